This is an optimization exercise on Yosys and OpenROAD, whose aim is small area, not a production implementation. RTL that was checked went through simulation tests only; none was proved equivalent to the original. Order is by start time. A run may have started before the one above it ended, and the first run may already hold edits. The series may have gaps, and a smaller design here may also do less where the tests do not look. No functional check of the RTL was part of run 2. No activity file was given, so power comes from the tool's default toggle rates. The clock port is modelled as an ideal driver; clocking choices that lean on that would not hold on a real chip.

**flow/config.mk**
```make
export PLATFORM = sky130hd
export DESIGN_NAME = iperf_stats_top
export DESIGN_NICKNAME = iperf_stats_top
export VERILOG_FILES = /design/flow/design.v
export SDC_FILE = /design/flow/constraint.sdc
export NUM_CORES = 4
export LEC_CHECK = 0
export CAP_MARGIN = 20
export CORE_AREA = 5 5 275 275
export DIE_AREA = 0 0 280 280
export SLEW_MARGIN = 20
```
**flow/constraint.sdc**
```tcl
create_clock -name core_clock -period 4.0 [get_ports {ap_clk}]
set_input_delay 0.8000 -clock core_clock [delete_from_list [all_inputs] [get_ports {ap_clk}]]
set_output_delay 0.8000 -clock core_clock [all_outputs]
set_load 0.01 [all_outputs]
```
**flow/design.v**
```verilog
`default_nettype none
`timescale 1ns/1ps
package iperf_stats_pkg;
  localparam int STACK_WIDTH = 64;  
  localparam int KEEP_WIDTH = STACK_WIDTH / 8;  
  localparam int BEAT_BYTES_WIDTH = $clog2(KEEP_WIDTH + 1);  
  localparam int BYTE_CNT_WIDTH = 48;
  localparam int EVENT_CNT_WIDTH = 32;
  localparam int CYCLE_CNT_WIDTH = 64;  
  localparam int TX_STATUS_WIDTH = 64;
  localparam int TX_STS_ERR_MSB = 63;
  localparam int TX_STS_ERR_LSB = 62;
  localparam int OPEN_STATUS_WIDTH = 24;
  localparam int OPEN_OK_BIT = 16;  
  localparam int READ_PKG_WIDTH = 32;
  localparam int READ_LEN_LSB = 16;
  localparam int READ_LEN_WIDTH = 16;
endpackage
`default_nettype wire
`timescale 1ns/1ps
`default_nettype none
module run_control (
  input  wire logic                                        ap_clk,
  input  wire logic                                        ap_rst_n,
  input  wire logic                                        ap_start,
  input  wire logic [iperf_stats_pkg::CYCLE_CNT_WIDTH-1:0] time_in_cycles,
  input  wire logic                                        stat_load,
  input  wire logic [iperf_stats_pkg::CYCLE_CNT_WIDTH-1:0] stat_load_value,
  output logic                                             run_start,
  output logic                                             running,
  output logic                                             ap_done,
  output logic                                             ap_idle,
  output logic [iperf_stats_pkg::CYCLE_CNT_WIDTH-1:0]      exec_cycles
);
  logic                                        ap_start_q;  
  logic [iperf_stats_pkg::CYCLE_CNT_WIDTH-1:0] run_len;  
  assign run_start = ap_start & ~ap_start_q;
  always_ff @(posedge ap_clk) begin
    if (!ap_rst_n) begin
      ap_start_q  <= 1'b0;
      running     <= 1'b0;
      ap_done     <= 1'b0;
      exec_cycles <= '0;
    end else begin
      ap_start_q <= ap_start;
      ap_done    <= 1'b0;  
      if (run_start) begin
        running     <= 1'b1;  
        exec_cycles <= '0;
      end else begin
        if (stat_load) begin
          exec_cycles <= stat_load_value;  
        end else if (running) begin
          exec_cycles <= exec_cycles + 1'b1;
        end
        if (running && exec_cycles == run_len) begin
          running <= 1'b0;  
          ap_done <= 1'b1;
        end
      end
    end
  end
  always_ff @(posedge ap_clk) begin
    if (run_start) begin
      run_len <= time_in_cycles;
    end
  end
  always_ff @(posedge ap_clk) begin
    if (!ap_rst_n) begin
      ap_idle <= 1'b1;
    end else if (run_start) begin
      ap_idle <= 1'b0;
    end else if (ap_done) begin
      ap_idle <= 1'b1;
    end
  end
endmodule
`default_nettype wire
`timescale 1ns/1ps
`default_nettype none
module tap_sampler (
  input  wire logic                                          ap_clk,
  input  wire logic                                          ap_rst_n,
  input  wire logic                                          rx_data_valid,
  input  wire logic                                          rx_data_ready,
  input  wire logic [iperf_stats_pkg::KEEP_WIDTH-1:0]        rx_data_keep,
  input  wire logic                                          rx_data_last,
  input  wire logic                                          tx_data_valid,
  input  wire logic                                          tx_data_ready,
  input  wire logic [iperf_stats_pkg::KEEP_WIDTH-1:0]        tx_data_keep,
  input  wire logic                                          tx_data_last,
  input  wire logic                                          tx_meta_valid,
  input  wire logic                                          tx_meta_ready,
  input  wire logic                                          tx_status_valid,
  input  wire logic                                          tx_status_ready,
  input  wire logic [iperf_stats_pkg::TX_STATUS_WIDTH-1:0]   tx_status_data,
  input  wire logic                                          open_status_valid,
  input  wire logic                                          open_status_ready,
  input  wire logic [iperf_stats_pkg::OPEN_STATUS_WIDTH-1:0] open_status_data,
  input  wire logic                                          read_pkg_valid,
  input  wire logic                                          read_pkg_ready,
  input  wire logic [iperf_stats_pkg::READ_PKG_WIDTH-1:0]    read_pkg_data,
  output logic                                               rx_beat,
  output logic [iperf_stats_pkg::BEAT_BYTES_WIDTH-1:0]       rx_beat_bytes,
  output logic                                               rx_pkt,
  output logic                                               tx_beat,
  output logic [iperf_stats_pkg::BEAT_BYTES_WIDTH-1:0]       tx_beat_bytes,
  output logic                                               tx_pkt,
  output logic                                               tx_cmd,
  output logic                                               tx_sts,
  output logic                                               tx_sts_good,
  output logic                                               open_sts,
  output logic                                               open_ok,
  output logic                                               rd_req,
  output logic [iperf_stats_pkg::READ_LEN_WIDTH-1:0]         rd_req_bytes
);
  logic rx_hs;
  logic tx_hs;
  logic meta_hs;
  logic sts_hs;
  logic open_hs;
  logic rd_hs;
  function automatic logic [iperf_stats_pkg::BEAT_BYTES_WIDTH-1:0] count_keep(
    input logic [iperf_stats_pkg::KEEP_WIDTH-1:0] keep
  );
    logic [iperf_stats_pkg::BEAT_BYTES_WIDTH-1:0] n;
    n = '0;
    for (int i = 0; i < iperf_stats_pkg::KEEP_WIDTH; i++) begin
      n = n + keep[i];  
    end
    count_keep = n;
  endfunction
  assign rx_hs   = rx_data_valid & rx_data_ready;
  assign tx_hs   = tx_data_valid & tx_data_ready;
  assign meta_hs = tx_meta_valid & tx_meta_ready;
  assign sts_hs  = tx_status_valid & tx_status_ready;
  assign open_hs = open_status_valid & open_status_ready;
  assign rd_hs   = read_pkg_valid & read_pkg_ready;
  always_ff @(posedge ap_clk) begin
    if (!ap_rst_n) begin
      rx_beat     <= 1'b0;
      rx_pkt      <= 1'b0;
      tx_beat     <= 1'b0;
      tx_pkt      <= 1'b0;
      tx_cmd      <= 1'b0;
      tx_sts      <= 1'b0;
      tx_sts_good <= 1'b0;
      open_sts    <= 1'b0;
      open_ok     <= 1'b0;
      rd_req      <= 1'b0;
    end else begin
      rx_beat     <= rx_hs;
      rx_pkt      <= rx_hs & rx_data_last;
      tx_beat     <= tx_hs;
      tx_pkt      <= tx_hs & tx_data_last;
      tx_cmd      <= meta_hs;
      tx_sts      <= sts_hs;
      tx_sts_good <= sts_hs & (tx_status_data[iperf_stats_pkg::TX_STS_ERR_MSB:iperf_stats_pkg::TX_STS_ERR_LSB] == '0);
      open_sts    <= open_hs;
      open_ok     <= open_hs & open_status_data[iperf_stats_pkg::OPEN_OK_BIT];
      rd_req      <= rd_hs;
    end
  end
  always_ff @(posedge ap_clk) begin
    rx_beat_bytes <= count_keep(rx_data_keep);
    tx_beat_bytes <= count_keep(tx_data_keep);
    rd_req_bytes  <= read_pkg_data[iperf_stats_pkg::READ_LEN_LSB +: iperf_stats_pkg::READ_LEN_WIDTH];
  end
endmodule
`default_nettype wire
`timescale 1ns/1ps
`default_nettype none
module stat_accumulator (
  input  wire logic                                         ap_clk,
  input  wire logic                                         ap_rst_n,
  input  wire logic                                         run_start,
  input  wire logic                                         stat_load,
  input  wire logic [iperf_stats_pkg::CYCLE_CNT_WIDTH-1:0]  stat_load_value,
  input  wire logic                                         rx_beat,
  input  wire logic [iperf_stats_pkg::BEAT_BYTES_WIDTH-1:0] rx_beat_bytes,
  input  wire logic                                         rx_pkt,
  input  wire logic                                         tx_beat,
  input  wire logic [iperf_stats_pkg::BEAT_BYTES_WIDTH-1:0] tx_beat_bytes,
  input  wire logic                                         tx_pkt,
  input  wire logic                                         tx_cmd,
  input  wire logic                                         tx_sts,
  input  wire logic                                         tx_sts_good,
  input  wire logic                                         open_sts,
  input  wire logic                                         open_ok,
  input  wire logic                                         rd_req,
  input  wire logic [iperf_stats_pkg::READ_LEN_WIDTH-1:0]   rd_req_bytes,
  output logic [iperf_stats_pkg::BYTE_CNT_WIDTH-1:0]        rx_bytes,
  output logic [iperf_stats_pkg::BYTE_CNT_WIDTH-1:0]        tx_bytes,
  output logic [iperf_stats_pkg::EVENT_CNT_WIDTH-1:0]       rx_pkts,
  output logic [iperf_stats_pkg::EVENT_CNT_WIDTH-1:0]       tx_pkts,
  output logic [iperf_stats_pkg::EVENT_CNT_WIDTH-1:0]       tx_cmds,
  output logic [iperf_stats_pkg::EVENT_CNT_WIDTH-1:0]       tx_stss,
  output logic [iperf_stats_pkg::EVENT_CNT_WIDTH-1:0]       tx_stss_good,
  output logic [iperf_stats_pkg::EVENT_CNT_WIDTH-1:0]       open_stss,
  output logic [iperf_stats_pkg::EVENT_CNT_WIDTH-1:0]       open_oks,
  output logic [iperf_stats_pkg::BYTE_CNT_WIDTH-1:0]        rd_req_total
);
  always_ff @(posedge ap_clk) begin
    if (!ap_rst_n || run_start) begin
      rx_bytes     <= '0;  
      tx_bytes     <= '0;
      rd_req_total <= '0;
    end else if (stat_load) begin
      rx_bytes     <= stat_load_value[iperf_stats_pkg::BYTE_CNT_WIDTH-1:0];  
      tx_bytes     <= stat_load_value[iperf_stats_pkg::BYTE_CNT_WIDTH-1:0];
      rd_req_total <= stat_load_value[iperf_stats_pkg::BYTE_CNT_WIDTH-1:0];
    end else begin
      if (rx_beat) begin
        rx_bytes <= rx_bytes + {{(iperf_stats_pkg::BYTE_CNT_WIDTH-$bits(rx_beat_bytes)){1'b0}}, rx_beat_bytes};
      end
      if (tx_beat) begin
        tx_bytes <= tx_bytes + {{(iperf_stats_pkg::BYTE_CNT_WIDTH-$bits(tx_beat_bytes)){1'b0}}, tx_beat_bytes};
      end
      if (rd_req) begin
        rd_req_total <= rd_req_total + {{(iperf_stats_pkg::BYTE_CNT_WIDTH-$bits(rd_req_bytes)){1'b0}}, rd_req_bytes};
      end
    end
  end
  always_ff @(posedge ap_clk) begin
    if (!ap_rst_n || run_start) begin
      rx_pkts      <= '0;
      tx_pkts      <= '0;
      tx_cmds      <= '0;
      tx_stss      <= '0;
      tx_stss_good <= '0;
      open_stss    <= '0;
      open_oks     <= '0;
    end else if (stat_load) begin
      rx_pkts      <= stat_load_value[iperf_stats_pkg::EVENT_CNT_WIDTH-1:0];
      tx_pkts      <= stat_load_value[iperf_stats_pkg::EVENT_CNT_WIDTH-1:0];
      tx_cmds      <= stat_load_value[iperf_stats_pkg::EVENT_CNT_WIDTH-1:0];
      tx_stss      <= stat_load_value[iperf_stats_pkg::EVENT_CNT_WIDTH-1:0];
      tx_stss_good <= stat_load_value[iperf_stats_pkg::EVENT_CNT_WIDTH-1:0];
      open_stss    <= stat_load_value[iperf_stats_pkg::EVENT_CNT_WIDTH-1:0];
      open_oks     <= stat_load_value[iperf_stats_pkg::EVENT_CNT_WIDTH-1:0];
    end else begin
      if (rx_pkt) begin
        rx_pkts <= rx_pkts + 1'b1;
      end
      if (tx_pkt) begin
        tx_pkts <= tx_pkts + 1'b1;
      end
      if (tx_cmd) begin
        tx_cmds <= tx_cmds + 1'b1;
      end
      if (tx_sts) begin
        tx_stss <= tx_stss + 1'b1;
      end
      if (tx_sts_good) begin
        tx_stss_good <= tx_stss_good + 1'b1;  
      end
      if (open_sts) begin
        open_stss <= open_stss + 1'b1;
      end
      if (open_ok) begin
        open_oks <= open_oks + 1'b1;
      end
    end
  end
endmodule
`default_nettype wire
`timescale 1ns/1ps
`default_nettype none
module iperf_stats_top (
  input  wire logic                                          ap_clk,
  input  wire logic                                          ap_rst_n,
  input  wire logic                                          ap_start,
  input  wire logic [iperf_stats_pkg::CYCLE_CNT_WIDTH-1:0]   time_in_cycles,
  input  wire logic                                          stat_load,
  input  wire logic [iperf_stats_pkg::CYCLE_CNT_WIDTH-1:0]   stat_load_value,
  input  wire logic                                          rx_data_valid,
  input  wire logic                                          rx_data_ready,
  input  wire logic [iperf_stats_pkg::KEEP_WIDTH-1:0]        rx_data_keep,
  input  wire logic                                          rx_data_last,
  input  wire logic                                          tx_data_valid,
  input  wire logic                                          tx_data_ready,
  input  wire logic [iperf_stats_pkg::KEEP_WIDTH-1:0]        tx_data_keep,
  input  wire logic                                          tx_data_last,
  input  wire logic                                          tx_meta_valid,
  input  wire logic                                          tx_meta_ready,
  input  wire logic                                          tx_status_valid,
  input  wire logic                                          tx_status_ready,
  input  wire logic [iperf_stats_pkg::TX_STATUS_WIDTH-1:0]   tx_status_data,
  input  wire logic                                          open_status_valid,
  input  wire logic                                          open_status_ready,
  input  wire logic [iperf_stats_pkg::OPEN_STATUS_WIDTH-1:0] open_status_data,
  input  wire logic                                          read_pkg_valid,
  input  wire logic                                          read_pkg_ready,
  input  wire logic [iperf_stats_pkg::READ_PKG_WIDTH-1:0]    read_pkg_data,
  output logic                                               running,
  output logic                                               ap_done,
  output logic                                               ap_idle,
  output logic [iperf_stats_pkg::CYCLE_CNT_WIDTH-1:0]        exec_cycles,
  output logic [iperf_stats_pkg::BYTE_CNT_WIDTH-1:0]         rx_bytes,
  output logic [iperf_stats_pkg::BYTE_CNT_WIDTH-1:0]         tx_bytes,
  output logic [iperf_stats_pkg::EVENT_CNT_WIDTH-1:0]        rx_pkts,
  output logic [iperf_stats_pkg::EVENT_CNT_WIDTH-1:0]        tx_pkts,
  output logic [iperf_stats_pkg::EVENT_CNT_WIDTH-1:0]        tx_cmds,
  output logic [iperf_stats_pkg::EVENT_CNT_WIDTH-1:0]        tx_stss,
  output logic [iperf_stats_pkg::EVENT_CNT_WIDTH-1:0]        tx_stss_good,
  output logic [iperf_stats_pkg::EVENT_CNT_WIDTH-1:0]        open_stss,
  output logic [iperf_stats_pkg::EVENT_CNT_WIDTH-1:0]        open_oks,
  output logic [iperf_stats_pkg::BYTE_CNT_WIDTH-1:0]         rd_req_total
);
  logic                        run_start;  
  logic                        rx_beat;
  logic [iperf_stats_pkg::BEAT_BYTES_WIDTH-1:0] rx_beat_bytes;
  logic                        rx_pkt;
  logic                        tx_beat;
  logic [iperf_stats_pkg::BEAT_BYTES_WIDTH-1:0] tx_beat_bytes;
  logic                        tx_pkt;
  logic                        tx_cmd;
  logic                        tx_sts;
  logic                        tx_sts_good;
  logic                        open_sts;
  logic                        open_ok;
  logic                        rd_req;
  logic [iperf_stats_pkg::READ_LEN_WIDTH-1:0]   rd_req_bytes;
  run_control u_run_control (
    .ap_clk         (ap_clk),
    .ap_rst_n       (ap_rst_n),
    .ap_start       (ap_start),
    .time_in_cycles (time_in_cycles),
    .stat_load      (stat_load),
    .stat_load_value(stat_load_value),
    .run_start      (run_start),
    .running        (running),
    .ap_done        (ap_done),
    .ap_idle        (ap_idle),
    .exec_cycles    (exec_cycles)
  );
  tap_sampler u_tap_sampler (
    .ap_clk            (ap_clk),
    .ap_rst_n          (ap_rst_n),
    .rx_data_valid     (rx_data_valid),
    .rx_data_ready     (rx_data_ready),
    .rx_data_keep      (rx_data_keep),
    .rx_data_last      (rx_data_last),
    .tx_data_valid     (tx_data_valid),
    .tx_data_ready     (tx_data_ready),
    .tx_data_keep      (tx_data_keep),
    .tx_data_last      (tx_data_last),
    .tx_meta_valid     (tx_meta_valid),
    .tx_meta_ready     (tx_meta_ready),
    .tx_status_valid   (tx_status_valid),
    .tx_status_ready   (tx_status_ready),
    .tx_status_data    (tx_status_data),
    .open_status_valid (open_status_valid),
    .open_status_ready (open_status_ready),
    .open_status_data  (open_status_data),
    .read_pkg_valid    (read_pkg_valid),
    .read_pkg_ready    (read_pkg_ready),
    .read_pkg_data     (read_pkg_data),
    .rx_beat           (rx_beat),
    .rx_beat_bytes     (rx_beat_bytes),
    .rx_pkt            (rx_pkt),
    .tx_beat           (tx_beat),
    .tx_beat_bytes     (tx_beat_bytes),
    .tx_pkt            (tx_pkt),
    .tx_cmd            (tx_cmd),
    .tx_sts            (tx_sts),
    .tx_sts_good       (tx_sts_good),
    .open_sts          (open_sts),
    .open_ok           (open_ok),
    .rd_req            (rd_req),
    .rd_req_bytes      (rd_req_bytes)
  );
  stat_accumulator u_stat_accumulator (
    .ap_clk        (ap_clk),
    .ap_rst_n      (ap_rst_n),
    .run_start     (run_start),
    .stat_load     (stat_load),
    .stat_load_value(stat_load_value),
    .rx_beat       (rx_beat),
    .rx_beat_bytes (rx_beat_bytes),
    .rx_pkt        (rx_pkt),
    .tx_beat       (tx_beat),
    .tx_beat_bytes (tx_beat_bytes),
    .tx_pkt        (tx_pkt),
    .tx_cmd        (tx_cmd),
    .tx_sts        (tx_sts),
    .tx_sts_good   (tx_sts_good),
    .open_sts      (open_sts),
    .open_ok       (open_ok),
    .rd_req        (rd_req),
    .rd_req_bytes  (rd_req_bytes),
    .rx_bytes      (rx_bytes),
    .tx_bytes      (tx_bytes),
    .rx_pkts       (rx_pkts),
    .tx_pkts       (tx_pkts),
    .tx_cmds       (tx_cmds),
    .tx_stss       (tx_stss),
    .tx_stss_good  (tx_stss_good),
    .open_stss     (open_stss),
    .open_oks      (open_oks),
    .rd_req_total  (rd_req_total)
  );
endmodule
`default_nettype wire
```
**flow/run.sh**
```bash
#!/bin/bash
# synth_recipe.tcl (not shown) runs the flow's synth.tcl, then flattens the netlist and writes it again
# the make line also repeats each setting of config.mk as NAME=value (left out here)
make -C /OpenROAD-flow-scripts/flow DESIGN_CONFIG=/design/flow/config.mk WORK_HOME=/design/flow/orfs CLKGATE_MAP_FILE= SYNTH_SCRIPT=/design/flow/synth_recipe.tcl finish
```
==> run summary, run 1 <==
status finished clean; CP Data Arrival Time 3.48 ns; area delta synth->final 39.13%; sequential share of the synthesized area 0.4559; Syn Area/Cell 9.403 µm²; multi-input logic area 0.01284 mm²; switching power 3.774 mW; core area 0.07259 mm²; Seq pwr share 0.434; Slew Limit Fails 0; TritonCTS buffer count 66; Ys Warns 3; FF-to-FF path depth 8; critical path's slowest cell nor2_1; first-pass GRT wire length between 100000 and 150000 µm; CP peak stage delay 0.64 ns; Highest Clock Rate around 330 MHz; Clk pwr share 0.426; area post-placement approximately 0.032 mm²; Starting Density 0.3424; Root Buffer clkbuf_16; fill cell count 7077; IO buf count 615; die area 0.07840 mm²; ys async rst share 0; CTS tree built; post-CTS setup buffer count 0; top post-synthesis cells by area dfxtp_1 38%, xor2_1 8.8%, edfxtp_1 7.7%; clk buf depth 3; Worst Setup End Kind flip-flop; io pins 717; Tot GR Track Use 0.2472; top post-synthesis cells by count 470 x dfxtp_1, 266 x a21oi_1, 249 x xor2_1; most numerous cell in the Yosys netlist dfxtp_1; DIE WIDTH approximately 280 µm; HPWL after DPL 75130 µm; CP Cell Sequence ha_1 > nand2_1 > nor3_1 > nand4_2 > nor2_1 > nand3_1 > xor2_1 > a211oi_1; sw frac 0.2666; Int Power ~10 mW; Unique masters post-synth 67; Synth top area share 0.3786; cell type with the highest aggregate area in the netlist dfxtp_1; H-tree depth 3; initial antenna violation count 20; ys flop type dfxtp_1; Worst-Margin Slew 0.9664 ns; Crit Path Max Fanout 10; Detailed Routing Iterations Pass 1 5; Post-CTS Resized 0; pin count of the biggest net entering global routing 119; VDD IR max 0.0003391 V; setup tns final 0 ns; Post-Synthesis Cell Area 0.02485 mm²; Synth Instances 2643; post-DR wirelength/cell 24.02 µm; Cell Pwr Density 409.3 mW/mm²; Starting DRT DRC Count 1508; drt via density 5.180; Mapped Nets roughly 3000; Clk Latency, worst-skew pair 0.59 ns; share of cells above drive strength 1 0.06556; WP data required 4.48 ns; crit share post-route 0.7506; max_cap viols 0; via count about 22000; Post-synth EDFFs 64; Pleak approximately 12 nW; worst hold path type flip-flop to flip-flop; vias in the first global route 21050; Core Rows between 90 and 100; Final min period ~3.0 ns; RSZ-0062 raised after global routing no; Die Height 280 µm; Comb pwr share 0.140; fin nets 3596; CTS Sinks 534; endpoints failing hold 0; final setup fails 0; DRT antenna net count 0; drt total wl 102800 µm; final routed DRC violation total 0; Design Area, Final ~0.035 mm²; synthesis-stage register bit count around 530; register area 0.01133 mm²; Hold Path Depth 2; total grt overflow 0; hold_buf cts 0; Clock Skew 0.02631 ns; relative slew slack 0.3557; critical path class flip-flop to flip-flop; clock slew at reported path FFs 0.06 ns; crit path launch type flip-flop; gpl congestion 0.8640
-- area by class of cell --
| cell class | count | area share |
|---|---|---|
| multi-input cells | 1905 | 0.3714 |
| inverters | 80 | 0.008901 |
| clock buffers | 99 | 0.05659 |
| diodes | 11 | 0.0007961 |
| well taps | 959 | 0.03470 |
| flip-flops and latches | 534 | 0.3277 |
| repair buffers | 678 | 0.1938 |
| clock inverters | 14 | 0.006115 |
-- power groups by stage --
| stage | Sequential (mW) | Clock, mW | Combinational (mW) |
|---|---|---|---|
| 5_1_grt | 6.18 | 6.38 | 2.11 |
| 6_report | 6.14 | 6.04 | 1.98 |
| 3_3_place_gp | 6.24 | 0 | 1.97 |
| 4_1_cts | 6.13 | 6.17 | 1.99 |
| 2_1_floorplan | 6.25 | 0 | 0.746 |
| 3_5_place_dp | 6.24 | 0 | 1.98 |
-- worst paths after layout --
check | start | to | slack [ns]
setup / recovery | u_run_control.exec_cycles[0]$_SDFFE_PP0P_ | u_run_control.exec_cycles[50]$_SDFFE_PP0P_ | 1.0
hold reg to reg | u_run_control.ap_idle$_SDFFE_PN1P_ | u_run_control.ap_idle$_SDFFE_PN1P_ | 0.50
setup reg to reg | u_run_control.exec_cycles[0]$_SDFFE_PP0P_ | u_run_control.exec_cycles[50]$_SDFFE_PP0P_ | 1.0
hold / removal | u_run_control.ap_idle$_SDFFE_PN1P_ | u_run_control.ap_idle$_SDFFE_PN1P_ | 0.50
-- layout by cell type, fill, tap and decap left out, types with 111 or more instances in the layout --
cell type,synthesis,routed
clkdlybuf4s50_1,0,614
a21boi_0,128,128
nor2_1,150,150
xnor2_1,214,214
dfxtp_1,470,470
a21oi_1,266,266
nand4_1,111,111
xor2_1,249,249
nand3_1,125,125
nand2_1,164,164
-- per-layer routing --
layer | GRT usage | vias up | routed length (µm)
met3 | 0.05683 | 159 | 7277
li1 | - | 10530 | -
met5 | 0 | - | 13
met1 | 0.3267 | 10770 | 44680
met2 | 0.3941 | 712 | 46880
met4 | 0.09765 | 2 | 3953
-- worst max-delay path: cells and delay by family, from the launching register on --
kind,cells,cell delay [ns]
compound gates,1,0.22
xor+xnor,1,0.18
fa+ha+maj,1,0.25
flops,1,0.46
simple gates,5,1.79
-- kinds of logic (layout without fill, tap and decap cells) --
logic type,count (synthesis),after routing,synth area share
AOI/OAI and AO/OA,578,578,0.1438
adders and majority gates,49,49,0.02799
muxes,13,13,0.005236
xor gates and xnor gates,463,463,0.1632
DFF,534,534,0.4559
and+or+nand+nor,802,802,0.1724
other,0,11,0
buffers and inverters,204,871,0.03142
-- metrics by stage --
step,utilization,std cells,power [mW],setup WS [ns],hold WS [ns]
2_1_floorplan,-,2643,6.999,0.9830,0.5152
3_3_place_gp,0.4461,4156,8.213,0.4317,0.4865
3_5_place_dp,0.4461,4156,8.226,0.4229,0.4886
4_1_cts,0.4760,4269,14.30,1.028,0.5113
5_1_grt,0.4763,4277,14.67,0.8317,0.5344
6_report,0.4764,4280,14.15,0.9977,0.5035
-- state kept, by name, indices dropped and copies added, names as in the netlist, 16 cells and up --
| signal | flops |
|---|---|
| u_run_control.exec_cycles | 64 |
| u_run_control.run_len | 64 |
| u_stat_accumulator.open_oks | 32 |
| u_stat_accumulator.open_stss | 32 |
| u_stat_accumulator.rd_req_total | 48 |
| u_stat_accumulator.rx_bytes | 48 |
| u_stat_accumulator.rx_pkts | 32 |
| u_stat_accumulator.tx_bytes | 48 |
| u_stat_accumulator.tx_cmds | 32 |
| u_stat_accumulator.tx_pkts | 32 |
| u_stat_accumulator.tx_stss | 32 |
| u_stat_accumulator.tx_stss_good | 32 |
| u_tap_sampler.rd_req_bytes | 16 |
==> inputs of run 2 (changes only) <==
==> flow/design.v (replaced) <==
`default_nettype none
`timescale 1ns/1ps
package iperf_stats_pkg;
  localparam int STACK_WIDTH = 64;  
  localparam int KEEP_WIDTH = STACK_WIDTH / 8;  
  localparam int BEAT_BYTES_WIDTH = $clog2(KEEP_WIDTH + 1);  
  localparam int BYTE_CNT_WIDTH = 48;
  localparam int EVENT_CNT_WIDTH = 32;
  localparam int CYCLE_CNT_WIDTH = 64;  
  localparam int TX_STATUS_WIDTH = 64;
  localparam int TX_STS_ERR_MSB = 63;
  localparam int TX_STS_ERR_LSB = 62;
  localparam int OPEN_STATUS_WIDTH = 24;
  localparam int OPEN_OK_BIT = 16;  
  localparam int READ_PKG_WIDTH = 32;
  localparam int READ_LEN_LSB = 16;
  localparam int READ_LEN_WIDTH = 16;
endpackage
`default_nettype wire
`timescale 1ns/1ps
`default_nettype none
module iperf_stats_top (
  input  wire logic                                          ap_clk,
  input  wire logic                                          ap_rst_n,
  input  wire logic                                          ap_start,
  input  wire logic [iperf_stats_pkg::CYCLE_CNT_WIDTH-1:0]   time_in_cycles,
  input  wire logic                                          stat_load,
  input  wire logic [iperf_stats_pkg::CYCLE_CNT_WIDTH-1:0]   stat_load_value,
  input  wire logic                                          rx_data_valid,
  input  wire logic                                          rx_data_ready,
  input  wire logic [iperf_stats_pkg::KEEP_WIDTH-1:0]        rx_data_keep,
  input  wire logic                                          rx_data_last,
  input  wire logic                                          tx_data_valid,
  input  wire logic                                          tx_data_ready,
  input  wire logic [iperf_stats_pkg::KEEP_WIDTH-1:0]        tx_data_keep,
  input  wire logic                                          tx_data_last,
  input  wire logic                                          tx_meta_valid,
  input  wire logic                                          tx_meta_ready,
  input  wire logic                                          tx_status_valid,
  input  wire logic                                          tx_status_ready,
  input  wire logic [iperf_stats_pkg::TX_STATUS_WIDTH-1:0]   tx_status_data,
  input  wire logic                                          open_status_valid,
  input  wire logic                                          open_status_ready,
  input  wire logic [iperf_stats_pkg::OPEN_STATUS_WIDTH-1:0] open_status_data,
  input  wire logic                                          read_pkg_valid,
  input  wire logic                                          read_pkg_ready,
  input  wire logic [iperf_stats_pkg::READ_PKG_WIDTH-1:0]    read_pkg_data,
  output logic                                               running,
  output logic                                               ap_done,
  output logic                                               ap_idle,
  output logic [iperf_stats_pkg::CYCLE_CNT_WIDTH-1:0]        exec_cycles,
  output logic [iperf_stats_pkg::BYTE_CNT_WIDTH-1:0]         rx_bytes,
  output logic [iperf_stats_pkg::BYTE_CNT_WIDTH-1:0]         tx_bytes,
  output logic [iperf_stats_pkg::EVENT_CNT_WIDTH-1:0]        rx_pkts,
  output logic [iperf_stats_pkg::EVENT_CNT_WIDTH-1:0]        tx_pkts,
  output logic [iperf_stats_pkg::EVENT_CNT_WIDTH-1:0]        tx_cmds,
  output logic [iperf_stats_pkg::EVENT_CNT_WIDTH-1:0]        tx_stss,
  output logic [iperf_stats_pkg::EVENT_CNT_WIDTH-1:0]        tx_stss_good,
  output logic [iperf_stats_pkg::EVENT_CNT_WIDTH-1:0]        open_stss,
  output logic [iperf_stats_pkg::EVENT_CNT_WIDTH-1:0]        open_oks,
  output logic [iperf_stats_pkg::BYTE_CNT_WIDTH-1:0]         rd_req_total
);
  localparam int CW = iperf_stats_pkg::CYCLE_CNT_WIDTH;
  localparam int BW = iperf_stats_pkg::BYTE_CNT_WIDTH;
  localparam int EW = iperf_stats_pkg::EVENT_CNT_WIDTH;
  logic          ap_start_q;
  logic [CW-1:0] run_len;
  logic          run_start;
  logic          clr;        
  logic          sel;        
  logic [CW-1:0] ld_val;     
  assign run_start = ap_start & ~ap_start_q;
  assign clr       = ~ap_rst_n | run_start;
  assign sel       = clr | stat_load;
  assign ld_val    = stat_load_value & {CW{~clr}};
  assign ap_idle = ~running & ~ap_done;
  always_ff @(posedge ap_clk) begin
    if (!ap_rst_n) begin
      ap_start_q <= 1'b0;
      running    <= 1'b0;
      ap_done    <= 1'b0;
    end else begin
      ap_start_q <= ap_start;
      if (run_start) begin
        running <= 1'b1;
        ap_done <= 1'b0;
      end else begin
        ap_done <= running & (exec_cycles == run_len);
        if (running & (exec_cycles == run_len)) running <= 1'b0;
      end
    end
  end
  always_ff @(posedge ap_clk) begin
    if (run_start) run_len <= time_in_cycles;
  end
  always_ff @(posedge ap_clk) begin
    exec_cycles <= sel ? ld_val : exec_cycles + {{(CW-1){1'b0}}, running};
  end
  logic [3:0]  rx_amt, tx_amt;
  logic        rx_pkt, tx_pkt, tx_cmd, tx_sts, tx_sts_good, open_sts, open_ok;
  logic [15:0] rd_amt;
  function automatic logic [3:0] count_keep(input logic [7:0] keep);
    logic [3:0] n;
    n = '0;
    for (int i = 0; i < 8; i++) n = n + {3'b000, keep[i]};
    count_keep = n;
  endfunction
  logic rx_hs, tx_hs, meta_hs, sts_hs, open_hs, rd_hs;
  assign rx_hs   = rx_data_valid & rx_data_ready & ap_rst_n;
  assign tx_hs   = tx_data_valid & tx_data_ready & ap_rst_n;
  assign meta_hs = tx_meta_valid & tx_meta_ready & ap_rst_n;
  assign sts_hs  = tx_status_valid & tx_status_ready & ap_rst_n;
  assign open_hs = open_status_valid & open_status_ready & ap_rst_n;
  assign rd_hs   = read_pkg_valid & read_pkg_ready & ap_rst_n;
  always_ff @(posedge ap_clk) begin
    rx_amt      <= count_keep(rx_data_keep) & {4{rx_hs}};
    tx_amt      <= count_keep(tx_data_keep) & {4{tx_hs}};
    rx_pkt      <= rx_hs & rx_data_last;
    tx_pkt      <= tx_hs & tx_data_last;
    tx_cmd      <= meta_hs;
    tx_sts      <= sts_hs;
    tx_sts_good <= sts_hs & (tx_status_data[63:62] == 2'b00);
    open_sts    <= open_hs;
    open_ok     <= open_hs & open_status_data[16];
    rd_amt      <= read_pkg_data[31:16] & {16{rd_hs}};
  end
  always_ff @(posedge ap_clk) begin
    rx_bytes     <= sel ? ld_val[BW-1:0] : rx_bytes + {{(BW-4){1'b0}}, rx_amt};
    tx_bytes     <= sel ? ld_val[BW-1:0] : tx_bytes + {{(BW-4){1'b0}}, tx_amt};
    rd_req_total <= sel ? ld_val[BW-1:0] : rd_req_total + {{(BW-16){1'b0}}, rd_amt};
    rx_pkts      <= sel ? ld_val[EW-1:0] : rx_pkts + {{(EW-1){1'b0}}, rx_pkt};
    tx_pkts      <= sel ? ld_val[EW-1:0] : tx_pkts + {{(EW-1){1'b0}}, tx_pkt};
    tx_cmds      <= sel ? ld_val[EW-1:0] : tx_cmds + {{(EW-1){1'b0}}, tx_cmd};
    tx_stss      <= sel ? ld_val[EW-1:0] : tx_stss + {{(EW-1){1'b0}}, tx_sts};
    tx_stss_good <= sel ? ld_val[EW-1:0] : tx_stss_good + {{(EW-1){1'b0}}, tx_sts_good};
    open_stss    <= sel ? ld_val[EW-1:0] : open_stss + {{(EW-1){1'b0}}, open_sts};
    open_oks     <= sel ? ld_val[EW-1:0] : open_oks + {{(EW-1){1'b0}}, open_ok};
  end
endmodule
`default_nettype wire
--- a/flow/config.mk
+++ b/flow/config.mk
@@ -8,4 +8,5 @@
 export CAP_MARGIN = 20
-export CORE_AREA = 5 5 275 275
-export DIE_AREA = 0 0 280 280
+export CORE_MARGIN = 2
+export CORE_UTILIZATION = 55
+export CTS_BUF_LIST = sky130_fd_sc_hd__clkbuf_4 sky130_fd_sc_hd__clkbuf_8
 export SLEW_MARGIN = 20
==> run 2 against run 1 <==
  * Still clean on timing, DRC and antenna
  * Sequential share of layout area grew 1.9 points
  * Worst hold slack improved by 0.034 ns
  * Flip-flop and latch count is 4 lower
  * Total power fell by 11%
  * Combinational power down 31%
  * Worst setup slack worse by 0.18 ns
  * Clock skew down 0.0017 ns
==> run summary, run 2 <==
CTS Sinks 530; most frequent cells in the layout 615 x clkdlybuf4s50_1, 466 x dfxtp_1, 417 x o21ai_0; critical path class input port to flip-flop; Core Util, Final 0.7575; CP Data Arrival Time approximately 3.7 ns; post-DR wirelength/cell 23.62 µm; crit share post-route 0.7958; io pins 717; reg2reg end rd_req_total[42]$_DFF_P_; cell type with the highest aggregate area in the netlist dfxtp_1; gpl congestion 0.9465; Mapped Nets 2921; Final min period 3.183 ns; max_cap viols 0; Syn Area/Cell around 9.2 µm²; Worst Setup End Kind flip-flop; clock slew at reported path FFs around 0.060 ns; area delta synth->final 36.65%; Tot GR Track Use 0.3927; DIE WIDTH ~210 µm; final setup fails 0; Ys Warns 1; Root Buffer clkbuf_8; Slew Limit Fails 0; share of cells above drive strength 1 0.06433; crit path launch type input port; Post-CTS Resized 0; Pleak about 11 nW; Synth Instances roughly 2600; die area 0.04481 mm²; core area approximately 0.043 mm²; Post-synth EDFFs 64; Core Rows 76; HPWL after DPL ~66000 µm; TritonCTS buffer count 88; CTS tree built; via count 22390; worst hold path type flip-flop to flip-flop; Die Height 211.7 µm; top post-synthesis cells by count 466 x dfxtp_1, 417 x o21ai_0, 282 x nand2_1; VDD IR max between 0.0003 and 0.0004 V; endpoints failing hold 0; commonest non-fill, non-tap cell in the layout clkdlybuf4s50_1; hold_buf cts 0; total power 12.59 mW; vias in the first global route 21320; Clk Latency, worst-skew pair 0.65 ns; Post-Synthesis Cell Area 0.02372 mm²; clk buf depth 3; ys async rst share 0; DRT antenna net count 0; relative slew slack 0.3269; Crit path top cell by count fa_1; Starting Density 0.5544; CP peak stage delay 0.57 ns; pin count of the biggest net entering global routing 97; WP data required 4.53 ns; H-tree depth 3; Synth top area share 0.3933; Detailed Routing Iterations Pass 1 5; top post-synthesis cells by area dfxtp_1 39%, xor2_1 8.9%, o21ai_0 8.8%; initial antenna violation count 18; CP Cell Sequence clkdlybuf4s50_1 > fa_1 > inv_1 > fa_1 > fa_1 > inv_1 > ha_1 > fa_1 > xnor2_1 > nor2_1; fin nets 3545; first-pass GRT wire length roughly 130000 µm; synthesis-stage register bit count 530; IO buf count 615; setup tns final 0 ns; ys flop type dfxtp_1; hold path start rx_pkt$_DFF_P_; Largest regs exec_cycles x64, run_len x64; hold endpoint rx_pkts[0]$_DFF_P_; drt total wl 90630 µm; Unique masters post-synth 54; sequential share of the synthesized area 0.4743; critical path's slowest cell fa_1; total grt overflow 0; RR Startpoint rd_req_total[0]$_DFF_P_; FF-to-FF setup slack 0.91 ns; most numerous cell in the Yosys netlist dfxtp_1; Cell Pwr Density 388.2 mW/mm²; Worst-Margin Slew 1.010 ns; final routed DRC violation total 0; status finished clean; Crit Path Max Fanout 2; Highest Clock Rate 314.2 MHz; RSZ-0062 raised after global routing no; Starting DRT DRC Count 2117; drt via density approximately 5.8; Clock Skew 0.02457 ns; Hold Path Depth 3; post-CTS setup buffer count 0; FF-to-FF path depth 9
## run 2: cell count changes after synthesis, sizes merged, moves of 24 or more
cell | previous run | this run
inv | 80 | 56
o21ai | 60 | 428
a21oi | 266 | 26
nand4 | 115 | 85
nor2 | 151 | 113
nand2 | 164 | 282
o21a | 49 | 2
a21boi | 135 | 1
## run 2: final cells by class
class                   count  area [µm²]
repair buffers            640        6394
inverters                  56       210.2
clock buffers             150        1852
multi-input cells        1890       11870
fillers                  3088       10380
diodes                     11       27.53
flip-flops and latches    530       11250
well taps                 546       683.2
clock inverters            14       126.4
## run 2: through the flow
step | hold WS, ns | setup WS, ns | area (µm²) | std cells
6_report | 0.5370 | 0.8168 | 32420 | 3837
5_1_grt | 0.5671 | 0.7442 | 32400 | 3831
4_1_cts | 0.5378 | 0.8393 | 32390 | 3826
3_5_place_dp | 0.5249 | 0.1456 | 30410 | 3662
3_3_place_gp | 0.5061 | 0.2221 | 30410 | 3662
2_1_floorplan | 0.5078 | 0.8310 | 23720 | 2582
## run 2: metal layers
| layer | vias up | global-route usage | routed length (µm) |
|---|---|---|---|
| met1 | 10730 | 0.4723 | 33990 |
| li1 | 10190 | - | - |
| met5 | - | 0 | 82 |
| met3 | 282 | 0.1316 | 10110 |
| met4 | 12 | 0.2273 | 5391 |
| met2 | 1172 | 0.6148 | 41060 |
## run 2: cells by family (layout without fill, tap and decap cells)
| family | Yosys count | in the layout | share of synthesized area |
|---|---|---|---|
| AO/OA/AOI/OAI | 499 | 499 | 0.1111 |
| XOR/XNOR | 476 | 476 | 0.1757 |
| adder cells (fa/ha/maj) | 57 | 57 | 0.03355 |
| buffers and inverters | 162 | 860 | 0.02600 |
| flip-flops | 530 | 530 | 0.4743 |
| other | 0 | 11 | 0 |
| AND/OR/NAND/NOR | 858 | 858 | 0.1793 |
## run 2: worst max-delay path, delay by kind of cell
| family | cells | cell delay, ns |
|---|---|---|
| adders and majority gates | 5 | 2.10 |
| xor gates and xnor gates | 1 | 0.16 |
| buffers and inverters | 3 | 0.58 |
| and+or+nand+nor | 1 | 0.07 |
## run 2: worst max-delay path by stage
stage	startpoint	end	slack, ns	depth (start not counted)
4_1_cts	tx_data_keep[0]	tx_amt[2]$_DFF_P_	0.84	10
3_3_place_gp	tx_data_keep[0]	tx_amt[2]$_DFF_P_	0.22	10
5_1_grt	rd_req_total[0]$_DFF_P_	rd_req_total[42]$_DFF_P_	0.74	9
2_1_floorplan	rx_data_keep[0]	rx_amt[2]$_DFF_P_	0.83	9
6_report	tx_data_keep[0]	tx_amt[2]$_DFF_P_	0.82	10
3_5_place_dp	tx_data_keep[0]	tx_amt[2]$_DFF_P_	0.15	10
## run 2: power breakdown
part           leakage (nW)  internal (mW)  switching, mW
Combinational          5.92          0.716          0.658
Clock                  1.06           3.04           2.25
Sequential             4.42           5.64          0.279
Total                  11.4           9.39           3.19
==> inputs of run 3 (changes only) <==
--- a/flow/design.v
+++ b/flow/design.v
@@ -70,3 +70,2 @@
   logic          sel;        
-  logic [CW-1:0] ld_val;     
   assign run_start = ap_start & ~ap_start_q;
@@ -74,3 +73,2 @@
   assign sel       = clr | stat_load;
-  assign ld_val    = stat_load_value & {CW{~clr}};
   assign ap_idle = ~running & ~ap_done;
@@ -94,5 +92,2 @@
     if (run_start) run_len <= time_in_cycles;
-  end
-  always_ff @(posedge ap_clk) begin
-    exec_cycles <= sel ? ld_val : exec_cycles + {{(CW-1){1'b0}}, running};
   end
@@ -126,13 +121,56 @@
   end
+  logic          keep_cnt;   
+  logic [CW-1:0] ld_sel;     
+  assign keep_cnt = ~sel;
+  assign ld_sel   = stat_load_value & {CW{stat_load & ~clr}};
+  function automatic logic [CW:0] inc(input logic [CW-1:0] q, input logic cin, input int w);
+    logic [CW:0] c;
+    logic        bc;
+    logic [CW:0] r;
+    bc = cin;
+    c  = '0;
+    for (int i = 0; i < CW; i++) begin
+      if (i % 4 == 0) c[i] = bc;
+      else c[i] = c[i-1] & q[i-1];
+      if (i % 4 == 3) bc = bc & q[i] & q[i-1] & q[i-2] & q[i-3];
+    end
+    r = '0;
+    for (int i = 0; i < CW; i++) if (i < w) r[i] = q[i] ^ c[i];
+    r[CW] = bc;
+    inc = r;
+  endfunction
+  logic [CW:0] exec_inc;
+  assign exec_inc = inc(exec_cycles, running, CW);
   always_ff @(posedge ap_clk) begin
-    rx_bytes     <= sel ? ld_val[BW-1:0] : rx_bytes + {{(BW-4){1'b0}}, rx_amt};
-    tx_bytes     <= sel ? ld_val[BW-1:0] : tx_bytes + {{(BW-4){1'b0}}, tx_amt};
-    rd_req_total <= sel ? ld_val[BW-1:0] : rd_req_total + {{(BW-16){1'b0}}, rd_amt};
-    rx_pkts      <= sel ? ld_val[EW-1:0] : rx_pkts + {{(EW-1){1'b0}}, rx_pkt};
-    tx_pkts      <= sel ? ld_val[EW-1:0] : tx_pkts + {{(EW-1){1'b0}}, tx_pkt};
-    tx_cmds      <= sel ? ld_val[EW-1:0] : tx_cmds + {{(EW-1){1'b0}}, tx_cmd};
-    tx_stss      <= sel ? ld_val[EW-1:0] : tx_stss + {{(EW-1){1'b0}}, tx_sts};
-    tx_stss_good <= sel ? ld_val[EW-1:0] : tx_stss_good + {{(EW-1){1'b0}}, tx_sts_good};
-    open_stss    <= sel ? ld_val[EW-1:0] : open_stss + {{(EW-1){1'b0}}, open_sts};
-    open_oks     <= sel ? ld_val[EW-1:0] : open_oks + {{(EW-1){1'b0}}, open_ok};
+    exec_cycles  <= ld_sel | ({CW{keep_cnt}} & exec_inc[CW-1:0]);
+  end
+  logic [EW:0] rx_pkts_n, tx_pkts_n, tx_cmds_n, tx_stss_n, tx_stss_good_n, open_stss_n, open_oks_n;
+  logic [CW:0] t0, t1, t2, t3, t4, t5, t6;
+  assign t0 = inc({{(CW-EW){1'b0}}, rx_pkts}, rx_pkt, EW);
+  assign t1 = inc({{(CW-EW){1'b0}}, tx_pkts}, tx_pkt, EW);
+  assign t2 = inc({{(CW-EW){1'b0}}, tx_cmds}, tx_cmd, EW);
+  assign t3 = inc({{(CW-EW){1'b0}}, tx_stss}, tx_sts, EW);
+  assign t4 = inc({{(CW-EW){1'b0}}, tx_stss_good}, tx_sts_good, EW);
+  assign t5 = inc({{(CW-EW){1'b0}}, open_stss}, open_sts, EW);
+  assign t6 = inc({{(CW-EW){1'b0}}, open_oks}, open_ok, EW);
+  logic [4:0]  rx_lo, tx_lo;
+  logic [16:0] rd_lo;
+  logic [CW:0] rx_hi, tx_hi, rd_hi;
+  assign rx_lo = {1'b0, rx_bytes[3:0]} + {1'b0, rx_amt};
+  assign tx_lo = {1'b0, tx_bytes[3:0]} + {1'b0, tx_amt};
+  assign rd_lo = {1'b0, rd_req_total[15:0]} + {1'b0, rd_amt};
+  assign rx_hi = inc({{(CW-BW+4){1'b0}}, rx_bytes[BW-1:4]}, rx_lo[4], BW-4);
+  assign tx_hi = inc({{(CW-BW+4){1'b0}}, tx_bytes[BW-1:4]}, tx_lo[4], BW-4);
+  assign rd_hi = inc({{(CW-BW+16){1'b0}}, rd_req_total[BW-1:16]}, rd_lo[16], BW-16);
+  always_ff @(posedge ap_clk) begin
+    rx_bytes     <= ld_sel[BW-1:0] | ({BW{keep_cnt}} & {rx_hi[BW-5:0], rx_lo[3:0]});
+    tx_bytes     <= ld_sel[BW-1:0] | ({BW{keep_cnt}} & {tx_hi[BW-5:0], tx_lo[3:0]});
+    rd_req_total <= ld_sel[BW-1:0] | ({BW{keep_cnt}} & {rd_hi[BW-17:0], rd_lo[15:0]});
+    rx_pkts      <= ld_sel[EW-1:0] | ({EW{keep_cnt}} & t0[EW-1:0]);
+    tx_pkts      <= ld_sel[EW-1:0] | ({EW{keep_cnt}} & t1[EW-1:0]);
+    tx_cmds      <= ld_sel[EW-1:0] | ({EW{keep_cnt}} & t2[EW-1:0]);
+    tx_stss      <= ld_sel[EW-1:0] | ({EW{keep_cnt}} & t3[EW-1:0]);
+    tx_stss_good <= ld_sel[EW-1:0] | ({EW{keep_cnt}} & t4[EW-1:0]);
+    open_stss    <= ld_sel[EW-1:0] | ({EW{keep_cnt}} & t5[EW-1:0]);
+    open_oks     <= ld_sel[EW-1:0] | ({EW{keep_cnt}} & t6[EW-1:0]);
   end
==> flow/flow/run.sh (new file) <==
#!/bin/bash
# The standard layout, except that the port buffers use the smallest buffer cell
set -euo pipefail
export BUFFER_PORTS_ARGS="-buffer_cell sky130_fd_sc_hd__buf_1"
bash standard.sh > standard_make.log 2>&1
==> flow/standard.sh (new file) <==
#!/bin/bash
# synth_recipe.tcl (not shown) runs the flow's synth.tcl, then flattens the netlist and writes it again
# the make line also repeats each setting of config.mk as NAME=value (left out here)
make -C /OpenROAD-flow-scripts/flow DESIGN_CONFIG=/design/flow/config.mk WORK_HOME=/design/flow/orfs CLKGATE_MAP_FILE= SYNTH_SCRIPT=/design/flow/synth_recipe.tcl "${@:-finish}"
--- a/flow/config.mk
+++ b/flow/config.mk
@@ -9,4 +9,6 @@
 export CORE_MARGIN = 2
-export CORE_UTILIZATION = 55
-export CTS_BUF_LIST = sky130_fd_sc_hd__clkbuf_4 sky130_fd_sc_hd__clkbuf_8
+export CORE_UTILIZATION = 65
+export CTS_BUF_LIST = sky130_fd_sc_hd__clkbuf_8
+export CTS_CLUSTER_DIAMETER = 60
+export CTS_CLUSTER_SIZE = 14
 export SLEW_MARGIN = 20
removed: flow/run.sh
==> run 3 against run 2 <==
  * The flow now stops in I/O pin placement
  * Area after synthesis fell by 3.0%
  * Synthesized cell count fell by 13%
==> run summary, run 3 <==
cell type with the highest aggregate area in the netlist dfxtp_1; Ys Warns 1; status stopped before the end; Mapped Nets ~2900; failing step I/O pin placement; synthesis-stage register bit count 530; Core Rows between 60 and 70; top post-synthesis cells by count 557 x nand2_1, 466 x dfxtp_1, 336 x ha_1; top post-synthesis cells by area dfxtp_1 41%, ha_1 18%, nand2_1 9.1%; Unique masters post-synth 47; Post-Synthesis Cell Area 0.02302 mm²; ys async rst share 0; sequential share of the synthesized area 0.4888; DIE WIDTH 192.2 µm; Synth top area share 0.4053; Post-synth EDFFs 64; Syn Area/Cell 10.21 µm²; ys flop type dfxtp_1; most numerous cell in the Yosys netlist nand2_1; Die Height slightly below 200 µm; Starting Density 0.6630; Synth Instances 2254; error msg [ERROR PPL-0024] Number of IO pins (717) exceeds maximum number of available positions (688). Increase the die perimeter from 768.68um to 975.12um.
run 3: cell types whose count changed after synthesis, moves of 68 or more:
cell / delta
and3_1: -68
ha_1: +290
nand2_1: +275
nand3_1: -137
o21ai_0: -294
xor2_1: -231
run 3: cell families after synthesis:
| group | count (synthesis) | share of synthesized area |
|---|---|---|
| AO/OA/AOI/OAI | 229 | 0.06388 |
| adder cells (fa/ha/maj) | 347 | 0.1922 |
| flip-flops | 530 | 0.4888 |
| buffers and inverters | 136 | 0.02218 |
| XOR/XNOR | 184 | 0.07002 |
| AND/OR/NAND/NOR | 828 | 0.1629 |
==> inputs of run 4 (changes only) <==
--- a/flow/config.mk
+++ b/flow/config.mk
@@ -9,6 +9,6 @@
 export CORE_MARGIN = 2
-export CORE_UTILIZATION = 65
-export CTS_BUF_LIST = sky130_fd_sc_hd__clkbuf_8
-export CTS_CLUSTER_DIAMETER = 60
-export CTS_CLUSTER_SIZE = 14
+export CORE_UTILIZATION = 55
+export CTS_BUF_LIST = sky130_fd_sc_hd__clkbuf_16
+export CTS_CLUSTER_DIAMETER = 80
+export CTS_CLUSTER_SIZE = 25
 export SLEW_MARGIN = 20
==> run 4 against run 3 <==
  * Now clean on timing, DRC and antenna
  * Area after synthesis stayed put
  * Synthesized cell count stayed put
==> run summary, run 4 <==
crit path launch type flip-flop; Mapped Nets 2883; Pleak 12.66 nW; sw frac 0.2671; sequential share of the synthesized area 0.4888; total power 10.07 mW; DIE WIDTH approximately 210 µm; Root Buffer clkbuf_16; most frequent cells in the layout 615 x buf_1, 557 x nand2_1, 466 x dfxtp_1; ys flop type dfxtp_1; setup tns final 0 ns; CP peak stage delay 0.43 ns; Post-CTS Resized 0; Final min period 3.502 ns; via count 18510; CTS tree built; Unique masters post-synth 47; vias in the first global route 17520; Worst Setup End Kind flip-flop; Ys Warns 1; Starting DRT DRC Count between 1000 and 1500; Starting Density 0.5599; status finished clean; post-DR wirelength/cell 21.18 µm; crit share post-route 0.8755; reg2reg end rd_req_total[47]$_DFF_P_; hold path start tx_status_data[63]; Crit path max-delay family compound AO/OA/AOI/OAI gates; CTS Sinks 530; Highest Clock Rate 285.6 MHz; Post-Synthesis Cell Area 0.02302 mm²; FF-to-FF path depth 15; Clock Skew 0.02306 ns; max_cap viols 0; CP Cell Sequence ha_1 > fa_1 > a211oi_1 > o21bai_1 > a21oi_2 > o31ai_2 > o31ai_4 > inv_2 > nand2_2 > nor3_1 > ha_1 > ha_1 > ha_1 > xnor2_1 > o21ai_0; commonest non-fill, non-tap cell in the layout buf_1; Clk pwr share 0.323; drt total wl 71500 µm; relative slew slack 0.3488; pin count of the biggest net entering global routing 77; final setup fails 0; final routed DRC violation total 0; io pins about 720; Synth top area share 0.4053; top post-synthesis cells by count 557 x nand2_1, 466 x dfxtp_1, 336 x ha_1; fill cell count approximately 3600; worst hold path type input port to flip-flop; Cell Pwr Density 377.1 mW/mm²; VDD IR max 0.0002507 V; total grt overflow 0; top post-synthesis cells by area dfxtp_1 41%, ha_1 18%, nand2_1 9.1%; Core Rows 74; ys async rst share 0; cell type with the highest aggregate area in the netlist dfxtp_1; IO buf count 615; TritonCTS buffer count 28; Slew Limit Fails 0; Die Height 208.6 µm; RR Startpoint rd_req_total[0]$_DFF_P_; HPWL after DPL 55050 µm; crit path buf inv count 1; Crit Path Max Fanout 4; endpoints failing hold 0; path length in cells of the critical path 15; Crit path top cell by count ha_1; Synth Instances 2254; critical path class flip-flop to flip-flop; switching power 2.691 mW; RSZ-0062 raised after global routing no; area delta synth->final 16.05%; core area about 0.04 mm²; clk buf depth 3; Tot GR Track Use 0.3187; first-pass GRT wire length 105800 µm; die area 0.04350 mm²; hold_buf cts 0; DRT antenna net count 0; H-tree depth 1; Int Power between 7 and 8 mW; fin nets 3447; Post-synth EDFFs 64; share of cells above drive strength 1 0.03069; critical path's slowest cell fa_1; Worst-Margin Slew 0.9767 ns; most numerous cell in the Yosys netlist nand2_1; Syn Area/Cell 10.21 µm²; Comb pwr share 0.096; initial antenna violation count 9; hold endpoint tx_sts_good$_DFF_P_; Detailed Routing Iterations Pass 1 5; Seq pwr share 0.580; gpl congestion 0.9249; FF-to-FF setup slack 0.50 ns; WP data required roughly 4.5 ns; clock slew at reported path FFs 0.10 ns; Largest regs exec_cycles x64, run_len x64; CP Data Arrival Time between 3 and 4 ns; synthesis-stage register bit count between 500 and 600; drt via density 5.484; Clk Latency, worst-skew pair 0.60 ns; Hold Path Depth 2; post-CTS setup buffer count 0; Core Util, Final 0.6497
==> run 4: cell counts after synthesis <==
Identical to the previous run, type by type.
==> run 4: layer usage <==
layer,GRT usage,up-vias,wire length [µm]
met5,0,-,15
met1,0.3885,8848,28350
met3,0.08196,155,6036
met2,0.5338,674,33610
li1,-,8835,-
met4,0.1389,2,3492
==> run 4: area by class of cell <==
class                   count  area [µm²]  share of cell area
multi-input cells        1588       11270              0.4219
flip-flops and latches    530       11250              0.4212
clock buffers              30       750.7             0.02811
diodes                      9       22.52           0.0008432
well taps                 532       665.6             0.02492
repair buffers            626        2454             0.09186
clock inverters            17       131.4            0.004919
inverters                  44       165.2            0.006184
==> run 4: power groups by stage <==
| stage | clock network (mW) | registers (mW) | logic (mW) |
|---|---|---|---|
| floorplan | 0 | 6.01 | 0.443 |
| global placement | 0 | 5.95 | 0.948 |
| detailed placement | 0 | 5.97 | 0.965 |
| CTS | 3.31 | 5.84 | 0.971 |
| global route | 3.50 | 5.88 | 1.07 |
| finish | 3.26 | 5.85 | 0.970 |
==> run 4: metrics by stage <==
stage	hold slack, ns	instances	setup WS (ns)	instance area, µm²
floorplan	0.5104	2254	0.8138	23020
global placement	0.5183	3320	0.5401	25800
detailed placement	0.5287	3320	0.5007	25800
CTS	0.3375	3367	0.4721	26690
global route	0.3380	3375	0.2157	26710
finish	0.3556	3376	0.4982	26710
==> run 4: kinds of logic (layout without fill, tap and decap cells) <==
family,Yosys count,count (layout),share of synthesized area
and+or+nand+nor,828,828,0.1629
other,0,9,0
buffers and inverters,136,717,0.02218
DFF,530,530,0.4888
adders and majority gates,347,347,0.1922
xor gates and xnor gates,184,184,0.07002
AOI/OAI and AO/OA,229,229,0.06388
==> run 4: worst max path at each step <==
stage                            startpoint                       end
global placement    rd_req_total[0]$_DFF_P_  rd_req_total[47]$_DFF_P_
floorplan                   rx_data_keep[0]         rx_amt[2]$_DFF_P_
CTS                 rd_req_total[0]$_DFF_P_  rd_req_total[47]$_DFF_P_
finish              rd_req_total[0]$_DFF_P_  rd_req_total[47]$_DFF_P_
detailed placement  rd_req_total[0]$_DFF_P_  rd_req_total[46]$_DFF_P_
global route        rd_req_total[0]$_DFF_P_  rd_req_total[39]$_DFF_P_
==> inputs of run 5 (changes only) <==
==> flow/flow/run.sh (replaced) <==
#!/bin/bash
# The standard layout with two changes:
#  - synthesis maps the logic with an area-oriented ABC script (flow/abc_area.script);
#    everything else in synthesis, including the registers, is the standard flow's own script
#  - the port buffers use the smallest buffer cell
set -euo pipefail
here=$(pwd)
export AREA_ABC_SCRIPT=$here/flow/abc_area.script
export FLOW_SYNTH_TCL=$here/synth_recipe.tcl
export BUFFER_PORTS_ARGS="-buffer_cell sky130_fd_sc_hd__buf_1"
sed "s#SYNTH_SCRIPT=[^ ]*#SYNTH_SCRIPT=$here/flow/synth_area.tcl#" standard.sh > standard_area.sh
grep -q "SYNTH_SCRIPT=$here/flow/synth_area.tcl" standard_area.sh
bash standard_area.sh > standard_make.log 2>&1
==> flow/flow/abc_area.script (new file) <==
strash
&get -n
&st
&dch -f
&nf -a -R 1000
&put
topo
stime -c
==> flow/flow/synth_area.tcl (new file) <==
# The standard flow's synthesis (synth_recipe.tcl in the work folder), with an area-oriented ABC script
proc abc {args} {
  set i [lsearch -exact $args -script]
  if { $i >= 0 } {
    lset args [expr { $i + 1 }] $::env(AREA_ABC_SCRIPT)
  }
  yosys abc {*}$args
}
source $::env(FLOW_SYNTH_TCL)
--- a/flow/config.mk
+++ b/flow/config.mk
@@ -10,5 +10,5 @@
 export CORE_UTILIZATION = 55
-export CTS_BUF_LIST = sky130_fd_sc_hd__clkbuf_16
-export CTS_CLUSTER_DIAMETER = 80
-export CTS_CLUSTER_SIZE = 25
+export CTS_BUF_LIST = sky130_fd_sc_hd__clkbuf_8 sky130_fd_sc_hd__clkbuf_16
+export CTS_CLUSTER_DIAMETER = 60
+export CTS_CLUSTER_SIZE = 16
 export SLEW_MARGIN = 20
==> run 5 against run 4 <==
  * Count of clock-buffer cells in the layout up 18
  * Highest routed layer unchanged
  * Non-clock buffer count up 38
  * Still clean on timing, DRC and antenna
  * Clock power up about 30%
  * Global-route usage up 0.72 points
  * Clock skew down 0.0090 ns
==> run summary, run 5 <==
total power 11.05 mW; sequential share of the synthesized area 0.5043; DIE WIDTH just over 200 µm; initial antenna violation count 17; clk buf depth 3; Worst-Margin Slew 0.7884 ns; FF-to-FF setup slack approximately 0.16 ns; fin nets 3462; drt via density approximately 5.4; top post-synthesis cells by area dfxtp_1 42%, ha_1 19%, nand2_1 9.5%; WP data required 4.47 ns; fill cell count about 3300; Pleak 13.22 nW; Post-Synthesis Cell Area 0.02231 mm²; Design Area, Final roughly 0.027 mm²; CP Data Arrival Time between 4 and 5 ns; Syn Area/Cell 10.50 µm²; Post-synth EDFFs between 60 and 70; commonest non-fill, non-tap cell in the layout buf_1; Synth Instances 2125; Synth top area share 0.4181; pin count of the biggest net entering global routing 104; max_cap viols 0; status finished clean; clock slew at reported path FFs ~0.07 ns; final setup fails 0; Largest regs exec_cycles x64, run_len x64; register area around 0.011 mm²; crit share post-route 0.9604; Core Rows 73; cell type with the highest aggregate area in the netlist dfxtp_1; die area ~0.042 mm²; worst hold path type input port to flip-flop; IO buf count 615; Cell Pwr Density between 400 and 500 mW/mm²; drt total wl around 70000 µm; multi-input logic area around 0.011 mm²; Highest Clock Rate 260.3 MHz; Worst Setup End Kind flip-flop; Die Height 205.4 µm; first-pass GRT wire length 103700 µm; final routed DRC violation total 0; H-tree depth 2; endpoints failing hold 0; ys flop type dfxtp_1; via count ~18000; core area 0.03991 mm²; top post-synthesis cells by count 562 x nand2_1, 466 x dfxtp_1, 336 x ha_1; critical path class flip-flop to flip-flop; area delta synth->final 22.41%; Final min period around 3.8 ns; io pins 717; gpl congestion a little under 0.9; HPWL after DPL 54020 µm; TritonCTS buffer count 42; Ys Warns 1; post-DR wirelength/cell 20.61 µm; Crit Path Max Fanout 3; total grt overflow 0; vias in the first global route approximately 18000; ys async rst share 0; most frequent cells in the layout 615 x buf_1, 559 x nand2_1, 464 x dfxtp_1; share of cells above drive strength 1 0.04969; area post-placement around 0.026 mm²; VDD IR max slightly above 0.0004 V; Starting Density 0.5590; Starting DRT DRC Count 1028; crit path launch type flip-flop; CTS tree built; relative slew slack 0.4695; Clock Skew between 0.01 and 0.015 ns; most numerous cell in the Yosys netlist nand2_1; Slew Limit Fails 0; Unique masters post-synth 27; Root Buffer clkbuf_16; CTS Sinks 530; RSZ-0062 raised after global routing no; Tot GR Track Use 0.3259; Clk Latency, worst-skew pair 0.58 ns; synthesis-stage register bit count 530; Detailed Routing Iterations Pass 1 5; Mapped Nets between 2000 and 3000; DRT antenna net count 0
-- run 5: final timing paths --
| check | from | endpoint | cells past startpoint |
|---|---|---|---|
| min | time_in_cycles[32] | run_len[32]$_DFFE_PP_ | 1 |
| min reg2reg | rx_amt[0]$_DFF_P_ | rx_bytes[0]$_DFF_P_ | 3 |
| max reg2reg | rx_bytes[0]$_DFF_P_ | rx_bytes[46]$_DFF_P_ | 13 |
| max | rx_bytes[0]$_DFF_P_ | rx_bytes[46]$_DFF_P_ | 13 |
-- run 5: stage by stage --
step / TNS (ns) / setup slack [ns] / hold WS [ns] / instances / utilization
after global placement: -1.521 / -0.3450 / 0.5149 / 3305 / 0.6436
after global routing: 0 / 0.002709 / 0.3568 / 3393 / 0.6840
after CTS: 0 / 0.0005169 / 0.3517 / 3377 / 0.6799
after detailed placement: -2.381 / -0.4452 / 0.5238 / 3305 / 0.6436
after floorplan: -127.85 / -0.5926 / 0.5062 / 2125 / -
final: 0 / 0.1584 / 0.3823 / 3397 / 0.6843
-- run 5: cell type report --
type | count | share of cell area
flip-flops and latches | 530 | 0.4120
multi-input cells | 1562 | 0.4078
repair buffers | 664 | 0.1007
clock buffers | 48 | 0.04233
well taps | 525 | 0.02405
clock inverters | 21 | 0.007238
inverters | 33 | 0.004535
diodes | 14 | 0.001283
-- run 5: power by group --
| group | switching [mW] | internal, mW | total (mW) |
|---|---|---|---|
| clock network | 1.97 | 2.27 | 4.24 |
| registers | 0.203 | 5.63 | 5.83 |
| logic | 0.614 | 0.361 | 0.975 |
-- run 5: kinds of logic after synthesis --
logic type      Yosys count  synth area share
flops                   530            0.5043
compound gates          215           0.06006
xor+xnor                186           0.07301
simple gates            814            0.1588
fa+ha+maj               347            0.1983
buf+inv                  33          0.005552
-- run 5: what timing repair did --
item,in CTS,in global routing
hold buffers,0,0
endpoints found under the setup margin,10,16
resized for setup,15,17
pin swaps,9,15
setup buffers,3,6
hold endpoints to repair,0,0
-- run 5: routing by layer --
layer,track usage,vias up,part of all wire
li1,-,8831,-
met1,0.3630,8704,0.37
met2,0.5632,602,0.48
met3,0.1140,158,0.094
met4,0.1411,8,0.048
met5,0,-,0.00081
-- run 5: worst max-delay path: stages, from the launching register on --
cell,delay (ns)
dfxtp_1,0.33
ha_1,0.19
fa_1,0.23
a21o_1,0.13
a21oi_1,0.15
nor3_1,0.43
nand3_1,0.30
nor4_1,0.51
nand3_1,0.24
nor4_1,0.43
ha_1,0.22
ha_1,0.14
ha_1,0.22
a22o_1,0.22
==> inputs of run 6 (changes only) <==
==> flow/flow/run.sh (replaced) <==
#!/bin/bash
# The standard layout with two changes:
#  - synthesis maps the logic with an area-oriented ABC script (flow/abc_area.script) and
#    leaves adders to ABC instead of first mapping them to the library's adder cells;
#    everything else in synthesis, including the registers, is the standard flow's own script
#  - the port buffers use the smallest buffer cell
set -euo pipefail
here=$(pwd)
export AREA_ABC_SCRIPT=$here/flow/abc_area.script
export FLOW_SYNTH_TCL=$here/synth_recipe.tcl
export BUFFER_PORTS_ARGS="-buffer_cell sky130_fd_sc_hd__buf_1"
sed "s#SYNTH_SCRIPT=[^ ]*#SYNTH_SCRIPT=$here/flow/synth_area.tcl ADDER_MAP_FILE=#" standard.sh > standard_area.sh
grep -q "SYNTH_SCRIPT=$here/flow/synth_area.tcl" standard_area.sh
bash standard_area.sh > standard_make.log 2>&1
==> flow/flow/abc_area.script (replaced) <==
strash
dc2
&get -n
&st
&dch -f
&nf -a -R 1000
&put
topo
stime -c
--- a/flow/config.mk
+++ b/flow/config.mk
@@ -10,5 +10,5 @@
 export CORE_UTILIZATION = 55
-export CTS_BUF_LIST = sky130_fd_sc_hd__clkbuf_8 sky130_fd_sc_hd__clkbuf_16
-export CTS_CLUSTER_DIAMETER = 60
-export CTS_CLUSTER_SIZE = 16
+export CTS_BUF_LIST = sky130_fd_sc_hd__clkbuf_8
+export CTS_CLUSTER_DIAMETER = 50
+export CTS_CLUSTER_SIZE = 15
 export SLEW_MARGIN = 20
==> run 6 against run 5 <==
  * Area after synthesis is 9.0% lower
  * The flow now stops in I/O pin placement
  * Synthesized cell count is 1.4% higher
==> run summary, run 6 <==
failing step I/O pin placement; top post-synthesis cells by count 466 x dfxtp_1, 277 x a21oi_1, 267 x nand2_1; Ys Warns 1; Synth Instances 2154; synthesis-stage register bit count 530; most numerous cell in the Yosys netlist dfxtp_1; Post-synth EDFFs 64; Syn Area/Cell 9.431 µm²; sequential share of the synthesized area 0.5538; Starting Density 0.5562; Die Height slightly below 200 µm; Post-Synthesis Cell Area 0.02031 mm²; Synth top area share 0.4592; cell type with the highest aggregate area in the netlist dfxtp_1; Unique masters post-synth 26; Core Rows 70; error msg [ERROR PPL-0024] Number of IO pins (717) exceeds maximum number of available positions (702). Increase the die perimeter from 784.74um to 975.12um.; ys flop type dfxtp_1; status stopped before the end; top post-synthesis cells by area dfxtp_1 46%, edfxtp_1 9.5%, o31ai_1 9.3%; DIE WIDTH just under 200 µm; ys async rst share 0; Mapped Nets approximately 2400
[run 6: kinds of logic after synthesis]
| group | Yosys count | share of synthesized area |
|---|---|---|
| AO/OA/AOI/OAI | 740 | 0.2153 |
| flip-flops | 530 | 0.5538 |
| AND/OR/NAND/NOR | 760 | 0.1803 |
| buffers and inverters | 14 | 0.002587 |
| XOR/XNOR | 101 | 0.04354 |
| adder cells (fa/ha/maj) | 9 | 0.004435 |
==> inputs of run 7 (changes only) <==
--- a/flow/config.mk
+++ b/flow/config.mk
@@ -8,4 +8,3 @@
 export CAP_MARGIN = 20
-export CORE_MARGIN = 2
-export CORE_UTILIZATION = 55
+export CORE_AREA = 12 12 194 194
 export CTS_BUF_LIST = sky130_fd_sc_hd__clkbuf_8
@@ -13,2 +12,3 @@
 export CTS_CLUSTER_SIZE = 15
+export DIE_AREA = 0 0 206 206
 export SLEW_MARGIN = 20
==> run 7 against run 6 <==
  * The run fails in global routing
  * Area after synthesis is the same
  * Synthesized cell count is the same
==> run summary, run 7 <==
HPWL after DPL between 60000 and 70000 µm; IO buf count around 620; error msg [ERROR GRT-0232] Routing congestion too high. Check the congestion heatmap in the GUI.; Ys Warns 1; Starting Density 0.6244; post-GRT worst EP exec_cycles[63]$_DFF_P_/D; pin count of the biggest net entering global routing 72; Synth top area share 0.4592; H-tree depth 2; synthesis-stage register bit count 530; ys async rst share 0; cell type with the highest aggregate area in the netlist dfxtp_1; Post-Synthesis Cell Area 0.02031 mm²; DIE WIDTH just over 200 µm; failing step global routing; CTS Sinks 530; TritonCTS buffer count 46; post-synthesis compound-gate area fraction 0.2153; total grt overflow 18; Core Rows 66; area post-placement 0.02672 mm²; io pins 717; Placement Setup Slack -3.294 ns; Die Height 206 µm; largest family of logic cells by synthesized area compound AO/OA/AOI/OAI gates; Mapped Nets approximately 2400; ys flop type dfxtp_1; status stopped before the end; Root Buffer clkbuf_8; Synth Instances 2154; multiplexer share of the synthesized area 0; Worst EP Category register data pin; Post-synth EDFFs 64; clk buf depth 3; top post-synthesis cells by count 466 x dfxtp_1, 277 x a21oi_1, 267 x nand2_1; simple-gate share of the synthesized area 0.1803; Tot GR Track Use 0.7470; Unique masters post-synth 26; Syn Area/Cell approximately 9.4 µm²; sequential share of the synthesized area 0.5538; most numerous cell in the Yosys netlist dfxtp_1; gpl congestion between 0.9 and 1; top post-synthesis cells by area dfxtp_1 46%, edfxtp_1 9.5%, o31ai_1 9.3%; post-synthesis xor/xnor area fraction 0.04355; post-synthesis adder-cell area fraction 0.004435
## run 7: worst max path at each step
stage	from	to	slack, ns	depth (start not counted)
after CTS	exec_cycles[0]$_DFF_P_	exec_cycles[63]$_DFF_P_	-3.06	44
after detailed placement	running$_SDFFE_PN0P_	exec_cycles[62]$_DFF_P_	-3.29	43
after global placement	running$_SDFFE_PN0P_	exec_cycles[63]$_DFF_P_	-3.10	44
after floorplan	running$_SDFFE_PN0P_	exec_cycles[63]$_DFF_P_	-3.69	44
## run 7: power groups by stage
stage / Clock (mW) / Combinational, mW / Sequential, mW
after floorplan: 0 / 0.427 / 6.02
after global placement: 0 / 1.07 / 5.93
after detailed placement: 0 / 1.10 / 5.95
after CTS: 3.23 / 1.15 / 5.83
## run 7: what timing repair did
action	in CTS
hold buffers	0
gates resized for setup	79
pin swaps	110
endpoints found under the setup margin	114
setup buffers	273
## run 7: kinds of logic after synthesis
group | count (synthesis)
simple gates | 760
compound gates | 740
flops | 530
xor+xnor | 101
buf+inv | 14
fa+ha+maj | 9
## run 7: per-layer routing
layer / global-route usage / GRT overflow
met5: 0.4554 / 0
met4: 0.7567 / 6
met3: 0.6766 / 1
met2: 0.8884 / 10
met1: 0.6914 / 1
## run 7: metrics by stage
step | cells | hold WS, ns
detailed placement | 3526 | 0.4817
CTS | 3876 | 0.3195
global placement | 3526 | 0.4762
floorplan | 2154 | 0.4960
==> inputs of run 8 (changes only) <==
--- a/flow/config.mk
+++ b/flow/config.mk
@@ -9,5 +9,5 @@
 export CORE_AREA = 12 12 194 194
-export CTS_BUF_LIST = sky130_fd_sc_hd__clkbuf_8
-export CTS_CLUSTER_DIAMETER = 50
-export CTS_CLUSTER_SIZE = 15
+export CTS_BUF_LIST = sky130_fd_sc_hd__clkbuf_16
+export CTS_CLUSTER_DIAMETER = 80
+export CTS_CLUSTER_SIZE = 25
 export DIE_AREA = 0 0 206 206
==> run 8 against run 7 <==
  * The run again fails in global routing
  * Synthesized cell count stayed put
  * Area after synthesis did not move
==> run summary, run 8 <==
status stopped before the end; failing step global routing; error msg [ERROR GRT-0116] Global routing finished with congestion. Check the congestion regions in the DRC Viewer.; Die Height roughly 210 µm; Core Rows 66; most numerous cell in the Yosys netlist dfxtp_1; io pins 717; hold_buf cts 0; IO buf count 615; Synth Instances 2154; DIE WIDTH 206 µm; top post-synthesis cells by count 466 x dfxtp_1, 277 x a21oi_1, 267 x nand2_1; Post-synth EDFFs 64; clk buf depth 3; ys async rst share 0; first-pass GRT wire length approximately 230000 µm; Post-Synthesis Cell Area a little over 0.02 mm²; ys flop type dfxtp_1; gpl congestion 0.9793; cell type with the highest aggregate area in the netlist dfxtp_1; total grt overflow 8; Syn Area/Cell 9.431 µm²; area post-placement between 0.02 and 0.03 mm²; Synth top area share 0.4592; sequential share of the synthesized area 0.5538; TritonCTS buffer count 25; top post-synthesis cells by area dfxtp_1 46%, edfxtp_1 9.5%, o31ai_1 9.3%; Placement Setup Slack -3.294 ns; HPWL after DPL 67050 µm; CTS Sinks 530; Root Buffer clkbuf_16; Starting Density 0.6244; synthesis-stage register bit count 530; pin count of the biggest net entering global routing 72; H-tree depth 1; Ys Warns 1; vias in the first global route 31430; Unique masters post-synth 26; Mapped Nets 2436; Tot GR Track Use 0.7540
## run 8: worst max-delay path by stage
stage,endpoint,slack (ns),depth (start not counted)
after floorplan,exec_cycles[63]$_DFF_P_,-3.69,44
after global placement,exec_cycles[63]$_DFF_P_,-3.10,44
after detailed placement,exec_cycles[62]$_DFF_P_,-3.29,43
after CTS,exec_cycles[63]$_DFF_P_,-3.07,44
## run 8: cell families after synthesis
family / share of synthesized area
xor gates and xnor gates: 0.04354
AOI/OAI and AO/OA: 0.2153
DFF: 0.5538
adders and majority gates: 0.004435
and+or+nand+nor: 0.1803
buffers and inverters: 0.002587
## run 8: timing repair
| item | CTS |
|---|---|
| gates resized for setup | 96 |
| endpoints found under the setup margin | 113 |
| pin swaps | 110 |
| setup buffers | 381 |
## run 8: routing by layer
metal	GRT overflow	GRT usage
met3	0	0.7057
met2	1	0.8775
met5	0	0.5458
met4	7	0.7181
met1	0	0.7105
## run 8: metrics by stage
step | std cells | TNS, ns | util
detailed placement | 3526 | -152.01 | 0.8212
floorplan | 2154 | -141.64 | -
global placement | 3526 | -136.75 | 0.8212
CTS | 3948 | -143.11 | 0.9395
## run 8: power groups by stage
| stage | clock [mW] | sequential [mW] | combinational, mW |
|---|---|---|---|
| after detailed placement | 0 | 5.95 | 1.10 |
| after global placement | 0 | 5.93 | 1.07 |
| after floorplan | 0 | 6.02 | 0.427 |
| after CTS | 2.86 | 5.83 | 1.16 |
==> inputs of run 9 (changes only) <==
--- a/flow/design.v
+++ b/flow/design.v
@@ -125,12 +125,22 @@
   assign ld_sel   = stat_load_value & {CW{stat_load & ~clr}};
-  function automatic logic [CW:0] inc(input logic [CW-1:0] q, input logic cin, input int w);
-    logic [CW:0] c;
-    logic        bc;
-    logic [CW:0] r;
-    bc = cin;
-    c  = '0;
+  function automatic logic [CW-1:0] inc(input logic [CW-1:0] q, input logic cin, input int w);
+    logic [CW/4-1:0]  p4;    
+    logic [CW/16-1:0] p16;   
+    logic [CW/16-1:0] cg;    
+    logic [CW/4-1:0]  cb;    
+    logic [CW-1:0]    c;
+    logic [CW-1:0]    r;
+    for (int b = 0; b < CW/4; b++) p4[b] = &q[4*b +: 4];
+    for (int g = 0; g < CW/16; g++) p16[g] = &p4[4*g +: 4];
+    for (int g = 0; g < CW/16; g++) begin
+      cg[g] = cin;
+      for (int k = 0; k < g; k++) cg[g] = cg[g] & p16[k];
+    end
+    for (int b = 0; b < CW/4; b++) begin
+      cb[b] = cg[b/4];
+      for (int k = 4*(b/4); k < b; k++) cb[b] = cb[b] & p4[k];
+    end
     for (int i = 0; i < CW; i++) begin
-      if (i % 4 == 0) c[i] = bc;
+      if (i % 4 == 0) c[i] = cb[i/4];
       else c[i] = c[i-1] & q[i-1];
-      if (i % 4 == 3) bc = bc & q[i] & q[i-1] & q[i-2] & q[i-3];
     end
@@ -138,6 +148,30 @@
     for (int i = 0; i < CW; i++) if (i < w) r[i] = q[i] ^ c[i];
-    r[CW] = bc;
     inc = r;
   endfunction
-  logic [CW:0] exec_inc;
+  function automatic logic [CW-1:0] inc_late(input logic [CW-1:0] q, input logic cin, input int w);
+    logic [CW/4-1:0]  p4;
+    logic [CW/16-1:0] p16;
+    logic [CW/16-1:0] xg;    
+    logic [CW/4-1:0]  xb;    
+    logic [CW-1:0]    x;     
+    logic [CW-1:0]    r;
+    for (int b = 0; b < CW/4; b++) p4[b] = &q[4*b +: 4];
+    for (int g = 0; g < CW/16; g++) p16[g] = &p4[4*g +: 4];
+    for (int g = 0; g < CW/16; g++) begin
+      xg[g] = 1'b1;
+      for (int k = 0; k < g; k++) xg[g] = xg[g] & p16[k];
+    end
+    for (int b = 0; b < CW/4; b++) begin
+      xb[b] = xg[b/4];
+      for (int k = 4*(b/4); k < b; k++) xb[b] = xb[b] & p4[k];
+    end
+    for (int i = 0; i < CW; i++) begin
+      x[i] = xb[i/4];
+      for (int k = 4*(i/4); k < i; k++) x[i] = x[i] & q[k];
+    end
+    r = '0;
+    for (int i = 0; i < CW; i++) if (i < w) r[i] = q[i] ^ (cin & x[i]);
+    inc_late = r;
+  endfunction
+  logic [CW-1:0] exec_inc;
   assign exec_inc = inc(exec_cycles, running, CW);
@@ -146,4 +180,3 @@
   end
-  logic [EW:0] rx_pkts_n, tx_pkts_n, tx_cmds_n, tx_stss_n, tx_stss_good_n, open_stss_n, open_oks_n;
-  logic [CW:0] t0, t1, t2, t3, t4, t5, t6;
+  logic [CW-1:0] t0, t1, t2, t3, t4, t5, t6;
   assign t0 = inc({{(CW-EW){1'b0}}, rx_pkts}, rx_pkt, EW);
@@ -157,3 +190,3 @@
   logic [16:0] rd_lo;
-  logic [CW:0] rx_hi, tx_hi, rd_hi;
+  logic [CW-1:0] rx_hi, tx_hi, rd_hi;
   assign rx_lo = {1'b0, rx_bytes[3:0]} + {1'b0, rx_amt};
@@ -163,3 +196,3 @@
   assign tx_hi = inc({{(CW-BW+4){1'b0}}, tx_bytes[BW-1:4]}, tx_lo[4], BW-4);
-  assign rd_hi = inc({{(CW-BW+16){1'b0}}, rd_req_total[BW-1:16]}, rd_lo[16], BW-16);
+  assign rd_hi = inc_late({{(CW-BW+16){1'b0}}, rd_req_total[BW-1:16]}, rd_lo[16], BW-16);
   always_ff @(posedge ap_clk) begin
==> flow/flow/abc_area.script (replaced) <==
strash
&get -n
&nf -a -R 1000
&put
topo
stime -c
--- a/flow/config.mk
+++ b/flow/config.mk
@@ -8,3 +8,3 @@
 export CAP_MARGIN = 20
-export CORE_AREA = 12 12 194 194
+export CORE_AREA = 4 4 202 202
 export CTS_BUF_LIST = sky130_fd_sc_hd__clkbuf_16
==> run 9 against run 8 <==
  * The run now finishes clean
  * Synthesized cell count grew 8.2%
  * Area after synthesis grew 8.9%
==> run summary, run 9 <==
Worst-Margin Slew 0.8797 ns; HPWL after DPL 58600 µm; most frequent cells in the layout 615 x buf_1, 466 x dfxtp_1, 421 x o21ai_0; commonest non-fill, non-tap cell in the layout buf_1; crit path launch type flip-flop; die area 0.04244 mm²; Starting DRT DRC Count around 1600; RR Startpoint rx_bytes[1]$_DFF_P_; post-CTS setup buffer count 0; final setup fails 0; relative slew slack 0.4121; Pleak 9.252 nW; RSZ-0062 raised after global routing no; io pins 717; Synth top area share 0.4216; CP Data Arrival Time 3.65 ns; FF-to-FF path depth 12; gpl congestion between 0.9 and 1; Starting Density 0.5713; initial antenna violation count 7; Clk Latency, worst-skew pair ~0.6 ns; area delta synth->final 19.07%; VDD IR max ~0.0004 V; most numerous cell in the Yosys netlist dfxtp_1; Worst Setup SP rx_bytes[1]$_DFF_P_; Core Util, Final 0.6802; top post-synthesis cells by count 466 x dfxtp_1, 421 x o21ai_0, 247 x nand2_1; Tot GR Track Use 0.3430; Post-CTS Resized 0; drt total wl 77010 µm; CTS Sinks 530; setup tns final 0 ns; setup slack after layout about 0.89 ns; TritonCTS buffer count 30; Final min period approximately 3.1 ns; ys async rst share 0; Syn Area/Cell 9.497 µm²; Core Rows 72; CTS tree built; core area roughly 0.039 mm²; max_cap viols 0; sequential share of the synthesized area 0.5084; DRT antenna net count 0; Post-synth EDFFs 64; drt via density 5.725; clk buf depth 3; DIE WIDTH 206 µm; status finished clean; share of cells above drive strength 1 0.02518; synthesis-stage register bit count 530; cell type with the highest aggregate area in the netlist dfxtp_1; Hold Path Depth 1; Mapped Nets 2612; Die Height 206 µm; H-tree depth 1; top post-synthesis cells by area dfxtp_1 42%, o21ai_0 9.5%, edfxtp_1 8.7%; pin count of the biggest net entering global routing 117; hold_buf cts 0; total power 10.45 mW; Root Buffer clkbuf_16; WP data required around 4.5 ns; via count 20280; crit path to rx_bytes[47]$_DFF_P_; critical path class flip-flop to flip-flop; Post-Synthesis Cell Area between 0.02 and 0.025 mm²; FF-to-FF setup slack 0.89 ns; vias in the first global route between 15000 and 20000; Worst Setup End Kind flip-flop; Highest Clock Rate about 320 MHz; fin nets between 3000 and 4000; Placement Setup Slack 0.9667 ns; final routed DRC violation total 0; reg2reg end rx_bytes[47]$_DFF_P_; endpoints failing hold 0; fill cell count between 3000 and 4000; Clock Skew 0.02332 ns; Synth Instances approximately 2300; total grt overflow 0; Ys Warns 1; Crit Path Max Fanout 7; crit share post-route 0.7781; worst hold path type input port to flip-flop; ys flop type dfxtp_1; Slew Limit Fails 0; Unique masters post-synth 33; post-DR wirelength/cell 21.74 µm; first-pass GRT wire length roughly 110000 µm; clock slew at reported path FFs 0.10 ns; Cell Pwr Density roughly 400 mW/mm²; Largest regs exec_cycles x64, run_len x64; IO buf count 615; Detailed Routing Iterations Pass 1 6
run 9: cell count changes after synthesis, sizes merged, moves of 114 or more:
cell	delta
a21oi	-255
o21ai	+228
o31ai	-217
xor2	+167
xnor2	+159
and3	-114
run 9: layout make-up:
type / instances / area [µm²] / share of cell area
Tap cell: 518 / 648.1 / 0.02460
Timing Repair Buffer: 634 / 2501 / 0.09492
Antenna cell: 7 / 17.52 / 0.0006648
Multi-Input combinational cell: 1743 / 10710 / 0.4063
Clock inverter: 22 / 211.5 / 0.008025
Sequential cell: 530 / 11250 / 0.4270
Clock buffer: 32 / 800.8 / 0.03039
Inverter: 57 / 214.0 / 0.008120
run 9: power by group:
part	leakage [nW]	total (mW)	internal, mW	switching (mW)
clock network	0.515	3.54	1.59	1.95
logic	4.31	1.01	0.373	0.637
registers	4.42	5.90	5.63	0.272
total	9.25	10.5	7.59	2.86
run 9: logic make-up after synthesis:
| family | synth area share |
|---|---|
| XOR/XNOR | 0.1690 |
| AND/OR/NAND/NOR | 0.1658 |
| adder cells (fa/ha/maj) | 0.003619 |
| buffers and inverters | 0.009669 |
| AO/OA/AOI/OAI | 0.1435 |
| flip-flops | 0.5084 |
run 9: critical path: stages, from the launching register on:
cell and delay, ns:
dfxtp_1 0.44, xnor2_1 0.14, o21ai_0 0.28, a31oi_1 0.31, nor4_2 0.24, buf_4 0.22, nand2_1 0.10, or2_0 0.31
nor2_1 0.20, and2_0 0.33, nand3_1 0.16, xor2_1 0.16, o21ai_0 0.15
run 9: per-layer routing:
layer  part of all wire  wire length [µm]  up-vias  track usage
met5            0.00018                14        -            0
met4              0.054              4185        2       0.1466
met3              0.094              7254      181      0.08677
met2               0.46             35620      818       0.5684
met1               0.39             29940     9703       0.4266
li1                   -                 -     9580            -
run 9: worst min path at each step:
stage | to | from | slack, ns
2_1_floorplan | rx_bytes[0]$_DFF_P_ | rx_amt[0]$_DFF_P_ | 0.53
3_3_place_gp | tx_stss_good[28]$_DFF_P_ | tx_stss_good[28]$_DFF_P_ | 0.51
3_5_place_dp | tx_stss_good[28]$_DFF_P_ | tx_stss_good[28]$_DFF_P_ | 0.52
4_1_cts | run_len[38]$_DFFE_PP_ | time_in_cycles[38] | 0.33
5_1_grt | run_len[38]$_DFFE_PP_ | time_in_cycles[38] | 0.34
6_report | run_len[26]$_DFFE_PP_ | time_in_cycles[26] | 0.35
run 9: through the flow:
| step | std cells | hold WS, ns | instance area, µm² |
|---|---|---|---|
| after floorplan | 2330 | 0.5280 | 22130 |
| after global placement | 3482 | 0.5094 | 25320 |
| after detailed placement | 3482 | 0.5182 | 25320 |
| after CTS | 3536 | 0.3298 | 26330 |
| after global routing | 3541 | 0.3387 | 26340 |
| final | 3543 | 0.3487 | 26350 |
==> inputs of run 10 (changes only) <==
==> flow/flow/abc_area.script (replaced) <==
strash
&get -n
&st
&dch
&nf -R 1000
&put
topo
stime -c
==> run 10 against run 9 <==
  * Total power fell by 2.7%
  * Highest routed layer is now met4
  * Flip-flop and latch count did not move
  * Count of clock-buffer cells in the layout fell by 3
  * Synthesized cell count fell by 1.6%
  * Worst hold slack improved by 0.014 ns
  * Still clean
  * Critical path depth did not move
  * Global-route usage rose by 0.94 points
  * Largest cell class unchanged
  * Utilization fell by 1.8 points
==> run summary, run 10 <==
vias in the first global route 18820; clock slew at reported path FFs 0.10 ns; Mapped Nets 2574; Finished Layout Cells 3504; gpl congestion about 0.93; share of cells above drive strength 1 0.02450; CP Data Arrival Time 4.10 ns; drt via density 5.949; sequential share of the synthesized area 0.5226; endpoints failing hold 0; HPWL after DPL 60540 µm; Crit Path Max Fanout 7; Worst Setup End Kind flip-flop; Post-Synthesis Cell Area 0.02153 mm²; setup slack after layout a little under 0.4 ns; CP Cell Sequence and3_1 > and3_1 > nor2b_1 > and2_0 > nor2b_1 > nand2b_1 > nor2_1 > and2_0 > nand3_1 > clkinv_1 > nand3_1 > a32o_1; CP peak stage delay roughly 0.47 ns; drt total wl 79720 µm; io pins just over 700; max_cap viols 0; Die Height roughly 200 µm; first-pass GRT wire length ~120000 µm; critical path's slowest cell dfxtp_1; Largest regs exec_cycles x64, run_len x64; TritonCTS buffer count 28; Highest Clock Rate 277.1 MHz; fin nets around 3200; Crit path max-delay family simple AND/OR/NAND/NOR gates; top post-synthesis cells by area dfxtp_1 43%, edfxtp_1 8.9%, o21ai_0 6.9%; CTS tree built; Pleak 9.232 nW; DIE WIDTH approximately 210 µm; total grt overflow 0; fill cell count 3377; Design Area, Final 0.02566 mm²; Root Buffer clkbuf_16; Final min period 3.609 ns; WP data required 4.49 ns; metal3 WL around 9000 µm; Synth top area share 0.4333; Starting Density 0.5558; core area 0.03874 mm²; relative slew slack 0.2434; Post-synth EDFFs 64; Syn Area/Cell 9.393 µm²; cell type with the highest aggregate area in the netlist dfxtp_1; area post-placement between 0.02 and 0.025 mm²; final routed DRC violation total 0; setup tns final 0 ns; Starting DRT DRC Count 1847; final setup fails 0; worst hold path type input port to flip-flop; crit path launch type flip-flop; crit path buf inv count 1; ys flop type dfxtp_1; Core Rows 72; placed cell count 3450; synthesis-stage register bit count 530; most numerous cell in the Yosys netlist dfxtp_1; Clock Skew between 0.02 and 0.025 ns; VDD IR max about 0.00042 V; commonest non-fill, non-tap cell in the layout buf_1; die area 0.04244 mm²; post-CTS setup buffer count 0; Ys Warns 1; area delta synth->final 19.18%; CTS Sinks 530; Detailed Routing Iterations Pass 1 8; most frequent cells in the layout 615 x buf_1, 466 x dfxtp_1, 298 x o21ai_0; post-DR wirelength/cell 22.75 µm; Tot GR Track Use 0.3524; Synth Instances around 2300; ys async rst share 0; H-tree depth 1; Worst-Margin Slew between 1 and 1.5 ns; status finished clean; initial antenna violation count 5; Placement Setup Slack 0.4429 ns; Cell Pwr Density 396.4 mW/mm²; IO buf count 615; DRT met1 WL roughly 31000 µm; DRT antenna net count 0; Unique masters post-synth 35; pin count of the biggest net entering global routing 118; DR top layer met4; via count between 20000 and 25000; met2 wire len 36100 µm; clk buf depth 3; critical path class flip-flop to flip-flop; top post-synthesis cells by count 466 x dfxtp_1, 298 x o21ai_0, 249 x nand2_1; Clk Latency, worst-skew pair approximately 0.60 ns; RSZ-0062 raised after global routing no; Slew Limit Fails 0; crit share post-route 0.9023
run 10: changes by cell type in the layout (fill, tap and decap cells not counted), sizes merged, moves of 45 or more:
cell	change
o31ai	+117
a21oi	+152
nand3	-45
o21ai	-123
and3	+77
xnor2	-79
a21o	-61
xor2	-94
run 10: metal layers:
layer	vias up	global-route usage
li1	9748	-
met1	9972	0.4471
met2	963	0.5660
met3	163	0.1070
met4	0	0.1393
met5	-	0
run 10: power breakdown:
part | internal (mW) | switching [mW] | total [mW]
Sequential | 5.63 | 0.269 | 5.90
Clock | 1.43 | 1.86 | 3.29
Combinational | 0.350 | 0.632 | 0.983
Total | 7.41 | 2.76 | 10.2
run 10: stage by stage:
| stage | hold WS (ns) | util | total power, mW |
|---|---|---|---|
| 3_5_place_dp | 0.5285 | 0.6389 | 6.986 |
| 4_1_cts | 0.3434 | 0.6618 | 10.19 |
| 6_report | 0.3630 | 0.6624 | 10.17 |
| 5_1_grt | 0.3467 | 0.6623 | 10.50 |
| 2_1_floorplan | 0.5280 | - | 6.484 |
| 3_3_place_gp | 0.5139 | 0.6389 | 6.953 |
run 10: logic make-up (layout without fill, tap and decap cells):
family | Yosys count | after routing | share of synthesized area
buffers and inverters | 26 | 713 | 0.004533
adder cells (fa/ha/maj) | 7 | 7 | 0.003255
other | 0 | 7 | 0
AO/OA/AOI/OAI | 675 | 675 | 0.1805
AND/OR/NAND/NOR | 799 | 799 | 0.1853
XOR/XNOR | 254 | 254 | 0.1033
flip-flops | 530 | 530 | 0.5226
multiplexers | 1 | 1 | 0.0004649
run 10: path summary, 6_finish.rpt:
kind	start	end	slack [ns]	cells past startpoint
min	time_in_cycles[38]	run_len[38]$_DFFE_PP_	0.36	1
max	exec_cycles[0]$_DFF_P_	exec_cycles[51]$_DFF_P_	0.39	12
max reg2reg	exec_cycles[0]$_DFF_P_	exec_cycles[51]$_DFF_P_	0.39	12
min reg2reg	rx_bytes[45]$_DFF_P_	rx_bytes[45]$_DFF_P_	0.54	2
run 10: what timing repair did:
action | 4_1_cts | 5_1_grt
hold buffers | 0 | 0
setup endpoints to repair | 0 | 1
resized for setup | 0 | 1
run 10: final cells by class:
type                            count  area [µm²]  area share
Sequential cell                   530       11250      0.4385
Clock inverter                     18       162.7    0.006339
Tap cell                          518       648.1     0.02526
Inverter                           26       97.59    0.003803
Timing Repair Buffer              640        2546     0.09923
Multi-Input combinational cell   1736       10210      0.3979
Clock buffer                       29       725.7     0.02828
Antenna cell                        7       17.52   0.0006827
run 10: worst reg2reg max path, stage by stage (launching register included):
cell      delay (ns)
dfxtp_1         0.47
and3_1          0.27
and3_1          0.31
nor2b_1         0.36
and2_0          0.29
nor2b_1         0.27
nand2b_1        0.21
nor2_1          0.33
and2_0          0.40
nand3_1         0.16
clkinv_1        0.10
nand3_1         0.08
a32o_1          0.26
==> inputs of run 11 (changes only) <==
--- a/flow/config.mk
+++ b/flow/config.mk
@@ -9,5 +9,5 @@
 export CORE_AREA = 4 4 202 202
-export CTS_BUF_LIST = sky130_fd_sc_hd__clkbuf_16
-export CTS_CLUSTER_DIAMETER = 80
-export CTS_CLUSTER_SIZE = 25
+export CTS_BUF_LIST = sky130_fd_sc_hd__clkbuf_8
+export CTS_CLUSTER_DIAMETER = 50
+export CTS_CLUSTER_SIZE = 15
 export DIE_AREA = 0 0 206 206
==> run 11 against run 10 <==
  * Non-clock buffer count unchanged
  * Global-route usage up 0.47 points
  * Largest cell class unchanged
  * Sequential share of layout area shrank 0.13 points
  * Routed wire length is 0.45% higher
  * Critical path depth increased by 1
  * Synthesized cell count unchanged
  * Die area unchanged
  * Final cell count up 0.88%
  * Flip-flop and latch count unchanged
  * Critical path type unchanged
  * Still clean
  * Register-to-register slack improved by 0.04 ns
==> run summary, run 11 <==
status finished clean; max_cap viols 0; VDD IR max between 0.0003 and 0.0004 V; RR Startpoint rd_req_total[1]$_DFF_P_; endpoints failing hold 0; CTS Sinks 530; clk buf depth 3; CP peak stage delay between 0.4 and 0.5 ns; drt total wl 80080 µm; drt via density 5.934; hold endpoint run_len[25]$_DFFE_PP_; critical path class flip-flop to flip-flop; Unique masters post-synth 35; most numerous cell in the Yosys netlist dfxtp_1; FF-to-FF setup slack 0.43 ns; total grt overflow 0; Starting Density 0.5558; commonest non-fill, non-tap cell in the layout buf_1; TritonCTS buffer count 47; Clock Skew 0.02447 ns; pin count of the biggest net entering global routing 118; critical path's slowest cell o21ai_0; Mapped Nets 2574; Final min period between 3 and 4 ns; final setup fails 0; Synth top area share 0.4333; crit share post-route 0.8921; cell type with the highest aggregate area in the netlist dfxtp_1; Post-Synthesis Cell Area 0.02153 mm²; Root Buffer clkbuf_8; area post-placement 0.02475 mm²; hold_buf cts 0; simple-gate share of the synthesized area 0.1853; CP Data Arrival Time 4.15 ns; gpl congestion about 0.93; Post-synth EDFFs 64; clock slew at reported path FFs 0.10 ns; top post-synthesis cells by count 466 x dfxtp_1, 298 x o21ai_0, 249 x nand2_1; hold path start time_in_cycles[25]; HPWL after DPL 60540 µm; Syn Area/Cell 9.393 µm²; DRT antenna net count 0; Pleak 9.290 nW; die area approximately 0.042 mm²; Clk Latency, worst-skew pair 0.66 ns; Largest regs exec_cycles x64, run_len x64; Design Area, Final 0.02574 mm²; most frequent cells in the layout 615 x buf_1, 466 x dfxtp_1, 298 x o21ai_0; reg2reg end rd_req_total[27]$_DFF_P_; initial antenna violation count 3; H-tree depth 2; share of cells above drive strength 1 0.03551; Hold Path Depth 1; CP Cell Sequence xor2_1 > and3_1 > a21o_1 > a31oi_1 > o21ai_0 > a31oi_2 > nor2_1 > and3_1 > and3_1 > and3_1 > and2_0 > nor2_1 > o31ai_1; relative slew slack 0.2524; IO buf count 615; Crit Path Max Fanout 5; Cell Pwr Density 398.1 mW/mm²; WP data required 4.58 ns; DIE WIDTH between 200 and 250 µm; largest family of logic cells by synthesized area simple AND/OR/NAND/NOR gates; first-pass GRT wire length 116500 µm; synthesis-stage register bit count between 500 and 600; final routed DRC violation total 0; Starting DRT DRC Count 1676; setup tns final 0 ns; Core Rows between 70 and 80; Ys Warns 1; post-synthesis compound-gate area fraction 0.1805; Highest Clock Rate about 280 MHz; CTS tree built; via count 20980; post-synthesis adder-cell area fraction 0.003254; RSZ-0062 raised after global routing no; worst hold path type input port to flip-flop; crit path launch type flip-flop; vias in the first global route ~19000; multiplexer share of the synthesized area 0.0004649; core area 0.03874 mm²; Die Height between 200 and 250 µm; fin nets approximately 3300; area delta synth->final 19.55%; post-CTS setup buffer count 0; ys async rst share 0; Detailed Routing Iterations Pass 1 5; sequential share of the synthesized area 0.5226; Tot GR Track Use 0.3571; post-DR wirelength/cell 22.65 µm; FF-to-FF path depth 13; Hold WS approximately 0.3 ns; post-synthesis xor/xnor area fraction 0.1033; io pins 717; ys flop type dfxtp_1; top post-synthesis cells by area dfxtp_1 43%, edfxtp_1 8.9%, o21ai_0 6.9%; Synth Instances 2292; Crit path top cell by count and3_1; Worst-Margin Slew 1.111 ns; Post-CTS Resized 0; Worst Setup End Kind flip-flop; Slew Limit Fails 0
## run 11: cell types whose count changed in the layout (fill, tap and decap cells not counted)
cell	previous run	this run
clkinvlp_4	0	4
diode_2	7	4
clkinv_4	2	1
clkbuf_8	0	57
bufinv_16	1	2
inv_8	4	1
inv_16	1	0
clkbuf_16	29	0
clkinv_2	2	8
## run 11: cell families (layout without fill, tap and decap cells)
| kind of cell | after synthesis | after routing |
|---|---|---|
| and+or+nand+nor | 799 | 799 |
| AOI/OAI and AO/OA | 675 | 675 |
| DFF | 530 | 530 |
| xor gates and xnor gates | 254 | 254 |
| buffers and inverters | 26 | 747 |
| adders and majority gates | 7 | 7 |
| muxes | 1 | 1 |
| other | 0 | 4 |
## run 11: cell type report
cell class,instances,area (µm²)
diodes,4,10.01
inverters,26,97.59
fillers,3401,13000
well taps,518,648.1
flip-flops and latches,530,11250
multi-input cells,1736,10210
repair buffers,640,2546
clock inverters,24,190.2
clock buffers,57,784.5
## run 11: through the flow
step / setup slack, ns / util / instances / power, mW
after floorplan: 0.6500 / - / 2292 / 6.484
after CTS: 0.3562 / 0.6640 / 3531 / 10.28
after global placement: 0.4891 / 0.6389 / 3450 / 6.953
final: 0.4315 / 0.6644 / 3535 / 10.25
after detailed placement: 0.4429 / 0.6389 / 3450 / 6.986
after global routing: 0.09961 / 0.6644 / 3534 / 10.61
## run 11: report_power, final
part           leakage, nW  internal [mW]  total [mW]  switching, mW
clock network        0.521           1.45        3.37           1.92
logic                 4.35          0.350       0.982          0.632
registers             4.42           5.63        5.90          0.269
## run 11: layer usage
| layer | part of all wire | wire (µm) | global-route usage | vias up |
|---|---|---|---|---|
| met5 | 0 | 0 | 0 | - |
| met3 | 0.12 | 9305 | 0.1149 | 174 |
| met4 | 0.047 | 3778 | 0.1428 | 0 |
| li1 | - | - | - | 9779 |
| met1 | 0.38 | 30740 | 0.4520 | 10050 |
| met2 | 0.45 | 36260 | 0.5691 | 972 |
## run 11: how the worst max path moves through the flow
stage,slack (ns),to,startpoint,cells after the start
4_1_cts,0.36,tx_bytes[47]$_DFF_P_,tx_bytes[1]$_DFF_P_,16
2_1_floorplan,0.65,rd_req_total[27]$_DFF_P_,rd_req_total[1]$_DFF_P_,13
3_3_place_gp,0.49,tx_bytes[47]$_DFF_P_,tx_bytes[1]$_DFF_P_,16
3_5_place_dp,0.44,tx_bytes[47]$_DFF_P_,tx_bytes[1]$_DFF_P_,16
5_1_grt,0.1,exec_cycles[51]$_DFF_P_,exec_cycles[0]$_DFF_P_,12
6_report,0.43,rd_req_total[27]$_DFF_P_,rd_req_total[1]$_DFF_P_,13
## run 11: worst max-delay path: cells and delay by family, from the launching register on
family	cells	cell delay, ns
AOI/OAI and AO/OA	5	1.29
xor gates and xnor gates	1	0.20
DFF	1	0.41
and+or+nand+nor	7	1.58
==> inputs of run 12 (changes only) <==
--- a/flow/config.mk
+++ b/flow/config.mk
@@ -9,6 +9,7 @@
 export CORE_AREA = 4 4 202 202
-export CTS_BUF_LIST = sky130_fd_sc_hd__clkbuf_8
-export CTS_CLUSTER_DIAMETER = 50
-export CTS_CLUSTER_SIZE = 15
+export CTS_BUF_LIST = sky130_fd_sc_hd__clkbuf_16
+export CTS_CLUSTER_DIAMETER = 80
+export CTS_CLUSTER_SIZE = 25
 export DIE_AREA = 0 0 206 206
+export GPL_TIMING_DRIVEN = 0
 export SLEW_MARGIN = 20
==> run 12 against run 11 <==
  * Register-to-register slack lost 0.15 ns
  * Sequential share of layout area shrank 0.13 points
  * Utilization grew 0.20 points
  * Worst hold slack gained 0.050 ns
  * Synthesized cell count is the same
  * Via count shrank 1.1%
  * Clock skew shrank 0.0023 ns
  * Largest power group unchanged
  * Critical endpoint is now exec_cycles[51]$_DFF_P_
  * Clock power is essentially flat
  * Highest routed layer unchanged
  * Maximum frequency shrank 4.1%
  * Critical path depth shrank 1
  * Die area is the same
  * Worst setup slack lost 0.15 ns
  * Largest cell class unchanged
==> run summary, run 12 <==
worst hold path type input port to flip-flop; Design Area, Final about 0.026 mm²; Mapped Nets 2574; clk buf depth 3; CP Data Arrival Time 4.22 ns; reg2reg end exec_cycles[51]$_DFF_P_; Largest regs exec_cycles x64, run_len x64; Clk pwr share 0.327; Unique masters post-synth 35; crit path buf inv count 1; switching power 2.814 mW; sw frac 0.2743; via count 20750; die area 0.04244 mm²; Final min period 3.720 ns; hold_buf cts 0; post-CTS setup buffer count 0; total grt overflow 0; Worst-Margin Slew 1.184 ns; multi-input logic area between 0.01 and 0.015 mm²; Placement Setup Slack -0.3845 ns; synthesis-stage register bit count 530; Int Power 7.444 mW; post-DR wirelength/cell roughly 23 µm; CTS tree built; most numerous cell in the Yosys netlist dfxtp_1; ys async rst share 0; core area 0.03874 mm²; setup slack after layout roughly 0.28 ns; io pins 717; share of cells above drive strength 1 0.02456; sequential share of the synthesized area 0.5226; crit path launch type flip-flop; CP peak stage delay 0.49 ns; Ys Warns 1; Tot GR Track Use 0.3560; Die Height 206 µm; FF-to-FF setup slack approximately 0.28 ns; fin nets 3234; Post-synth EDFFs between 60 and 70; Synth top area share 0.4333; Clock Skew 0.02219 ns; crit share post-route 0.9300; Clk Latency, worst-skew pair 0.61 ns; H-tree depth 1; vias in the first global route 18820; Root Buffer clkbuf_16; Cell Pwr Density around 400 mW/mm²; pin count of the biggest net entering global routing 69; endpoints failing hold 0; Post-CTS Resized 5; drt total wl ~80000 µm; CP Cell Sequence and3_1 > and3_1 > nor2b_2 > and2_0 > nor2b_1 > nand2b_1 > nor2_2 > and2_0 > nand3_1 > clkinv_1 > nand3_1 > a32o_1; Worst Setup End Kind flip-flop; Crit Path Max Fanout 8; final routed DRC violation total 0; RR Startpoint running$_SDFFE_PN0P_; path length in cells of the critical path 12; VDD IR max roughly 0.00038 V; HPWL after DPL 61020 µm; IO buf count between 600 and 700; Starting Density 0.5558; top post-synthesis cells by count 466 x dfxtp_1, 298 x o21ai_0, 249 x nand2_1; DIE WIDTH 206 µm; Slew Limit Fails 0; Seq pwr share 0.575; commonest non-fill, non-tap cell in the layout buf_1; first-pass GRT wire length 116600 µm; area delta synth->final 19.91%; Core Rows 72; cell type with the highest aggregate area in the netlist dfxtp_1; Detailed Routing Iterations Pass 1 5; final setup fails 0; Post-Synthesis Cell Area 0.02153 mm²; total power roughly 10 mW; RSZ-0062 raised after global routing no; Syn Area/Cell 9.393 µm²; max_cap viols 0; Pleak 9.296 nW; Hold Path Depth 1; clock slew at reported path FFs 0.11 ns; DRT antenna net count 0; Synth Instances 2292; area post-placement around 0.025 mm²; Highest Clock Rate about 270 MHz; gpl congestion 0.9183; TritonCTS buffer count 29; most frequent cells in the layout 615 x buf_1, 465 x dfxtp_1, 297 x o21ai_0; status finished clean; Starting DRT DRC Count 1934; initial antenna violation count 3; top post-synthesis cells by area dfxtp_1 43%, edfxtp_1 8.9%, o21ai_0 6.9%; WP data required approximately 4.5 ns; ys flop type dfxtp_1; FF-to-FF path depth 12; drt via density 5.939; critical path's slowest cell dfxtp_2; CTS Sinks 530; fill cell count 3307; register area 0.01125 mm²; relative slew slack 0.2032; Crit path max-delay family simple AND/OR/NAND/NOR gates; hold endpoint run_len[30]$_DFFE_PP_; Comb pwr share 0.098; critical path class flip-flop to flip-flop; hold path start time_in_cycles[30]
run 12: layout make-up:
| cell class | count | share of cell area |
|---|---|---|
| Multi-Input combinational cell | 1736 | 0.3980 |
| Inverter | 26 | 0.003829 |
| Sequential cell | 530 | 0.4359 |
| Timing Repair Buffer | 629 | 0.1012 |
| Tap cell | 518 | 0.02511 |
| Clock inverter | 22 | 0.007658 |
| Antenna cell | 3 | 0.0002908 |
| Clock buffer | 29 | 0.02811 |
run 12: per-stage QoR:
stage                     TNS (ns)  hold WS (ns)  utilization  std cells
final                            0        0.3510       0.6664       3493
after global routing             0        0.3367       0.6664       3492
after CTS                        0        0.3334       0.6651       3490
after detailed placement    -2.220        0.5283       0.6407       3439
after global placement     -410.27        0.5121       0.6322       3425
after floorplan                  0        0.5280            -       2292
run 12: worst max-delay path by stage:
| stage | startpoint | to |
|---|---|---|
| global placement | ap_rst_n | rd_req_total[7]$_DFF_P_ |
| CTS | running$_SDFFE_PN0P_ | exec_cycles[51]$_DFF_P_ |
| detailed placement | tx_bytes[1]$_DFF_P_ | tx_bytes[47]$_DFF_P_ |
| finish | running$_SDFFE_PN0P_ | exec_cycles[51]$_DFF_P_ |
| floorplan | rd_req_total[1]$_DFF_P_ | rd_req_total[27]$_DFF_P_ |
| global route | running$_SDFFE_PN0P_ | exec_cycles[51]$_DFF_P_ |
run 12: power groups by stage:
stage / Sequential (mW) / Combinational, mW / Clock (mW)
final: 5.90 / 1.00 / 3.35
after global routing: 5.93 / 1.09 / 3.57
after CTS: 5.89 / 0.999 / 3.38
after detailed placement: 6.01 / 0.993 / 0
after global placement: 6.00 / 0.952 / 0
after floorplan: 6.05 / 0.436 / 0
run 12: cells by family after synthesis:
kind of cell	share of synthesized area
AO/OA/AOI/OAI	0.1805
flip-flops	0.5226
multiplexers	0.0004649
AND/OR/NAND/NOR	0.1853
buffers and inverters	0.004533
XOR/XNOR	0.1033
adder cells (fa/ha/maj)	0.003255
run 12: routing by layer:
| layer | vias to the layer above | share of wire | global-route usage |
|---|---|---|---|
| li1 | 9706 | - | - |
| met1 | 9922 | 0.38 | 0.4545 |
| met2 | 926 | 0.45 | 0.5661 |
| met3 | 191 | 0.11 | 0.1050 |
| met4 | 0 | 0.054 | 0.1500 |
| met5 | - | 0 | 0 |
==> inputs of run 13 (changes only) <==
--- a/flow/config.mk
+++ b/flow/config.mk
@@ -10,6 +10,5 @@
 export CTS_BUF_LIST = sky130_fd_sc_hd__clkbuf_16
-export CTS_CLUSTER_DIAMETER = 80
-export CTS_CLUSTER_SIZE = 25
+export CTS_CLUSTER_DIAMETER = 100
+export CTS_CLUSTER_SIZE = 30
 export DIE_AREA = 0 0 206 206
-export GPL_TIMING_DRIVEN = 0
 export SLEW_MARGIN = 20
==> run 13 against run 12 <==
  * Still clean
  * Flip-flop and latch count unchanged
  * First-iteration DRC count down 10%
  * Critical path depth grew 4
  * Critical path type unchanged
  * Critical endpoint is now tx_bytes[47]$_DFF_P_
  * Largest cell class unchanged
  * Largest power group unchanged
==> run summary, run 13 <==
FF-to-FF path depth 16; WP data required between 4 and 5 ns; Worst-Margin Slew 1.096 ns; setup tns final 0 ns; Highest Clock Rate between 200 and 300 MHz; clock slew at reported path FFs 0.12 ns; VDD IR max 0.0002915 V; top post-synthesis cells by count 466 x dfxtp_1, 298 x o21ai_0, 249 x nand2_1; CP Data Arrival Time 4.08 ns; most frequent cells in the layout 615 x buf_1, 466 x dfxtp_1, 298 x o21ai_0; met3 usage 0.1050; switching power roughly 2.6 mW; fin nets approximately 3200; Core Rows 72; Seq pwr share 0.620; FF-to-FF setup slack about 0.43 ns; final setup fails 0; DIE WIDTH 206 µm; crit path buf inv count 3; Detailed Routing Iterations Pass 1 6; Final min period 3.574 ns; Ys Warns 1; ys flop type dfxtp_1; Syn Area/Cell 9.393 µm²; placed cell count 3450; fill cell count 3429; cell type with the highest aggregate area in the netlist dfxtp_1; CTS Sinks 530; Clk pwr share 0.277; commonest non-fill, non-tap cell in the layout buf_1; Die Height between 200 and 250 µm; total grt overflow 0; sequential share of the synthesized area 0.5226; Clk Latency, worst-skew pair 0.57 ns; core area 0.03874 mm²; io pins 717; worst hold path type input port to flip-flop; first-pass GRT wire length ~120000 µm; path length in cells of the critical path 16; RSZ-0062 raised after global routing no; drt total wl between 70000 and 80000 µm; Cell Pwr Density 375.7 mW/mm²; Starting DRT DRC Count about 1700; vias in the first global route 18780; CP Cell Sequence nand2_1 > o21ai_0 > nand2_1 > a21oi_1 > a21oi_1 > buf_4 > nor4_1 > buf_4 > nor4b_2 > buf_4 > nor2b_1 > nor2b_1 > and3_1 > nand2_1 > xor2_1 > o21ai_0; Worst Setup SP tx_bytes[0]$_DFF_P_; Tot GR Track Use 0.3510; post-DR wirelength/cell 22.88 µm; crit path to tx_bytes[47]$_DFF_P_; critical path's slowest cell dfxtp_1; Int Power roughly 7.0 mW; most numerous cell in the Yosys netlist dfxtp_1; crit path launch type flip-flop; via count 20790; Global Route met1 Usage 0.4473; IO buf count 615; CTS tree built; RR Startpoint tx_bytes[0]$_DFF_P_; synthesis-stage register bit count 530; relative slew slack 0.2625; Root Buffer clkbuf_16; die area between 0.04 and 0.05 mm²; crit share post-route 0.8935; post-CTS setup buffer count 0; Worst Setup End Kind flip-flop; Crit Path Max Fanout 7; Post-synth EDFFs 64; Clock Skew 0.01926 ns; ys async rst share 0; HPWL after DPL 60540 µm; Starting Density 0.5558; H-tree depth 1; pin count of the biggest net entering global routing ~120; Largest regs exec_cycles x64, run_len x64; area delta synth->final 17.65%; endpoints failing hold 0; Pleak 9.071 nW; gpl congestion 0.9287; TritonCTS buffer count 21; Finished Layout Cells 3484; Mapped Nets roughly 2600; max_cap viols 0; Slew Limit Fails 0; top post-synthesis cells by area dfxtp_1 43%, edfxtp_1 8.9%, o21ai_0 6.9%; sw frac 0.2695; DRT antenna net count 0; final routed DRC violation total 0; Unique masters post-synth 35; CP peak stage delay 0.41 ns; critical path class flip-flop to flip-flop; reg2reg end tx_bytes[47]$_DFF_P_; Synth top area share 0.4333; Synth Instances 2292; busiest layer in global routing met2; share of cells above drive strength 1 0.01824; Crit path max-delay family simple AND/OR/NAND/NOR gates; clk buf depth 3; initial antenna violation count 4; Post-Synthesis Cell Area 0.02153 mm²; status finished clean; Comb pwr share 0.103; met2 usage 0.5623; drt via density 5.967
-- run 13: cell counts after synthesis --
Identical to the previous run, type by type.
-- run 13: timing repair --
item | CTS | global route
hold buffers | 0 | 0
resized for setup | 0 | 1
endpoints found under the setup margin | 0 | 1
-- run 13: layer usage --
metal,vias to the layer above,routed length [µm]
met5,-,0
met4,0,3840
met3,167,9247
met2,983,36050
met1,9923,30560
li1,9717,-
-- run 13: metrics by stage --
step | worst slack (ns) | hold slack (ns) | total power [mW] | area [µm²] | utilization
finish | 0.4259 | 0.3867 | 9.516 | 25330 | 0.6539
global route | 0.07147 | 0.3813 | 9.827 | 25330 | 0.6538
CTS | 0.3754 | 0.3768 | 9.525 | 25310 | 0.6534
detailed placement | 0.4429 | 0.5285 | 6.986 | 24750 | 0.6389
global placement | 0.4891 | 0.5139 | 6.953 | 24750 | 0.6389
floorplan | 0.6500 | 0.5280 | 6.484 | 21530 | -
-- run 13: cell families (layout without fill, tap and decap cells) --
kind of cell | count (synthesis) | count (layout) | synth area share
muxes | 1 | 1 | 0.0004649
AOI/OAI and AO/OA | 675 | 675 | 0.1805
other | 0 | 5 | 0
and+or+nand+nor | 799 | 799 | 0.1853
adders and majority gates | 7 | 7 | 0.003255
buffers and inverters | 26 | 695 | 0.004533
DFF | 530 | 530 | 0.5226
xor gates and xnor gates | 254 | 254 | 0.1033
-- run 13: layout make-up --
class | instances | area [µm²] | area share
Antenna cell | 5 | 12.51 | 0.0004940
Clock buffer | 21 | 525.5 | 0.02075
Clock inverter | 8 | 37.54 | 0.001482
Inverter | 26 | 97.59 | 0.003853
Multi-Input combinational cell | 1736 | 10210 | 0.4031
Sequential cell | 530 | 11250 | 0.4442
Tap cell | 518 | 648.1 | 0.02559
Timing Repair Buffer | 640 | 2546 | 0.1005
-- run 13: worst min-delay path by stage --
| stage | start | endpoint | slack, ns | cells past startpoint |
|---|---|---|---|---|
| after floorplan | rx_amt[0]$_DFF_P_ | rx_bytes[0]$_DFF_P_ | 0.53 | 2 |
| after global placement | rx_bytes[45]$_DFF_P_ | rx_bytes[45]$_DFF_P_ | 0.51 | 2 |
| after detailed placement | tx_bytes[17]$_DFF_P_ | tx_bytes[17]$_DFF_P_ | 0.53 | 2 |
| after CTS | time_in_cycles[56] | run_len[56]$_DFFE_PP_ | 0.38 | 1 |
| after global routing | time_in_cycles[39] | run_len[39]$_DFFE_PP_ | 0.38 | 1 |
| final | time_in_cycles[56] | run_len[56]$_DFFE_PP_ | 0.39 | 1 |
-- run 13: power by group through the flow --
stage	registers [mW]	clock network (mW)	logic, mW
4_1_cts	5.89	2.65	0.981
6_report	5.90	2.63	0.984
2_1_floorplan	6.05	0	0.436
3_5_place_dp	6.01	0	0.976
5_1_grt	5.93	2.82	1.07
3_3_place_gp	5.99	0	0.959
==> inputs of run 14 (changes only) <==
==> flow/flow/abc_area.script (replaced) <==
strash
&get -n
&st
&dch
&nf -R 1000
&st
&dch
&nf -R 1000
&put
topo
stime -c
==> run 14 against run 13 <==
  * Non-clock buffer count is 21 higher
  * Sequential share of layout area is 0.16 points higher
  * Die area stayed put
  * Largest cell class unchanged
  * Flip-flop and latch count stayed put
  * Via count is 1.6% higher
  * Routed wire length is 1.5% lower
  * First-iteration DRC count is 12% higher
  * Critical endpoint is now tx_pkts[31]$_DFF_P_
==> run summary, run 14 <==
clock slew at reported path FFs 0.11 ns; IO buf count 615; critical path class flip-flop to flip-flop; DIE WIDTH between 200 and 250 µm; die area 0.04244 mm²; sw frac 0.2677; hold_buf cts 0; Unique masters post-synth 34; ys flop type dfxtp_1; switching power ~2.5 mW; area delta synth->final 19.08%; TritonCTS buffer count 21; Pleak 9.869 nW; Syn Area/Cell 9.116 µm²; post-DR wirelength/cell 22.17 µm; DRT antenna net count 0; VDD IR max around 0.00033 V; relative slew slack 0.4133; Cell Pwr Density 375.7 mW/mm²; synthesis-stage register bit count 530; first-pass GRT wire length between 100000 and 150000 µm; fin nets roughly 3300; Synth top area share 0.4401; Starting Density 0.5472; hold endpoint run_len[21]$_DFFE_PP_; crit path launch type flip-flop; HPWL after DPL 60050 µm; CP Data Arrival Time 4.14 ns; total power between 9 and 10 mW; Worst Setup SP tx_pkts[0]$_DFF_P_; Crit Path Max Fanout 5; Largest regs exec_cycles x64, run_len x64; max_cap viols 0; Highest Clock Rate 270.4 MHz; core area 0.03874 mm²; WP data required around 4.4 ns; io pins around 720; most numerous cell in the Yosys netlist dfxtp_1; Worst Setup End Kind flip-flop; Die Height about 210 µm; reg2reg end tx_pkts[31]$_DFF_P_; total grt overflow 0; Final min period ~3.7 ns; most frequent cells in the layout 615 x buf_1, 466 x dfxtp_1, 288 x nand2_1; final routed DRC violation total 0; Core Util, Final 0.6516; Clk Latency, worst-skew pair 0.56 ns; Worst-Margin Slew between 0.8 and 0.9 ns; gpl congestion 0.9230; Hold Path Depth 1; status finished clean; worst hold path type input port to flip-flop; Core Rows 72; Design Area, Final 0.02524 mm²; Starting DRT DRC Count 1943; Root Buffer clkbuf_16; RSZ-0062 raised after global routing no; Clock Skew 0.01869 ns; via count ~21000; FF-to-FF path depth 16; CTS tree built; Synth Instances 2325; Mapped Nets 2607; H-tree depth 1; Seq pwr share 0.620; crit share post-route 0.9247; cell type with the highest aggregate area in the netlist dfxtp_1; final setup fails 0; RR Startpoint tx_pkts[0]$_DFF_P_; Slew Limit Fails 0; clk buf depth 3; top post-synthesis cells by area dfxtp_1 44%, edfxtp_1 9.1%, o31ai_1 8.4%; hold path start time_in_cycles[21]; Ys Warns 1; Hold WS 0.3983 ns; drt via density between 5 and 6; Post-Synthesis Cell Area about 0.021 mm²; area post-placement 0.02460 mm²; setup tns final 0 ns; top post-synthesis cells by count 466 x dfxtp_1, 288 x nand2_1, 287 x a21oi_1; Clk pwr share 0.276; vias in the first global route approximately 19000; Tot GR Track Use 0.3465; Detailed Routing Iterations Pass 1 6; ys async rst share 0; endpoints failing hold 0; drt total wl 78480 µm; commonest non-fill, non-tap cell in the layout buf_1; sequential share of the synthesized area 0.5308; initial antenna violation count 7; share of cells above drive strength 1 0.02819; pin count of the biggest net entering global routing 77; Comb pwr share 0.104; Int Power 6.943 mW; FF-to-FF setup slack ~0.3 ns; Post-synth EDFFs 64; CTS Sinks 530
==> run 14: changes by cell type after synthesis, sizes merged, moves of 54 or more <==
cell / before / now
a21oi: 174 / 287
and3: 102 / 168
nand4: 113 / 59
o21ai: 298 / 213
o31ai: 151 / 237
xnor2: 134 / 59
xor2: 120 / 40
==> run 14: worst max-delay path by stage <==
stage / to / slack (ns) / cells after the start
final: tx_pkts[31]$_DFF_P_ / 0.30 / 16
after global routing: open_stss[31]$_DFF_P_ / 0.02 / 15
after CTS: exec_cycles[63]$_DFF_P_ / 0.06 / 15
after detailed placement: exec_cycles[63]$_DFF_P_ / -0.02 / 15
after global placement: exec_cycles[63]$_DFF_P_ / 0.11 / 15
after floorplan: exec_cycles[63]$_DFF_P_ / 0.16 / 14
==> run 14: critical path: stages, from the launching register on <==
cell and delay (ns):
dfxtp_1 0.40, and3_1 0.26, and3_1 0.23, and3_1 0.39
clkinv_1 0.12, nor3_1 0.31, and2_0 0.24, nand2_1 0.10
nor2_1 0.17, and3_1 0.29, and3_1 0.25, and3_1 0.21
and3_1 0.20, and2_0 0.18, a21oi_1 0.07, o21ai_0 0.08
nand2_1 0.07
==> run 14: final cells by class <==
cell class | count | area [µm²]
fill | 3448 | 13500
sequential | 530 | 11250
multi-input combinational | 1767 | 9913
timing repair buffer | 661 | 2741
tap | 518 | 648.1
clock buffer | 21 | 525.5
inverter | 28 | 105.1
clock inverter | 8 | 37.54
antenna | 7 | 17.52
==> run 14: stage by stage <==
step	worst slack [ns]	instances
floorplan	0.1567	2325
global placement	0.1117	3504
detailed placement	-0.02416	3504
CTS	0.05515	3533
global route	0.02042	3537
finish	0.3014	3540
==> run 14: kinds of logic (layout without fill, tap and decap cells) <==
logic type	count (synthesis)	after routing	synth area share
buffers and inverters	28	718	0.004959
other	0	7	0
DFF	530	530	0.5308
xor gates and xnor gates	99	99	0.04091
AOI/OAI and AO/OA	760	760	0.2103
and+or+nand+nor	900	900	0.2092
adders and majority gates	8	8	0.003778
==> run 14: power by group through the flow <==
stage / clock, mW / sequential [mW] / combinational [mW]
after floorplan: 0 / 6.03 / 0.431
after global placement: 0 / 5.97 / 0.959
after detailed placement: 0 / 5.99 / 0.980
after CTS: 2.67 / 5.87 / 0.984
after global routing: 2.82 / 5.91 / 1.07
final: 2.62 / 5.87 / 0.987
==> run 14: metal layers <==
layer | vias to the layer above | global-route usage | routed length (µm)
li1 | 9934 | - | -
met1 | 10060 | 0.4262 | 29590
met2 | 929 | 0.5666 | 35930
met5 | - | 0 | 13
met4 | 2 | 0.1792 | 5076
met3 | 202 | 0.08458 | 7866
==> run 14: repair_timing <==
item | in CTS | in global routing
setup endpoints to repair | 1 | 17
hold endpoints to repair | 0 | 0
gates resized for setup | 1 | 15
setup buffers | 0 | 0
gates cloned | 0 | 0
pin swaps | 0 | 1
==> inputs of run 15 (changes only) <==
--- a/flow/flow/run.sh
+++ b/flow/flow/run.sh
@@ -1,3 +1,3 @@
 #!/bin/bash
-# The standard layout with two changes:
+# The standard layout with these changes:
 #  - synthesis maps the logic with an area-oriented ABC script (flow/abc_area.script) and
@@ -6,2 +6,3 @@
 #  - the port buffers use the smallest buffer cell
+#  - clock tree synthesis adds no dummy loads
 set -euo pipefail
@@ -11,2 +12,3 @@
 export BUFFER_PORTS_ARGS="-buffer_cell sky130_fd_sc_hd__buf_1"
+export CTS_ARGS="-sink_clustering_enable -repair_clock_nets -sink_clustering_size 30 -sink_clustering_max_diameter 100 -buf_list sky130_fd_sc_hd__clkbuf_16 -dont_use_dummy_load"
 sed "s#SYNTH_SCRIPT=[^ ]*#SYNTH_SCRIPT=$here/flow/synth_area.tcl ADDER_MAP_FILE=#" standard.sh > standard_area.sh
==> run 15 against run 14 <==
  * Total power fell by 0.27%
  * First-iteration DRC count fell by 1.7%
  * Non-clock buffer count did not move
  * Count of clock-buffer cells in the layout did not move
  * Clock power barely moved
  * Critical endpoint is now open_stss[31]$_DFF_P_
  * Worst setup slack improved by 0.027 ns
  * Area after synthesis did not move
  * Die area did not move
==> run summary, run 15 <==
status finished clean; top post-synthesis cells by count 466 x dfxtp_1, 288 x nand2_1, 287 x a21oi_1; Crit path top cell by count and3_1; crit path launch type flip-flop; initial antenna violation count 8; max_cap viols 0; cell type with the highest aggregate area in the netlist dfxtp_1; IO buf count 615; clk buf depth 3; share of cells above drive strength 1 0.02793; Tot GR Track Use 0.3465; clock slew at reported path FFs 0.12 ns; relative slew slack 0.4116; most numerous cell in the Yosys netlist dfxtp_1; Largest regs exec_cycles x64, run_len x64; HPWL after DPL 60050 µm; Cell Pwr Density about 380 mW/mm²; FF-to-FF setup slack approximately 0.33 ns; first-pass GRT wire length 113700 µm; crit path to open_stss[31]$_DFF_P_; Mapped Nets 2607; RR Startpoint open_stss[0]$_DFF_P_; register area 0.01125 mm²; WP data required between 4 and 5 ns; met3 usage 0.08442; Worst-Margin Slew 0.8826 ns; Starting DRT DRC Count ~1900; final routed DRC violation total 0; worst hold path type input port to flip-flop; Final min period about 3.7 ns; most frequent cells in the layout 615 x buf_1, 466 x dfxtp_1, 287 x nand2_1, 287 x a21oi_1, 237 x o31ai_1; hold_buf cts 0; Core Rows ~70; CP peak stage delay 0.39 ns; Clk Latency, worst-skew pair 0.57 ns; setup tns final 0 ns; endpoints failing hold 0; synthesis-stage register bit count 530; Die Height 206 µm; multi-input logic area 0.009911 mm²; CP Data Arrival Time ~4.1 ns; Root Buffer clkbuf_16; Post-Synthesis Cell Area around 0.021 mm²; Post-synth EDFFs between 60 and 70; ys async rst share 0; critical path's slowest cell dfxtp_1; Pleak 9.826 nW; VDD IR max between 0.0003 and 0.0004 V; total grt overflow 0; die area 0.04244 mm²; Worst Setup SP open_stss[0]$_DFF_P_; busiest layer in global routing met2; area delta synth->final 18.91%; CTS Sinks 530; sequential share of the synthesized area 0.5308; via count between 20000 and 25000; ys flop type dfxtp_1; fill cell count 3450; gpl congestion 0.9230; pin count of the biggest net entering global routing 77; top post-synthesis cells by area dfxtp_1 44%, edfxtp_1 9.1%, o31ai_1 8.4%; CP Cell Sequence and3_1 > and3_1 > and3_1 > clkinv_1 > nor3_2 > nand3_1 > nor2_2 > and3_1 > and3_1 > and3_1 > and3_1 > and2_0 > a21oi_1 > o21ai_0 > nand2_1; Synth Instances about 2300; FF-to-FF path depth 15; Worst Setup End Kind flip-flop; Highest Clock Rate 272.4 MHz; DRT antenna net count 0; Clock Skew 0.03531 ns; io pins between 700 and 800; drt total wl 78670 µm; reg2reg end open_stss[31]$_DFF_P_; Unique masters post-synth 34; path length in cells of the critical path 15; final setup fails 0; vias in the first global route 19170; DIE WIDTH approximately 210 µm; RSZ-0062 raised after global routing no; drt via density between 5 and 6; Ys Warns 1; Crit path max-delay family simple AND/OR/NAND/NOR gates; post-DR wirelength/cell 22.26 µm; crit path buf inv count 1; Crit Path Max Fanout 6; met2 usage 0.5657; commonest non-fill, non-tap cell in the layout buf_1; CTS tree built; Synth top area share 0.4401; crit share post-route 0.9179; core area 0.03874 mm²; Global Route met1 Usage 0.4265; Detailed Routing Iterations Pass 1 8; Slew Limit Fails 0; Syn Area/Cell between 9 and 10 µm²; Hold WS 0.3960 ns; critical path class flip-flop to flip-flop; TritonCTS buffer count 21; Starting Density 0.5472; fin nets 3291; H-tree depth 1
[run 15: cells by family after synthesis]
family          count (synthesis)  share of synthesized area
compound gates                760                     0.2103
xor+xnor                       99                    0.04091
fa+ha+maj                       8                   0.003778
buf+inv                        28                   0.004959
flops                         530                     0.5308
simple gates                  900                     0.2092
[run 15: timing repair]
| action | in CTS | in global routing |
|---|---|---|
| endpoints found under the setup margin | 1 | 17 |
| pin swaps | 0 | 1 |
| setup buffers | 0 | 0 |
| gates resized for setup | 1 | 15 |
[run 15: cell type report]
type | count | share of cell area
Antenna cell | 9 | 0.0008936
Sequential cell | 530 | 0.4464
Multi-Input combinational cell | 1767 | 0.3932
Inverter | 28 | 0.004170
Tap cell | 518 | 0.02571
Clock buffer | 21 | 0.02085
Timing Repair Buffer | 661 | 0.1088
[run 15: layer usage]
layer,part of all wire,wire (µm)
met5,0.00017,13
met1,0.38,29840
met2,0.46,36050
met4,0.063,4994
met3,0.099,7771
[run 15: worst register-to-register path, stage by stage, from the launching register on]
cell,delay [ns]
dfxtp_1,0.39
and3_1,0.27
and3_1,0.25
and3_1,0.36
clkinv_1,0.14
nor3_2,0.28
nand3_1,0.18
nor2_2,0.28
and3_1,0.28
and3_1,0.30
and3_1,0.24
and3_1,0.21
and2_0,0.18
a21oi_1,0.08
o21ai_0,0.08
nand2_1,0.07
[run 15: power by group]
| part | switching, mW | total [mW] | internal (mW) |
|---|---|---|---|
| Combinational | 0.645 | 0.988 | 0.343 |
| Clock | 1.64 | 2.59 | 0.955 |
| Sequential | 0.245 | 5.87 | 5.63 |
| Total | 2.53 | 9.46 | 6.93 |
[run 15: through the flow]
| stage | instance area [µm²] | setup WS (ns) | utilization | power, mW | cells |
|---|---|---|---|---|---|
| finish | 25200 | 0.3286 | 0.6506 | 9.455 | 3534 |
| global route | 25190 | 0.03740 | 0.6504 | 9.757 | 3530 |
| CTS | 25130 | 0.08355 | 0.6487 | 9.468 | 3525 |
| detailed placement | 24600 | -0.02416 | 0.6349 | 6.966 | 3504 |
| global placement | 24600 | 0.1117 | 0.6349 | 6.929 | 3504 |
| floorplan | 21200 | 0.1567 | - | 6.461 | 2325 |
[run 15: worst min path at each step]
stage,depth (start not counted),startpoint,slack [ns],endpoint
after detailed placement,2,open_stss[31]$_DFF_P_,0.51,open_stss[31]$_DFF_P_
after global routing,1,time_in_cycles[48],0.38,run_len[48]$_DFFE_PP_
after floorplan,2,open_ok$_DFF_P_,0.53,open_oks[1]$_DFF_P_
after CTS,1,time_in_cycles[21],0.37,run_len[21]$_DFFE_PP_
after global placement,2,rd_req_total[26]$_DFF_P_,0.49,rd_req_total[26]$_DFF_P_
final,1,time_in_cycles[21],0.40,run_len[21]$_DFFE_PP_
==> inputs of run 16 (changes only) <==
--- a/flow/flow/run.sh
+++ b/flow/flow/run.sh
@@ -12,3 +12,3 @@
 export BUFFER_PORTS_ARGS="-buffer_cell sky130_fd_sc_hd__buf_1"
-export CTS_ARGS="-sink_clustering_enable -repair_clock_nets -sink_clustering_size 30 -sink_clustering_max_diameter 100 -buf_list sky130_fd_sc_hd__clkbuf_16 -dont_use_dummy_load"
+export CTS_ARGS="-sink_clustering_enable -repair_clock_nets -sink_clustering_size 35 -sink_clustering_max_diameter 60 -buf_list sky130_fd_sc_hd__clkbuf_16 -dont_use_dummy_load"
 sed "s#SYNTH_SCRIPT=[^ ]*#SYNTH_SCRIPT=$here/flow/synth_area.tcl ADDER_MAP_FILE=#" standard.sh > standard_area.sh
==> run 16 against run 15 <==
  * Count of clock-buffer cells in the layout increased by 17
  * Critical path depth unchanged
  * Combinational power hardly changed
  * First-iteration DRC count grew 8.9%
  * Non-clock buffer count unchanged
  * Synthesized cell count unchanged
  * Clock skew increased by 0.0037 ns
  * Area after synthesis did not move
  * Utilization grew 1.1 points
  * Maximum frequency fell by 1.1%
  * Sequential share of layout area fell by 0.75 points
  * Largest cell class unchanged
  * Largest power group unchanged
  * Highest routed layer unchanged
==> run summary, run 16 <==
Post-Synthesis Cell Area 0.02120 mm²; area post-placement 0.02460 mm²; FF-to-FF path depth 15; Crit Path Max Fanout 6; hold_buf cts 0; ys flop type dfxtp_1; largest family of logic cells by synthesized area compound AO/OA/AOI/OAI gates; relative slew slack 0.4166; final routed DRC violation total 0; Slew Limit Fails 0; drt via density 5.967; WP data required 4.42 ns; max_cap viols 0; Die Height slightly above 200 µm; Post-synth EDFFs 64; Clock Skew 0.03904 ns; first-pass GRT wire length 115000 µm; Pleak approximately 10 nW; CP peak stage delay roughly 0.38 ns; post-synthesis compound-gate area fraction 0.2103; met2 usage 0.5664; total power 10.35 mW; crit path launch type flip-flop; Hold WS 0.3847 ns; crit path to open_stss[31]$_DFF_P_; share of cells above drive strength 1 0.03340; register area between 0.01 and 0.015 mm²; Tot GR Track Use 0.3525; simple-gate share of the synthesized area 0.2092; vias in the first global route 19480; Root Buffer clkbuf_16; fill cell count 3391; DIE WIDTH 206 µm; CTS Sinks 530; fin nets 3308; multi-input logic area 0.009915 mm²; top post-synthesis cells by count 466 x dfxtp_1, 288 x nand2_1, 287 x a21oi_1; Mapped Nets about 2600; gpl congestion 0.9230; Core Rows between 70 and 80; CP Cell Sequence and3_1 > and3_1 > and3_1 > clkinv_1 > nor3_2 > nand3_1 > nor2_2 > and3_1 > and3_1 > and3_1 > and3_1 > and2_0 > a21oi_1 > o21ai_0 > nand2_1; Syn Area/Cell 9.116 µm²; final setup fails 0; Starting Density 0.5472; crit share post-route 0.9278; critical path's slowest cell dfxtp_1; most frequent cells in the layout 615 x buf_1, 466 x dfxtp_1, 287 x nand2_1, 287 x a21oi_1, 237 x o31ai_1; post-DR wirelength/cell around 22 µm; Global Route met1 Usage 0.4264; Synth top area share 0.4401; TritonCTS buffer count 38; met3 usage 0.09603; ys async rst share 0; Clk Latency, worst-skew pair 0.58 ns; post-synthesis xor/xnor area fraction 0.04091; initial antenna violation count 9; RR Startpoint open_stss[0]$_DFF_P_; VDD IR max 0.0002899 V; DRT antenna net count 0; Ys Warns 1; io pins 717; CTS tree built; Cell Pwr Density 403.7 mW/mm²; Synth Instances approximately 2300; setup tns final 0 ns; total grt overflow 0; Worst-Margin Slew 0.8751 ns; drt total wl a little under 80000 µm; H-tree depth 2; die area 0.04244 mm²; Largest regs exec_cycles x64, run_len x64; Unique masters post-synth 34; placed cell count 3504; FF-to-FF setup slack 0.29 ns; clk buf depth 3; critical path class flip-flop to flip-flop; CP Data Arrival Time 4.13 ns; worst hold path type input port to flip-flop; Finished Layout Cells between 3000 and 4000; Design Area, Final approximately 0.026 mm²; cell type with the highest aggregate area in the netlist dfxtp_1; Final min period 3.711 ns; status finished clean; clock slew at reported path FFs ~0.10 ns; commonest non-fill, non-tap cell in the layout buf_1; Detailed Routing Iterations Pass 1 5; sequential share of the synthesized area 0.5308; top post-synthesis cells by area dfxtp_1 44%, edfxtp_1 9.1%, o31ai_1 8.4%; busiest layer in global routing met2; HPWL after DPL 60050 µm; core area approximately 0.039 mm²; pin count of the biggest net entering global routing 77; RSZ-0062 raised after global routing yes; via count about 21000; synthesis-stage register bit count 530; area delta synth->final 20.95%; Starting DRT DRC Count 2078; Worst Setup SP open_stss[0]$_DFF_P_; reg2reg end open_stss[31]$_DFF_P_; most numerous cell in the Yosys netlist dfxtp_1; IO buf count 615; Worst Setup End Kind flip-flop; post-synthesis adder-cell area fraction 0.003778; Crit path top cell by count and3_1; Highest Clock Rate 269.5 MHz; endpoints failing hold 0; multiplexer share of the synthesized area 0
## run 16: cell counts after synthesis
No cell type changed its count.
## run 16: through the flow
stage                     worst slack [ns]  utilization
after global routing             -0.002145       0.6615
after CTS                          0.04489       0.6597
after detailed placement          -0.02416       0.6349
after floorplan                     0.1567            -
final                               0.2890       0.6618
after global placement              0.1117       0.6349
## run 16: power breakdown
part / total, mW / switching [mW] / internal, mW
Sequential: 5.87 / 0.247 / 5.63
Clock: 3.49 / 1.80 / 1.69
Combinational: 0.988 / 0.646 / 0.343
Total: 10.3 / 2.69 / 7.66
## run 16: worst min-delay path by stage
stage / cells after the start / end / startpoint / slack [ns]
after floorplan: 2 / open_oks[1]$_DFF_P_ / open_ok$_DFF_P_ / 0.53
after global placement: 2 / rd_req_total[26]$_DFF_P_ / rd_req_total[26]$_DFF_P_ / 0.49
after detailed placement: 2 / open_stss[31]$_DFF_P_ / open_stss[31]$_DFF_P_ / 0.51
after CTS: 1 / run_len[14]$_DFFE_PP_ / time_in_cycles[14] / 0.36
after global routing: 1 / run_len[48]$_DFFE_PP_ / time_in_cycles[48] / 0.38
final: 1 / run_len[14]$_DFFE_PP_ / time_in_cycles[14] / 0.38
## run 16: cell families (layout without fill, tap and decap cells)
| logic type | after synthesis | count (layout) |
|---|---|---|
| AND/OR/NAND/NOR | 900 | 900 |
| AO/OA/AOI/OAI | 760 | 760 |
| flip-flops | 530 | 530 |
| XOR/XNOR | 99 | 99 |
| buffers and inverters | 28 | 727 |
| adder cells (fa/ha/maj) | 8 | 8 |
| other | 0 | 10 |
## run 16: layout make-up
cell class,instances,share of cell area
timing repair buffer,661,0.1069
tap,518,0.02528
inverter,28,0.004100
antenna,10,0.0009761
clock buffer,38,0.03709
multi-input combinational,1767,0.3867
sequential,530,0.4389
## run 16: metal layers
| metal | vias to the layer above | wire length, µm |
|---|---|---|
| li1 | 9963 | - |
| met1 | 10060 | 29980 |
| met2 | 960 | 36150 |
| met3 | 209 | 8053 |
| met4 | 2 | 5220 |
| met5 | - | 20 |
## run 16: what timing repair did
item                                    in CTS  in global routing
pin swaps                                    0                  1
gates resized for setup                      1                 15
endpoints found under the setup margin       1                 19
setup buffers                                0                  0
## run 16: critical path: cells and delay by family (launching register included)
family / cells / cell delay [ns]
AOI/OAI and AO/OA: 2 / 0.16
and+or+nand+nor: 12 / 2.90
buffers and inverters: 1 / 0.14
DFF: 1 / 0.38
==> inputs of run 17 (changes only) <==
--- a/flow/flow/run.sh
+++ b/flow/flow/run.sh
@@ -12,3 +12,3 @@
 export BUFFER_PORTS_ARGS="-buffer_cell sky130_fd_sc_hd__buf_1"
-export CTS_ARGS="-sink_clustering_enable -repair_clock_nets -sink_clustering_size 35 -sink_clustering_max_diameter 60 -buf_list sky130_fd_sc_hd__clkbuf_16 -dont_use_dummy_load"
+export CTS_ARGS="-sink_clustering_enable -repair_clock_nets -sink_clustering_size 30 -sink_clustering_max_diameter 100 -buf_list sky130_fd_sc_hd__clkbuf_16 -dont_use_dummy_load"
 sed "s#SYNTH_SCRIPT=[^ ]*#SYNTH_SCRIPT=$here/flow/synth_area.tcl ADDER_MAP_FILE=#" standard.sh > standard_area.sh
--- a/flow/config.mk
+++ b/flow/config.mk
@@ -7,3 +7,3 @@
 export LEC_CHECK = 0
-export CAP_MARGIN = 20
+export CAP_MARGIN = 5
 export CORE_AREA = 4 4 202 202
@@ -13,2 +13,2 @@
 export DIE_AREA = 0 0 206 206
-export SLEW_MARGIN = 20
+export SLEW_MARGIN = 5
==> run 17 against run 16 <==
  * Non-clock buffer count unchanged
  * Routed wire length decreased by 0.95%
  * Die area unchanged
  * Global-route usage down 0.60 points
  * Flip-flop and latch count unchanged
  * Clock skew decreased by 0.0037 ns
  * Total power fell by 8.6%
  * Final area fell by 1.7%
  * Worst hold slack better by 0.011 ns
  * Synthesized cell count unchanged
  * Utilization decreased by 1.1 points
  * Count of clock-buffer cells in the layout is 17 lower
  * Critical endpoint unchanged
==> run summary, run 17 <==
endpoints failing hold 0; Pleak 9.826 nW; TritonCTS buffer count 21; HPWL after DPL 60050 µm; CTS Sinks 530; RSZ-0062 raised after global routing no; area delta synth->final 18.91%; CP Data Arrival Time 4.11 ns; CTS tree built; Cell Pwr Density ~380 mW/mm²; core area about 0.039 mm²; post-synthesis compound-gate area fraction 0.2103; top post-synthesis cells by count 466 x dfxtp_1, 288 x nand2_1, 287 x a21oi_1; sw frac 0.2675; sequential share of the synthesized area 0.5308; share of cells above drive strength 1 0.02793; ys flop type dfxtp_1; Post-Synthesis Cell Area ~0.021 mm²; crit path launch type flip-flop; Synth top area share 0.4401; drt via density between 5 and 6; clk buf depth 3; ys async rst share 0; Slew Limit Fails 0; IO buf count 615; Die Height 206 µm; relative slew slack 0.4116; Unique masters post-synth 34; critical path class flip-flop to flip-flop; clock slew at reported path FFs ~0.12 ns; first-pass GRT wire length 113700 µm; VDD IR max 0.0003232 V; Mapped Nets 2607; Highest Clock Rate between 200 and 300 MHz; Hold WS 0.3960 ns; Clk Latency, worst-skew pair 0.57 ns; most frequent cells in the layout 615 x buf_1, 466 x dfxtp_1, 287 x nand2_1, 287 x a21oi_1, 237 x o31ai_1; Final min period 3.671 ns; total power 9.455 mW; Crit Path Max Fanout 6; io pins 717; final setup fails 0; Worst-Margin Slew between 0.8 and 0.9 ns; max_cap viols 0; H-tree depth 1; fin nets approximately 3300; gpl congestion just over 0.9; vias in the first global route 19170; Seq pwr share 0.621; Largest regs exec_cycles x64, run_len x64; die area 0.04244 mm²; synthesis-stage register bit count 530; total grt overflow 0; Starting Density 0.5472; status finished clean; post-synthesis adder-cell area fraction 0.003778; simple-gate share of the synthesized area 0.2092; commonest non-fill, non-tap cell in the layout buf_1; Post-synth EDFFs 64; drt total wl between 70000 and 80000 µm; top post-synthesis cells by area dfxtp_1 44%, edfxtp_1 9.1%, o31ai_1 8.4%; crit share post-route 0.9179; DIE WIDTH 206 µm; fill cell count around 3500; cell type with the highest aggregate area in the netlist dfxtp_1; most numerous cell in the Yosys netlist dfxtp_1; Ys Warns 1; Int Power between 6 and 7 mW; initial antenna violation count 8; Root Buffer clkbuf_16; worst hold path type input port to flip-flop; largest family of logic cells by synthesized area compound AO/OA/AOI/OAI gates; Worst Setup End Kind flip-flop; via count 21070; WP data required about 4.4 ns; Tot GR Track Use 0.3465; Synth Instances approximately 2300; Core Rows 72; Detailed Routing Iterations Pass 1 8; DRT antenna net count 0; multiplexer share of the synthesized area 0; Starting DRT DRC Count 1909; pin count of the biggest net entering global routing 77; post-synthesis xor/xnor area fraction 0.04091; Clk pwr share 0.274; Syn Area/Cell 9.116 µm²; switching power roughly 2.5 mW; Comb pwr share 0.104; post-DR wirelength/cell approximately 22 µm; Clock Skew between 0.03 and 0.04 ns; final routed DRC violation total 0
## run 17: cell count changes in the layout (fill, tap and decap cells not counted), sizes merged
cell	before	now
diode	10	9
clkbuf	38	21
## run 17: layout make-up
| cell class | instances | area, µm² | area share |
|---|---|---|---|
| Sequential cell | 530 | 11250 | 0.4464 |
| Multi-Input combinational cell | 1767 | 9911 | 0.3932 |
| Timing Repair Buffer | 661 | 2741 | 0.1088 |
| Tap cell | 518 | 648.1 | 0.02571 |
| Clock buffer | 21 | 525.5 | 0.02085 |
| Inverter | 28 | 105.1 | 0.004170 |
| Antenna cell | 9 | 22.52 | 0.0008936 |
## run 17: metal layers
layer / up-vias / track usage / share of wire
li1: 9923 / - / -
met1: 10050 / 0.4265 / 0.38
met2: 901 / 0.5657 / 0.46
met3: 189 / 0.08442 / 0.099
met4: 2 / 0.1806 / 0.063
met5: - / 0 / 0.00017
## run 17: stage by stage
step,cells,setup WS (ns),area (µm²),utilization,TNS [ns]
floorplan,2325,0.1567,21200,-,0
global placement,3504,0.1117,24600,0.6349,0
detailed placement,3504,-0.02416,24600,0.6349,-0.02416
CTS,3525,0.08355,25130,0.6487,0
global route,3530,0.03740,25190,0.6504,0
finish,3534,0.3286,25200,0.6506,0
## run 17: final timing paths
| kind | to | startpoint | slack (ns) | cells after the start |
|---|---|---|---|---|
| setup / recovery | open_stss[31]$_DFF_P_ | open_stss[0]$_DFF_P_ | 0.33 | 15 |
| hold / removal | run_len[21]$_DFFE_PP_ | time_in_cycles[21] | 0.40 | 1 |
| setup reg to reg | open_stss[31]$_DFF_P_ | open_stss[0]$_DFF_P_ | 0.33 | 15 |
| hold reg to reg | open_stss[31]$_DFF_P_ | open_stss[31]$_DFF_P_ | 0.53 | 2 |
## run 17: critical path, stage by stage (launching register included)
cell and delay, ns:
dfxtp_1 0.39, and3_1 0.27, and3_1 0.25, and3_1 0.36, clkinv_1 0.14, nor3_2 0.28, nand3_1 0.18, nor2_2 0.28
and3_1 0.28, and3_1 0.30, and3_1 0.24, and3_1 0.21, and2_0 0.18, a21oi_1 0.08, o21ai_0 0.08, nand2_1 0.07
## run 17: kinds of logic after synthesis
kind of cell	count (synthesis)
simple gates	900
fa+ha+maj	8
flops	530
buf+inv	28
compound gates	760
xor+xnor	99
## run 17: power by group through the flow
stage / Sequential (mW) / Combinational [mW] / Clock [mW]
floorplan: 6.03 / 0.431 / 0
global placement: 5.97 / 0.959 / 0
detailed placement: 5.99 / 0.980 / 0
CTS: 5.87 / 0.984 / 2.62
global route: 5.91 / 1.07 / 2.77
finish: 5.87 / 0.988 / 2.59
## run 17: timing repair
item / CTS / global route
cloned: 0 / 0
pin swaps: 0 / 1
endpoints found under the setup margin: 1 / 17
gates resized for setup: 1 / 15
hold buffers: 0 / 0
setup buffers: 0 / 0
==> inputs of run 18 (changes only) <==
==> flow/config.mk (replaced) <==
export PLATFORM = sky130hd
export DESIGN_NAME = iperf_stats_top
export DESIGN_NICKNAME = iperf_stats_top
export VERILOG_FILES = /design/flow/design.v
export SDC_FILE = /design/flow/constraint.sdc
export NUM_CORES = 4
export LEC_CHECK = 0
export CAP_MARGIN = 20
export CORE_AREA = 4 4 202 202
export DIE_AREA = 0 0 206 206
export PLACE_DENSITY = 0.75
export SLEW_MARGIN = 20
==> run 18 against run 17 <==
  * Combinational power increased by 0.4%
  * Sequential share of layout area about the same
  * Utilization increased by 0.068 points
  * Flip-flop and latch count unchanged
  * Clock power about the same
  * Area after synthesis unchanged
  * Worst hold slack got worse by 0.018 ns
  * Clock skew increased by 0.012 ns
  * First-iteration DRC count increased by 17%
  * Critical endpoint is now tx_pkts[31]$_DFF_P_
  * Largest power group unchanged
==> run summary, run 18 <==
Die Height 206 µm; Cell Pwr Density roughly 380 mW/mm²; top post-synthesis cells by area dfxtp_1 44%, edfxtp_1 9.1%, o31ai_1 8.4%; Crit Path Max Fanout 6; fill cell count between 3000 and 4000; max_cap viols 0; crit path launch type flip-flop; post-DR wirelength/cell 22.41 µm; CTS Sinks 530; setup slack after layout 0.2464 ns; Core Util, Final 0.6513; Clock Skew 0.04707 ns; drt via density 6.058; Tot GR Track Use 0.3452; TritonCTS buffer count 21; Clk Latency, worst-skew pair 0.58 ns; VDD IR max 0.0002859 V; Highest Clock Rate between 200 and 300 MHz; final setup fails 0; CP Data Arrival Time 4.18 ns; Root Buffer clkbuf_16; Largest regs exec_cycles x64, run_len x64; DRT antenna net count 0; commonest non-fill, non-tap cell in the layout buf_1; Synth top area share 0.4401; clock slew at reported path FFs ~0.12 ns; core area 0.03874 mm²; Unique masters post-synth 34; share of cells above drive strength 1 0.03019; DIE WIDTH 206 µm; fin nets 3298; FF-to-FF setup slack around 0.25 ns; hold_buf cts 0; initial antenna violation count 9; most frequent cells in the layout 615 x buf_1, 466 x dfxtp_1, 288 x nand2_1; crit path to tx_pkts[31]$_DFF_P_; vias in the first global route 19460; relative slew slack 0.2918; reg2reg end tx_pkts[31]$_DFF_P_; WP data required about 4.4 ns; Ys Warns 1; RR Startpoint tx_pkts[1]$_DFF_P_; first-pass GRT wire length 113900 µm; Final min period 3.754 ns; pin count of the biggest net entering global routing 79; sequential share of the synthesized area 0.5308; Post-CTS Resized 0; crit share post-route 0.9384; synthesis-stage register bit count 530; total grt overflow 0; worst hold path type input port to flip-flop; Synth Instances 2325; H-tree depth 1; Syn Area/Cell between 9 and 10 µm²; status finished clean; post-CTS setup buffer count 0; Worst-Margin Slew 1.062 ns; Post-synth EDFFs 64; Starting Density 0.5472; clk buf depth 3; ys async rst share 0; Slew Limit Fails 0; cell type with the highest aggregate area in the netlist dfxtp_1; Worst Setup End Kind flip-flop; FF-to-FF path depth 16; Worst Setup SP tx_pkts[1]$_DFF_P_; drt total wl 79370 µm; area delta synth->final 19.04%; via count ~21000; setup tns final 0 ns; multi-input logic area 0.009907 mm²; CTS tree built; Pleak 9.851 nW; most numerous cell in the Yosys netlist dfxtp_1; ys flop type dfxtp_1; Starting DRT DRC Count 2242; Post-Synthesis Cell Area 0.02120 mm²; Placement Setup Slack about 0.15 ns; Core Rows 72; HPWL after DPL 59710 µm; Detailed Routing Iterations Pass 1 6; register area 0.01125 mm²; Mapped Nets 2607; endpoints failing hold 0; critical path class flip-flop to flip-flop; final routed DRC violation total 0; top post-synthesis cells by count 466 x dfxtp_1, 288 x nand2_1, 287 x a21oi_1; IO buf count 615; io pins 717; gpl congestion between 0.9 and 1; die area 0.04244 mm²
[run 18: cell counts after synthesis]
No cell type changed its count.
[run 18: metal layers]
layer / share of wire / track usage
met1: 0.37 / 0.4261
met2: 0.48 / 0.5863
met3: 0.091 / 0.06528
met4: 0.058 / 0.1597
met5: 0.00033 / 0
[run 18: power breakdown]
| group | internal [mW] | switching [mW] |
|---|---|---|
| Clock | 0.954 | 1.64 |
| Sequential | 5.63 | 0.252 |
| Combinational | 0.344 | 0.648 |
[run 18: cell families (layout without fill, tap and decap cells)]
| kind of cell | count (synthesis) | count (layout) | synth area share |
|---|---|---|---|
| AND/OR/NAND/NOR | 900 | 900 | 0.2092 |
| adder cells (fa/ha/maj) | 8 | 8 | 0.003778 |
| buffers and inverters | 28 | 717 | 0.004959 |
| XOR/XNOR | 99 | 99 | 0.04091 |
| other | 0 | 10 | 0 |
| AO/OA/AOI/OAI | 760 | 760 | 0.2103 |
| flip-flops | 530 | 530 | 0.5308 |
[run 18: per-stage QoR]
step | instances | hold slack (ns) | power [mW] | area [µm²]
finish | 3542 | 0.3780 | 9.466 | 25230
global route | 3539 | 0.3627 | 9.738 | 25220
CTS | 3532 | 0.3690 | 9.462 | 25150
detailed placement | 3511 | 0.5015 | 6.970 | 24620
global placement | 3511 | 0.4902 | 6.931 | 24620
floorplan | 2325 | 0.5332 | 6.461 | 21200
[run 18: area by class of cell]
class | count | share of cell area
Clock buffer | 21 | 0.02083
Multi-Input combinational cell | 1767 | 0.3927
Antenna cell | 10 | 0.0009918
Timing Repair Buffer | 668 | 0.1097
Inverter | 28 | 0.004166
Sequential cell | 530 | 0.4459
Tap cell | 518 | 0.02569
[run 18: worst min-delay path by stage]
| stage | startpoint | end | slack (ns) | depth (start not counted) |
|---|---|---|---|---|
| floorplan | open_ok$_DFF_P_ | open_oks[1]$_DFF_P_ | 0.53 | 2 |
| global placement | rd_req_total[26]$_DFF_P_ | rd_req_total[26]$_DFF_P_ | 0.49 | 2 |
| detailed placement | rd_req_total[26]$_DFF_P_ | rd_req_total[26]$_DFF_P_ | 0.50 | 2 |
| CTS | time_in_cycles[51] | run_len[51]$_DFFE_PP_ | 0.37 | 1 |
| global route | time_in_cycles[51] | run_len[51]$_DFFE_PP_ | 0.36 | 1 |
| finish | time_in_cycles[52] | run_len[52]$_DFFE_PP_ | 0.38 | 1 |
[run 18: worst max-delay path, cell delays in order (launching register included)]
cell      delay, ns
dfxtp_1        0.38
and3_1         0.25
and3_1         0.31
and3_1         0.36
clkinv_1       0.13
nor3_2         0.27
and2_0         0.24
nand2_1        0.10
nor2_1         0.15
and3_1         0.24
and3_1         0.28
and3_1         0.25
and3_1         0.22
and2_0         0.18
a21oi_1        0.07
o21ai_0        0.09
nand2_1        0.07
==> inputs of run 19 (changes only) <==
--- a/flow/config.mk
+++ b/flow/config.mk
@@ -10,3 +10,3 @@
 export DIE_AREA = 0 0 206 206
-export PLACE_DENSITY = 0.75
+export PLACE_DENSITY = 0.45
 export SLEW_MARGIN = 20
==> run 19 against run 18 <==
  * Critical path depth decreased by 1
  * Area after synthesis did not move
  * Die area is the same
  * Synthesized cell count did not move
  * Sequential power hardly changed
  * Register-to-register slack better by 0.08 ns
  * Final cell count is 0.23% lower
  * Non-clock buffer count is 7 lower
  * Worst setup slack improved by 0.082 ns
  * Sequential share of layout area is essentially flat
  * Final area shrank 0.10%
  * First-iteration DRC count is 15% lower
  * Largest power group unchanged
==> run summary, run 19 <==
Starting Density 0.5472; critical path class flip-flop to flip-flop; Cell Pwr Density around 380 mW/mm²; CTS tree built; crit path launch type flip-flop; top post-synthesis cells by count 466 x dfxtp_1, 288 x nand2_1, 287 x a21oi_1; endpoints failing hold 0; initial antenna violation count 8; Core Rows between 70 and 80; Synth top area share 0.4401; clk buf depth 3; RSZ-0062 raised after global routing no; Syn Area/Cell ~9.1 µm²; post-synthesis xor/xnor area fraction 0.04091; ys async rst share 0; FF-to-FF path depth 15; relative slew slack 0.4116; synthesis-stage register bit count 530; io pins 717; final setup fails 0; register area 0.01125 mm²; Worst-Margin Slew 0.8826 ns; DRT antenna net count 0; gpl congestion 0.9230; share of cells above drive strength 1 0.02793; multiplexer share of the synthesized area 0; vias in the first global route ~19000; Clk Latency, worst-skew pair 0.57 ns; drt via density between 5 and 6; setup slack after layout 0.3286 ns; Crit Path Max Fanout 6; Root Buffer clkbuf_16; core area approximately 0.039 mm²; status finished clean; pin count of the biggest net entering global routing 77; crit path to open_stss[31]$_DFF_P_; Largest regs exec_cycles x64, run_len x64; simple-gate share of the synthesized area 0.2092; Post-Synthesis Cell Area 0.02120 mm²; WP data required 4.44 ns; Ys Warns 1; Pleak 9.826 nW; Die Height between 200 and 250 µm; most frequent cells in the layout 615 x buf_1, 466 x dfxtp_1, 287 x nand2_1, 287 x a21oi_1, 237 x o31ai_1; post-DR wirelength/cell 22.26 µm; Highest Clock Rate between 200 and 300 MHz; CP Cell Sequence and3_1 > and3_1 > and3_1 > clkinv_1 > nor3_2 > nand3_1 > nor2_2 > and3_1 > and3_1 > and3_1 > and3_1 > and2_0 > a21oi_1 > o21ai_0 > nand2_1; area post-placement between 0.02 and 0.025 mm²; ys flop type dfxtp_1; Tot GR Track Use 0.3465; Starting DRT DRC Count 1909; critical path's slowest cell dfxtp_1; commonest non-fill, non-tap cell in the layout buf_1; largest family of logic cells by synthesized area compound AO/OA/AOI/OAI gates; Design Area, Final 0.02520 mm²; fin nets 3291; drt total wl 78670 µm; sequential share of the synthesized area 0.5308; multi-input logic area 0.009911 mm²; Unique masters post-synth 34; final routed DRC violation total 0; setup tns final 0 ns; CP peak stage delay 0.39 ns; post-synthesis adder-cell area fraction 0.003778; die area 0.04244 mm²; Clock Skew 0.03531 ns; IO buf count 615; fill cell count between 3000 and 4000; most numerous cell in the Yosys netlist dfxtp_1; Detailed Routing Iterations Pass 1 8; top post-synthesis cells by area dfxtp_1 44%, edfxtp_1 9.1%, o31ai_1 8.4%; Slew Limit Fails 0; TritonCTS buffer count 21; cell type with the highest aggregate area in the netlist dfxtp_1; RR Startpoint open_stss[0]$_DFF_P_; DIE WIDTH 206 µm; Worst Setup SP open_stss[0]$_DFF_P_; max_cap viols 0; VDD IR max 0.0003232 V; via count between 20000 and 25000; H-tree depth 1; Crit path top cell by count and3_1; Final min period 3.671 ns; hold_buf cts 0; FF-to-FF setup slack between 0.3 and 0.4 ns; area delta synth->final 18.91%; CTS Sinks 530; Mapped Nets 2607; Post-synth EDFFs 64; crit share post-route 0.9179; Placement Setup Slack -0.02416 ns; CP Data Arrival Time 4.11 ns; worst hold path type input port to flip-flop; reg2reg end open_stss[31]$_DFF_P_; HPWL after DPL 60050 µm; post-synthesis compound-gate area fraction 0.2103; total grt overflow 0; Synth Instances 2325; Worst Setup End Kind flip-flop; first-pass GRT wire length 113700 µm; clock slew at reported path FFs 0.12 ns
## run 19: cell types whose count changed in the layout (fill, tap and decap cells not counted), sizes merged
cell / delta
buf: -7
diode: -1
## run 19: worst max-delay path, delay by kind of cell, from the launching register on
kind | cells | cell delay (ns)
AO/OA/AOI/OAI | 2 | 0.16
flip-flops | 1 | 0.39
AND/OR/NAND/NOR | 12 | 2.90
buffers and inverters | 1 | 0.14
## run 19: how the worst min path moves through the flow
stage,start,endpoint,slack [ns],cells after the start
global route,time_in_cycles[48],run_len[48]$_DFFE_PP_,0.38,1
global placement,rd_req_total[26]$_DFF_P_,rd_req_total[26]$_DFF_P_,0.49,2
finish,time_in_cycles[21],run_len[21]$_DFFE_PP_,0.40,1
CTS,time_in_cycles[21],run_len[21]$_DFFE_PP_,0.37,1
detailed placement,open_stss[31]$_DFF_P_,open_stss[31]$_DFF_P_,0.51,2
floorplan,open_ok$_DFF_P_,open_oks[1]$_DFF_P_,0.53,2
## run 19: timing repair
action | 4_1_cts | 5_1_grt
resized for setup | 1 | 15
setup buffers | 0 | 0
endpoints found under the setup margin | 1 | 17
pin swaps | 0 | 1
## run 19: final cells by class
type / instances / area share
flip-flops and latches: 530 / 0.4464
multi-input cells: 1767 / 0.3932
repair buffers: 661 / 0.1088
well taps: 518 / 0.02571
clock buffers: 21 / 0.02085
inverters: 28 / 0.004170
diodes: 9 / 0.0008936
## run 19: cells by family (layout without fill, tap and decap cells)
family,count (synthesis),after routing
fa+ha+maj,8,8
flops,530,530
other cells,0,9
compound gates,760,760
xor+xnor,99,99
simple gates,900,900
buf+inv,28,710
## run 19: report_power, final
group / total, mW / leakage, nW / switching, mW / internal, mW
clock network: 2.59 / 0.259 / 1.64 / 0.955
registers: 5.87 / 4.42 / 0.245 / 5.63
logic: 0.988 / 5.14 / 0.645 / 0.343
total: 9.46 / 9.83 / 2.53 / 6.93
## run 19: layer usage
metal  share of wire  vias to the layer above  GRT usage
met5         0.00017                        -          0
met2            0.46                      901     0.5657
met4           0.063                        2     0.1806
met1            0.38                    10050     0.4265
li1                -                     9923          -
met3           0.099                      189    0.08442
## run 19: stage by stage
stage	hold slack [ns]	power (mW)	cells	utilization
6_report	0.3960	9.455	3534	0.6506
3_5_place_dp	0.5086	6.966	3504	0.6349
3_3_place_gp	0.4896	6.929	3504	0.6349
4_1_cts	0.3745	9.468	3525	0.6487
2_1_floorplan	0.5332	6.461	2325	-
5_1_grt	0.3786	9.757	3530	0.6504
==> inputs of run 20 (changes only) <==
--- a/flow/flow/run.sh
+++ b/flow/flow/run.sh
@@ -12,3 +12,3 @@
 export BUFFER_PORTS_ARGS="-buffer_cell sky130_fd_sc_hd__buf_1"
-export CTS_ARGS="-sink_clustering_enable -repair_clock_nets -sink_clustering_size 30 -sink_clustering_max_diameter 100 -buf_list sky130_fd_sc_hd__clkbuf_16 -dont_use_dummy_load"
+export CTS_ARGS="-sink_clustering_enable -repair_clock_nets -sink_clustering_size 30 -sink_clustering_max_diameter 100 -buf_list sky130_fd_sc_hd__clkbuf_16 -dont_use_dummy_load -root_buf sky130_fd_sc_hd__clkbuf_8"
 sed "s#SYNTH_SCRIPT=[^ ]*#SYNTH_SCRIPT=$here/flow/synth_area.tcl ADDER_MAP_FILE=#" standard.sh > standard_area.sh
--- a/flow/config.mk
+++ b/flow/config.mk
@@ -9,4 +9,6 @@
 export CORE_AREA = 4 4 202 202
+export CTS_BUF_LIST = sky130_fd_sc_hd__clkbuf_16
+export CTS_CLUSTER_DIAMETER = 100
+export CTS_CLUSTER_SIZE = 30
 export DIE_AREA = 0 0 206 206
-export PLACE_DENSITY = 0.45
 export SLEW_MARGIN = 20
==> run 20 against run 19 <==
  * Clock skew rose by 0.0012 ns
  * Combinational power barely moved
  * Register-to-register slack got worse by 0.06 ns
  * Non-clock buffer count did not move
  * Global-route usage barely moved
  * Flip-flop and latch count did not move
  * Via count rose by 0.23%
  * Synthesized cell count did not move
  * Routed wire length fell by 0.26%
  * Total power fell by 1.0%
  * Worst setup slack got worse by 0.060 ns
  * Critical endpoint is now tx_pkts[31]$_DFF_P_
  * Largest cell class unchanged
==> run summary, run 20 <==
status finished clean; Final min period 3.731 ns; final setup fails 0; commonest non-fill, non-tap cell in the layout buf_1; ys async rst share 0; DIE WIDTH 206 µm; Hold Path Depth 1; H-tree depth 1; hold endpoint run_len[35]$_DFFE_PP_; Starting Density 0.5472; FF-to-FF path depth 16; largest family of logic cells by synthesized area compound AO/OA/AOI/OAI gates; Design Area, Final 0.02517 mm²; Post-synth EDFFs 64; setup slack after layout 0.2687 ns; Largest regs exec_cycles x64, run_len x64; Worst-Margin Slew 0.8888 ns; Core Rows 72; cell type with the highest aggregate area in the netlist dfxtp_1; most numerous cell in the Yosys netlist dfxtp_1; Syn Area/Cell 9.116 µm²; fin nets 3291; simple-gate share of the synthesized area 0.2092; io pins 717; multiplexer share of the synthesized area 0; initial antenna violation count 8; relative slew slack 0.4074; post-synthesis compound-gate area fraction 0.2103; most frequent cells in the layout 615 x buf_1, 466 x dfxtp_1, 287 x nand2_1, 287 x a21oi_1, 237 x o31ai_1; Slew Limit Fails 0; Ys Warns 1; Clk Latency, worst-skew pair 0.65 ns; crit path launch type flip-flop; DRT antenna net count 0; ys flop type dfxtp_1; crit share post-route 0.9328; total grt overflow 0; Mapped Nets 2607; FF-to-FF setup slack 0.27 ns; Placement Setup Slack -0.02416 ns; Highest Clock Rate roughly 270 MHz; CTS Sinks 530; share of cells above drive strength 1 0.02793; Detailed Routing Iterations Pass 1 5; Pleak 9.811 nW; HPWL after DPL 60050 µm; WP data required 4.52 ns; drt total wl around 78000 µm; placed cell count 3504; area post-placement 0.02460 mm²; fill cell count 3454; Die Height ~210 µm; worst hold path type input port to flip-flop; total power 9.359 mW; critical path class flip-flop to flip-flop; top post-synthesis cells by count 466 x dfxtp_1, 288 x nand2_1, 287 x a21oi_1; Root Buffer clkbuf_8; via count ~21000; clk buf depth 3; Post-Synthesis Cell Area 0.02120 mm²; Tot GR Track Use 0.3464; hold_buf cts 0; post-synthesis xor/xnor area fraction 0.04091; Synth top area share 0.4401; RR Startpoint tx_pkts[0]$_DFF_P_; final routed DRC violation total 0; sequential share of the synthesized area 0.5308; Unique masters post-synth 34; die area 0.04244 mm²; clock slew at reported path FFs 0.12 ns; max_cap viols 0; VDD IR max 0.0003255 V; Worst Setup End Kind flip-flop; pin count of the biggest net entering global routing 77; endpoints failing hold 0; IO buf count roughly 620; RSZ-0062 raised after global routing no; Clock Skew 0.03647 ns; Crit Path Max Fanout 5; post-synthesis adder-cell area fraction 0.003778; Synth Instances 2325; CP Data Arrival Time 4.25 ns; TritonCTS buffer count 21; Cell Pwr Density roughly 370 mW/mm²; vias in the first global route approximately 19000; Finished Layout Cells 3534; core area 0.03874 mm²; first-pass GRT wire length 113700 µm; CTS tree built; post-DR wirelength/cell 22.20 µm; Starting DRT DRC Count approximately 2000; drt via density 5.975; gpl congestion 0.9230; hold path start time_in_cycles[35]; synthesis-stage register bit count between 500 and 600; area delta synth->final 18.75%; top post-synthesis cells by area dfxtp_1 44%, edfxtp_1 9.1%, o31ai_1 8.4%; post-CTS setup buffer count 0; Core Util, Final 0.6498; reg2reg end tx_pkts[31]$_DFF_P_
==> run 20: worst max path at each step <==
| stage | start | endpoint | slack, ns | cells after the start |
|---|---|---|---|---|
| after floorplan | running$_SDFFE_PN0P_ | exec_cycles[63]$_DFF_P_ | 0.16 | 14 |
| after global placement | exec_cycles[0]$_DFF_P_ | exec_cycles[63]$_DFF_P_ | 0.11 | 15 |
| after detailed placement | exec_cycles[0]$_DFF_P_ | exec_cycles[63]$_DFF_P_ | -0.02 | 15 |
| after CTS | exec_cycles[0]$_DFF_P_ | exec_cycles[63]$_DFF_P_ | 0.08 | 15 |
| after global routing | open_oks[1]$_DFF_P_ | open_oks[31]$_DFF_P_ | 0.03 | 17 |
| final | tx_pkts[0]$_DFF_P_ | tx_pkts[31]$_DFF_P_ | 0.27 | 16 |
==> run 20: timing repair <==
item / CTS / global route
hold endpoints to repair: 0 / 0
setup endpoints to repair: 1 / 18
pin swaps: 0 / 1
resized for setup: 1 / 15
==> run 20: per-layer routing <==
| metal | share of wire | up-vias | GRT usage |
|---|---|---|---|
| met3 | 0.097 | 200 | 0.08552 |
| met4 | 0.065 | 2 | 0.1782 |
| met5 | 0.00017 | - | 0 |
| met1 | 0.38 | 10090 | 0.4265 |
| li1 | - | 9919 | - |
| met2 | 0.46 | 910 | 0.5657 |
==> run 20: cells by family after synthesis <==
logic type / Yosys count
buf+inv: 28
compound gates: 760
simple gates: 900
xor+xnor: 99
flops: 530
fa+ha+maj: 8
==> run 20: cell type report <==
cell class | instances | area (µm²) | share of cell area
tap | 518 | 648.1 | 0.02575
timing repair buffer | 661 | 2741 | 0.1089
inverter | 28 | 105.1 | 0.004176
multi-input combinational | 1767 | 9911 | 0.3937
sequential | 530 | 11250 | 0.4470
clock buffer | 21 | 491.7 | 0.01954
antenna | 9 | 22.52 | 0.0008948
==> run 20: worst max-delay path, cell delays in order (launching register included) <==
cell and delay, ns:
dfxtp_1 0.39, and3_1 0.26, and3_1 0.26, and3_1 0.40
clkinv_1 0.12, nor3_1 0.30, and2_0 0.24, nand2_1 0.10
nor2_1 0.18, and3_1 0.29, and3_1 0.25, and3_1 0.21
and3_1 0.20, and2_0 0.18, a21oi_1 0.07, o21ai_0 0.08
nand2_1 0.08
==> run 20: power breakdown <==
group / internal, mW / switching [mW]
sequential: 5.63 / 0.245
combinational: 0.343 / 0.644
clock: 0.877 / 1.62
total: 6.85 / 2.51
==> run 20: metrics by stage <==
stage	hold WS (ns)	setup TNS [ns]
after floorplan	0.5332	0
after global placement	0.4896	0
after detailed placement	0.5086	-0.02416
after CTS	0.2832	0
after global routing	0.2816	0
final	0.3162	0
==> inputs of run 21 (changes only) <==
--- a/flow/flow/run.sh
+++ b/flow/flow/run.sh
@@ -12,3 +12,3 @@
 export BUFFER_PORTS_ARGS="-buffer_cell sky130_fd_sc_hd__buf_1"
-export CTS_ARGS="-sink_clustering_enable -repair_clock_nets -sink_clustering_size 30 -sink_clustering_max_diameter 100 -buf_list sky130_fd_sc_hd__clkbuf_16 -dont_use_dummy_load -root_buf sky130_fd_sc_hd__clkbuf_8"
+export CTS_ARGS="-sink_clustering_enable -repair_clock_nets -sink_clustering_size 30 -sink_clustering_max_diameter 100 -buf_list sky130_fd_sc_hd__clkbuf_16 -dont_use_dummy_load"
 sed "s#SYNTH_SCRIPT=[^ ]*#SYNTH_SCRIPT=$here/flow/synth_area.tcl ADDER_MAP_FILE=#" standard.sh > standard_area.sh
==> flow/flow/abc_area.script (replaced) <==
strash
&get -n
&st
&dch -x
&nf -R 1000
&st
&dch -x
&nf -R 1000
&put
topo
stime -c
==> run 21 against run 20 <==
  * Still clean on timing, DRC and antenna
  * Routed wire length shrank 2.4%
  * Final cell count decreased by 0.82%
  * Sequential power barely moved
  * Total power grew 0.61%
  * Final area fell by 0.43%
==> run summary, run 21 <==
Cell Pwr Density 375.7 mW/mm²; Die Height 206 µm; pin count of the biggest net entering global routing 69; post-synthesis xor/xnor area fraction 0.04136; crit share post-route 0.9365; Comb pwr share 0.104; commonest non-fill, non-tap cell in the layout buf_1; top post-synthesis cells by area dfxtp_1 44%, edfxtp_1 9.2%, o31ai_1 7.8%; ys flop type dfxtp_1; most frequent cells in the layout 615 x buf_1, 465 x dfxtp_1, 304 x a21oi_1; final routed DRC violation total 0; drt via density ~5.9; Largest regs exec_cycles x64, run_len x64; Design Area, Final 0.02506 mm²; DRT antenna net count 0; ys async rst share 0; crit path launch type flip-flop; Int Power 6.931 mW; Core Rows 72; WP data required 4.47 ns; post-synthesis adder-cell area fraction 0.003819; post-synthesis compound-gate area fraction 0.2189; fin nets 3262; worst hold path type input port to flip-flop; VDD IR max 0.0002972 V; multiplexer share of the synthesized area 0; top post-synthesis cells by count 466 x dfxtp_1, 304 x a21oi_1, 287 x nand2_1; sequential share of the synthesized area 0.5366; drt total wl 76580 µm; area delta synth->final 19.54%; hold_buf cts 0; simple-gate share of the synthesized area 0.1943; Starting Density 0.5412; Root Buffer clkbuf_16; IO buf count roughly 620; Worst Setup End Kind flip-flop; via count slightly above 20000; Unique masters post-synth 32; most numerous cell in the Yosys netlist dfxtp_1; Pleak 9.857 nW; Synth top area share 0.4449; core area roughly 0.039 mm²; post-DR wirelength/cell approximately 22 µm; Highest Clock Rate 266.9 MHz; largest family of logic cells by synthesized area compound AO/OA/AOI/OAI gates; HPWL after DPL 58240 µm; die area roughly 0.042 mm²; final setup fails 0; clk buf depth 3; total grt overflow 0; Synth Instances 2292; H-tree depth 1; critical path class flip-flop to flip-flop; synthesis-stage register bit count 530; Clock Skew 0.03881 ns; Crit path max-delay family simple AND/OR/NAND/NOR gates; Finished Layout Cells 3505; CTS Sinks 530; CP peak stage delay 0.60 ns; Worst-Margin Slew approximately 0.87 ns; CP Cell Sequence and3_2 > and3_1 > and3_1 > inv_2 > nor4_4 > nand3_2 > nor3_4 > clkinv_1 > or4_1 > or2_1 > nor3_4 > and3_2 > nand3_1 > a32o_1; Crit Path Max Fanout 5; critical path's slowest cell or4_1; Hold WS 0.3860 ns; relative slew slack 0.4202; Seq pwr share 0.623; Mapped Nets 2574; first-pass GRT wire length 111900 µm; gpl congestion 0.9571; CP Data Arrival Time about 4.2 ns; Slew Limit Fails 0; placed cell count 3474; clock slew at reported path FFs between 0.1 and 0.15 ns; TritonCTS buffer count 21; switching power ~2.5 mW; Ys Warns 1; sw frac 0.2640; io pins just over 700; Syn Area/Cell just over 9 µm²; Tot GR Track Use 0.3376; status finished clean; endpoints failing hold 0; crit path buf inv count 2; Final min period 3.746 ns; Clk pwr share 0.273; cell type with the highest aggregate area in the netlist dfxtp_1; Post-synth EDFFs 64; area post-placement between 0.02 and 0.025 mm²; initial antenna violation count 16; max_cap viols 0; Starting DRT DRC Count 1486; Clk Latency, worst-skew pair 0.57 ns; vias in the first global route 18860; share of cells above drive strength 1 0.03190; DIE WIDTH 206 µm; total power 9.417 mW; CTS tree built; Detailed Routing Iterations Pass 1 5; Post-Synthesis Cell Area 0.02097 mm²
[run 21: logic make-up (layout without fill, tap and decap cells)]
logic type	count (synthesis)	count (layout)
fa+ha+maj	8	8
compound gates	793	793
flops	530	530
simple gates	834	834
buf+inv	28	714
xor+xnor	99	99
other cells	0	9
[run 21: layout make-up]
cell class	count	area [µm²]
timing repair buffer	665	2784
clock buffer	21	525.5
fill	3480	13670
tap	518	648.1
multi-input combinational	1734	9726
antenna	9	22.52
inverter	28	105.1
sequential	530	11250
[run 21: layer usage]
metal,up-vias,part of all wire,track usage
met5,-,0.0018,0
met4,18,0.054,0.1457
met3,187,0.094,0.08897
met2,905,0.47,0.5626
met1,9790,0.38,0.4145
li1,9819,-,-
[run 21: worst register-to-register path, stage by stage (launching register included)]
cell,delay (ns)
dfxtp_1,0.35
and3_2,0.23
and3_1,0.19
and3_1,0.21
inv_2,0.07
nor4_4,0.33
nand3_2,0.17
nor3_4,0.23
clkinv_1,0.14
or4_1,0.60
or2_1,0.33
nor3_4,0.21
and3_2,0.26
nand3_1,0.08
a32o_1,0.25
[run 21: power groups by stage]
| stage | sequential (mW) | combinational [mW] | clock (mW) |
|---|---|---|---|
| after floorplan | 6.03 | 0.429 | 0 |
| after global placement | 5.97 | 0.956 | 0 |
| after detailed placement | 5.98 | 0.973 | 0 |
| after CTS | 5.86 | 0.978 | 2.61 |
| after global routing | 5.90 | 1.07 | 2.77 |
| final | 5.87 | 0.981 | 2.57 |
[run 21: final timing paths]
check | start | endpoint | slack (ns) | cells after the start
max reg2reg | exec_cycles[0]$_DFF_P_ | exec_cycles[63]$_DFF_P_ | 0.25 | 14
max | exec_cycles[0]$_DFF_P_ | exec_cycles[63]$_DFF_P_ | 0.25 | 14
min reg2reg | tx_stss[31]$_DFF_P_ | tx_stss[31]$_DFF_P_ | 0.54 | 2
min | time_in_cycles[46] | run_len[46]$_DFFE_PP_ | 0.39 | 1
[run 21: timing repair]
action	4_1_cts	5_1_grt
setup endpoints to repair	0	18
resized for setup	0	24
setup buffers	0	1
[run 21: stage by stage]
| stage | setup slack, ns | TNS (ns) | util |
|---|---|---|---|
| finish | 0.2538 | 0 | 0.6470 |
| CTS | 0.1246 | 0 | 0.6443 |
| global placement | 0.2088 | 0 | 0.6308 |
| global route | -0.009164 | -0.009532 | 0.6469 |
| floorplan | 0.07433 | 0 | - |
| detailed placement | 0.1570 | 0 | 0.6308 |
==> inputs of run 22 (changes only) <==
--- a/flow/flow/run.sh
+++ b/flow/flow/run.sh
@@ -12,3 +12,3 @@
 export BUFFER_PORTS_ARGS="-buffer_cell sky130_fd_sc_hd__buf_1"
-export CTS_ARGS="-sink_clustering_enable -repair_clock_nets -sink_clustering_size 30 -sink_clustering_max_diameter 100 -buf_list sky130_fd_sc_hd__clkbuf_16 -dont_use_dummy_load"
+export CTS_ARGS="-sink_clustering_enable -repair_clock_nets -sink_clustering_size 30 -sink_clustering_max_diameter 100 -buf_list sky130_fd_sc_hd__clkbuf_16 -dont_use_dummy_load -root_buf sky130_fd_sc_hd__clkbuf_8"
 sed "s#SYNTH_SCRIPT=[^ ]*#SYNTH_SCRIPT=$here/flow/synth_area.tcl ADDER_MAP_FILE=#" standard.sh > standard_area.sh
--- a/flow/config.mk
+++ b/flow/config.mk
@@ -9,5 +9,2 @@
 export CORE_AREA = 4 4 202 202
-export CTS_BUF_LIST = sky130_fd_sc_hd__clkbuf_16
-export CTS_CLUSTER_DIAMETER = 100
-export CTS_CLUSTER_SIZE = 30
 export DIE_AREA = 0 0 206 206
==> run 22 against run 21 <==
  * First-iteration DRC count increased by 9.1%
  * Highest routed layer unchanged
  * Non-clock buffer count rose by 1
  * Maximum frequency down 0.42%
  * Flip-flop and latch count did not move
  * Count of clock-buffer cells in the layout unchanged
  * Area after synthesis unchanged
  * Global-route usage hardly changed
  * Register-to-register slack worse by 0.02 ns
  * Final cell count barely moved
  * Routed wire length is essentially flat
  * Critical path type unchanged
  * Total power fell by 0.87%
==> run summary, run 22 <==
status finished clean; Root Buffer clkbuf_8; Int Power around 6.9 mW; Final min period 3.762 ns; Clk Latency, worst-skew pair 0.68 ns; most numerous cell in the Yosys netlist dfxtp_1; commonest non-fill, non-tap cell in the layout buf_1; die area 0.04244 mm²; Die Height 206 µm; total grt overflow 0; Mapped Nets 2574; fin nets 3263; Worst Setup End Kind flip-flop; cell type with the highest aggregate area in the netlist dfxtp_1; post-DR wirelength/cell 21.86 µm; share of cells above drive strength 1 0.03323; pin count of the biggest net entering global routing 69; Ys Warns 1; Post-synth EDFFs 64; Highest Clock Rate 265.8 MHz; top post-synthesis cells by count 466 x dfxtp_1, 304 x a21oi_1, 287 x nand2_1; Pleak 9.846 nW; hold path start time_in_cycles[23]; Design Area, Final 0.02504 mm²; sequential share of the synthesized area 0.5366; RSZ-0062 raised after global routing no; io pins 717; Worst-Margin Slew 0.8822 ns; via count 20660; Synth Instances between 2000 and 2500; first-pass GRT wire length 111900 µm; relative slew slack 0.4091; worst hold path type input port to flip-flop; Syn Area/Cell 9.148 µm²; critical path class flip-flop to flip-flop; IO buf count 615; Hold WS 0.2808 ns; placed cell count between 3000 and 4000; core area 0.03874 mm²; area post-placement 0.02443 mm²; Crit Path Max Fanout 6; Worst Setup SP tx_pkts[0]$_DFF_P_; Core Rows 72; switching power 2.481 mW; top post-synthesis cells by area dfxtp_1 44%, edfxtp_1 9.2%, o31ai_1 7.8%; crit path launch type flip-flop; Starting DRT DRC Count between 1500 and 2000; TritonCTS buffer count 21; sw frac 0.2658; Clock Skew 0.07339 ns; Comb pwr share 0.105; Post-Synthesis Cell Area approximately 0.021 mm²; initial antenna violation count 16; DIE WIDTH 206 µm; CTS Sinks 530; Detailed Routing Iterations Pass 1 6; Seq pwr share 0.629; HPWL after DPL 58240 µm; Finished Layout Cells 3506; RR Startpoint tx_pkts[0]$_DFF_P_; clock slew at reported path FFs ~0.11 ns; Synth top area share 0.4449; CP Data Arrival Time roughly 4.3 ns; crit share post-route 0.9405; Largest regs exec_cycles x64, run_len x64; drt total wl 76640 µm; setup tns final 0 ns; Unique masters post-synth 32; clk buf depth 3; vias in the first global route 18850; Clk pwr share 0.266; H-tree depth 1; Placement Setup Slack about 0.16 ns; hold_buf cts 0; max_cap viols 0; gpl congestion 0.9571; DRT antenna net count 0; most frequent cells in the layout 615 x buf_1, 465 x dfxtp_1, 304 x a21oi_1; Cell Pwr Density 372.7 mW/mm²; CTS tree built; area delta synth->final 19.45%; ys async rst share 0; endpoints failing hold 0; synthesis-stage register bit count 530; fill cell count 3486; WP data required 4.50 ns; final routed DRC violation total 0; Starting Density 0.5412; Tot GR Track Use 0.3377; final setup fails 0; drt via density slightly below 6; ys flop type dfxtp_1; VDD IR max roughly 0.00029 V; setup slack after layout between 0.2 and 0.25 ns; Slew Limit Fails 0
## run 22: cell counts after synthesis
Identical to the previous run, type by type.
## run 22: final timing paths
| kind | to | slack (ns) | depth (start not counted) |
|---|---|---|---|
| hold / removal | run_len[23]$_DFFE_PP_ | 0.28 | 1 |
| setup / recovery | tx_pkts[31]$_DFF_P_ | 0.24 | 15 |
| hold reg to reg | rx_pkts[31]$_DFF_P_ | 0.54 | 2 |
| setup reg to reg | tx_pkts[31]$_DFF_P_ | 0.24 | 15 |
## run 22: critical path: stages, from the launching register on
cell	delay (ns)
dfxtp_1	0.41
and3_1	0.25
and3_1	0.29
and3_1	0.30
clkinv_1	0.15
nor3_2	0.32
nand3_1	0.19
nor2_1	0.18
and3_1	0.29
and3_1	0.30
and3_2	0.28
and3_1	0.21
and2_0	0.19
a21oi_1	0.08
o21ai_0	0.07
nand2_1	0.06
## run 22: layer usage
layer,wire length [µm],track usage,up-vias
met4,4071,0.1454,18
met1,29610,0.4145,9796
met2,35790,0.5622,841
met5,141,0,-
met3,7029,0.09007,181
li1,-,-,9824
## run 22: power groups by stage
| stage | Clock (mW) | Combinational [mW] | Sequential (mW) |
|---|---|---|---|
| final | 2.49 | 0.981 | 5.87 |
| after floorplan | 0 | 0.429 | 6.03 |
| after global routing | 2.69 | 1.07 | 5.90 |
| after CTS | 2.52 | 0.978 | 5.86 |
| after detailed placement | 0 | 0.973 | 5.98 |
| after global placement | 0 | 0.956 | 5.97 |
## run 22: layout make-up
class | instances | area, µm² | area share
flip-flops and latches | 530 | 11250 | 0.4493
repair buffers | 666 | 2791 | 0.1115
inverters | 28 | 105.1 | 0.004197
multi-input cells | 1734 | 9733 | 0.3886
well taps | 518 | 648.1 | 0.02588
diodes | 9 | 22.52 | 0.0008993
clock buffers | 21 | 491.7 | 0.01963
## run 22: logic make-up after synthesis
kind of cell,synth area share
compound gates,0.2189
fa+ha+maj,0.003819
buf+inv,0.005013
simple gates,0.1943
xor+xnor,0.04136
flops,0.5366
## run 22: what timing repair did
action	CTS	global route
gates resized for setup	0	27
endpoints found under the hold margin	0	0
setup buffers	0	2
endpoints found under the setup margin	0	19
## run 22: metrics by stage
| step | total power, mW | utilization |
|---|---|---|
| 2_1_floorplan | 6.457 | - |
| 3_3_place_gp | 6.921 | 0.6308 |
| 3_5_place_dp | 6.952 | 0.6308 |
| 4_1_cts | 9.362 | 0.6435 |
| 5_1_grt | 9.665 | 0.6464 |
| 6_report | 9.334 | 0.6465 |

-- re-timing with driven ports --
No port has a modelled driver above. Below, the same layouts with a new extraction and two added sets of constraints.
Step 1 assumes that a clkbuf_16 drives the clock port and a buf_2 every other input.
Step 2, shift: input delay + t, output delay - t, t = (earliest + latest rising clock arrival at the registers) / 2. This alone moves slack from input paths to output paths.
Slacks: ideal ports / drivers / drivers and shift; pairs: ideal ports / drivers.
run	shift t [ns]	setup slack, ns	worst setup path after step 2	worst slew at a driven data input, ns	cell pins on the clock port's net
run 1	0.633	0.998 / 0.998 / 0.416	input to register	0.13	1
run 2	0.700	0.817 / 0.852 / 0.152	input to register	0.10	1
run 4	0.651	0.498 / 0.498 / 0.498	register to register	0.11	1
run 5	0.631	0.158 / 0.158 / 0.158	register to register	0.12	1
run 9	0.659	0.888 / 0.888 / 0.888	register to register	0.10	1
run 10	0.641	0.391 / 0.391 / 0.391	register to register	0.10	1
run 11	0.706	0.431 / 0.431 / 0.431	register to register	0.10	1
run 12	0.653	0.280 / 0.280 / 0.280	register to register	0.09	1
run 13	0.619	0.426 / 0.426 / 0.426	register to register	0.10	1
run 14	0.611	0.301 / 0.301 / 0.301	register to register	0.15	1
run 15	0.606	0.329 / 0.329 / 0.329	register to register	0.14	1
run 16	0.613	0.289 / 0.289 / 0.289	register to register	0.13	1
run 17	0.606	0.329 / 0.329 / 0.329	register to register	0.14	1
run 18	0.615	0.246 / 0.246 / 0.246	register to register	0.12	1
run 19	0.606	0.329 / 0.329 / 0.329	register to register	0.14	1
run 20	0.685	0.269 / 0.269 / 0.269	register to register	0.13	1
run 21	0.609	0.254 / 0.254 / 0.254	register to register	0.13	1
run 22	0.692	0.238 / 0.238 / 0.238	register to register	0.13	1
After both steps setup and hold are still met in every run listed. For run 2, which loses most, drivers alone change the setup slack by +0.035 ns; drivers and shift together by -0.665 ns.
